This design comes from an exercise in tuning for small area, a short achievable clock period and few clock cycles on the open sky130 flow, not from production work.
At most, simulation tests tie the RTL to the original design; equivalence was not proved.
The runs stand in the order in which they began. Some may have run side by side, so a run need not build on the results above it, and the first need not be the original design.
The series may have gaps, and a smaller design here may also do less where the tests do not look.
Function not checked in runs 6, 14 and 23: the RTL went through the layout flow alone.
No activity file was given, so power comes from the tool's default toggle rates.

### flow/design.v
package lc3b_types;
typedef logic [15:0] lc3b_word;
typedef logic [2:0] lc3b_reg;
typedef enum logic [3:0] {
	op_br  = 4'b0000,
	op_add = 4'b0001,
	op_and = 4'b0101,
	op_ldr = 4'b0110,
	op_str = 4'b0111,
	op_not = 4'b1001,
	op_jmp = 4'b1100,
	op_shf = 4'b1101,
	op_lea = 4'b1110
} lc3b_opcode;
typedef enum logic [1:0] {
	fn_add = 2'b00,
	fn_and = 2'b01,
	fn_not = 2'b10
} alu_fn;
typedef union packed {
	struct packed {
		lc3b_opcode opcode;
		lc3b_reg dest;
		lc3b_reg sr1;
		logic imm;          
		logic [1:0] unused;
		lc3b_reg sr2;
	} reg_form;
	struct packed {
		lc3b_opcode opcode;
		lc3b_reg dest;
		lc3b_reg sr1;
		logic imm;
		logic [4:0] imm5;   
	} imm_form;
} lc3b_instr;
endpackage
module tomasulo_core #(parameter tag_width = 3)
(
	input logic clk,
	input logic reset,
	input logic [15:0] instr,
	input logic instr_is_new,
	input logic [15:0] curr_pc,
	output logic stall,
	output logic commit_valid,
	output logic [2:0] commit_reg,
	output logic [15:0] commit_value
);
assign stall = 1'b0;
logic [3:0] opcode;
logic [2:0] dr, sr1, sr2;
logic is_add, is_and, is_not, is_lea, writes;
assign opcode = instr[15:12];
assign dr = instr[11:9];
assign sr1 = instr[8:6];
assign sr2 = instr[2:0];
assign is_add = (opcode == 4'b0001);
assign is_and = (opcode == 4'b0101);
assign is_not = (opcode == 4'b1001);
assign is_lea = (opcode == 4'b1110);
assign writes = is_add | is_and | is_not | is_lea;
logic v2;
logic [2:0] d2;
logic f_and2, f_not2;
logic [15:0] a2, b2;
logic [15:0] res;
always_comb
begin
	if (f_and2)
		res = a2 & b2;
	else if (f_not2)
		res = ~a2;
	else
		res = a2 + b2;
end
logic [15:0] regs [8];
logic [15:0] rd1, rd2, op_a, op_b;
assign rd1 = (v2 && d2 == sr1) ? res : regs[sr1];
assign rd2 = (v2 && d2 == sr2) ? res : regs[sr2];
assign op_a = is_lea ? curr_pc : rd1;
assign op_b = is_lea ? {{6{instr[8]}}, instr[8:0], 1'b0} :
	instr[5] ? {{11{instr[4]}}, instr[4:0]} : rd2;
logic [15:0] wdata;
assign wdata = reset ? 16'h0000 : res;
always_ff @(posedge clk)
begin
	for (int i = 0; i < 8; i++)
		if (reset || (v2 && d2 == 3'(i)))
			regs[i] <= wdata;
end
always_ff @(posedge clk)
begin
	if (reset)
		v2 <= 1'b0;
	else
		v2 <= instr_is_new && writes;
	if (reset)
		commit_valid <= 1'b0;
	else
		commit_valid <= v2;
end
always_ff @(posedge clk)
begin
	d2 <= dr;
	f_and2 <= is_and;
	f_not2 <= is_not;
	a2 <= op_a;
	b2 <= op_b;
	commit_reg <= d2;
	commit_value <= res;
end
endmodule
### flow/run.sh
#!/bin/bash
# synth_recipe.tcl (not shown) runs the flow's synth.tcl, then flattens the netlist and writes it again
# the make line also repeats each setting of config.mk as NAME=value (left out here)
make -C /OpenROAD-flow-scripts/flow DESIGN_CONFIG=/design/flow/config.mk WORK_HOME=/design/flow/orfs CLKGATE_MAP_FILE= SYNTH_SCRIPT=/design/flow/synth_recipe.tcl finish
### flow/config.mk
export PLATFORM = sky130hd
export DESIGN_NAME = tomasulo_core
export DESIGN_NICKNAME = tomasulo_core
export VERILOG_FILES = /design/flow/design.v
export SDC_FILE = /design/flow/constraint.sdc
export NUM_CORES = 4
export LEC_CHECK = 0
export CAP_MARGIN = 20
export CORE_MARGIN = 2
export CORE_UTILIZATION = 40
export SLEW_MARGIN = 20
### flow/constraint.sdc
create_clock -name core_clock -period 5.0 [get_ports {clk}]
set_input_delay 1.0000 -clock core_clock [delete_from_list [all_inputs] [get_ports {clk}]]
set_output_delay 1.0000 -clock core_clock [all_outputs]
set_load 0.01 [all_outputs]
==> implementation parameters, run 1 <==
Parameter                              Value

Detailed routing
  Antenna-violating nets left ... 0
  Initial DRC Count ... 599
  Average routed wire per standard cell ... 21.65 um
  Drt first pass iters ... 8
  Detailed-route via count ... 6,907
  Drt total wl ... 25.87 mm
  Drt via density ... 5.780
  Remaining routing DRC violations ... 0

Synthesis
  Portion of the post-synthesis area used by sequential elements ... 0.5265
  Mapped Cells ... 836
  Most used flip-flop cell after synthesis ... sky130_fd_sc_hd__edfxtp_1
  Count of distinct cell types in the synthesized netlist ... 75
  Syn Area/Cell ... 11.37 sq um
  Syn Std Cell Area ... 0.009505 sq mm
  Count of flip-flops with a built-in enable after synthesis ... 128
  Fraction of synthesis flops using an asynchronous set or reset pin ... 0
  Portion of synthesized cell area occupied by the leading cell type ... 0.4044
  Yosys warning count ... 2
  Number of synthesized register bits ... 186
  Top cells by area, synth ... sky130_fd_sc_hd__edfxtp_1 40%, sky130_fd_sc_hd__dfxtp_1 12%, sky130_fd_sc_hd__mux4_2 4.3%
  Net count after synthesis ... 889
  Post-synthesis cell type with the largest combined area ... sky130_fd_sc_hd__edfxtp_1

Floorplan
  Total die area ... 0.02501 sq mm
  Die Y ... 158.2 um
  Effective utilization at floorplan ... 0.4062
  Standard-cell rows ... 56
  Area inside the core boundary ... approximately 0.023 sq mm
  Chip Width ... between 150 and 200 um
  Total I/O pin count ... 56

Pwr
  VDD IR-drop max ... 0.2102 mV
  Cell leakage power ... 0.004020 uW
  Total power divided by cell area ... 458.4 mW/mm^2

Timing
  Fmax ... 327.9 MHz
  Transition at the pin with the smallest max-transition slack ... 1.030 ns
  Final Cycle Share ... 0.6100
  Slew Limit Headroom ... 0.3135
  Number of hold-slack violations in the final timing report ... 0
  Clock Skews ... 0.008037 ns
  Final-report max-slew violation count ... 0
  Clock period minus worst slack ... 3.050 ns
  Final setup vio count ... 0
  Setup repair after global routing missed its margin ... no
  Worst-case setup margin in the final layout ... between 1.5 and 2 ns
  Fin Setup TNS ... 0 ns

Critical path
  Critical path fanouts, max ... 8
  Reg2Reg Capture Point ... regs[3][8]
  Data required time at the worst endpoint ... approximately 5.2 ns
  Number of cells traversed by the worst register-to-register path ... 8
  Sort of element at the start of the critical path ... flop
  Worst-path cell chain ... ha_1, fa_1, a211oi_1, o21ai_1, a31oi_1, mux2i_1, nand2_1, nor2_1
  Count of buffering cells on the critical path with inverters included ... 0
  Critical path endpoint category ... flop
  Type of the worst setup path ... reg -> reg
  Origin of the critical flop-to-flop path ... b2[0]
  Stage delay of the slowest cell on the critical path ... 0.53 ns
  Minimum setup slack among reg-to-reg paths ... 1.95 ns
  CP top delay family ... compound AO/OA/AOI/OAI gates
  Slowest library cell on the worst path ... sky130_fd_sc_hd__nor2_1
  Worst Path Arrival ... 3.20 ns

Min path
  Count of cells along the worst hold path ... 0
  Source of the worst hold timing path ... d2[0]
  Min-Delay Endpoint ... commit_reg[0]
  Hold crit path type ... reg -> reg

GRT
  Number of antenna violations at the first check in global routing ... 0
  Maximum number of pins on one net before global-route repair ... 39
  First-pass GRT wire length ... 40.12 mm
  Via count of the first global-routing pass ... 6,673
  Tot GR Track Use ... 0.2154
  Grt total ovfl ... 0

Layout
  Fraction of layout cells with a size suffix above 1 ... 0.1164
  Relative area change from synthesis to final layout ... 13.69%
  Max FFs per register ... 128
  Number of nets in the layout ... 916
  Reg with most FFs ... regs
  Diode count ... 0

Job
  Max-cap check violation count ... 0

Clock tree
  Number of instances resized during post-cts repair ... 0
  Count of hold-fix buffers inserted at cts ... 0
  CTS buffer count ... 17
  Clock-pin slew on the worst setup and hold paths ... 0.07 ns
  Clock network latency to the later pin of the worst-skew pair ... about 0.43 ns
  Root buffer cell ... sky130_fd_sc_hd__clkbuf_16
  Total setup buffers inserted after CTS ... 0
  Clock tree from TritonCTS ... done
  TritonCTS sink count ... about 190
  Number of buffers between clock root and the deepest sink ... 2
  H-tree depth ... 4

Outcome
  Result of the run ... finished clean

Placement
  Pre-CTS setup slack ... 1.722 ns
  Routability Congestion ... 0.8488
  Number of buffer cells added on primary ports ... 54
  Final HPWL from detailed placement ... 17.97 mm
-- routing by layer --
| layer | up-vias | wire, um | track usage |
|---|---|---|---|
| met5 | - | 0 | 0 |
| met4 | 0 | 396 | 0.05491 |
| met3 | 31 | 1477 | 0.03367 |
| met2 | 233 | 12060 | 0.3462 |
| met1 | 3402 | 11930 | 0.3056 |
| li1 | 3241 | - | - |
-- cell families (layout without fill, tap and decap cells) --
group           Yosys count  in the layout  synth area share
other cells               1              1         0.0003945
mux                      69             69            0.1016
flops                   186            186            0.5265
xor+xnor                  9              9          0.008293
compound gates          254            254            0.1834
fa+ha+maj                18             18           0.02448
buf+inv                  91            131           0.04752
simple gates            208            208            0.1078
-- worst register-to-register path, cell delays in order, from the launching register on --
cell and delay, ns:
sky130_fd_sc_hd__dfxtp_1 0.34, sky130_fd_sc_hd__ha_1 0.22, sky130_fd_sc_hd__fa_1 0.44, sky130_fd_sc_hd__a211oi_1 0.29, sky130_fd_sc_hd__o21ai_1 0.22, sky130_fd_sc_hd__a31oi_1 0.25
sky130_fd_sc_hd__mux2i_1 0.27, sky130_fd_sc_hd__nand2_1 0.19, sky130_fd_sc_hd__nor2_1 0.53
-- how the worst max path moves through the flow --
stage                     startpoint    endpoint  slack [ns]  cells after the start
after floorplan             instr[0]      b2[14]        2.59                      6
after detailed placement    instr[6]      a2[15]        1.72                      8
after global routing           a2[0]  regs[3][8]        1.76                      8
after CTS                      b2[0]  regs[3][8]        1.94                      8
final                          b2[0]  regs[3][8]        1.95                      8
after global placement      instr[6]      a2[11]        1.74                      9
-- metrics by stage --
step	util	instance area, sq um	instances	hold slack (ns)	power, uW
6_report	0.4618	10810	1195	0.4951	4953
5_1_grt	0.4618	10810	1195	0.5059	5201
4_1_cts	0.4616	10800	1195	0.4899	4965
3_5_place_dp	0.4360	10200	1163	0.4791	3598
3_3_place_gp	0.4360	10200	1163	0.4769	3587
2_1_floorplan	-	9505	836	0.3290	3099
-- report_power, final --
part | switching (uW) | internal (uW)
clock | 651 | 716
combinational | 775 | 590
sequential | 152 | 2070
total | 1580 | 3380
-- cells in the final DEF (no fill, tap or decap), types with 11 or more instances in the layout --
cell type                         instances
sky130_fd_sc_hd__a21oi_1                 51
sky130_fd_sc_hd__a221oi_1                16
sky130_fd_sc_hd__buf_4                   15
sky130_fd_sc_hd__clkbuf_16               17
sky130_fd_sc_hd__clkdlybuf4s50_1         50
sky130_fd_sc_hd__dfxtp_1                 58
sky130_fd_sc_hd__edfxtp_1               128
sky130_fd_sc_hd__ha_1                    17
sky130_fd_sc_hd__inv_1                   30
sky130_fd_sc_hd__mux2_2                  14
sky130_fd_sc_hd__mux2i_1                 35
sky130_fd_sc_hd__mux4_2                  18
sky130_fd_sc_hd__nand2_1                 49
sky130_fd_sc_hd__nand2b_1                15
sky130_fd_sc_hd__nor2_1                  63
sky130_fd_sc_hd__nor2b_1                 21
sky130_fd_sc_hd__nor3_1                  11
sky130_fd_sc_hd__o211ai_1                14
sky130_fd_sc_hd__o21ai_0                 58
-- cells in the mapped netlist (all sizes together), types with 17 or more instances --
| cell | instances |
|---|---|
| o21ai | 67 |
| mux2i | 35 |
| nor2b | 21 |
| ha | 17 |
| nor2 | 63 |
| inv | 30 |
| buf | 42 |
| mux4 | 20 |
| dfxtp | 58 |
| nand2 | 49 |
| a21oi | 51 |
| clkbuf | 19 |
| edfxtp | 128 |
-- final cells by class --
| class | count | area [sq um] |
|---|---|---|
| clock buffers | 17 | 425.4 |
| clock inverters | 15 | 172.7 |
| fillers | 2170 | 12600 |
| inverters | 30 | 112.6 |
| multi-input cells | 559 | 4059 |
| flip-flops and latches | 186 | 5005 |
| well taps | 319 | 399.1 |
| repair buffers | 69 | 633.1 |
Testbench counts, summed over its fixed seeds: cycles 4,814.
==> run 2, diff against run 1 <==
--- a/flow/design.v
+++ b/flow/design.v
@@ -60,54 +60,37 @@
 assign is_not = (opcode == 4'b1001);
 assign is_lea = (opcode == 4'b1110);
 assign writes = is_add | is_and | is_not | is_lea;
-logic v2;
-logic [2:0] d2;
-logic f_and2, f_not2;
-logic [15:0] a2, b2;
-logic [15:0] res;
+logic [15:0] regs [8];
+logic [15:0] op_a, op_b, res;
+assign op_a = is_lea ? curr_pc : regs[sr1];
+assign op_b = is_lea ? {{6{instr[8]}}, instr[8:0], 1'b0} :
+	instr[5] ? {{11{instr[4]}}, instr[4:0]} : regs[sr2];
 always_comb
 begin
-	if (f_and2)
-		res = a2 & b2;
-	else if (f_not2)
-		res = ~a2;
+	if (is_and)
+		res = op_a & op_b;
+	else if (is_not)
+		res = ~op_a;
 	else
-		res = a2 + b2;
+		res = op_a + op_b;
 end
-logic [15:0] regs [8];
-logic [15:0] rd1, rd2, op_a, op_b;
-assign rd1 = (v2 && d2 == sr1) ? res : regs[sr1];
-assign rd2 = (v2 && d2 == sr2) ? res : regs[sr2];
-assign op_a = is_lea ? curr_pc : rd1;
-assign op_b = is_lea ? {{6{instr[8]}}, instr[8:0], 1'b0} :
-	instr[5] ? {{11{instr[4]}}, instr[4:0]} : rd2;
+logic we;
+assign we = instr_is_new && writes;
 logic [15:0] wdata;
 assign wdata = reset ? 16'h0000 : res;
 always_ff @(posedge clk)
 begin
 	for (int i = 0; i < 8; i++)
-		if (reset || (v2 && d2 == 3'(i)))
+		if (reset || (we && dr == 3'(i)))
 			regs[i] <= wdata;
 end
 always_ff @(posedge clk)
 begin
 	if (reset)
-		v2 <= 1'b0;
-	else
-		v2 <= instr_is_new && writes;
-	if (reset)
 		commit_valid <= 1'b0;
 	else
-		commit_valid <= v2;
-end
-always_ff @(posedge clk)
-begin
-	d2 <= dr;
-	f_and2 <= is_and;
-	f_not2 <= is_not;
-	a2 <= op_a;
-	b2 <= op_b;
-	commit_reg <= d2;
+		commit_valid <= we;
+	commit_reg <= dr;
 	commit_value <= res;
 end
 endmodule
==> implementation parameters, run 2 <==
Parameter                              Value

Clock tree
  CTS buffer count ... 17 (unchanged)
  H-tree depth ... 4 (unchanged)
  Clock-pin slew on the worst setup and hold paths ... 0.06 ns (about the same)
  TritonCTS sink count ... 148 (-20%)
  Clock tree from TritonCTS ... done
  Total setup buffers inserted after CTS ... 0 (unchanged)
  Clock network latency to the later pin of the worst-skew pair ... 0.44 ns (about the same)
  Number of buffers between clock root and the deepest sink ... 2 (unchanged)
  Count of hold-fix buffers inserted at cts ... 0 (unchanged)
  Number of instances resized during post-cts repair ... 0 (unchanged)
  Root buffer cell ... sky130_fd_sc_hd__clkbuf_16

Pwr
  Proportion of power drawn by combinational gates ... 0.301 (+0.026)
  Total chip power ... 4646 uW (-6.2%)
  VDD IR-drop max ... 0.2441 mV (+16%)
  Clock group share of total power ... 0.299 (+0.023)
  Proportion of power drawn by flip-flops and latches ... 0.401 (-0.048)
  Net switching fraction of the power ... 0.3113 (-0.007079)
  Total power divided by cell area ... 454.6 mW/mm^2 (-0.82%)
  Net load switching power ... 1446 uW (-8.3%)
  Cell leakage power ... 0.003926 uW (-2.3%)
  Internal cell power ... 3200 uW (-5.2%)

Job
  Max-cap check violation count ... 0 (unchanged)

GRT
  Maximum number of pins on one net before global-route repair ... 19 (-51%)
  First-pass GRT wire length ... 39.76 mm (-0.89%)
  Tot GR Track Use ... 0.2470 (+0.03157)
  Via count of the first global-routing pass ... 6,587 (-1.3%)
  Number of antenna violations at the first check in global routing ... 0 (unchanged)
  Grt total ovfl ... 0 (unchanged)

Timing
  Slew Limit Headroom ... 0.3513 (+0.03786)
  Setup repair after global routing missed its margin ... no
  Clock Skews ... 0.01191 ns (+0.003876 ns)
  Number of hold-slack violations in the final timing report ... 0 (unchanged)
  Transition at the pin with the smallest max-transition slack ... 0.9656 ns (-0.06423 ns)
  Final-report max-slew violation count ... 0 (unchanged)
  Clock period minus worst slack ... 4.622 ns (+1.572 ns)
  Fmax ... 216.4 MHz (-34%)
  Final setup vio count ... 0 (unchanged)
  Worst-case setup margin in the final layout ... 0.3782 ns (-1.572 ns)
  Hold slack ... 0.7717 ns (+0.2766 ns)
  Final Cycle Share ... 0.9244 (+0.3143)

Critical path
  Critical path endpoint category ... flop
  Type of the worst setup path ... in -> reg
  Sort of element at the start of the critical path ... input port
  Stage delay of the slowest cell on the critical path ... 0.75 ns (+0.22 ns)
  Data required time at the worst endpoint ... 5.10 ns (-0.05 ns)
  Critical Path Most Common Cell ... sky130_fd_sc_hd__o21ai_0
  Worst-path cell chain ... clkdlybuf4s50_1, buf_4, nor2b_1, a22o_1, a221o_1, o21ai_0, o21ai_0, o21ai_0, fa_1, nand2b_1, a21o_1, nand2_1, xnor2_1, o211a_1, nor3_1
  Worst Path Arrival ... 4.73 ns (+1.53 ns)
  Critical path fanouts, max ... 8 (unchanged)
  Slowest library cell on the worst path ... sky130_fd_sc_hd__nor3_1

Layout
  Most common library cell in the layout ignoring fill and taps ... sky130_fd_sc_hd__edfxtp_1
  Number of nets in the layout ... 878 (-4.1%)
  Share of the core filled with cells in the final layout ... 0.5083 (+0.04657)
  Final instance area ... 0.01022 sq mm (-5.4%)
  Diode count ... 0 (unchanged)
  Most frequent cells in the layout ... 128 x sky130_fd_sc_hd__edfxtp_1, 87 x sky130_fd_sc_hd__buf_4, 64 x sky130_fd_sc_hd__nor2_1
  Relative area change from synthesis to final layout ... 25.45%
  Max FFs per register ... 128 (unchanged)
  Fraction of layout cells with a size suffix above 1 ... 0.2074 (+0.09095)

Synthesis
  Count of flip-flops with a built-in enable after synthesis ... 128 (unchanged)
  Net count after synthesis ... 762 (-14%)
  Most common cell in the synthesized netlist ... sky130_fd_sc_hd__edfxtp_1
  Mapped Cells ... 710 (-15%)
  Top cells by area, synth ... sky130_fd_sc_hd__edfxtp_1 47%, sky130_fd_sc_hd__mux4_2 5.5%, sky130_fd_sc_hd__dfxtp_1 4.9%
  Portion of synthesized cell area occupied by the leading cell type ... 0.4718 (+0.06745)
  Fraction of synthesis flops using an asynchronous set or reset pin ... 0 (unchanged)
  Portion of the post-synthesis area used by sequential elements ... 0.5210 (-0.005559)
  Post-synthesis cell type with the largest combined area ... sky130_fd_sc_hd__edfxtp_1
  Count of distinct cell types in the synthesized netlist ... 70 (-6.7%)
  Top cell types by occurrence after synthesis ... 128 x sky130_fd_sc_hd__edfxtp_1, 64 x sky130_fd_sc_hd__nor2_1, 52 x sky130_fd_sc_hd__o21ai_0
  Number of synthesized register bits ... 148 (-20%)
  Syn Area/Cell ... 11.47 sq um (+0.91%)
  Most used flip-flop cell after synthesis ... sky130_fd_sc_hd__edfxtp_1
  Syn Std Cell Area ... 0.008147 sq mm (-14%)
  Yosys warning count ... 2 (unchanged)

Floorplan
  Standard-cell rows ... 52 (-7.1%)
  Total I/O pin count ... 56 (unchanged)
  Total die area ... 0.02152 sq mm (-14%)
  Chip Width ... 146.7 um (-7.2%)
  Effective utilization at floorplan ... 0.4052 (-0.0009545)
  Die Y ... 146.7 um (-7.2%)
  Area inside the core boundary ... 0.02010 sq mm (-14%)

Detailed routing
  Average routed wire per standard cell ... 23.62 um (+9.1%)
  Antenna-violating nets left ... 0 (unchanged)
  Remaining routing DRC violations ... 0 (unchanged)
  Drt via density ... 6.014 (+4.1%)
  Detailed-route via count ... 6,670 (-3.4%)
  Initial DRC Count ... 775 (+29%)
  Drt total wl ... 26.20 mm (+1.3%)
  Drt first pass iters ... 7 (-1)

Placement
  Routability Congestion ... 1.014 (+19%)
  Placement-stage cell area ... 0.009578 sq mm (-6.1%)
  Final HPWL from detailed placement ... 19.05 mm (+6.0%)
  Pre-CTS setup slack ... -0.2741 ns (-1.996 ns)
  Number of buffer cells added on primary ports ... 54 (unchanged)

Min path
  Hold crit path type ... reg -> reg

Outcome
  Result of the run ... finished clean
==> run 2: cell types whose count changed after synthesis, sizes merged, moves of 6 or more <==
cell | before | now
a21oi | 51 | 42
buf | 42 | 25
o21ai | 67 | 60
o221ai | 10 | 1
inv | 30 | 16
a31o | 6 | 0
nor2b | 21 | 11
o211ai | 15 | 8
and3 | 6 | 0
mux2 | 14 | 6
a221oi | 16 | 10
dfxtp | 58 | 20
==> run 2: final cells by class <==
type / instances / area, sq um
fillers: 1691 / 9884
clock inverters: 15 / 206.4
repair buffers: 146 / 1279
clock buffers: 17 / 425.4
inverters: 18 / 67.56
multi-input cells: 495 / 3660
flip-flops and latches: 148 / 4244
well taps: 270 / 337.8
==> run 2: kinds of logic (layout without fill, tap and decap cells) <==
family | count (synthesis) | after routing | share of synthesized area
mux | 66 | 66 | 0.1172
flops | 148 | 148 | 0.5210
compound gates | 220 | 220 | 0.1812
xor+xnor | 9 | 9 | 0.009676
buf+inv | 67 | 196 | 0.03886
simple gates | 182 | 182 | 0.1046
fa+ha+maj | 17 | 17 | 0.02703
other cells | 1 | 1 | 0.0004603
==> run 2: layer usage <==
metal,part of all wire,track usage,up-vias
met2,0.45,0.3864,350
met3,0.088,0.05062,47
met5,0,0,-
met4,0.022,0.07913,0
met1,0.44,0.3471,3282
li1,-,-,2991
==> run 2: power by group through the flow <==
stage          Combinational, uW  Sequential, uW  Clock (uW)
6_report                    1400            1860        1390
5_1_grt                     1500            1890        1450
4_1_cts                     1380            1860        1400
3_5_place_dp                1370            1880           0
2_1_floorplan                773            1870           0
3_3_place_gp                1340            1870           0
==> run 2: critical path: cells and delay by family <==
| kind | cells | cell delay (ns) |
|---|---|---|
| adder cells (fa/ha/maj) | 1 | 0.45 |
| buffers and inverters | 2 | 0.63 |
| XOR/XNOR | 1 | 0.08 |
| AND/OR/NAND/NOR | 4 | 1.35 |
| AO/OA/AOI/OAI | 7 | 1.21 |
==> run 2: worst paths after layout <==
check                  start         endpoint  slack [ns]  cells past startpoint
setup / recovery    instr[1]       regs[5][6]        0.38                     15
hold / removal    regs[0][9]  commit_value[9]        0.77                      3
setup reg to reg  regs[6][0]       regs[5][6]        1.14                     13
hold reg to reg   regs[0][9]  commit_value[9]        0.77                      3
==> run 2: through the flow <==
| step | instances | setup TNS (ns) |
|---|---|---|
| 2_1_floorplan | 710 | 0 |
| 3_3_place_gp | 1077 | -2.832 |
| 3_5_place_dp | 1077 | -4.324 |
| 4_1_cts | 1109 | 0 |
| 5_1_grt | 1109 | 0 |
| 6_report | 1109 | 0 |
Testbench counts for the RTL of run 2, summed over its fixed seeds: cycles 4,806.
==> run 3, diff against run 2 <==
--- a/flow/design.v
+++ b/flow/design.v
@@ -60,37 +60,60 @@
 assign is_not = (opcode == 4'b1001);
 assign is_lea = (opcode == 4'b1110);
 assign writes = is_add | is_and | is_not | is_lea;
-logic [15:0] regs [8];
-logic [15:0] op_a, op_b, res;
-assign op_a = is_lea ? curr_pc : regs[sr1];
-assign op_b = is_lea ? {{6{instr[8]}}, instr[8:0], 1'b0} :
-	instr[5] ? {{11{instr[4]}}, instr[4:0]} : regs[sr2];
+logic v2;
+logic [2:0] d2;
+logic f_and2, f_not2;
+logic [15:0] a2, b2;
+logic [15:0] res;
 always_comb
 begin
-	if (is_and)
-		res = op_a & op_b;
-	else if (is_not)
-		res = ~op_a;
+	if (f_and2)
+		res = a2 & b2;
+	else if (f_not2)
+		res = ~a2;
 	else
-		res = op_a + op_b;
+		res = a2 + b2;
 end
-logic we;
-assign we = instr_is_new && writes;
+logic [15:0] regs [8];
+logic use_pc, use_imm;
+logic [15:0] imm, early_a, early_b;
+logic fwd_a, fwd_b;
+assign use_pc = is_lea;
+assign use_imm = is_lea | instr[5];
+assign imm = is_lea ? {{6{instr[8]}}, instr[8:0], 1'b0} : {{11{instr[4]}}, instr[4:0]};
+assign early_a = use_pc ? curr_pc :
+	(commit_valid && commit_reg == sr1) ? commit_value : regs[sr1];
+assign early_b = use_imm ? imm :
+	(commit_valid && commit_reg == sr2) ? commit_value : regs[sr2];
+assign fwd_a = v2 && d2 == sr1 && !use_pc;
+assign fwd_b = v2 && d2 == sr2 && !use_imm;
 logic [15:0] wdata;
-assign wdata = reset ? 16'h0000 : res;
+assign wdata = reset ? 16'h0000 : commit_value;
 always_ff @(posedge clk)
 begin
 	for (int i = 0; i < 8; i++)
-		if (reset || (we && dr == 3'(i)))
+		if (reset || (commit_valid && commit_reg == 3'(i)))
 			regs[i] <= wdata;
 end
 always_ff @(posedge clk)
 begin
 	if (reset)
+		v2 <= 1'b0;
+	else
+		v2 <= instr_is_new && writes;
+	if (reset)
 		commit_valid <= 1'b0;
 	else
-		commit_valid <= we;
-	commit_reg <= dr;
+		commit_valid <= v2;
+end
+always_ff @(posedge clk)
+begin
+	d2 <= dr;
+	f_and2 <= is_and;
+	f_not2 <= is_not;
+	a2 <= fwd_a ? res : early_a;
+	b2 <= fwd_b ? res : early_b;
+	commit_reg <= d2;
 	commit_value <= res;
 end
 endmodule
--- a/flow/config.mk
+++ b/flow/config.mk
@@ -7,5 +7,6 @@
 export LEC_CHECK = 0
 export CAP_MARGIN = 20
 export CORE_MARGIN = 2
-export CORE_UTILIZATION = 40
+export CORE_UTILIZATION = 60
+export SETUP_SLACK_MARGIN = 3.0
 export SLEW_MARGIN = 20
==> implementation parameters, run 3 <==
Parameter                              Value

Synthesis
  Post-synthesis cell type with the largest combined area ... sky130_fd_sc_hd__edfxtp_1
  Top cells by area, synth ... sky130_fd_sc_hd__edfxtp_1 39%, sky130_fd_sc_hd__dfxtp_1 12%, sky130_fd_sc_hd__mux2i_1 3.7%
  Portion of synthesized cell area occupied by the leading cell type ... 0.3941 (-0.07772)
  Most used flip-flop cell after synthesis ... sky130_fd_sc_hd__edfxtp_1
  Number of synthesized register bits ... 186 (+26%)
  Top cell types by occurrence after synthesis ... 128 x sky130_fd_sc_hd__edfxtp_1, 71 x sky130_fd_sc_hd__nand2_1, 67 x sky130_fd_sc_hd__a21oi_1
  Mapped Cells ... 893 (+26%)
  Net count after synthesis ... 945 (+24%)
  Syn Area/Cell ... 10.92 sq um (-4.8%)
  Most common cell in the synthesized netlist ... sky130_fd_sc_hd__edfxtp_1
  Portion of the post-synthesis area used by sequential elements ... 0.5131 (-0.007815)
  Yosys warning count ... 2 (unchanged)
  Syn Std Cell Area ... 0.009753 sq mm (+20%)
  Count of flip-flops with a built-in enable after synthesis ... 128 (unchanged)
  Fraction of synthesis flops using an asynchronous set or reset pin ... 0 (unchanged)
  Count of distinct cell types in the synthesized netlist ... 85 (+21%)

Clock tree
  Count of hold-fix buffers inserted at cts ... 0 (unchanged)
  Clock-pin slew on the worst setup and hold paths ... 0.08 ns (+0.02 ns)
  Root buffer cell ... sky130_fd_sc_hd__clkbuf_16
  Number of buffers between clock root and the deepest sink ... 2 (unchanged)
  Clock network latency to the later pin of the worst-skew pair ... 0.45 ns (about the same)
  Clock tree from TritonCTS ... done
  CTS buffer count ... 17 (unchanged)
  H-tree depth ... 4 (unchanged)
  TritonCTS sink count ... 186 (+26%)

Timing
  Transition at the pin with the smallest max-transition slack ... 0.7364 ns (-0.2291 ns)
  Setup repair after global routing missed its margin ... yes
  Final setup vio count ... 0 (unchanged)
  Fmax ... 437.2 MHz (+100%)
  Number of hold-slack violations in the final timing report ... 0 (unchanged)
  Fin Setup TNS ... 0 ns (unchanged)
  Clock Skews ... 0.009852 ns (-0.002061 ns)
  Hold slack ... 0.4165 ns (-0.3552 ns)
  Final-report max-slew violation count ... 0 (unchanged)
  Final Cycle Share ... 0.4574 (-0.4669)
  Clock period minus worst slack ... 2.287 ns (-2.335 ns)
  Slew Limit Headroom ... 0.5090 (+0.1577)

Critical path
  Worst Path Arrival ... 2.60 ns (-2.13 ns)
  Critical path fanouts, max ... 5 (-3)
  Type of the worst setup path ... in -> reg
  Sort of element at the start of the critical path ... input port
  Data required time at the worst endpoint ... 5.32 ns (+0.22 ns)
  Number of cells traversed by the worst register-to-register path ... 9 (-4)
  Critical path endpoint category ... flop

Placement
  Final HPWL from detailed placement ... 19.66 mm (+3.2%)
  Routability Congestion ... 0.9816 (-3.2%)
  Number of buffer cells added on primary ports ... 54 (unchanged)

Min path
  Count of cells along the worst hold path ... 0 (-3)
  Hold crit path type ... reg -> reg

Floorplan
  Die Y ... 131.5 um (-10%)
  Total I/O pin count ... 56 (unchanged)
  Chip Width ... 131.5 um (-10%)
  Standard-cell rows ... 46 (-12%)
  Total die area ... 0.01729 sq mm (-20%)
  Area inside the core boundary ... 0.01589 sq mm (-21%)
  Effective utilization at floorplan ... 0.6140 (+0.2088)

Pwr
  Clock group share of total power ... 0.262 (-0.037)
  Proportion of power drawn by flip-flops and latches ... 0.415 (+0.014)
  Proportion of power drawn by combinational gates ... 0.324 (+0.023)
  Cell leakage power ... 0.005024 uW (+28%)
  Total power divided by cell area ... 423.0 mW/mm^2 (-6.9%)
  Total chip power ... 5515 uW (+19%)
  Net switching fraction of the power ... 0.3406 (+0.02928)
  Net load switching power ... 1878 uW (+30%)
  VDD IR-drop max ... 0.3280 mV (+34%)
  Internal cell power ... 3637 uW (+14%)

Detailed routing
  Drt via density ... 7.093 (+18%)
  Drt total wl ... 34.59 mm (+32%)
  Average routed wire per standard cell ... 27.67 um (+17%)
  Drt first pass iters ... 7 (unchanged)
  Initial DRC Count ... 1,148 (+48%)
  Detailed-route via count ... 8,866 (+33%)
  Remaining routing DRC violations ... 0 (unchanged)
  Antenna-violating nets left ... 0 (unchanged)

Layout
  Number of nets in the layout ... 1,073 (+22%)
  Number of fillers in the final layout ... 884 (-48%)
  Relative area change from synthesis to final layout ... 33.68%
  Most frequent cells in the layout ... 128 x sky130_fd_sc_hd__edfxtp_1, 85 x sky130_fd_sc_hd__buf_4, 64 x sky130_fd_sc_hd__nand2_1
  Most common library cell in the layout ignoring fill and taps ... sky130_fd_sc_hd__edfxtp_1
  Share of the core filled with cells in the final layout ... 0.8207 (+0.3124)
  Reg with most FFs ... regs
  Max FFs per register ... 128 (unchanged)
  Fraction of layout cells with a size suffix above 1 ... 0.3781 (+0.1708)
  Diode count ... 0 (unchanged)

GRT
  Via count of the first global-routing pass ... 8,221 (+25%)
  Tot GR Track Use ... 0.3782 (+0.1312)
  Number of antenna violations at the first check in global routing ... 0 (unchanged)
  Grt total ovfl ... 0 (unchanged)
  First-pass GRT wire length ... 49.65 mm (+25%)
  Maximum number of pins on one net before global-route repair ... 27 (+8)

Job
  Max-cap check violation count ... 0 (unchanged)

Outcome
  Result of the run ... finished clean
==> run 3: cell types whose count changed after synthesis, moves of 10 or more <==
cell,before,now
sky130_fd_sc_hd__dfxtp_1,20,58
sky130_fd_sc_hd__nor2b_1,11,25
sky130_fd_sc_hd__nor2_1,64,52
sky130_fd_sc_hd__inv_1,16,26
sky130_fd_sc_hd__buf_2,16,32
sky130_fd_sc_hd__a21oi_1,41,67
sky130_fd_sc_hd__o221ai_1,1,14
sky130_fd_sc_hd__nand2_1,51,71
==> run 3: final cells by class <==
class	instances	area [sq um]	area share
multi-input combinational	615	5106	0.3917
inverter	29	145.1	0.01113
clock inverter	15	202.7	0.01555
tap	216	270.3	0.02073
timing repair buffer	172	1809	0.1388
sequential	186	5079	0.3895
clock buffer	17	425.4	0.03263
==> run 3: cells by family (layout without fill, tap and decap cells) <==
group / after synthesis / after routing / share of synthesized area
xor gates and xnor gates: 19 / 19 / 0.01706
and+or+nand+nor: 229 / 230 / 0.1175
other: 1 / 1 / 0.0003845
muxes: 53 / 53 / 0.07043
AOI/OAI and AO/OA: 295 / 295 / 0.2117
buffers and inverters: 93 / 233 / 0.04721
DFF: 186 / 186 / 0.5131
adders and majority gates: 17 / 17 / 0.02258
==> run 3: worst paths after layout <==
path | startpoint | endpoint | slack (ns)
min reg2reg | d2[2] | commit_reg[2] | 0.42
min | d2[2] | commit_reg[2] | 0.42
max reg2reg | a2[0] | a2[10] | 2.76
max | instr[6] | a2[7] | 2.71
==> run 3: critical path: stages <==
cell,delay [ns]
sky130_fd_sc_hd__bufbuf_16,0.25
sky130_fd_sc_hd__xnor2_2,0.15
sky130_fd_sc_hd__nand4_1,0.34
sky130_fd_sc_hd__o211ai_1,0.26
sky130_fd_sc_hd__a21oi_1,0.15
sky130_fd_sc_hd__a221oi_1,0.30
sky130_fd_sc_hd__o31ai_1,0.14
==> run 3: power groups by stage <==
stage          clock (uW)  combinational, uW  sequential, uW
2_1_floorplan           0                846            2220
3_3_place_gp            0               1240            2270
3_5_place_dp            0               1270            2290
4_1_cts              1430               1580            2250
5_1_grt              1500               1870            2310
6_report             1440               1790            2290
==> run 3: repair_timing <==
action	CTS	global route
gates cloned	9	2
pin swaps	57	42
setup buffers	74	25
resized for setup	278	84
endpoints found under the setup margin	322	148
hold endpoints to repair	0	0
==> run 3: per-stage QoR <==
step           std cells  area [sq um]  setup slack, ns
6_report            1250         13040            2.713
5_1_grt             1250         13040            2.673
4_1_cts             1223         12460            2.801
3_5_place_dp        1108         10380            1.537
3_3_place_gp        1108         10380            1.560
2_1_floorplan        893         10010            2.660
==> run 3: per-layer routing <==
metal  vias to the layer above  track usage  wire, um
met2                       771       0.6097     16300
li1                       3685            -         -
met3                       164      0.06867      3956
met1                      4246       0.5089     12560
met5                         -            0         0
met4                         0       0.1546      1777
Testbench counts for the RTL of run 3, summed over its fixed seeds: cycles 4,814.
==> run 4, diff against run 3 <==
--- a/flow/config.mk
+++ b/flow/config.mk
@@ -7,6 +7,5 @@
 export LEC_CHECK = 0
 export CAP_MARGIN = 20
 export CORE_MARGIN = 2
-export CORE_UTILIZATION = 60
-export SETUP_SLACK_MARGIN = 3.0
+export CORE_UTILIZATION = 55
 export SLEW_MARGIN = 20
==> implementation parameters, run 4 <==
Parameter                              Value

Timing
  Clock Skews ... 0.01060 ns (+0.0007435 ns)
  Setup repair after global routing missed its margin ... no
  Slew Limit Headroom ... 0.3179 (-0.1911)
  Transition at the pin with the smallest max-transition slack ... 1.020 ns (+0.2835 ns)
  Final-report max-slew violation count ... 0 (unchanged)
  Clock period minus worst slack ... 3.176 ns (+0.8892 ns)
  Fin Setup TNS ... 0 ns (unchanged)
  Final setup vio count ... 0 (unchanged)
  Number of hold-slack violations in the final timing report ... 0 (unchanged)
  Fmax ... 314.8 MHz (-28%)
  Final Cycle Share ... 0.6353 (+0.1778)

Min path
  Source of the worst hold timing path ... d2[2]
  Hold crit path type ... reg -> reg

Pwr
  Total power divided by cell area ... 451.0 mW/mm^2 (+6.6%)
  Net load switching power ... 1607 uW (-14%)
  Clock group share of total power ... 0.273 (+0.011)
  Net switching fraction of the power ... 0.3283 (-0.01227)
  Total chip power ... 4896 uW (-11%)
  VDD IR-drop max ... 0.2652 mV (-19%)
  Proportion of power drawn by flip-flops and latches ... 0.462 (+0.047)
  Proportion of power drawn by combinational gates ... 0.265 (-0.059)
  Internal cell power ... 3288 uW (-9.6%)
  Cell leakage power ... 0.004025 uW (-20%)

Synthesis
  Net count after synthesis ... 945 (unchanged)
  Syn Std Cell Area ... 0.009753 sq mm (unchanged)
  Most used flip-flop cell after synthesis ... sky130_fd_sc_hd__edfxtp_1
  Most common cell in the synthesized netlist ... sky130_fd_sc_hd__edfxtp_1
  Portion of synthesized cell area occupied by the leading cell type ... 0.3941 (unchanged)
  Portion of the post-synthesis area used by sequential elements ... 0.5131 (unchanged)
  Fraction of synthesis flops using an asynchronous set or reset pin ... 0 (unchanged)
  Syn Area/Cell ... 10.92 sq um (unchanged)
  Count of distinct cell types in the synthesized netlist ... 85 (unchanged)
  Top cells by area, synth ... sky130_fd_sc_hd__edfxtp_1 39%, sky130_fd_sc_hd__dfxtp_1 12%, sky130_fd_sc_hd__mux2i_1 3.7%
  Yosys warning count ... 2 (unchanged)
  Post-synthesis cell type with the largest combined area ... sky130_fd_sc_hd__edfxtp_1
  Count of flip-flops with a built-in enable after synthesis ... 128 (unchanged)
  Number of synthesized register bits ... 186 (unchanged)
  Top cell types by occurrence after synthesis ... 128 x sky130_fd_sc_hd__edfxtp_1, 71 x sky130_fd_sc_hd__nand2_1, 67 x sky130_fd_sc_hd__a21oi_1
  Mapped Cells ... 893 (unchanged)

Critical path
  Critical path endpoint category ... flop
  Type of the worst setup path ... in -> reg
  Sort of element at the start of the critical path ... input port
  Worst Path Arrival ... 3.54 ns (+0.94 ns)
  Number of cells traversed by the worst register-to-register path ... 9 (unchanged)
  Data required time at the worst endpoint ... 5.36 ns (+0.04 ns)
  Origin of the critical flop-to-flop path ... a2[0]
  End of the critical path ... a2[13]
  Reg2Reg Capture Point ... a2[10]
  Critical path fanouts, max ... 17 (+12)
  Critical Path Source ... instr[8]
  Minimum setup slack among reg-to-reg paths ... 2.27 ns (-0.49 ns)

Layout
  Number of nets in the layout ... 963 (-10%)
  Final instance area ... 0.01085 sq mm (-17%)
  Diode count ... 0 (unchanged)
  Reg with most FFs ... regs
  Number of fillers in the final layout ... 1,370 (+55%)
  Most frequent cells in the layout ... 128 x sky130_fd_sc_hd__edfxtp_1, 71 x sky130_fd_sc_hd__nand2_1, 67 x sky130_fd_sc_hd__a21oi_1
  Most common library cell in the layout ignoring fill and taps ... sky130_fd_sc_hd__edfxtp_1
  Max FFs per register ... 128 (unchanged)
  Fraction of layout cells with a size suffix above 1 ... 0.1061 (-0.2721)
  Register Area ... 0.005005 sq mm (-1.5%)
  Relative area change from synthesis to final layout ... 11.29%
  Area of the multi-input gates ... 0.004288 sq mm (-16%)

Detailed routing
  Drt via density ... 6.688 (-5.7%)
  Average routed wire per standard cell ... 24.88 um (-10%)
  Met1 WL ... 11.80 mm (-6.1%)
  Met2 WL post-DR ... 13.47 mm (-17%)
  Initial DRC Count ... 794 (-31%)
  Detailed-route via count ... 7,685 (-13%)
  Met3 wire len ... 2.470 mm (-38%)
  Antenna-violating nets left ... 0 (unchanged)
  Drt total wl ... 28.58 mm (-17%)
  Top Layer Used ... met4
  Drt first pass iters ... 6 (-1)
  Remaining routing DRC violations ... 0 (unchanged)

Clock tree
  Count of hold-fix buffers inserted at cts ... 0 (unchanged)
  Number of buffers between clock root and the deepest sink ... 2 (unchanged)
  Total setup buffers inserted after CTS ... 0 (-100%)
  Number of instances resized during post-cts repair ... 0 (-100%)
  Root buffer cell ... sky130_fd_sc_hd__clkbuf_16
  Clock tree from TritonCTS ... done
  Clock-pin slew on the worst setup and hold paths ... 0.07 ns (about the same)
  Clock network latency to the later pin of the worst-skew pair ... 0.44 ns (about the same)
  H-tree depth ... 4 (unchanged)
  CTS buffer count ... 17 (unchanged)
  TritonCTS sink count ... 186 (unchanged)

Floorplan
  Effective utilization at floorplan ... 0.5639 (-0.05010)
  Chip Width ... 137.2 um (+4.3%)
  Die Y ... 137.2 um (+4.3%)
  Standard-cell rows ... 48 (+4.3%)
  Total I/O pin count ... 56 (unchanged)
  Total die area ... 0.01881 sq mm (+8.8%)
  Area inside the core boundary ... 0.01730 sq mm (+8.9%)

GRT
  Number of antenna violations at the first check in global routing ... 0 (unchanged)
  First-pass GRT wire length ... 43.61 mm (-12%)
  Maximum number of pins on one net before global-route repair ... 36 (+33%)
  Via count of the first global-routing pass ... 7,427 (-9.7%)
  Tot GR Track Use ... 0.3154 (-0.06283)
  Grt total ovfl ... 0 (unchanged)

Placement
  Routability Congestion ... 0.9193 (-6.3%)
  Number of buffer cells added on primary ports ... 54 (unchanged)
  Placement-stage cell area ... 0.01027 sq mm (-1.1%)
  Final HPWL from detailed placement ... 20.08 mm (+2.1%)

Outcome
  Result of the run ... finished clean

Job
  Max-cap check violation count ... 0 (unchanged)
==> run 4: layout make-up <==
| class | count | share of cell area |
|---|---|---|
| tap | 225 | 0.02594 |
| timing repair buffer | 63 | 0.05372 |
| clock inverter | 15 | 0.01499 |
| multi-input combinational | 614 | 0.3950 |
| clock buffer | 17 | 0.03919 |
| inverter | 29 | 0.01003 |
| sequential | 186 | 0.4611 |
==> run 4: stage by stage <==
step	instances	worst slack, ns	utilization	hold WS [ns]
4_1_cts	1149	1.870	0.6275	0.3988
3_5_place_dp	1117	1.432	0.5935	0.3887
2_1_floorplan	893	2.571	-	0.3755
6_report	1149	1.824	0.6275	0.3966
5_1_grt	1149	1.622	0.6275	0.4103
3_3_place_gp	1117	1.484	0.5935	0.3857
==> run 4: worst min-delay path by stage <==
stage / to / slack, ns / cells after the start
2_1_floorplan: commit_reg[0] / 0.38 / 0
3_3_place_gp: commit_reg[2] / 0.39 / 0
3_5_place_dp: commit_reg[2] / 0.39 / 0
4_1_cts: commit_reg[2] / 0.40 / 0
5_1_grt: commit_reg[2] / 0.41 / 0
6_report: commit_reg[2] / 0.40 / 0
==> run 4: power groups by stage <==
stage	clock, uW	sequential [uW]	combinational, uW
floorplan	0	2220	821
global placement	0	2280	1250
finish	1340	2260	1300
global route	1420	2290	1400
detailed placement	0	2280	1270
CTS	1350	2250	1280
==> run 4: cells by family (layout without fill, tap and decap cells) <==
kind of cell    after synthesis  in the layout  synth area share
flops                       186            186            0.5131
fa+ha+maj                    17             17           0.02258
xor+xnor                     19             19           0.01706
compound gates              295            295            0.2117
buf+inv                      93            124           0.04721
other cells                   1              1         0.0003845
simple gates                229            229            0.1175
mux                          53             53           0.07043
==> run 4: routing by layer <==
layer | track usage | vias up
li1 | - | 3458
met1 | 0.4350 | 3701
met2 | 0.4956 | 464
met3 | 0.05667 | 62
met4 | 0.1260 | 0
met5 | 0 | -
==> run 4: worst max-delay path: stages <==
cell and delay [ns]:
sky130_fd_sc_hd__clkdlybuf4s50_1 0.57, sky130_fd_sc_hd__clkinv_1 0.55, sky130_fd_sc_hd__nand3_1 0.74, sky130_fd_sc_hd__nor2_1 0.08, sky130_fd_sc_hd__a211oi_1 0.27, sky130_fd_sc_hd__a211oi_1 0.09, sky130_fd_sc_hd__a211oi_2 0.21
==> run 5, diff against run 4 <==
--- a/flow/config.mk
+++ b/flow/config.mk
@@ -8,4 +8,5 @@
 export CAP_MARGIN = 20
 export CORE_MARGIN = 2
 export CORE_UTILIZATION = 55
+export SETUP_SLACK_MARGIN = 2.5
 export SLEW_MARGIN = 20
==> implementation parameters, run 5 <==
Parameter                              Value

Placement
  Final HPWL from detailed placement ... 20.08 mm (unchanged)
  Routability Congestion ... 0.9193 (unchanged)
  Placement-stage cell area ... 0.01027 sq mm (unchanged)
  Number of buffer cells added on primary ports ... 54 (unchanged)

Synthesis
  Yosys warning count ... 2 (unchanged)
  Mapped Cells ... 893 (unchanged)
  Portion of the post-synthesis area used by sequential elements ... 0.5131 (unchanged)
  Post-synthesis cell type with the largest combined area ... sky130_fd_sc_hd__edfxtp_1
  Syn Area/Cell ... 10.92 sq um (unchanged)
  Count of distinct cell types in the synthesized netlist ... 85 (unchanged)
  Syn Std Cell Area ... 0.009753 sq mm (unchanged)
  Net count after synthesis ... 945 (unchanged)
  Most common cell in the synthesized netlist ... sky130_fd_sc_hd__edfxtp_1
  Fraction of synthesis flops using an asynchronous set or reset pin ... 0 (unchanged)
  Portion of synthesized cell area occupied by the leading cell type ... 0.3941 (unchanged)
  Number of synthesized register bits ... 186 (unchanged)
  Top cell types by occurrence after synthesis ... 128 x sky130_fd_sc_hd__edfxtp_1, 71 x sky130_fd_sc_hd__nand2_1, 67 x sky130_fd_sc_hd__a21oi_1
  Most used flip-flop cell after synthesis ... sky130_fd_sc_hd__edfxtp_1
  Top cells by area, synth ... sky130_fd_sc_hd__edfxtp_1 39%, sky130_fd_sc_hd__dfxtp_1 12%, sky130_fd_sc_hd__mux2i_1 3.7%
  Count of flip-flops with a built-in enable after synthesis ... 128 (unchanged)

Pwr
  Cell leakage power ... 0.004140 uW (+2.9%)
  VDD IR-drop max ... 0.2660 mV (+0.33%)
  Total power divided by cell area ... 445.1 mW/mm^2 (-1.3%)

Detailed routing
  Drt via density ... 6.670 (-0.27%)
  Average routed wire per standard cell ... 24.88 um (about the same)
  Initial DRC Count ... 814 (+2.5%)
  Detailed-route via count ... 7,764 (+1.0%)
  Antenna-violating nets left ... 0 (unchanged)
  Remaining routing DRC violations ... 0 (unchanged)
  Drt first pass iters ... 6 (unchanged)
  Drt total wl ... 28.97 mm (+1.3%)

Job
  Max-cap check violation count ... 0 (unchanged)

Layout
  Reg with most FFs ... regs
  Relative area change from synthesis to final layout ... 14.75%
  Most common library cell in the layout ignoring fill and taps ... sky130_fd_sc_hd__edfxtp_1
  Max FFs per register ... 128 (unchanged)
  Most frequent cells in the layout ... 128 x sky130_fd_sc_hd__edfxtp_1, 66 x sky130_fd_sc_hd__nand2_1, 65 x sky130_fd_sc_hd__a21oi_1
  Register Area ... 0.005015 sq mm (+0.20%)
  Diode count ... 0 (unchanged)
  Final instance area ... 0.01119 sq mm (+3.1%)
  Number of fillers in the final layout ... 1,341 (-2.1%)
  Number of nets in the layout ... 978 (+1.6%)
  Fraction of layout cells with a size suffix above 1 ... 0.1608 (+0.05475)
  Area of the multi-input gates ... 0.004432 sq mm (+3.4%)

GRT
  GR Layer Usage met1 ... 0.4305 (-0.004526)
  Tot GR Track Use ... 0.3172 (+0.001782)
  Met2 GRT Util ... 0.4972 (+0.001658)
  GRT met3 Usage ... 0.06222 (+0.005556)
  Via count of the first global-routing pass ... 7,489 (+0.83%)
  Maximum number of pins on one net before global-route repair ... 36 (unchanged)
  Grt total ovfl ... 0 (unchanged)
  First-pass GRT wire length ... 43.75 mm (+0.30%)
  Global route hottest layer ... met2
  Number of antenna violations at the first check in global routing ... 0 (unchanged)

Clock tree
  CTS buffer count ... 17 (unchanged)
  Clock network latency to the later pin of the worst-skew pair ... 0.44 ns (about the same)
  Number of buffers between clock root and the deepest sink ... 2 (unchanged)
  Count of hold-fix buffers inserted at cts ... 0 (unchanged)
  Root buffer cell ... sky130_fd_sc_hd__clkbuf_16
  Clock tree from TritonCTS ... done
  H-tree depth ... 4 (unchanged)
  TritonCTS sink count ... 186 (unchanged)
  Clock-pin slew on the worst setup and hold paths ... 0.08 ns (about the same)

Timing
  Setup repair after global routing missed its margin ... yes
  Clock Skews ... 0.01354 ns (+0.002942 ns)
  Fmax ... 403.1 MHz (+28%)
  Transition at the pin with the smallest max-transition slack ... 0.7049 ns (-0.3151 ns)
  Final setup vio count ... 0 (unchanged)
  Final-report max-slew violation count ... 0 (unchanged)
  Fin Setup TNS ... 0 ns (unchanged)
  Number of hold-slack violations in the final timing report ... 0 (unchanged)
  Slew Limit Headroom ... 0.5291 (+0.2112)
  Final Cycle Share ... 0.4961 (-0.1391)
  Hold slack ... 0.3911 ns (-0.005498 ns)
  Clock period minus worst slack ... 2.481 ns (-0.6956 ns)

Critical path
  Number of cells traversed by the worst register-to-register path ... 9 (unchanged)
  Slowest library cell on the worst path ... sky130_fd_sc_hd__clkdlybuf4s50_1
  Critical path fanouts, max ... 6 (-11)
  Data required time at the worst endpoint ... 5.35 ns (about the same)
  Reg2Reg Capture Point ... b2[4]
  Critical path endpoint category ... flop
  Worst Path Arrival ... 2.83 ns (-0.71 ns)
  Stage delay of the slowest cell on the critical path ... 0.46 ns (-0.28 ns)
  Worst-path cell chain ... clkdlybuf4s50_1, nand2_1, nor3b_4, buf_4, nor2_1, nand2_2, nor3_1, a211oi_2, a21oi_1
  Type of the worst setup path ... in -> reg
  Minimum setup slack among reg-to-reg paths ... 2.55 ns (+0.28 ns)
  Sort of element at the start of the critical path ... input port
  Origin of the critical flop-to-flop path ... a2[0]

Floorplan
  Effective utilization at floorplan ... 0.5639 (unchanged)
  Area inside the core boundary ... 0.01730 sq mm (unchanged)
  Total I/O pin count ... 56 (unchanged)
  Total die area ... 0.01881 sq mm (unchanged)
  Die Y ... 137.2 um (unchanged)
  Standard-cell rows ... 48 (unchanged)
  Chip Width ... 137.2 um (unchanged)

Outcome
  Result of the run ... finished clean

Min path
  Source of the worst hold timing path ... d2[2]
  Min-Delay Endpoint ... commit_reg[2]
  Hold crit path type ... reg -> reg
  Count of cells along the worst hold path ... 0 (unchanged)
[run 5: layout make-up]
class / instances / share of cell area
Timing Repair Buffer: 78 / 0.06775
Clock buffer: 17 / 0.03801
Sequential cell: 186 / 0.4481
Clock inverter: 15 / 0.01453
Inverter: 29 / 0.01051
Tap cell: 225 / 0.02515
Multi-Input combinational cell: 614 / 0.3960
[run 5: worst max-delay path by stage]
stage | startpoint | to | slack [ns] | depth (start not counted)
6_report | instr[14] | b2[13] | 2.52 | 9
5_1_grt | a2[0] | b2[4] | 2.43 | 9
4_1_cts | commit_value[13] | commit_value[13] | 2.51 | 1
3_5_place_dp | instr[8] | a2[13] | 1.43 | 7
3_3_place_gp | instr[8] | a2[1] | 1.48 | 7
2_1_floorplan | instr[1] | b2[7] | 2.57 | 8
[run 5: cell families after synthesis]
| family | count (synthesis) | share of synthesized area |
|---|---|---|
| AO/OA/AOI/OAI | 295 | 0.2117 |
| other | 1 | 0.0003845 |
| XOR/XNOR | 19 | 0.01706 |
| AND/OR/NAND/NOR | 229 | 0.1175 |
| flip-flops | 186 | 0.5131 |
| multiplexers | 53 | 0.07043 |
| adder cells (fa/ha/maj) | 17 | 0.02258 |
| buffers and inverters | 93 | 0.04721 |
[run 5: worst max-delay path, delay by kind of cell]
family          cells  cell delay, ns
compound gates      2            0.29
buf+inv             2            0.62
simple gates        5            0.92
[run 5: power breakdown]
part           internal (uW)  switching (uW)  total [uW]
Combinational            598             777        1370
Clock                    707             631        1340
Sequential              2030             235        2270
Total                   3340            1640        4980
[run 5: repair_timing]
action | 4_1_cts | 5_1_grt
gates resized for setup | 47 | 26
setup endpoints to repair | 231 | 104
setup buffers | 9 | 6
pin swaps | 6 | 8
[run 5: stage by stage]
| stage | total power, uW | worst slack [ns] | instances | utilization |
|---|---|---|---|---|
| final | 4981 | 2.519 | 1164 | 0.6471 |
| after global placement | 3523 | 1.484 | 1117 | 0.5935 |
| after global routing | 5186 | 2.432 | 1164 | 0.6471 |
| after floorplan | 3039 | 2.571 | 893 | - |
| after detailed placement | 3549 | 1.432 | 1117 | 0.5935 |
| after CTS | 4912 | 2.507 | 1158 | 0.6398 |
[run 5: per-layer routing]
metal	wire length, um	up-vias
met1	11990	3772
met4	1021	0
li1	-	3486
met5	0	-
met3	2459	65
met2	13500	441
==> run 6, diff against run 5 <==
==> flow/design.v (replaced) <==
package lc3b_types;
typedef logic [15:0] lc3b_word;
typedef logic [2:0] lc3b_reg;
typedef enum logic [3:0] {
	op_br  = 4'b0000,
	op_add = 4'b0001,
	op_and = 4'b0101,
	op_ldr = 4'b0110,
	op_str = 4'b0111,
	op_not = 4'b1001,
	op_jmp = 4'b1100,
	op_shf = 4'b1101,
	op_lea = 4'b1110
} lc3b_opcode;
typedef enum logic [1:0] {
	fn_add = 2'b00,
	fn_and = 2'b01,
	fn_not = 2'b10
} alu_fn;
typedef union packed {
	struct packed {
		lc3b_opcode opcode;
		lc3b_reg dest;
		lc3b_reg sr1;
		logic imm;          
		logic [1:0] unused;
		lc3b_reg sr2;
	} reg_form;
	struct packed {
		lc3b_opcode opcode;
		lc3b_reg dest;
		lc3b_reg sr1;
		logic imm;
		logic [4:0] imm5;   
	} imm_form;
} lc3b_instr;
endpackage
module tomasulo_core #(parameter tag_width = 3)
(
	input logic clk,
	input logic reset,
	input logic [15:0] instr,
	input logic instr_is_new,
	input logic [15:0] curr_pc,
	output logic stall,
	output logic commit_valid,
	output logic [2:0] commit_reg,
	output logic [15:0] commit_value
);
assign stall = 1'b0;
logic [3:0] opcode;
logic [2:0] dr, sr1, sr2;
logic is_add, is_and, is_not, is_lea, writes, use_imm;
logic [15:0] imm;
assign opcode = instr[15:12];
assign dr = instr[11:9];
assign sr1 = instr[8:6];
assign sr2 = instr[2:0];
assign is_add = (opcode == 4'b0001);
assign is_and = (opcode == 4'b0101);
assign is_not = (opcode == 4'b1001);
assign is_lea = (opcode == 4'b1110);
assign writes = is_add | is_and | is_not | is_lea;
assign use_imm = is_lea | instr[5];
assign imm = is_lea ? curr_pc + {{6{instr[8]}}, instr[8:0], 1'b0} :
	{{11{instr[4]}}, instr[4:0]};
logic v1, v2;
logic [2:0] d1, d2;
logic f_and1, f_not1, f_and2, f_not2;
logic lea1, imm1_sel;
logic [2:0] s1_1, s2_1;
logic [15:0] imm1;
logic fa_res1, fa_cv1, fb_res1, fb_cv1;
logic [15:0] a2, b2, res;
always_ff @(posedge clk)
begin
	if (reset)
	begin
		v1 <= 1'b0;
		v2 <= 1'b0;
		commit_valid <= 1'b0;
	end
	else
	begin
		v1 <= instr_is_new && writes;
		v2 <= v1;
		commit_valid <= v2;
	end
end
always_ff @(posedge clk)
begin
	d1 <= dr;
	f_and1 <= is_and;
	f_not1 <= is_not;
	lea1 <= is_lea;
	imm1_sel <= use_imm;
	s1_1 <= sr1;
	s2_1 <= sr2;
	imm1 <= imm;
	fa_res1 <= v1 && d1 == sr1 && !is_lea;
	fa_cv1 <= v2 && d2 == sr1 && !is_lea;
	fb_res1 <= v1 && d1 == sr2 && !use_imm;
	fb_cv1 <= v2 && d2 == sr2 && !use_imm;
end
logic [15:0] regs [8];
logic [15:0] early_a, early_b;
assign early_a = fa_cv1 ? commit_value : lea1 ? 16'h0000 : regs[s1_1];
assign early_b = fb_cv1 ? commit_value : imm1_sel ? imm1 : regs[s2_1];
always_ff @(posedge clk)
begin
	d2 <= d1;
	f_and2 <= f_and1;
	f_not2 <= f_not1;
	a2 <= fa_res1 ? res : early_a;
	b2 <= fb_res1 ? res : early_b;
end
always_comb
begin
	if (f_and2)
		res = a2 & b2;
	else if (f_not2)
		res = ~a2;
	else
		res = a2 + b2;
end
always_ff @(posedge clk)
begin
	commit_reg <= d2;
	commit_value <= res;
end
logic [15:0] wdata;
assign wdata = reset ? 16'h0000 : commit_value;
always_ff @(posedge clk)
begin
	for (int i = 0; i < 8; i++)
		if (reset || (commit_valid && commit_reg == 3'(i)))
			regs[i] <= wdata;
end
endmodule
--- a/flow/config.mk
+++ b/flow/config.mk
@@ -8,5 +8,5 @@
 export CAP_MARGIN = 20
 export CORE_MARGIN = 2
 export CORE_UTILIZATION = 55
-export SETUP_SLACK_MARGIN = 2.5
+export SETUP_SLACK_MARGIN = 2.75
 export SLEW_MARGIN = 20
==> implementation parameters, run 6 <==
Parameter                              Value

Synthesis
  Fraction of synthesis flops using an asynchronous set or reset pin ... 0 (unchanged)
  Most common cell in the synthesized netlist ... sky130_fd_sc_hd__edfxtp_1
  Number of synthesized register bits ... 220 (+18%)
  Net count after synthesis ... 1,036 (+9.6%)
  Top cell types by occurrence after synthesis ... 128 x sky130_fd_sc_hd__edfxtp_1, 92 x sky130_fd_sc_hd__a21oi_1, 92 x sky130_fd_sc_hd__dfxtp_1
  Post-synthesis cell type with the largest combined area ... sky130_fd_sc_hd__edfxtp_1
  Count of flip-flops with a built-in enable after synthesis ... 128 (unchanged)
  Mapped Cells ... 969 (+8.5%)
  Syn Std Cell Area ... 0.01074 sq mm (+10%)
  Portion of the post-synthesis area used by sequential elements ... 0.5296 (+0.01645)
  Most used flip-flop cell after synthesis ... sky130_fd_sc_hd__edfxtp_1
  Portion of synthesized cell area occupied by the leading cell type ... 0.3580 (-0.03606)
  Yosys warning count ... 2 (unchanged)
  Top cells by area, synth ... sky130_fd_sc_hd__edfxtp_1 36%, sky130_fd_sc_hd__dfxtp_1 17%, sky130_fd_sc_hd__a21oi_1 4.3%
  Count of distinct cell types in the synthesized netlist ... 67 (-21%)
  Syn Area/Cell ... 11.08 sq um (+1.4%)

Pwr
  Total power divided by cell area ... 437.8 mW/mm^2 (-1.6%)
  VDD IR-drop max ... 0.3109 mV (+17%)
  Total chip power ... 5719 uW (+15%)
  Cell leakage power ... 0.004947 uW (+19%)

Placement
  Placement-stage cell area ... 0.01155 sq mm (+13%)
  Number of buffer cells added on primary ports ... 54 (unchanged)
  Final HPWL from detailed placement ... 20.20 mm (+0.59%)
  Routability Congestion ... 0.8962 (-2.5%)

Layout
  Most frequent cells in the layout ... 128 x sky130_fd_sc_hd__edfxtp_1, 81 x sky130_fd_sc_hd__a21oi_1, 78 x sky130_fd_sc_hd__o21ai_0
  Most common library cell in the layout ignoring fill and taps ... sky130_fd_sc_hd__edfxtp_1
  Relative area change from synthesis to final layout ... 21.67%
  Final instance area ... 0.01306 sq mm (+17%)
  Fraction of layout cells with a size suffix above 1 ... 0.2262 (+0.06539)
  Reg with most FFs ... regs
  Share of the core filled with cells in the final layout ... 0.6755 (+0.02847)
  Max FFs per register ... 128 (unchanged)
  Diode count ... 0 (unchanged)
  Number of nets in the layout ... 1,110 (+13%)

Timing
  Transition at the pin with the smallest max-transition slack ... 1.102 ns (+0.3972 ns)
  Setup repair after global routing missed its margin ... yes
  Clock period minus worst slack ... 2.398 ns (-0.08277 ns)
  Final Cycle Share ... 0.4796 (-0.01655)
  Fin Setup TNS ... 0 ns (unchanged)
  Final setup vio count ... 0 (unchanged)
  Number of hold-slack violations in the final timing report ... 0 (unchanged)
  Clock Skews ... 0.01628 ns (+0.002745 ns)
  Slew Limit Headroom ... 0.2643 (-0.2648)
  Final-report max-slew violation count ... 0 (unchanged)
  Fmax ... 417.0 MHz (+3.5%)

GRT
  Grt total ovfl ... 0 (unchanged)
  Met2 GRT Util ... 0.4990 (+0.001761)
  GR Layer Usage met1 ... 0.4040 (-0.02651)
  Global route hottest layer ... met2
  Number of antenna violations at the first check in global routing ... 0 (unchanged)
  GRT met3 Usage ... 0.04399 (-0.01824)
  Via count of the first global-routing pass ... 8,344 (+11%)
  First-pass GRT wire length ... 47.37 mm (+8.3%)
  Tot GR Track Use ... 0.3021 (-0.01505)
  Maximum number of pins on one net before global-route repair ... 38 (+5.6%)

Critical path
  Critical path fanouts, max ... 3 (-3)
  Type of the worst setup path ... reg -> reg
  Stage delay of the slowest cell on the critical path ... 0.34 ns (-0.12 ns)
  Critical path endpoint category ... flop
  Sort of element at the start of the critical path ... flop
  Number of stages on the worst setup path ... 9 (unchanged)
  Minimum setup slack among reg-to-reg paths ... 2.60 ns (+0.05 ns)
  Number of cells traversed by the worst register-to-register path ... 9 (unchanged)
  Origin of the critical flop-to-flop path ... a2[0]
  Critical Path Source ... a2[0]
  CP top delay family ... multiplexers
  Reg2Reg Capture Point ... a2[6]
  Count of buffering cells on the critical path with inverters included ... 0 (-2)
  Worst Path Arrival ... 2.80 ns (-0.03 ns)
  Slowest library cell on the worst path ... sky130_fd_sc_hd__dfxtp_2
  End of the critical path ... a2[6]
  Data required time at the worst endpoint ... 5.40 ns (+0.05 ns)
  Worst-path cell chain ... ha_4, fa_2, a21o_1, a31o_1, a21oi_2, xor2_1, mux2i_1, mux2_4, mux2_2

Clock tree
  Clock-pin slew on the worst setup and hold paths ... 0.06 ns (-0.02 ns)
  TritonCTS sink count ... 220 (+18%)
  H-tree depth ... 1 (-3)
  Clock network latency to the later pin of the worst-skew pair ... 0.52 ns (+0.08 ns)
  Number of buffers between clock root and the deepest sink ... 3 (+1)
  CTS buffer count ... 24 (+7)
  Clock tree from TritonCTS ... done
  Root buffer cell ... sky130_fd_sc_hd__clkbuf_16
  Count of hold-fix buffers inserted at cts ... 0 (unchanged)

Floorplan
  Die Y ... 143.7 um (+4.8%)
  Area inside the core boundary ... 0.01933 sq mm (+12%)
  Standard-cell rows ... 51 (+6.3%)
  Total I/O pin count ... 56 (unchanged)
  Chip Width ... 143.7 um (+4.8%)
  Total die area ... 0.02065 sq mm (+9.8%)
  Effective utilization at floorplan ... 0.5552 (-0.008642)

Outcome
  Result of the run ... finished clean

Detailed routing
  Drt total wl ... 31.33 mm (+8.2%)
  Initial DRC Count ... 518 (-36%)
  Drt first pass iters ... 5 (-1)
  Remaining routing DRC violations ... 0 (unchanged)
  Antenna-violating nets left ... 0 (unchanged)
  Average routed wire per standard cell ... 23.62 um (-5.1%)
  Drt via density ... 6.265 (-6.1%)
  Detailed-route via count ... 8,307 (+7.0%)

Min path
  Hold crit path type ... reg -> reg

Job
  Max-cap check violation count ... 0 (unchanged)
==> run 6: cell types whose count changed after synthesis, sizes merged, moves of 8 or more <==
cell	before	now
dfxtp	58	92
o21ai	62	90
buf	48	23
a21oi	69	92
clkbuf	16	32
nor3	17	2
ha	16	30
mux2	5	19
xor2	5	18
o221ai	14	3
a22oi	13	5
inv	27	35
==> run 6: worst register-to-register path: cells and delay by family, from the launching register on <==
family | cells | cell delay, ns
AO/OA/AOI/OAI | 3 | 0.54
XOR/XNOR | 1 | 0.19
adder cells (fa/ha/maj) | 2 | 0.51
flip-flops | 1 | 0.34
multiplexers | 3 | 0.71
==> run 6: what timing repair did <==
action,CTS,global route
pin swaps,40,45
gates cloned,0,0
gates resized for setup,157,48
setup buffers,19,16
endpoints found under the hold margin,0,0
endpoints found under the setup margin,320,38
==> run 6: where the power goes <==
part | internal [uW] | switching [uW] | total [uW]
combinational | 678 | 793 | 1470
sequential | 2340 | 255 | 2590
clock | 950 | 708 | 1660
total | 3960 | 1760 | 5720
==> run 6: cells by family after synthesis <==
group / count (synthesis) / synth area share
flops: 220 / 0.5296
compound gates: 307 / 0.1797
fa+ha+maj: 32 / 0.03869
simple gates: 203 / 0.08998
other cells: 1 / 0.0003493
mux: 79 / 0.09802
xor+xnor: 37 / 0.03019
buf+inv: 90 / 0.03345
==> run 6: layout make-up <==
cell class                 instances  area, sq um
clock buffer                      28        625.6
clock inverter                    16        118.9
fill                            1433         6274
inverter                          35        135.1
multi-input combinational        659         5216
sequential                       220         5729
tap                              265        331.6
timing repair buffer             103        904.6
==> run 6: metal layers <==
metal / wire, um / up-vias / share of wire
met5: 0 / - / 0
met2: 15310 / 324 / 0.49
met3: 1801 / 73 / 0.057
met1: 13110 / 4126 / 0.42
met4: 1098 / 0 / 0.035
li1: - / 3784 / -
==> run 6: metrics by stage <==
stage                     worst slack (ns)  hold WS (ns)  cells
after floorplan                      2.475        0.3096    969
after global placement               1.636        0.3111   1247
after detailed placement             1.553        0.3128   1247
after CTS                            2.630        0.3269   1310
after global routing                 2.527        0.3348   1326
final                                2.602        0.3268   1326
==> run 6: worst min-delay path by stage <==
stage / startpoint / end / slack, ns / cells after the start
after floorplan: f_and1 / f_and2 / 0.31 / 0
after CTS: f_not1 / f_not2 / 0.33 / 0
after global placement: f_and1 / f_and2 / 0.31 / 0
final: f_not1 / f_not2 / 0.33 / 0
after global routing: f_and1 / f_and2 / 0.33 / 0
after detailed placement: f_not1 / f_not2 / 0.31 / 0
==> run 7, diff against run 6 <==
==> flow/design.v: back to that of run 3 <==
==> implementation parameters, run 7 <==
Parameter                              Value

Detailed routing
  Detailed-route via count ... 8,173 (-1.6%)
  Drt first pass iters ... 6 (+1)
  Average routed wire per standard cell ... 26.68 um (+13%)
  Initial DRC Count ... 1,092 (+110%)
  Drt via density ... 6.817 (+8.8%)
  Drt total wl ... 31.99 mm (+2.1%)
  Antenna-violating nets left ... 0 (unchanged)
  Remaining routing DRC violations ... 0 (unchanged)

Timing
  Setup repair after global routing missed its margin ... yes
  Fmax ... 437.3 MHz (+4.9%)
  Final-report max-slew violation count ... 0 (unchanged)
  Final Cycle Share ... 0.4573 (-0.02223)
  Number of hold-slack violations in the final timing report ... 0 (unchanged)
  Clock Skews ... 0.01016 ns (-0.006121 ns)
  Slew Limit Headroom ... 0.5218 (+0.2575)
  Fin Setup TNS ... 0 ns (unchanged)
  Transition at the pin with the smallest max-transition slack ... 0.7158 ns (-0.3862 ns)
  Clock period minus worst slack ... 2.287 ns (-0.1112 ns)
  Final setup vio count ... 0 (unchanged)

Synthesis
  Syn Std Cell Area ... 0.009753 sq mm (-9.1%)
  Count of distinct cell types in the synthesized netlist ... 85 (+27%)
  Top cell types by occurrence after synthesis ... 128 x sky130_fd_sc_hd__edfxtp_1, 71 x sky130_fd_sc_hd__nand2_1, 67 x sky130_fd_sc_hd__a21oi_1
  Top cells by area, synth ... sky130_fd_sc_hd__edfxtp_1 39%, sky130_fd_sc_hd__dfxtp_1 12%, sky130_fd_sc_hd__mux2i_1 3.7%
  Most common cell in the synthesized netlist ... sky130_fd_sc_hd__edfxtp_1
  Syn Area/Cell ... 10.92 sq um (-1.4%)
  Net count after synthesis ... 945 (-8.8%)
  Count of flip-flops with a built-in enable after synthesis ... 128 (unchanged)
  Mapped Cells ... 893 (-7.8%)
  Portion of the post-synthesis area used by sequential elements ... 0.5131 (-0.01645)
  Number of synthesized register bits ... 186 (-15%)
  Post-synthesis cell type with the largest combined area ... sky130_fd_sc_hd__edfxtp_1
  Fraction of synthesis flops using an asynchronous set or reset pin ... 0 (unchanged)
  Portion of synthesized cell area occupied by the leading cell type ... 0.3941 (+0.03606)
  Yosys warning count ... 2 (unchanged)
  Most used flip-flop cell after synthesis ... sky130_fd_sc_hd__edfxtp_1

Pwr
  Clock group share of total power ... 0.263 (-0.027)
  Proportion of power drawn by combinational gates ... 0.292 (+0.035)
  Net switching fraction of the power ... 0.3366 (+0.02953)
  Proportion of power drawn by flip-flops and latches ... 0.445 (-0.008)
  Cell leakage power ... 0.004588 uW (-7.3%)
  Internal cell power ... 3391 uW (-14%)
  VDD IR-drop max ... 0.2947 mV (-5.2%)
  Net load switching power ... 1720 uW (-2.0%)
  Total power divided by cell area ... 423.1 mW/mm^2 (-3.4%)

GRT
  GR Layer Usage met1 ... 0.4570 (+0.05298)
  Global route hottest layer ... met2
  Via count of the first global-routing pass ... 7,791 (-6.6%)
  Number of antenna violations at the first check in global routing ... 0 (unchanged)
  GRT met3 Usage ... 0.05815 (+0.01416)
  First-pass GRT wire length ... 46.71 mm (-1.4%)
  Tot GR Track Use ... 0.3396 (+0.03744)
  Met2 GRT Util ... 0.5404 (+0.04136)
  Grt total ovfl ... 0 (unchanged)
  Maximum number of pins on one net before global-route repair ... 29 (-24%)

Layout
  Relative area change from synthesis to final layout ... 23.87%
  Number of fillers in the final layout ... 1,217 (-15%)
  Number of nets in the layout ... 1,013 (-8.7%)
  Diode count ... 0 (unchanged)
  Reg with most FFs ... regs
  Most frequent cells in the layout ... 128 x sky130_fd_sc_hd__edfxtp_1, 65 x sky130_fd_sc_hd__nand2_1, 62 x sky130_fd_sc_hd__a21oi_1
  Fraction of layout cells with a size suffix above 1 ... 0.2433 (+0.01712)
  Non-Filler Instances ... 1,199 (-9.6%)
  Max FFs per register ... 128 (unchanged)
  Final instance area ... 0.01208 sq mm (-7.5%)
  Most common library cell in the layout ignoring fill and taps ... sky130_fd_sc_hd__edfxtp_1

Clock tree
  Clock-pin slew on the worst setup and hold paths ... 0.07 ns (about the same)
  Number of buffers between clock root and the deepest sink ... 2 (-1)
  Clock network latency to the later pin of the worst-skew pair ... 0.44 ns (-0.08 ns)
  TritonCTS sink count ... 186 (-15%)
  H-tree depth ... 4 (+3)
  Clock tree from TritonCTS ... done
  Root buffer cell ... sky130_fd_sc_hd__clkbuf_16
  CTS buffer count ... 17 (-29%)

Floorplan
  Effective utilization at floorplan ... 0.5639 (+0.008642)
  Chip Width ... 137.2 um (-4.6%)
  Total die area ... 0.01881 sq mm (-8.9%)
  Area inside the core boundary ... 0.01730 sq mm (-11%)
  Total I/O pin count ... 56 (unchanged)
  Standard-cell rows ... 48 (-5.9%)
  Die Y ... 137.2 um (-4.6%)

Critical path
  Sort of element at the start of the critical path ... input port
  Count of buffering cells on the critical path with inverters included ... 3 (+3)
  Stage delay of the slowest cell on the critical path ... 0.38 ns (+0.04 ns)
  Type of the worst setup path ... in -> reg
  Worst-path cell chain ... buf_12, buf_12, buf_12, mux2i_1, o21ai_0, a221oi_2, o211ai_1, o211ai_1, a21oi_1
  Critical Path Source ... instr[1]
  Worst Path Arrival ... 2.60 ns (-0.20 ns)
  Critical path endpoint category ... flop
  End of the critical path ... b2[0]
  Data required time at the worst endpoint ... 5.32 ns (-0.08 ns)
  Minimum setup slack among reg-to-reg paths ... 2.76 ns (+0.16 ns)
  Critical path fanouts, max ... 19 (+16)
  Reg2Reg Capture Point ... b2[6]
  Number of cells traversed by the worst register-to-register path ... 9 (unchanged)
  Origin of the critical flop-to-flop path ... b2[0]
  CP top delay family ... compound AO/OA/AOI/OAI gates
  Slowest library cell on the worst path ... sky130_fd_sc_hd__a221oi_2
  Number of stages on the worst setup path ... 9 (unchanged)
  Critical Path Most Common Cell ... sky130_fd_sc_hd__buf_12

Placement
  Number of placed instances with taps included ... 1,118 (-10%)
  Routability Congestion ... 0.9531 (+6.3%)
  Final HPWL from detailed placement ... 20.28 mm (+0.39%)
  Placement-stage cell area ... 0.01032 sq mm (-11%)
  Number of buffer cells added on primary ports ... 54 (unchanged)

Job
  Max-cap check violation count ... 0 (unchanged)

Min path
  Hold crit path type ... reg -> reg

Outcome
  Result of the run ... finished clean
## run 7: changes by cell type after synthesis, moves of 11 or more
cell and change:
sky130_fd_sc_hd__nor3_1 +12, sky130_fd_sc_hd__xor2_1 -13, sky130_fd_sc_hd__dfxtp_1 -34, sky130_fd_sc_hd__a21oi_1 -25
sky130_fd_sc_hd__mux2_2 -13, sky130_fd_sc_hd__o21ai_0 -29, sky130_fd_sc_hd__buf_2 +21, sky130_fd_sc_hd__o221ai_1 +11
sky130_fd_sc_hd__clkbuf_1 -16, sky130_fd_sc_hd__ha_1 -14
## run 7: worst register-to-register path, delay by kind of cell (launching register included)
kind | cells | cell delay (ns)
adder cells (fa/ha/maj) | 2 | 0.54
flip-flops | 1 | 0.34
AO/OA/AOI/OAI | 6 | 1.19
XOR/XNOR | 1 | 0.11
## run 7: cells by family (layout without fill, tap and decap cells)
kind of cell | after synthesis | after routing | synth area share
other | 1 | 1 | 0.0003845
buffers and inverters | 93 | 173 | 0.04721
XOR/XNOR | 19 | 19 | 0.01706
multiplexers | 53 | 53 | 0.07043
AND/OR/NAND/NOR | 229 | 230 | 0.1175
flip-flops | 186 | 186 | 0.5131
AO/OA/AOI/OAI | 295 | 295 | 0.2117
adder cells (fa/ha/maj) | 17 | 17 | 0.02258
## run 7: routing by layer
metal	share of wire	vias to the layer above
met2	0.47	588
met4	0.037	0
met5	0	-
li1	-	3561
met3	0.093	93
met1	0.40	3931
## run 7: what timing repair did
item                                    4_1_cts  5_1_grt
hold buffers                                  0        0
resized for setup                           139       47
cloned                                        5        4
endpoints found under the setup margin      314       34
pin swaps                                    30       22
setup buffers                                30       10
## run 7: worst min path at each step
stage	start	endpoint	cells past startpoint
2_1_floorplan	d2[0]	commit_reg[0]	0
3_3_place_gp	d2[0]	commit_reg[0]	0
3_5_place_dp	d2[0]	commit_reg[0]	0
4_1_cts	d2[0]	commit_reg[0]	0
5_1_grt	d2[0]	commit_reg[0]	0
6_report	d2[0]	commit_reg[0]	0
## run 7: stage by stage
step	power (uW)	worst slack [ns]	util	hold WS, ns
final	5111	2.713	0.6985	0.4143
after global routing	5288	2.704	0.6985	0.4288
after CTS	4950	2.698	0.6746	0.4153
after detailed placement	3554	1.437	0.5969	0.4105
after global placement	3531	1.521	0.5969	0.4053
after floorplan	3049	2.659	-	0.3955
## run 7: final cells by class
class                   instances  area (sq um)  area share
repair buffers                112          1313      0.1086
flip-flops and latches        186          5039      0.4170
well taps                     225         281.5     0.02330
clock buffers                  17         425.4     0.03521
inverters                      29         117.6    0.009735
clock inverters                15         160.2     0.01326
multi-input cells             615          4746      0.3928
## run 7: power by group through the flow
stage | logic [uW] | clock network, uW | registers (uW)
finish | 1500 | 1340 | 2270
global route | 1580 | 1410 | 2300
CTS | 1360 | 1340 | 2250
detailed placement | 1280 | 0 | 2280
global placement | 1260 | 0 | 2270
floorplan | 831 | 0 | 2220
Testbench counts for the RTL of run 7, summed over its fixed seeds: cycles 4,814.
==> run 8, diff against run 7 <==
==> flow/flow/run.sh (new file) <==
#!/bin/bash
# The standard layout, with clock tree synthesis told not to add dummy loads.
set -euo pipefail
bash standard.sh "CTS_ARGS=-sink_clustering_enable -repair_clock_nets -dont_use_dummy_load" finish > standard.log 2>&1
==> flow/standard.sh (new file) <==
#!/bin/bash
# synth_recipe.tcl (not shown) runs the flow's synth.tcl, then flattens the netlist and writes it again
# the make line also repeats each setting of config.mk as NAME=value (left out here)
make -C /OpenROAD-flow-scripts/flow DESIGN_CONFIG=/design/flow/config.mk WORK_HOME=/design/flow/orfs CLKGATE_MAP_FILE= SYNTH_SCRIPT=/design/flow/synth_recipe.tcl "${@:-finish}"
--- a/flow/config.mk
+++ b/flow/config.mk
@@ -8,5 +8,5 @@
 export CAP_MARGIN = 20
 export CORE_MARGIN = 2
 export CORE_UTILIZATION = 55
-export SETUP_SLACK_MARGIN = 2.75
+export SETUP_SLACK_MARGIN = 2.5
 export SLEW_MARGIN = 20
removed: flow/run.sh
==> implementation parameters, run 8 <==
Parameter                              Value

Outcome
  Result of the run ... finished clean

Synthesis
  Mapped Cells ... 893 (unchanged)
  Most used flip-flop cell after synthesis ... sky130_fd_sc_hd__edfxtp_1
  Yosys warning count ... 2 (unchanged)
  Portion of the post-synthesis area used by sequential elements ... 0.5131 (unchanged)
  Top cell types by occurrence after synthesis ... 128 x sky130_fd_sc_hd__edfxtp_1, 71 x sky130_fd_sc_hd__nand2_1, 67 x sky130_fd_sc_hd__a21oi_1
  Most common cell in the synthesized netlist ... sky130_fd_sc_hd__edfxtp_1
  Portion of synthesized cell area occupied by the leading cell type ... 0.3941 (unchanged)
  Count of distinct cell types in the synthesized netlist ... 85 (unchanged)
  Syn Area/Cell ... 10.92 sq um (unchanged)
  Syn Std Cell Area ... 0.009753 sq mm (unchanged)
  Net count after synthesis ... 945 (unchanged)
  Top cells by area, synth ... sky130_fd_sc_hd__edfxtp_1 39%, sky130_fd_sc_hd__dfxtp_1 12%, sky130_fd_sc_hd__mux2i_1 3.7%
  Post-synthesis cell type with the largest combined area ... sky130_fd_sc_hd__edfxtp_1
  Number of synthesized register bits ... 186 (unchanged)
  Fraction of synthesis flops using an asynchronous set or reset pin ... 0 (unchanged)
  Count of flip-flops with a built-in enable after synthesis ... 128 (unchanged)

Pwr
  Cell leakage power ... 0.004090 uW (-11%)
  VDD IR-drop max ... 0.2690 mV (-8.7%)
  Total power divided by cell area ... 428.1 mW/mm^2 (+1.2%)

Timing
  Transition at the pin with the smallest max-transition slack ... 0.7151 ns (-0.0007339 ns)
  Final-report max-slew violation count ... 0 (unchanged)
  Clock period minus worst slack ... 2.529 ns (+0.2423 ns)
  Setup repair after global routing missed its margin ... yes
  Clock Skews ... 0.02267 ns (+0.01251 ns)
  Fin Setup TNS ... 0 ns (unchanged)
  Number of hold-slack violations in the final timing report ... 0 (unchanged)
  Slew Limit Headroom ... 0.5223 (about the same)
  Fmax ... 395.4 MHz (-9.6%)
  Final setup vio count ... 0 (unchanged)
  Final Cycle Share ... 0.5058 (+0.04845)

Layout
  Diode count ... 0 (unchanged)
  Reg with most FFs ... regs
  Most common library cell in the layout ignoring fill and taps ... sky130_fd_sc_hd__edfxtp_1
  Non-Filler Instances ... 1,146 (-4.4%)
  Fraction of layout cells with a size suffix above 1 ... 0.1477 (-0.09566)
  Relative area change from synthesis to final layout ... 13.34%
  Number of nets in the layout ... 975 (-3.8%)
  Max FFs per register ... 128 (unchanged)
  Most frequent cells in the layout ... 128 x sky130_fd_sc_hd__edfxtp_1, 65 x sky130_fd_sc_hd__nand2_1, 65 x sky130_fd_sc_hd__a21oi_1

Floorplan
  Die Y ... 137.2 um (unchanged)
  Area inside the core boundary ... 0.01730 sq mm (unchanged)
  Effective utilization at floorplan ... 0.5639 (unchanged)
  Total die area ... 0.01881 sq mm (unchanged)
  Standard-cell rows ... 48 (unchanged)
  Total I/O pin count ... 56 (unchanged)
  Chip Width ... 137.2 um (unchanged)

GRT
  Via count of the first global-routing pass ... 7,446 (-4.4%)
  Maximum number of pins on one net before global-route repair ... 36 (+24%)
  First-pass GRT wire length ... 43.41 mm (-7.1%)
  Number of antenna violations at the first check in global routing ... 0 (unchanged)
  Grt total ovfl ... 0 (unchanged)
  Tot GR Track Use ... 0.3147 (-0.02491)

Clock tree
  TritonCTS sink count ... 186 (unchanged)
  Number of buffers between clock root and the deepest sink ... 2 (unchanged)
  Clock tree from TritonCTS ... done
  Clock-pin slew on the worst setup and hold paths ... 0.06 ns (about the same)
  Clock network latency to the later pin of the worst-skew pair ... 0.44 ns (about the same)
  H-tree depth ... 4 (unchanged)
  Count of hold-fix buffers inserted at cts ... 0 (unchanged)
  Root buffer cell ... sky130_fd_sc_hd__clkbuf_16
  CTS buffer count ... 17 (unchanged)

Detailed routing
  Drt total wl ... 28.81 mm (-9.9%)
  Detailed-route via count ... 7,620 (-6.8%)
  Remaining routing DRC violations ... 0 (unchanged)
  Antenna-violating nets left ... 0 (unchanged)
  Average routed wire per standard cell ... 25.14 um (-5.8%)
  Drt via density ... 6.649 (-2.5%)
  Initial DRC Count ... 822 (-25%)
  Drt first pass iters ... 5 (-1)

Job
  Max-cap check violation count ... 0 (unchanged)

Critical path
  Critical path endpoint category ... flop
  Critical path fanouts, max ... 3 (-16)
  Data required time at the worst endpoint ... 5.37 ns (+0.05 ns)
  Sort of element at the start of the critical path ... flop
  Type of the worst setup path ... reg -> reg
  Worst Path Arrival ... 2.90 ns (+0.30 ns)

Placement
  Routability Congestion ... 0.9193 (-3.5%)
  Number of buffer cells added on primary ports ... 54 (unchanged)
  Final HPWL from detailed placement ... 20.08 mm (-0.98%)
  Number of placed instances with taps included ... 1,117 (-0.089%)

Min path
  Hold crit path type ... reg -> reg
run 8: worst paths after layout:
kind              startpoint       endpoint  slack, ns  cells after the start
setup / recovery       a2[0]         a2[10]       2.47                      9
hold / removal         d2[2]  commit_reg[2]       0.39                      0
setup reg to reg       a2[0]         a2[10]       2.47                      9
hold reg to reg        d2[2]  commit_reg[2]       0.39                      0
run 8: area by class of cell:
| class | count | area (sq um) |
|---|---|---|
| fillers | 1357 | 6242 |
| flip-flops and latches | 186 | 5015 |
| multi-input cells | 614 | 4458 |
| repair buffers | 75 | 759.5 |
| clock buffers | 17 | 425.4 |
| well taps | 225 | 281.5 |
| inverters | 29 | 115.1 |
run 8: kinds of logic after synthesis:
logic type,share of synthesized area
multiplexers,0.07043
adder cells (fa/ha/maj),0.02258
AO/OA/AOI/OAI,0.2117
AND/OR/NAND/NOR,0.1175
XOR/XNOR,0.01706
other,0.0003845
buffers and inverters,0.04721
flip-flops,0.5131
run 8: power breakdown:
group          internal [uW]  switching (uW)  leakage [uW]
clock network            590             495      0.000209
logic                    597             781       0.00209
registers               2040             233       0.00179
total                   3220            1510       0.00409
run 8: critical path, cell delays in order, from the launching register on:
cell	delay, ns
sky130_fd_sc_hd__dfxtp_1	0.34
sky130_fd_sc_hd__ha_4	0.18
sky130_fd_sc_hd__fa_2	0.41
sky130_fd_sc_hd__a211oi_4	0.37
sky130_fd_sc_hd__o21ai_2	0.13
sky130_fd_sc_hd__a41oi_4	0.37
sky130_fd_sc_hd__xnor2_2	0.18
sky130_fd_sc_hd__o21ai_2	0.07
sky130_fd_sc_hd__o21ai_2	0.22
sky130_fd_sc_hd__o221a_1	0.20
run 8: what timing repair did:
item	in CTS	in global routing
setup endpoints to repair	239	106
pin swaps	4	9
setup buffers	6	6
resized for setup	43	34
run 8: metal layers:
| layer | wire length, um | GRT usage | part of all wire | up-vias |
|---|---|---|---|---|
| met3 | 2456 | 0.07000 | 0.085 | 73 |
| met1 | 11950 | 0.4230 | 0.41 | 3690 |
| li1 | - | - | - | 3458 |
| met2 | 13410 | 0.4950 | 0.47 | 399 |
| met4 | 992 | 0.1294 | 0.034 | 0 |
| met5 | 0 | 0 | 0 | - |
run 8: per-stage QoR:
step / setup WS, ns / utilization / hold WS [ns] / power [uW] / instance area [sq um]
5_1_grt: 2.412 / 0.6391 / 0.4004 / 4929 / 11050
2_1_floorplan: 2.571 / - / 0.3755 / 3039 / 9753
3_3_place_gp: 1.484 / 0.5935 / 0.3857 / 3523 / 10270
6_report: 2.471 / 0.6391 / 0.3881 / 4732 / 11050
3_5_place_dp: 1.432 / 0.5935 / 0.3887 / 3549 / 10270
4_1_cts: 2.496 / 0.6295 / 0.3891 / 4653 / 10890
==> run 9, diff against run 8 <==
==> flow/run.sh (new file) <==
#!/bin/bash
# synth_recipe.tcl (not shown) runs the flow's synth.tcl, then flattens the netlist and writes it again
# the make line also repeats each setting of config.mk as NAME=value (left out here)
make -C /OpenROAD-flow-scripts/flow DESIGN_CONFIG=/design/flow/config.mk WORK_HOME=/design/flow/orfs CLKGATE_MAP_FILE= SYNTH_SCRIPT=/design/flow/synth_recipe.tcl finish
--- a/flow/config.mk
+++ b/flow/config.mk
@@ -5,8 +5,9 @@
 export SDC_FILE = /design/flow/constraint.sdc
 export NUM_CORES = 4
 export LEC_CHECK = 0
+export ABC_AREA = 1
 export CAP_MARGIN = 20
 export CORE_MARGIN = 2
 export CORE_UTILIZATION = 55
-export SETUP_SLACK_MARGIN = 2.5
+export SETUP_SLACK_MARGIN = 2.6
 export SLEW_MARGIN = 20
removed: flow/flow/run.sh
removed: flow/standard.sh
==> implementation parameters, run 9 <==
Parameter                              Value

Outcome
  Result of the run ... finished clean

Synthesis
  Most used flip-flop cell after synthesis ... sky130_fd_sc_hd__edfxtp_1
  Post-synthesis cell type with the largest combined area ... sky130_fd_sc_hd__edfxtp_1
  Fraction of synthesis flops using an asynchronous set or reset pin ... 0 (unchanged)
  Syn Area/Cell ... 7.933 sq um (-27%)
  Number of synthesized register bits ... 186 (unchanged)
  Most common cell in the synthesized netlist ... sky130_fd_sc_hd__nand2_1
  Portion of the post-synthesis area used by sequential elements ... 0.5047 (-0.008418)
  Portion of synthesized cell area occupied by the leading cell type ... 0.3876 (-0.006465)
  Top cell types by occurrence after synthesis ... 322 x sky130_fd_sc_hd__nand2_1, 190 x sky130_fd_sc_hd__nor2_1, 176 x sky130_fd_sc_hd__inv_1
  Count of flip-flops with a built-in enable after synthesis ... 128 (unchanged)
  Mapped Cells ... 1,250 (+40%)
  Yosys warning count ... 2 (unchanged)
  Top cells by area, synth ... sky130_fd_sc_hd__edfxtp_1 39%, sky130_fd_sc_hd__nand2_1 12%, sky130_fd_sc_hd__dfxtp_1 12%
  Syn Std Cell Area ... 0.009916 sq mm (+1.7%)
  Net count after synthesis ... 1,302 (+38%)
  Count of distinct cell types in the synthesized netlist ... 47 (-45%)

Clock tree
  CTS buffer count ... 17 (unchanged)
  Clock-pin slew on the worst setup and hold paths ... 0.08 ns (+0.02 ns)
  Clock tree from TritonCTS ... done
  TritonCTS sink count ... 186 (unchanged)
  Clock network latency to the later pin of the worst-skew pair ... 0.45 ns (about the same)
  Root buffer cell ... sky130_fd_sc_hd__clkbuf_16
  H-tree depth ... 4 (unchanged)
  Number of buffers between clock root and the deepest sink ... 2 (unchanged)

Floorplan
  Area inside the core boundary ... 0.01784 sq mm (+3.1%)
  Die Y ... 138.3 um (+0.81%)
  Chip Width ... 138.3 um (+0.81%)
  Effective utilization at floorplan ... 0.5558 (-0.008085)
  Total die area ... 0.01912 sq mm (+1.6%)
  Standard-cell rows ... 49 (+2.1%)
  Total I/O pin count ... 56 (unchanged)

GRT
  Number of antenna violations at the first check in global routing ... 0 (unchanged)
  First-pass GRT wire length ... 47.58 mm (+9.6%)
  Via count of the first global-routing pass ... 8,739 (+17%)
  Maximum number of pins on one net before global-route repair ... 33 (-8.3%)
  Grt total ovfl ... 0 (unchanged)
  Tot GR Track Use ... 0.3256 (+0.01092)

Placement
  Number of placed instances with taps included ... 1,504 (+35%)
  Final HPWL from detailed placement ... 21.10 mm (+5.1%)
  Number of buffer cells added on primary ports ... 54 (unchanged)
  Routability Congestion ... 0.9263 (+0.76%)

Layout
  Relative area change from synthesis to final layout ... 16.38%
  Most frequent cells in the layout ... 316 x sky130_fd_sc_hd__nand2_1, 190 x sky130_fd_sc_hd__nor2_1, 172 x sky130_fd_sc_hd__inv_1
  Diode count ... 0 (unchanged)
  Non-Filler Instances ... 1,555 (+36%)
  Number of fillers in the final layout ... 1,546 (+14%)
  Reg with most FFs ... regs
  Most common library cell in the layout ignoring fill and taps ... sky130_fd_sc_hd__nand2_1
  Max FFs per register ... 128 (unchanged)
  Fraction of layout cells with a size suffix above 1 ... 0.1026 (-0.04510)
  Number of nets in the layout ... 1,365 (+40%)
  Share of the core filled with cells in the final layout ... 0.6468 (+0.007714)

Timing
  Final-report max-slew violation count ... 0 (unchanged)
  Transition at the pin with the smallest max-transition slack ... 1.035 ns (+0.3194 ns)
  Final setup vio count ... 0 (unchanged)
  Number of hold-slack violations in the final timing report ... 0 (unchanged)
  Clock period minus worst slack ... 2.384 ns (-0.1451 ns)
  Setup repair after global routing missed its margin ... yes
  Clock Skews ... 0.01324 ns (-0.009436 ns)
  Final Cycle Share ... 0.4768 (-0.02901)
  Fin Setup TNS ... 0 ns (unchanged)
  Slew Limit Headroom ... 0.3094 (-0.2129)
  Fmax ... 419.5 MHz (+6.1%)

Critical path
  Stage delay of the slowest cell on the critical path ... 0.55 ns (+0.14 ns)
  Critical path endpoint category ... output pin
  Slowest library cell on the worst path ... sky130_fd_sc_hd__clkdlybuf4s50_1
  Worst Path Arrival ... 1.38 ns (-1.52 ns)
  Sort of element at the start of the critical path ... flop
  Count of buffering cells on the critical path with inverters included ... 1 (+1)
  CP top delay family ... buffers and inverters
  Critical path fanouts, max ... 4 (+1)
  Data required time at the worst endpoint ... 4.00 ns (-1.37 ns)
  Type of the worst setup path ... reg -> out
  Worst-path cell chain ... clkdlybuf4s50_1

Pwr
  Cell leakage power ... 0.005231 uW (+28%)
  VDD IR-drop max ... 0.3078 mV (+14%)
  Total chip power ... 4774 uW (+0.88%)
  Total power divided by cell area ... 413.7 mW/mm^2 (-3.4%)

Detailed routing
  Detailed-route via count ... 8,918 (+17%)
  Antenna-violating nets left ... 0 (unchanged)
  Drt first pass iters ... 5 (unchanged)
  Initial DRC Count ... 853 (+3.8%)
  Drt via density ... 5.735 (-14%)
  Average routed wire per standard cell ... 19.94 um (-21%)
  Drt total wl ... 31.01 mm (+7.6%)
  Remaining routing DRC violations ... 0 (unchanged)

Job
  Max-cap check violation count ... 0 (unchanged)

Min path
  Hold crit path type ... reg -> reg
-- run 9: through the flow --
stage,worst slack [ns],hold slack [ns],instance area (sq um)
finish,2.616,0.3846,11540
detailed placement,1.201,0.3813,10580
CTS,2.586,0.3890,11450
global route,2.562,0.4072,11540
floorplan,2.621,0.3638,9916
global placement,1.203,0.3869,10580
-- run 9: per-layer routing --
layer  track usage  up-vias  routed length (um)
met3       0.06235      101                3023
met2        0.5190      485               14280
met5             0        -                   0
met1        0.4361     4137               12420
li1              -     4195                   -
met4        0.1450        0                1293
-- run 9: logic make-up after synthesis --
kind of cell,share of synthesized area
xor+xnor,0.004417
compound gates,0.09489
simple gates,0.2738
fa+ha+maj,0.02221
mux,0.001010
buf+inv,0.09855
flops,0.5047
other cells,0.0003782
-- run 9: final cells by class --
type / instances / area [sq um] / area share
Timing Repair inverter: 1 / 7.507 / 0.0006505
Timing Repair Buffer: 81 / 754.5 / 0.06538
Clock buffer: 18 / 429.2 / 0.03719
Sequential cell: 186 / 5020 / 0.4350
Tap cell: 229 / 286.5 / 0.02483
Clock inverter: 14 / 172.7 / 0.01496
Multi-Input combinational cell: 834 / 4094 / 0.3548
Inverter: 192 / 775.7 / 0.06722
-- run 9: final timing paths --
| path | slack, ns | end | startpoint | cells after the start |
|---|---|---|---|---|
| setup / recovery | 2.62 | commit_value[0] | commit_value[0] | 1 |
| hold reg to reg | 0.38 | commit_reg[1] | d2[1] | 0 |
| hold / removal | 0.38 | commit_reg[1] | d2[1] | 0 |
| setup reg to reg | 2.90 | b2[10] | a2[0] | 14 |
-- run 9: power breakdown --
| part | switching [uW] | internal, uW |
|---|---|---|
| sequential | 173 | 2020 |
| clock | 676 | 719 |
| combinational | 772 | 409 |
| total | 1620 | 3150 |
-- run 9: timing repair --
action | 4_1_cts | 5_1_grt
endpoints found under the setup margin | 172 | 39
gates resized for setup | 65 | 42
setup buffers | 14 | 3
gates cloned | 0 | 2
pin swaps | 3 | 2
hold buffers | 0 | 0
==> run 10, diff against run 9 <==
==> flow/flow/run.sh (new file) <==
#!/bin/bash
# The standard layout with two changes: ports are buffered with buf_2 cells,
# and clock tree synthesis adds no dummy loads.
set -euo pipefail
bash standard.sh \
	"BUFFER_PORTS_ARGS=-buffer_cell sky130_fd_sc_hd__buf_2" \
	"CTS_ARGS=-sink_clustering_enable -repair_clock_nets -dont_use_dummy_load" \
	finish > standard.log 2>&1
==> flow/standard.sh (new file) <==
#!/bin/bash
# synth_recipe.tcl (not shown) runs the flow's synth.tcl, then flattens the netlist and writes it again
# the make line also repeats each setting of config.mk as NAME=value (left out here)
make -C /OpenROAD-flow-scripts/flow DESIGN_CONFIG=/design/flow/config.mk WORK_HOME=/design/flow/orfs CLKGATE_MAP_FILE= SYNTH_SCRIPT=/design/flow/synth_recipe.tcl "${@:-finish}"
removed: flow/run.sh
==> implementation parameters, run 10 <==
Parameter                              Value

Pwr
  Clock group share of total power ... 0.252 (-0.040)
  Total power divided by cell area ... 398.9 mW/mm^2 (-3.6%)
  Cell leakage power ... 0.005062 uW (-3.2%)
  Proportion of power drawn by flip-flops and latches ... 0.499 (+0.038)
  Internal cell power ... 2952 uW (-6.4%)
  Net switching fraction of the power ... 0.3262 (-0.01332)
  Proportion of power drawn by combinational gates ... 0.249 (+0.002)
  Net load switching power ... 1429 uW (-12%)
  VDD IR-drop max ... 0.2903 mV (-5.7%)

GRT
  First-pass GRT wire length ... 45.48 mm (-4.4%)
  Maximum number of pins on one net before global-route repair ... 33 (unchanged)
  Number of antenna violations at the first check in global routing ... 0 (unchanged)
  Via count of the first global-routing pass ... 8,253 (-5.6%)
  Grt total ovfl ... 0 (unchanged)
  Tot GR Track Use ... 0.3114 (-0.01414)

Synthesis
  Yosys warning count ... 2 (unchanged)
  Portion of the post-synthesis area used by sequential elements ... 0.5047 (unchanged)
  Top cell types by occurrence after synthesis ... 322 x sky130_fd_sc_hd__nand2_1, 190 x sky130_fd_sc_hd__nor2_1, 176 x sky130_fd_sc_hd__inv_1
  Number of synthesized register bits ... 186 (unchanged)
  Syn Area/Cell ... 7.933 sq um (unchanged)
  Post-synthesis cell type with the largest combined area ... sky130_fd_sc_hd__edfxtp_1
  Most common cell in the synthesized netlist ... sky130_fd_sc_hd__nand2_1
  Portion of synthesized cell area occupied by the leading cell type ... 0.3876 (unchanged)
  Count of flip-flops with a built-in enable after synthesis ... 128 (unchanged)
  Mapped Cells ... 1,250 (unchanged)
  Fraction of synthesis flops using an asynchronous set or reset pin ... 0 (unchanged)
  Most used flip-flop cell after synthesis ... sky130_fd_sc_hd__edfxtp_1
  Count of distinct cell types in the synthesized netlist ... 47 (unchanged)
  Syn Std Cell Area ... 0.009916 sq mm (unchanged)
  Net count after synthesis ... 1,302 (unchanged)
  Top cells by area, synth ... sky130_fd_sc_hd__edfxtp_1 39%, sky130_fd_sc_hd__nand2_1 12%, sky130_fd_sc_hd__dfxtp_1 12%

Critical path
  Origin of the critical flop-to-flop path ... a2[0]
  Worst-path cell chain ... buf_2, nand3_1, clkinvlp_4, buf_4, nand2_1, nand2_1, nor2_1, nand4_1, a22oi_1, nand2_1
  Count of buffering cells on the critical path with inverters included ... 3 (+2)
  Critical path fanouts, max ... 9 (+5)
  Number of cells traversed by the worst register-to-register path ... 14 (unchanged)
  Data required time at the worst endpoint ... 5.30 ns (+1.30 ns)
  Critical path endpoint category ... flop
  Type of the worst setup path ... in -> reg
  CP top delay family ... simple AND/OR/NAND/NOR gates
  Sort of element at the start of the critical path ... input port
  Critical Path Most Common Cell ... sky130_fd_sc_hd__nand2_1
  Reg2Reg Capture Point ... b2[10]
  Minimum setup slack among reg-to-reg paths ... 2.95 ns (+0.05 ns)
  Worst Path Arrival ... 2.75 ns (+1.37 ns)
  Slowest library cell on the worst path ... sky130_fd_sc_hd__nand3_1
  Stage delay of the slowest cell on the critical path ... 0.44 ns (-0.11 ns)

Timing
  Final setup vio count ... 0 (unchanged)
  Hold slack ... 0.3994 ns (+0.01471 ns)
  Number of hold-slack violations in the final timing report ... 0 (unchanged)
  Transition at the pin with the smallest max-transition slack ... 1.031 ns (-0.003157 ns)
  Final-report max-slew violation count ... 0 (unchanged)
  Setup repair after global routing missed its margin ... yes
  Worst-case setup margin in the final layout ... 2.550 ns (-0.06596 ns)
  Fmax ... 408.2 MHz (-2.7%)
  Slew Limit Headroom ... 0.3115 (+0.002108)
  Final Cycle Share ... 0.4900 (+0.01319)
  Clock Skews ... 0.02155 ns (+0.008317 ns)
  Clock period minus worst slack ... 2.450 ns (+0.06596 ns)
  Fin Setup TNS ... 0 ns (unchanged)

Clock tree
  Root buffer cell ... sky130_fd_sc_hd__clkbuf_16
  Clock-pin slew on the worst setup and hold paths ... 0.07 ns (about the same)
  Number of buffers between clock root and the deepest sink ... 2 (unchanged)
  CTS buffer count ... 17 (unchanged)
  H-tree depth ... 4 (unchanged)
  Count of hold-fix buffers inserted at cts ... 0 (unchanged)
  Clock network latency to the later pin of the worst-skew pair ... 0.44 ns (about the same)
  Clock tree from TritonCTS ... done
  TritonCTS sink count ... 186 (unchanged)

Job
  Max-cap check violation count ... 0 (unchanged)

Outcome
  Result of the run ... finished clean

Placement
  Final HPWL from detailed placement ... 20.59 mm (-2.5%)
  Number of buffer cells added on primary ports ... 54 (unchanged)
  Pre-CTS setup slack ... 1.829 ns (+0.6278 ns)
  Routability Congestion ... 0.9108 (-1.7%)

Layout
  Most frequent cells in the layout ... 318 x sky130_fd_sc_hd__nand2_1, 190 x sky130_fd_sc_hd__nor2_1, 173 x sky130_fd_sc_hd__inv_1
  Reg with most FFs ... regs
  Number of fillers in the final layout ... 1,668 (+7.9%)
  Relative area change from synthesis to final layout ... 10.78%
  Max FFs per register ... 128 (unchanged)
  Fraction of layout cells with a size suffix above 1 ... 0.1125 (+0.009907)
  Share of the core filled with cells in the final layout ... 0.6157 (-0.03114)
  Number of nets in the layout ... 1,361 (-0.29%)
  Most common library cell in the layout ignoring fill and taps ... sky130_fd_sc_hd__nand2_1
  Diode count ... 0 (unchanged)

Min path
  Min-Delay Endpoint ... commit_reg[2]
  Count of cells along the worst hold path ... 0 (unchanged)
  Hold crit path type ... reg -> reg
  Source of the worst hold timing path ... d2[2]

Floorplan
  Effective utilization at floorplan ... 0.5558 (unchanged)
  Die Y ... 138.3 um (unchanged)
  Area inside the core boundary ... 0.01784 sq mm (unchanged)
  Chip Width ... 138.3 um (unchanged)
  Total die area ... 0.01912 sq mm (unchanged)
  Total I/O pin count ... 56 (unchanged)
  Standard-cell rows ... 49 (unchanged)

Detailed routing
  Antenna-violating nets left ... 0 (unchanged)
  Remaining routing DRC violations ... 0 (unchanged)
  Drt total wl ... 29.54 mm (-4.8%)
  Average routed wire per standard cell ... 19.23 um (-3.6%)
  Drt first pass iters ... 5 (unchanged)
  Detailed-route via count ... 8,649 (-3.0%)
  Drt via density ... 5.631 (-1.8%)
  Initial DRC Count ... 841 (-1.4%)
==> run 10: cell types whose count changed in the layout (fill, tap and decap cells not counted), moves of 4 or more <==
cell                              delta
sky130_fd_sc_hd__buf_2              +48
sky130_fd_sc_hd__clkdlybuf4s50_1    -35
sky130_fd_sc_hd__dfxtp_1            +12
sky130_fd_sc_hd__dfxtp_2            -12
sky130_fd_sc_hd__dlymetal6s2s_1      -7
sky130_fd_sc_hd__inv_6               -7
sky130_fd_sc_hd__dlygate4sd2_1       -5
sky130_fd_sc_hd__clkinv_8            -4
==> run 10: how the worst max path moves through the flow <==
stage | start | end | slack [ns] | cells after the start
3_5_place_dp | instr[1] | b2[1] | 1.83 | 11
2_1_floorplan | reset | regs[0][0] | 2.62 | 3
3_3_place_gp | instr[1] | b2[1] | 1.86 | 11
6_report | instr[7] | a2[6] | 2.55 | 10
4_1_cts | instr[2] | b2[3] | 2.59 | 10
5_1_grt | instr[0] | b2[11] | 2.53 | 12
==> run 10: layout make-up <==
| type | instances | area [sq um] | share of cell area |
|---|---|---|---|
| timing repair buffer | 79 | 470.5 | 0.04283 |
| multi-input combinational | 833 | 4048 | 0.3685 |
| inverter | 192 | 749.5 | 0.06823 |
| clock buffer | 17 | 425.4 | 0.03873 |
| sequential | 186 | 5005 | 0.4556 |
| tap | 229 | 286.5 | 0.02608 |
==> run 10: cell families after synthesis <==
logic type,after synthesis,share of synthesized area
adders and majority gates,17,0.02221
AOI/OAI and AO/OA,167,0.09489
and+or+nand+nor,642,0.2738
muxes,1,0.001010
DFF,186,0.5047
xor gates and xnor gates,5,0.004417
buffers and inverters,231,0.09855
other,1,0.0003782
==> run 10: repair_timing <==
item	in CTS	in global routing
setup buffers	4	12
setup endpoints to repair	28	25
pin swaps	1	2
resized for setup	10	20
==> run 10: metrics by stage <==
step / instances / power (uW) / cell area [sq um]
global route: 1536 / 4609 / 10980
global placement: 1503 / 3264 / 10300
floorplan: 1250 / 2884 / 9916
detailed placement: 1503 / 3281 / 10300
CTS: 1524 / 4366 / 10790
finish: 1536 / 4381 / 10980
==> run 10: worst reg2reg max path, cell delays in order, from the launching register on <==
cell	delay (ns)
sky130_fd_sc_hd__dfxtp_1	0.32
sky130_fd_sc_hd__ha_1	0.23
sky130_fd_sc_hd__fa_1	0.40
sky130_fd_sc_hd__nand2_1	0.10
sky130_fd_sc_hd__nand2_1	0.08
sky130_fd_sc_hd__nand3b_1	0.11
sky130_fd_sc_hd__nand2_1	0.13
sky130_fd_sc_hd__nand2_1	0.12
sky130_fd_sc_hd__nand2_1	0.05
sky130_fd_sc_hd__nand2_1	0.05
sky130_fd_sc_hd__nand3_1	0.06
sky130_fd_sc_hd__nand2_1	0.07
sky130_fd_sc_hd__nand2_1	0.10
sky130_fd_sc_hd__nand2_1	0.07
sky130_fd_sc_hd__nand2_1	0.05
==> run 10: power by group through the flow <==
stage	clock network (uW)	logic [uW]	registers, uW
after floorplan	0	697	2190
after global placement	0	1050	2210
after detailed placement	0	1060	2220
after CTS	1110	1070	2180
after global routing	1170	1230	2210
final	1100	1090	2190
==> run 10: layer usage <==
metal	vias to the layer above	share of wire	global-route usage
li1	4166	-	-
met1	4009	0.42	0.4285
met2	411	0.46	0.4911
met3	63	0.084	0.05958
met4	0	0.032	0.1241
met5	-	0	0
==> run 11, diff against run 10 <==
--- a/flow/config.mk
+++ b/flow/config.mk
@@ -5,7 +5,6 @@
 export SDC_FILE = /design/flow/constraint.sdc
 export NUM_CORES = 4
 export LEC_CHECK = 0
-export ABC_AREA = 1
 export CAP_MARGIN = 20
 export CORE_MARGIN = 2
 export CORE_UTILIZATION = 55
==> implementation parameters, run 11 <==
Parameter                              Value

Outcome
  Result of the run ... finished clean

Critical path
  Count of buffering cells on the critical path with inverters included ... 3 (unchanged)
  CP top delay family ... buffers and inverters
  Critical path endpoint category ... flop
  Origin of the critical flop-to-flop path ... a2[0]
  Reg2Reg Capture Point ... a2[10]
  Minimum setup slack among reg-to-reg paths ... 2.69 ns (-0.26 ns)
  Stage delay of the slowest cell on the critical path ... 0.29 ns (-0.15 ns)
  Number of cells traversed by the worst register-to-register path ... 9 (-5)
  Slowest library cell on the worst path ... sky130_fd_sc_hd__a211oi_2
  Worst-path cell chain ... buf_8, clkinv_1, buf_4, nor2_2, a22oi_1, a211oi_2, a211oi_1, nor3_1
  Type of the worst setup path ... in -> reg
  Data required time at the worst endpoint ... 5.35 ns (+0.05 ns)
  Number of stages on the worst setup path ... 8 (-2)
  Worst Path Arrival ... 2.67 ns (-0.08 ns)
  Sort of element at the start of the critical path ... input port
  Critical path fanouts, max ... 38 (+29)

Detailed routing
  Drt first pass iters ... 5 (unchanged)
  Average routed wire per standard cell ... 25.44 um (+32%)
  Drt total wl ... 29.34 mm (-0.68%)
  Detailed-route via count ... 7,779 (-10%)
  Remaining routing DRC violations ... 0 (unchanged)
  Initial DRC Count ... 770 (-8.4%)
  Antenna-violating nets left ... 0 (unchanged)
  Drt via density ... 6.747 (+20%)

Clock tree
  TritonCTS sink count ... 186 (unchanged)
  Number of buffers between clock root and the deepest sink ... 2 (unchanged)
  Clock network latency to the later pin of the worst-skew pair ... 0.43 ns (about the same)
  CTS buffer count ... 17 (unchanged)
  Root buffer cell ... sky130_fd_sc_hd__clkbuf_16
  Clock tree from TritonCTS ... done
  Clock-pin slew on the worst setup and hold paths ... 0.07 ns (about the same)
  H-tree depth ... 4 (unchanged)

Timing
  Final setup vio count ... 0 (unchanged)
  Slew Limit Headroom ... 0.3504 (+0.03887)
  Number of hold-slack violations in the final timing report ... 0 (unchanged)
  Clock period minus worst slack ... 2.318 ns (-0.1323 ns)
  Setup repair after global routing missed its margin ... yes
  Fin Setup TNS ... 0 ns (unchanged)
  Fmax ... 431.5 MHz (+5.7%)
  Final-report max-slew violation count ... 0 (unchanged)
  Transition at the pin with the smallest max-transition slack ... 0.9744 ns (-0.05690 ns)
  Final Cycle Share ... 0.4635 (-0.02647)
  Clock Skews ... 0.01928 ns (-0.002272 ns)

Floorplan
  Total I/O pin count ... 56 (unchanged)
  Standard-cell rows ... 48 (-2.0%)
  Effective utilization at floorplan ... 0.5639 (+0.008085)
  Die Y ... 137.2 um (-0.80%)
  Chip Width ... 137.2 um (-0.80%)
  Area inside the core boundary ... 0.01730 sq mm (-3.1%)
  Total die area ... 0.01881 sq mm (-1.6%)

Synthesis
  Net count after synthesis ... 945 (-27%)
  Most common cell in the synthesized netlist ... sky130_fd_sc_hd__edfxtp_1
  Post-synthesis cell type with the largest combined area ... sky130_fd_sc_hd__edfxtp_1
  Count of distinct cell types in the synthesized netlist ... 85 (+81%)
  Mapped Cells ... 893 (-29%)
  Number of synthesized register bits ... 186 (unchanged)
  Portion of synthesized cell area occupied by the leading cell type ... 0.3941 (+0.006465)
  Count of flip-flops with a built-in enable after synthesis ... 128 (unchanged)
  Syn Area/Cell ... 10.92 sq um (+38%)
  Portion of the post-synthesis area used by sequential elements ... 0.5131 (+0.008418)
  Syn Std Cell Area ... 0.009753 sq mm (-1.6%)
  Top cell types by occurrence after synthesis ... 128 x sky130_fd_sc_hd__edfxtp_1, 71 x sky130_fd_sc_hd__nand2_1, 67 x sky130_fd_sc_hd__a21oi_1
  Top cells by area, synth ... sky130_fd_sc_hd__edfxtp_1 39%, sky130_fd_sc_hd__dfxtp_1 12%, sky130_fd_sc_hd__mux2i_1 3.7%
  Most used flip-flop cell after synthesis ... sky130_fd_sc_hd__edfxtp_1
  Yosys warning count ... 2 (unchanged)
  Fraction of synthesis flops using an asynchronous set or reset pin ... 0 (unchanged)

Layout
  Most common library cell in the layout ignoring fill and taps ... sky130_fd_sc_hd__edfxtp_1
  Reg with most FFs ... regs
  Max FFs per register ... 128 (unchanged)
  Area of the multi-input gates ... 0.004469 sq mm (+10%)
  Non-Filler Instances ... 1,153 (-25%)
  Number of nets in the layout ... 982 (-28%)
  Number of fillers in the final layout ... 1,396 (-16%)
  Fraction of layout cells with a size suffix above 1 ... 0.1994 (+0.08688)
  Relative area change from synthesis to final layout ... 11.84%
  Register Area ... 0.005006 sq mm (about the same)
  Diode count ... 0 (unchanged)
  Most frequent cells in the layout ... 128 x sky130_fd_sc_hd__edfxtp_1, 66 x sky130_fd_sc_hd__nand2_1, 64 x sky130_fd_sc_hd__a21oi_1

GRT
  First-pass GRT wire length ... 43.90 mm (-3.5%)
  Tot GR Track Use ... 0.3187 (+0.007287)
  Number of antenna violations at the first check in global routing ... 0 (unchanged)
  Grt total ovfl ... 0 (unchanged)
  Maximum number of pins on one net before global-route repair ... 39 (+18%)
  Via count of the first global-routing pass ... 7,428 (-10%)

Placement
  Number of placed instances with taps included ... 1,116 (-26%)
  Number of buffer cells added on primary ports ... 54 (unchanged)
  Final HPWL from detailed placement ... 20.27 mm (-1.5%)
  Routability Congestion ... 0.9032 (-0.83%)

Min path
  Min-Delay Endpoint ... commit_reg[2]
  Hold crit path type ... reg -> reg
  Source of the worst hold timing path ... d2[2]
  Count of cells along the worst hold path ... 0 (unchanged)

Job
  Max-cap check violation count ... 0 (unchanged)

Pwr
  Total power divided by cell area ... 427.2 mW/mm^2 (+7.1%)
  VDD IR-drop max ... 0.2608 mV (-10%)
  Cell leakage power ... 0.004134 uW (-18%)
==> run 11: cell types whose count changed in the layout (fill, tap and decap cells not counted), sizes merged, moves of 10 or more <==
cell	change
nand2	-252
inv	-160
nor2	-141
nand3	-57
mux2i	+35
o22ai	-26
nor2b	+25
a21oi	+24
a211oi	+21
a221oi	+19
o221ai	+14
mux4	+12
xnor2	+12
a21o	+10
==> run 11: per-stage QoR <==
step	hold WS [ns]	area, sq um	setup slack (ns)	power (uW)	util
floorplan	0.3755	9757	2.587	3039	-
global placement	0.3875	10010	1.613	3428	0.5789
detailed placement	0.3885	10010	1.554	3470	0.5789
CTS	0.3983	10650	2.552	4576	0.6160
global route	0.4091	10910	2.553	4855	0.6306
finish	0.3983	10910	2.682	4660	0.6306
==> run 11: worst max-delay path by stage <==
stage / slack, ns / from / endpoint
after global routing: 2.55 / a2[0] / a2[10]
after floorplan: 2.59 / instr[0] / b2[7]
after detailed placement: 1.55 / instr[6] / a2[14]
final: 2.68 / instr[8] / a2[1]
after global placement: 1.61 / instr[6] / a2[7]
after CTS: 2.55 / instr[6] / a2[7]
==> run 11: area by class of cell <==
class / instances / area share
multi-input combinational: 614 / 0.4097
inverter: 29 / 0.01044
clock buffer: 17 / 0.03900
timing repair buffer: 82 / 0.05609
tap: 225 / 0.02581
sequential: 186 / 0.4589
==> run 11: layer usage <==
metal | GRT usage | part of all wire
met1 | 0.4434 | 0.43
met2 | 0.5116 | 0.47
met3 | 0.04185 | 0.070
met4 | 0.1203 | 0.031
met5 | 0 | 0
==> run 11: cell families (layout without fill, tap and decap cells) <==
group,after synthesis,count (layout),synth area share
AOI/OAI and AO/OA,295,295,0.2117
other,1,1,0.0003845
xor gates and xnor gates,19,19,0.01706
and+or+nand+nor,229,229,0.1175
buffers and inverters,93,128,0.04721
DFF,186,186,0.5131
muxes,53,53,0.07043
adders and majority gates,17,17,0.02258
==> run 11: repair_timing <==
item	in CTS	in global routing
pin swaps	4	8
setup buffers	7	12
hold buffers	0	0
cloned	0	1
gates resized for setup	42	30
setup endpoints to repair	35	30
==> run 11: where the power goes <==
part           switching [uW]  total [uW]  internal [uW]
logic                     781        1310            530
clock network             498        1090            591
registers                 225        2260           2030
==> run 12, diff against run 11 <==
==> flow/flow/run.sh (replaced) <==
#!/bin/bash
# The standard layout with two changes: ports are buffered with buf_2 cells,
# and clock tree synthesis adds no dummy loads and uses clkbuf_8 buffers.
set -euo pipefail
bash standard.sh \
	"BUFFER_PORTS_ARGS=-buffer_cell sky130_fd_sc_hd__buf_2" \
	"CTS_ARGS=-sink_clustering_enable -repair_clock_nets -dont_use_dummy_load -buf_list sky130_fd_sc_hd__clkbuf_8" \
	finish > standard.log 2>&1
--- a/flow/config.mk
+++ b/flow/config.mk
@@ -8,5 +8,5 @@
 export CAP_MARGIN = 20
 export CORE_MARGIN = 2
 export CORE_UTILIZATION = 55
-export SETUP_SLACK_MARGIN = 2.6
+export SETUP_SLACK_MARGIN = 2.8
 export SLEW_MARGIN = 20
==> implementation parameters, run 12 <==
Parameter                              Value

Synthesis
  Portion of the post-synthesis area used by sequential elements ... 0.5131 (unchanged)
  Syn Std Cell Area ... 0.009753 sq mm (unchanged)
  Count of distinct cell types in the synthesized netlist ... 85 (unchanged)
  Yosys warning count ... 2 (unchanged)
  Syn Area/Cell ... 10.92 sq um (unchanged)
  Top cells by area, synth ... sky130_fd_sc_hd__edfxtp_1 39%, sky130_fd_sc_hd__dfxtp_1 12%, sky130_fd_sc_hd__mux2i_1 3.7%
  Net count after synthesis ... 945 (unchanged)
  Top cell types by occurrence after synthesis ... 128 x sky130_fd_sc_hd__edfxtp_1, 71 x sky130_fd_sc_hd__nand2_1, 67 x sky130_fd_sc_hd__a21oi_1
  Most common cell in the synthesized netlist ... sky130_fd_sc_hd__edfxtp_1
  Fraction of synthesis flops using an asynchronous set or reset pin ... 0 (unchanged)
  Number of synthesized register bits ... 186 (unchanged)
  Portion of synthesized cell area occupied by the leading cell type ... 0.3941 (unchanged)
  Post-synthesis cell type with the largest combined area ... sky130_fd_sc_hd__edfxtp_1
  Mapped Cells ... 893 (unchanged)
  Most used flip-flop cell after synthesis ... sky130_fd_sc_hd__edfxtp_1
  Count of flip-flops with a built-in enable after synthesis ... 128 (unchanged)

Timing
  Slew Limit Headroom ... 0.5156 (+0.1652)
  Transition at the pin with the smallest max-transition slack ... 0.7251 ns (-0.2494 ns)
  Number of hold-slack violations in the final timing report ... 0 (unchanged)
  Clock period minus worst slack ... 2.308 ns (-0.009690 ns)
  Fmax ... 433.3 MHz (+0.42%)
  Final-report max-slew violation count ... 0 (unchanged)
  Final setup vio count ... 0 (unchanged)
  Final Cycle Share ... 0.4616 (-0.001938)
  Fin Setup TNS ... 0 ns (unchanged)
  Clock Skews ... 0.02593 ns (+0.006650 ns)
  Setup repair after global routing missed its margin ... yes

Detailed routing
  Initial DRC Count ... 950 (+23%)
  Drt first pass iters ... 7 (+2)
  Drt via density ... 6.761 (+0.20%)
  Drt total wl ... 29.70 mm (+1.2%)
  Detailed-route via count ... 7,876 (+1.2%)
  Antenna-violating nets left ... 0 (unchanged)
  Remaining routing DRC violations ... 0 (unchanged)
  Average routed wire per standard cell ... 25.49 um (+0.20%)

Layout
  Most common library cell in the layout ignoring fill and taps ... sky130_fd_sc_hd__edfxtp_1
  Number of nets in the layout ... 994 (+1.2%)
  Diode count ... 0 (unchanged)
  Most frequent cells in the layout ... 128 x sky130_fd_sc_hd__edfxtp_1, 67 x sky130_fd_sc_hd__nand2_1, 59 x sky130_fd_sc_hd__a21oi_1
  Relative area change from synthesis to final layout ... 14.11%
  Max FFs per register ... 128 (unchanged)
  Reg with most FFs ... regs
  Fraction of layout cells with a size suffix above 1 ... 0.2638 (+0.06448)
  Non-Filler Instances ... 1,165 (+1.0%)

GRT
  Global route hottest layer ... met2
  First-pass GRT wire length ... 43.94 mm (about the same)
  Grt total ovfl ... 0 (unchanged)
  Tot GR Track Use ... 0.3174 (-0.001350)
  Met2 GRT Util ... 0.5044 (-0.007186)
  Maximum number of pins on one net before global-route repair ... 39 (unchanged)
  GR Layer Usage met1 ... 0.4442 (+0.0008138)
  GRT met3 Usage ... 0.04296 (+0.001111)
  Via count of the first global-routing pass ... 7,466 (+0.51%)
  Number of antenna violations at the first check in global routing ... 0 (unchanged)

Clock tree
  Root buffer cell ... sky130_fd_sc_hd__clkbuf_8
  Clock tree from TritonCTS ... done
  TritonCTS sink count ... 186 (unchanged)
  Clock network latency to the later pin of the worst-skew pair ... 0.47 ns (+0.04 ns)
  Number of buffers between clock root and the deepest sink ... 2 (unchanged)
  CTS buffer count ... 17 (unchanged)
  Count of hold-fix buffers inserted at cts ... 0 (unchanged)
  H-tree depth ... 4 (unchanged)
  Clock-pin slew on the worst setup and hold paths ... 0.09 ns (+0.02 ns)

Placement
  Final HPWL from detailed placement ... 20.51 mm (+1.2%)
  Number of placed instances with taps included ... 1,118 (+0.18%)
  Number of buffer cells added on primary ports ... 54 (unchanged)
  Routability Congestion ... 0.9069 (+0.41%)

Pwr
  Cell leakage power ... 0.004166 uW (+0.76%)
  Total power divided by cell area ... 400.4 mW/mm^2 (-6.3%)
  VDD IR-drop max ... 0.3063 mV (+17%)

Outcome
  Result of the run ... finished clean

Critical path
  Number of cells traversed by the worst register-to-register path ... 9 (unchanged)
  Data required time at the worst endpoint ... 5.42 ns (+0.07 ns)
  Type of the worst setup path ... reg -> reg
  Worst Path Arrival ... 2.72 ns (+0.05 ns)
  Critical path fanouts, max ... 3 (-92%)
  Sort of element at the start of the critical path ... flop
  Critical path endpoint category ... flop

Floorplan
  Total I/O pin count ... 56 (unchanged)
  Die Y ... 137.2 um (unchanged)
  Total die area ... 0.01881 sq mm (unchanged)
  Standard-cell rows ... 48 (unchanged)
  Area inside the core boundary ... 0.01730 sq mm (unchanged)
  Chip Width ... 137.2 um (unchanged)
  Effective utilization at floorplan ... 0.5639 (unchanged)

Job
  Max-cap check violation count ... 0 (unchanged)

Min path
  Hold crit path type ... reg -> reg
  Count of cells along the worst hold path ... 0 (unchanged)
[run 12: changes by cell type in the layout (fill, tap and decap cells not counted), sizes merged]
cell / change
buf: +11
clkinvlp: +2
inv: -1
[run 12: worst paths after layout]
| check | from | to | slack, ns |
|---|---|---|---|
| worst max-delay path | b2[0] | a2[10] | 2.69 |
| worst min-delay path | d2[2] | commit_reg[2] | 0.41 |
| worst max register to register | b2[0] | a2[10] | 2.69 |
| worst min register to register | d2[2] | commit_reg[2] | 0.41 |
[run 12: stage by stage]
step                      total power [uW]  hold slack (ns)  utilization  area [sq um]  setup WS [ns]
after CTS                             4321           0.4208       0.6217         10750          2.723
after global placement                3442           0.4121       0.5851         10120          1.706
after global routing                  4642           0.4238       0.6434         11130          2.630
after floorplan                       3058           0.3962            -          9945          2.659
final                                 4456           0.4134       0.6434         11130          2.692
after detailed placement              3482           0.4082       0.5851         10120          1.651
[run 12: where the power goes]
group | total [uW] | internal [uW] | switching [uW]
registers | 2270 | 2030 | 237
logic | 1420 | 601 | 824
clock network | 761 | 301 | 460
total | 4460 | 2930 | 1520
[run 12: cells by family (layout without fill, tap and decap cells)]
logic type	after synthesis	count (layout)	share of synthesized area
AO/OA/AOI/OAI	295	295	0.2117
XOR/XNOR	19	19	0.01706
adder cells (fa/ha/maj)	17	17	0.02258
buffers and inverters	93	140	0.04721
flip-flops	186	186	0.5131
multiplexers	53	53	0.07043
other	1	1	0.0003845
AND/OR/NAND/NOR	229	229	0.1175
[run 12: routing by layer]
layer  vias to the layer above  share of wire  wire [um]
met3                        74          0.073       2170
met5                         -              0          0
met1                      3869           0.42      12550
met2                       431           0.47      14060
met4                         0          0.031        925
li1                       3502              -          -
[run 12: what timing repair did]
| item | CTS | global route |
|---|---|---|
| resized for setup | 79 | 49 |
| cloned | 0 | 2 |
| pin swaps | 28 | 23 |
| setup endpoints to repair | 58 | 41 |
| setup buffers | 10 | 18 |
[run 12: layout make-up]
cell class              count  area, sq um
fillers                  1394         6167
flip-flops and latches    186         5015
multi-input cells         614         4741
repair buffers             93        725.7
well taps                 225        281.5
clock buffers              17        234.0
inverters                  29        127.6
repair inverters            1        5.005
[run 12: worst max-delay path, stage by stage (launching register included)]
cell	delay (ns)
sky130_fd_sc_hd__dfxtp_2	0.34
sky130_fd_sc_hd__ha_4	0.16
sky130_fd_sc_hd__fa_2	0.40
sky130_fd_sc_hd__a211oi_4	0.29
sky130_fd_sc_hd__o21ai_2	0.13
sky130_fd_sc_hd__a41oi_4	0.32
sky130_fd_sc_hd__xnor2_2	0.16
sky130_fd_sc_hd__o21ai_2	0.07
sky130_fd_sc_hd__o21ai_2	0.18
sky130_fd_sc_hd__o221a_1	0.20
==> run 13, diff against run 12 <==
--- a/flow/config.mk
+++ b/flow/config.mk
@@ -8,5 +8,6 @@
 export CAP_MARGIN = 20
 export CORE_MARGIN = 2
 export CORE_UTILIZATION = 55
-export SETUP_SLACK_MARGIN = 2.8
+export SETUP_SLACK_MARGIN = 2.7
 export SLEW_MARGIN = 20
+export TNS_END_PERCENT = 5
==> implementation parameters, run 13 <==
Parameter                              Value

Outcome
  Result of the run ... finished clean

GRT
  GR Layer Usage met1 ... 0.4498 (+0.005567)
  Met2 GRT Util ... 0.5080 (+0.003593)
  Number of antenna violations at the first check in global routing ... 0 (unchanged)
  Grt total ovfl ... 0 (unchanged)
  GRT met3 Usage ... 0.06185 (+0.01889)
  Global route hottest layer ... met2
  Tot GR Track Use ... 0.3233 (+0.005923)
  First-pass GRT wire length ... 44.50 mm (+1.3%)
  Via count of the first global-routing pass ... 7,433 (-0.44%)
  Maximum number of pins on one net before global-route repair ... 39 (unchanged)

Critical path
  Critical path fanouts, max ... 32 (+29)
  Sort of element at the start of the critical path ... input port
  Type of the worst setup path ... in -> reg
  Minimum setup slack among reg-to-reg paths ... 2.66 ns (-0.03 ns)
  Worst Path Arrival ... 2.79 ns (+0.07 ns)
  Critical path endpoint category ... flop
  Slowest library cell on the worst path ... sky130_fd_sc_hd__a211oi_1
  Data required time at the worst endpoint ... 5.34 ns (-0.08 ns)
  Critical Path Most Common Cell ... sky130_fd_sc_hd__a211oi_1
  Stage delay of the slowest cell on the critical path ... 0.34 ns (-0.06 ns)
  Worst-path cell chain ... buf_6, buf_12, mux2i_1, o22ai_1, a22oi_1, a211oi_1, a211oi_1, a211oi_2

Timing
  Fin Setup TNS ... 0 ns (unchanged)
  Clock Skews ... 0.03515 ns (+0.009217 ns)
  Final setup vio count ... 0 (unchanged)
  Clock period minus worst slack ... 2.458 ns (+0.1502 ns)
  Setup repair after global routing missed its margin ... yes
  Final Cycle Share ... 0.4916 (+0.03005)
  Final-report max-slew violation count ... 0 (unchanged)
  Number of hold-slack violations in the final timing report ... 0 (unchanged)
  Fmax ... 406.8 MHz (-6.1%)
  Slew Limit Headroom ... 0.3391 (-0.1766)
  Transition at the pin with the smallest max-transition slack ... 0.9914 ns (+0.2663 ns)

Pwr
  Internal cell power ... 2848 uW (-2.9%)
  Proportion of power drawn by combinational gates ... 0.301 (-0.019)
  Total power divided by cell area ... 408.1 mW/mm^2 (+1.9%)
  Cell leakage power ... 0.004002 uW (-3.9%)
  Clock group share of total power ... 0.177 (+0.006)
  VDD IR-drop max ... 0.2125 mV (-31%)
  Net switching fraction of the power ... 0.3427 (+0.001250)
  Net load switching power ... 1485 uW (-2.4%)
  Proportion of power drawn by flip-flops and latches ... 0.522 (+0.012)

Layout
  Reg with most FFs ... regs
  Fraction of layout cells with a size suffix above 1 ... 0.1950 (-0.06881)
  Most frequent cells in the layout ... 128 x sky130_fd_sc_hd__edfxtp_1, 67 x sky130_fd_sc_hd__nand2_1, 60 x sky130_fd_sc_hd__a21oi_1
  Most common library cell in the layout ignoring fill and taps ... sky130_fd_sc_hd__edfxtp_1
  Number of nets in the layout ... 977 (-1.7%)
  Relative area change from synthesis to final layout ... 8.877%
  Diode count ... 0 (unchanged)
  Max FFs per register ... 128 (unchanged)
  Share of the core filled with cells in the final layout ... 0.6139 (-0.02951)

Synthesis
  Most common cell in the synthesized netlist ... sky130_fd_sc_hd__edfxtp_1
  Portion of synthesized cell area occupied by the leading cell type ... 0.3941 (unchanged)
  Top cells by area, synth ... sky130_fd_sc_hd__edfxtp_1 39%, sky130_fd_sc_hd__dfxtp_1 12%, sky130_fd_sc_hd__mux2i_1 3.7%
  Top cell types by occurrence after synthesis ... 128 x sky130_fd_sc_hd__edfxtp_1, 71 x sky130_fd_sc_hd__nand2_1, 67 x sky130_fd_sc_hd__a21oi_1
  Portion of the post-synthesis area used by sequential elements ... 0.5131 (unchanged)
  Syn Area/Cell ... 10.92 sq um (unchanged)
  Count of flip-flops with a built-in enable after synthesis ... 128 (unchanged)
  Net count after synthesis ... 945 (unchanged)
  Number of synthesized register bits ... 186 (unchanged)
  Syn Std Cell Area ... 0.009753 sq mm (unchanged)
  Post-synthesis cell type with the largest combined area ... sky130_fd_sc_hd__edfxtp_1
  Most used flip-flop cell after synthesis ... sky130_fd_sc_hd__edfxtp_1
  Yosys warning count ... 2 (unchanged)
  Fraction of synthesis flops using an asynchronous set or reset pin ... 0 (unchanged)
  Mapped Cells ... 893 (unchanged)
  Count of distinct cell types in the synthesized netlist ... 85 (unchanged)

Detailed routing
  Detailed-route via count ... 7,855 (-0.27%)
  Initial DRC Count ... 824 (-13%)
  Remaining routing DRC violations ... 0 (unchanged)
  Drt total wl ... 29.68 mm (about the same)
  Drt via density ... 6.842 (+1.2%)
  Average routed wire per standard cell ... 25.85 um (+1.4%)
  Drt first pass iters ... 5 (-2)
  Antenna-violating nets left ... 0 (unchanged)

Clock tree
  TritonCTS sink count ... 186 (unchanged)
  Clock network latency to the later pin of the worst-skew pair ... 0.46 ns (about the same)
  Clock tree from TritonCTS ... done
  Clock-pin slew on the worst setup and hold paths ... 0.10 ns (about the same)
  Count of hold-fix buffers inserted at cts ... 0 (unchanged)
  Root buffer cell ... sky130_fd_sc_hd__clkbuf_8
  H-tree depth ... 4 (unchanged)
  CTS buffer count ... 17 (unchanged)
  Number of buffers between clock root and the deepest sink ... 2 (unchanged)

Floorplan
  Standard-cell rows ... 48 (unchanged)
  Area inside the core boundary ... 0.01730 sq mm (unchanged)
  Total I/O pin count ... 56 (unchanged)
  Effective utilization at floorplan ... 0.5639 (unchanged)
  Total die area ... 0.01881 sq mm (unchanged)
  Die Y ... 137.2 um (unchanged)
  Chip Width ... 137.2 um (unchanged)

Min path
  Hold crit path type ... reg -> reg

Job
  Max-cap check violation count ... 0 (unchanged)

Placement
  Final HPWL from detailed placement ... 20.85 mm (+1.7%)
  Routability Congestion ... 0.9362 (+3.2%)
  Number of buffer cells added on primary ports ... 54 (unchanged)
run 13: worst paths after layout:
kind / startpoint / endpoint / depth (start not counted)
setup / recovery: instr[6] / a2[13] / 8
hold reg to reg: d2[0] / commit_reg[0] / 0
setup reg to reg: a2[0] / b2[4] / 8
hold / removal: d2[0] / commit_reg[0] / 0
run 13: what timing repair did:
| item | in CTS | in global routing |
|---|---|---|
| endpoints found under the setup margin | 36 | 34 |
| setup buffers | 10 | 4 |
| hold endpoints to repair | 0 | 0 |
| gates resized for setup | 43 | 19 |
| pin swaps | 5 | 9 |
run 13: logic make-up after synthesis:
logic type,synth area share
compound gates,0.2117
simple gates,0.1175
flops,0.5131
buf+inv,0.04721
mux,0.07043
xor+xnor,0.01706
fa+ha+maj,0.02258
other cells,0.0003845
run 13: stage by stage:
step / instances / instance area (sq um) / hold WS, ns / setup slack (ns) / power, uW
2_1_floorplan: 893 / 9826 / 0.3955 / 2.659 / 3044
3_3_place_gp: 1117 / 10050 / 0.4041 / 1.385 / 3442
3_5_place_dp: 1117 / 10050 / 0.4053 / 1.357 / 3485
4_1_cts: 1144 / 10520 / 0.4172 / 2.612 / 4277
5_1_grt: 1148 / 10620 / 0.4310 / 2.510 / 4517
6_report: 1148 / 10620 / 0.4182 / 2.542 / 4333
run 13: worst max-delay path, delay by kind of cell:
family          cells  cell delay, ns
mux                 1            0.26
compound gates      5            1.02
buf+inv             2            0.49
run 13: routing by layer:
metal | wire, um | vias up
met2 | 13820 | 463
met3 | 2570 | 73
met1 | 12390 | 3853
met4 | 904 | 0
li1 | - | 3466
met5 | 0 | -
run 13: area by class of cell:
class | instances | area [sq um]
Fill cell | 1406 | 6678
Sequential cell | 186 | 5006
Multi-Input combinational cell | 614 | 4453
Timing Repair Buffer | 77 | 524.3
Tap cell | 225 | 281.5
Clock buffer | 17 | 234.0
Inverter | 29 | 120.1
run 13: power groups by stage:
stage | registers, uW | logic, uW | clock network (uW)
6_report | 2260 | 1300 | 769
5_1_grt | 2290 | 1400 | 832
4_1_cts | 2250 | 1260 | 772
3_5_place_dp | 2280 | 1200 | 0
3_3_place_gp | 2270 | 1170 | 0
2_1_floorplan | 2220 | 826 | 0
==> run 14, diff against run 13 <==
--- a/flow/design.v
+++ b/flow/design.v
@@ -65,6 +65,13 @@
 logic f_and2, f_not2;
 logic [15:0] a2, b2;
 logic [15:0] res;
+logic [8:0] lo;
+logic [7:0] hi0, hi1;
+logic [15:0] sum;
+assign lo = {1'b0, a2[7:0]} + {1'b0, b2[7:0]};
+assign hi0 = a2[15:8] + b2[15:8];
+assign hi1 = a2[15:8] + b2[15:8] + 8'd1;
+assign sum = {lo[8] ? hi1 : hi0, lo[7:0]};
 always_comb
 begin
 	if (f_and2)
@@ -72,7 +79,7 @@
 	else if (f_not2)
 		res = ~a2;
 	else
-		res = a2 + b2;
+		res = sum;
 end
 logic [15:0] regs [8];
 logic use_pc, use_imm;
--- a/flow/config.mk
+++ b/flow/config.mk
@@ -10,4 +10,3 @@
 export CORE_UTILIZATION = 55
 export SETUP_SLACK_MARGIN = 2.7
 export SLEW_MARGIN = 20
-export TNS_END_PERCENT = 5
==> implementation parameters, run 14 <==
Parameter                              Value

Outcome
  Result of the run ... finished clean

Synthesis
  Fraction of synthesis flops using an asynchronous set or reset pin ... 0 (unchanged)
  Number of synthesized register bits ... 186 (unchanged)
  Portion of the post-synthesis area used by sequential elements ... 0.5181 (+0.004985)
  Count of distinct cell types in the synthesized netlist ... 83 (-2.4%)
  Net count after synthesis ... 939 (-0.63%)
  Top cells by area, synth ... sky130_fd_sc_hd__edfxtp_1 40%, sky130_fd_sc_hd__dfxtp_1 12%, sky130_fd_sc_hd__a21oi_1 3.8%
  Count of flip-flops with a built-in enable after synthesis ... 128 (unchanged)
  Post-synthesis cell type with the largest combined area ... sky130_fd_sc_hd__edfxtp_1
  Syn Std Cell Area ... 0.009659 sq mm (-0.96%)
  Most common cell in the synthesized netlist ... sky130_fd_sc_hd__edfxtp_1
  Syn Area/Cell ... 10.91 sq um (about the same)
  Portion of synthesized cell area occupied by the leading cell type ... 0.3979 (+0.003829)
  Mapped Cells ... 885 (-0.90%)
  Yosys warning count ... 2 (unchanged)
  Most used flip-flop cell after synthesis ... sky130_fd_sc_hd__edfxtp_1
  Top cell types by occurrence after synthesis ... 128 x sky130_fd_sc_hd__edfxtp_1, 74 x sky130_fd_sc_hd__a21oi_1, 61 x sky130_fd_sc_hd__nor2_1

Floorplan
  Die Y ... 136.5 um (-0.47%)
  Standard-cell rows ... 48 (unchanged)
  Total die area ... 0.01864 sq mm (-0.94%)
  Effective utilization at floorplan ... 0.5604 (-0.003480)
  Chip Width ... 136.5 um (-0.47%)
  Total I/O pin count ... 56 (unchanged)
  Area inside the core boundary ... 0.01724 sq mm (-0.35%)

Critical path
  Critical path fanouts, max ... 2 (-94%)
  Data required time at the worst endpoint ... 5.36 ns (+0.02 ns)
  Stage delay of the slowest cell on the critical path ... 0.43 ns (+0.09 ns)
  Slowest library cell on the worst path ... sky130_fd_sc_hd__nor4bb_4
  Sort of element at the start of the critical path ... flop
  Type of the worst setup path ... reg -> reg
  Critical path endpoint category ... flop
  Worst Path Arrival ... 2.89 ns (+0.10 ns)
  Worst-path cell chain ... ha_4, fa_2, a211oi_4, o21bai_1, a21oi_2, xor2_2, nor4bb_4, buf_4, nand4_1, and3_1

Detailed routing
  Antenna-violating nets left ... 0 (unchanged)
  Initial DRC Count ... 784 (-4.9%)
  Remaining routing DRC violations ... 0 (unchanged)
  Drt via density ... 6.617 (-3.3%)
  Average routed wire per standard cell ... 24.48 um (-5.3%)
  Drt first pass iters ... 7 (+2)
  Drt total wl ... 28.45 mm (-4.1%)
  Detailed-route via count ... 7,689 (-2.1%)

Layout
  Max FFs per register ... 128 (unchanged)
  Fraction of layout cells with a size suffix above 1 ... 0.2295 (+0.03444)
  Most frequent cells in the layout ... 128 x sky130_fd_sc_hd__edfxtp_1, 70 x sky130_fd_sc_hd__a21oi_1, 57 x sky130_fd_sc_hd__nor2_1
  Number of fillers in the final layout ... 1,382 (-1.7%)
  Diode count ... 0 (unchanged)
  Register Area ... 0.005012 sq mm (+0.13%)
  Reg with most FFs ... regs
  Most common library cell in the layout ignoring fill and taps ... sky130_fd_sc_hd__edfxtp_1
  Area of the multi-input gates ... 0.004542 sq mm (+2.0%)
  Share of the core filled with cells in the final layout ... 0.6337 (+0.01978)
  Number of nets in the layout ... 993 (+1.6%)
  Relative area change from synthesis to final layout ... 13.08%

GRT
  Via count of the first global-routing pass ... 7,280 (-2.1%)
  First-pass GRT wire length ... 42.83 mm (-3.8%)
  Number of antenna violations at the first check in global routing ... 0 (unchanged)
  Tot GR Track Use ... 0.3095 (-0.01377)
  Grt total ovfl ... 0 (unchanged)
  Maximum number of pins on one net before global-route repair ... 37 (-5.1%)

Timing
  Number of hold-slack violations in the final timing report ... 0 (unchanged)
  Final Cycle Share ... 0.5061 (+0.01443)
  Hold slack ... 0.4012 ns (-0.01705 ns)
  Setup repair after global routing missed its margin ... yes
  Slew Limit Headroom ... 0.3233 (-0.01574)
  Transition at the pin with the smallest max-transition slack ... 1.015 ns (+0.02361 ns)
  Fin Setup TNS ... 0 ns (unchanged)
  Fmax ... 395.2 MHz (-2.9%)
  Clock Skews ... 0.03274 ns (-0.002403 ns)
  Clock period minus worst slack ... 2.530 ns (+0.07214 ns)
  Final setup vio count ... 0 (unchanged)
  Final-report max-slew violation count ... 0 (unchanged)

Clock tree
  CTS buffer count ... 17 (unchanged)
  H-tree depth ... 4 (unchanged)
  Number of buffers between clock root and the deepest sink ... 2 (unchanged)
  Clock tree from TritonCTS ... done
  Clock network latency to the later pin of the worst-skew pair ... 0.47 ns (about the same)
  TritonCTS sink count ... 186 (unchanged)
  Root buffer cell ... sky130_fd_sc_hd__clkbuf_8
  Clock-pin slew on the worst setup and hold paths ... 0.09 ns (about the same)
  Count of hold-fix buffers inserted at cts ... 0 (unchanged)

Placement
  Routability Congestion ... 0.8966 (-4.2%)
  Number of buffer cells added on primary ports ... 54 (unchanged)
  Final HPWL from detailed placement ... 19.61 mm (-6.0%)

Job
  Max-cap check violation count ... 0 (unchanged)

Min path
  Hold crit path type ... reg -> reg

Pwr
  VDD IR-drop max ... 0.2073 mV (-2.5%)
  Total power divided by cell area ... 409.0 mW/mm^2 (+0.22%)
  Cell leakage power ... 0.004114 uW (+2.8%)
## run 14: worst paths after layout
check                       end  slack [ns]  startpoint  depth (start not counted)
setup / recovery         b2[15]        2.47       a2[8]                         10
hold / removal    commit_reg[2]        0.40       d2[2]                          0
setup reg to reg         b2[15]        2.47       a2[8]                         10
hold reg to reg   commit_reg[2]        0.40       d2[2]                          0
## run 14: repair_timing
action	in CTS	in global routing
setup buffers	19	9
gates cloned	1	1
hold endpoints to repair	0	0
setup endpoints to repair	34	34
pin swaps	14	16
resized for setup	52	39
## run 14: area by class of cell
type	instances	area share
repair inverters	1	0.0006873
repair buffers	94	0.06541
well taps	225	0.02577
clock buffers	17	0.02142
flip-flops and latches	186	0.4589
inverters	32	0.01203
multi-input cells	607	0.4158
## run 14: through the flow
step	total power, uW	cell area, sq um	worst slack, ns	cells
after floorplan	3075	9797	2.668	885
after global placement	3478	10080	1.669	1115
after detailed placement	3512	10080	1.624	1115
after CTS	4351	10670	2.476	1152
after global routing	4670	10920	2.408	1162
final	4467	10920	2.470	1162
## run 14: metal layers
layer	GRT usage	vias to the layer above	routed length (um)
li1	-	3459	-
met1	0.4332	3807	12010
met2	0.4969	382	13680
met3	0.05926	41	2211
met4	0.08333	0	549
met5	0	-	0
## run 14: power by group
part	internal, uW	leakage, uW	switching [uW]	total [uW]
clock network	301	0.000122	457	758
logic	612	0.00220	816	1430
registers	2040	0.00179	240	2280
total	2950	0.00411	1510	4470
## run 14: critical path, delay by kind of cell, from the launching register on
family,cells,cell delay [ns]
AND/OR/NAND/NOR,3,0.71
adder cells (fa/ha/maj),2,0.55
AO/OA/AOI/OAI,3,0.51
flip-flops,1,0.34
buffers and inverters,1,0.19
XOR/XNOR,1,0.12
## run 14: logic make-up (layout without fill, tap and decap cells)
logic type | count (synthesis) | in the layout | synth area share
other cells | 1 | 1 | 0.0003882
xor+xnor | 24 | 24 | 0.02254
compound gates | 289 | 289 | 0.2022
mux | 52 | 52 | 0.06814
simple gates | 222 | 222 | 0.1212
fa+ha+maj | 19 | 19 | 0.02617
buf+inv | 92 | 144 | 0.04119
flops | 186 | 186 | 0.5181
==> run 15, diff against run 14 <==
--- a/flow/design.v
+++ b/flow/design.v
@@ -65,13 +65,6 @@
 logic f_and2, f_not2;
 logic [15:0] a2, b2;
 logic [15:0] res;
-logic [8:0] lo;
-logic [7:0] hi0, hi1;
-logic [15:0] sum;
-assign lo = {1'b0, a2[7:0]} + {1'b0, b2[7:0]};
-assign hi0 = a2[15:8] + b2[15:8];
-assign hi1 = a2[15:8] + b2[15:8] + 8'd1;
-assign sum = {lo[8] ? hi1 : hi0, lo[7:0]};
 always_comb
 begin
 	if (f_and2)
@@ -79,7 +72,7 @@
 	else if (f_not2)
 		res = ~a2;
 	else
-		res = sum;
+		res = a2 + b2;
 end
 logic [15:0] regs [8];
 logic use_pc, use_imm;
--- a/flow/config.mk
+++ b/flow/config.mk
@@ -7,6 +7,6 @@
 export LEC_CHECK = 0
 export CAP_MARGIN = 20
 export CORE_MARGIN = 2
-export CORE_UTILIZATION = 55
+export CORE_UTILIZATION = 70
 export SETUP_SLACK_MARGIN = 2.7
 export SLEW_MARGIN = 20
==> implementation parameters, run 15 <==
Parameter                              Value

Outcome
  Result of the run ... finished clean

Synthesis
  Top cells by area, synth ... sky130_fd_sc_hd__edfxtp_1 39%, sky130_fd_sc_hd__dfxtp_1 12%, sky130_fd_sc_hd__mux2i_1 3.7%
  Yosys warning count ... 2 (unchanged)
  Portion of the post-synthesis area used by sequential elements ... 0.5131 (-0.004985)
  Most used flip-flop cell after synthesis ... sky130_fd_sc_hd__edfxtp_1
  Syn Area/Cell ... 10.92 sq um (about the same)
  Net count after synthesis ... 945 (+0.64%)
  Fraction of synthesis flops using an asynchronous set or reset pin ... 0 (unchanged)
  Count of flip-flops with a built-in enable after synthesis ... 128 (unchanged)
  Post-synthesis cell type with the largest combined area ... sky130_fd_sc_hd__edfxtp_1
  Top cell types by occurrence after synthesis ... 128 x sky130_fd_sc_hd__edfxtp_1, 71 x sky130_fd_sc_hd__nand2_1, 67 x sky130_fd_sc_hd__a21oi_1
  Count of distinct cell types in the synthesized netlist ... 85 (+2.4%)
  Syn Std Cell Area ... 0.009753 sq mm (+0.97%)
  Portion of synthesized cell area occupied by the leading cell type ... 0.3941 (-0.003829)
  Number of synthesized register bits ... 186 (unchanged)
  Most common cell in the synthesized netlist ... sky130_fd_sc_hd__edfxtp_1
  Mapped Cells ... 893 (+0.90%)

Placement
  Final HPWL from detailed placement ... 18.86 mm (-3.8%)
  Routability Congestion ... 0.9472 (+5.6%)
  Number of buffer cells added on primary ports ... 54 (unchanged)

GRT
  Tot GR Track Use ... 0.3824 (+0.07287)
  Grt total ovfl ... 0 (unchanged)
  Via count of the first global-routing pass ... 7,413 (+1.8%)
  First-pass GRT wire length ... 42.19 mm (-1.5%)
  Number of antenna violations at the first check in global routing ... 0 (unchanged)
  Maximum number of pins on one net before global-route repair ... 54 (+46%)

Detailed routing
  Antenna-violating nets left ... 0 (unchanged)
  Initial DRC Count ... 1,150 (+47%)
  Remaining routing DRC violations ... 0 (unchanged)
  Average routed wire per standard cell ... 25.75 um (+5.2%)
  Drt via density ... 7.277 (+10%)
  Drt total wl ... 28.56 mm (+0.37%)
  Detailed-route via count ... 8,070 (+5.0%)
  Drt first pass iters ... 10 (+3)

Floorplan
  Total I/O pin count ... 56 (unchanged)
  Area inside the core boundary ... 0.01372 sq mm (-20%)
  Die Y ... 122.0 um (-11%)
  Standard-cell rows ... 43 (-10%)
  Effective utilization at floorplan ... 0.7109 (+0.1505)
  Total die area ... 0.01489 sq mm (-20%)
  Chip Width ... 122.0 um (-11%)

Timing
  Clock period minus worst slack ... 2.303 ns (-0.2277 ns)
  Fmax ... 434.3 MHz (+9.9%)
  Fin Setup TNS ... 0 ns (unchanged)
  Slew Limit Headroom ... 0.3473 (+0.02402)
  Setup repair after global routing missed its margin ... yes
  Number of hold-slack violations in the final timing report ... 0 (unchanged)
  Transition at the pin with the smallest max-transition slack ... 0.9790 ns (-0.03603 ns)
  Final-report max-slew violation count ... 0 (unchanged)
  Final setup vio count ... 0 (unchanged)
  Clock Skews ... 0.03004 ns (-0.002708 ns)
  Final Cycle Share ... 0.4605 (-0.04555)

Layout
  Max FFs per register ... 128 (unchanged)
  Number of fillers in the final layout ... 880 (-36%)
  Diode count ... 0 (unchanged)
  Fraction of layout cells with a size suffix above 1 ... 0.2174 (-0.01202)
  Relative area change from synthesis to final layout ... 10.25%
  Reg with most FFs ... regs
  Most common library cell in the layout ignoring fill and taps ... sky130_fd_sc_hd__edfxtp_1
  Register Area ... 0.005014 sq mm (about the same)
  Share of the core filled with cells in the final layout ... 0.7838 (+0.1501)
  Area of the multi-input gates ... 0.004519 sq mm (-0.50%)
  Most frequent cells in the layout ... 128 x sky130_fd_sc_hd__edfxtp_1, 66 x sky130_fd_sc_hd__nand2_1, 60 x sky130_fd_sc_hd__a21oi_1
  Number of nets in the layout ... 983 (-1.0%)

Critical path
  Data required time at the worst endpoint ... 5.34 ns (-0.02 ns)
  Critical path fanouts, max ... 17 (+15)
  Worst Path Arrival ... 2.65 ns (-0.24 ns)
  Sort of element at the start of the critical path ... input port
  Critical path endpoint category ... flop
  Type of the worst setup path ... in -> reg

Pwr
  Cell leakage power ... 0.004062 uW (-1.3%)
  Total chip power ... 4388 uW (-1.8%)
  VDD IR-drop max ... 0.2402 mV (+16%)
  Total power divided by cell area ... 408.1 mW/mm^2 (-0.22%)

Clock tree
  TritonCTS sink count ... 186 (unchanged)
  Clock network latency to the later pin of the worst-skew pair ... 0.47 ns (about the same)
  Count of hold-fix buffers inserted at cts ... 0 (unchanged)
  CTS buffer count ... 17 (unchanged)
  Number of buffers between clock root and the deepest sink ... 2 (unchanged)
  H-tree depth ... 4 (unchanged)
  Root buffer cell ... sky130_fd_sc_hd__clkbuf_8
  Clock tree from TritonCTS ... done
  Clock-pin slew on the worst setup and hold paths ... 0.10 ns (about the same)

Min path
  Hold crit path type ... reg -> reg

Job
  Max-cap check violation count ... 0 (unchanged)
## run 15: final cells by class
| type | instances | share of cell area |
|---|---|---|
| multi-input combinational | 614 | 0.4203 |
| sequential | 186 | 0.4663 |
| inverter | 29 | 0.01175 |
| tap | 180 | 0.02094 |
| clock buffer | 17 | 0.02176 |
| timing repair buffer | 83 | 0.05899 |
## run 15: worst max-delay path, cell delays in order
cell,delay (ns)
sky130_fd_sc_hd__buf_6,0.24
sky130_fd_sc_hd__buf_16,0.20
sky130_fd_sc_hd__nand2b_1,0.24
sky130_fd_sc_hd__nor2_1,0.19
sky130_fd_sc_hd__a211oi_1,0.08
sky130_fd_sc_hd__a21oi_2,0.23
sky130_fd_sc_hd__nor3_1,0.09
sky130_fd_sc_hd__a211oi_1,0.27
sky130_fd_sc_hd__a21oi_1,0.08
## run 15: final timing paths
check	startpoint	slack, ns	endpoint	depth (start not counted)
hold reg to reg	d2[2]	0.43	commit_reg[2]	0
setup / recovery	instr[0]	2.70	b2[13]	9
setup reg to reg	a2[0]	2.70	a2[10]	9
hold / removal	d2[2]	0.43	commit_reg[2]	0
## run 15: timing repair
action                     CTS  global route
resized for setup           48            41
setup buffers               17             6
cloned                       0             1
pin swaps                   15            12
setup endpoints to repair   36            34
## run 15: routing by layer
metal | vias to the layer above | global-route usage | share of wire
met5 | - | 0 | 0
met2 | 623 | 0.6110 | 0.47
met4 | 0 | 0.1552 | 0.043
met1 | 3861 | 0.5081 | 0.37
li1 | 3468 | - | -
met3 | 118 | 0.09036 | 0.12
## run 15: cells by family (layout without fill, tap and decap cells)
kind of cell / Yosys count / in the layout / synth area share
AOI/OAI and AO/OA: 295 / 295 / 0.2117
and+or+nand+nor: 229 / 229 / 0.1175
DFF: 186 / 186 / 0.5131
buffers and inverters: 93 / 129 / 0.04721
muxes: 53 / 53 / 0.07043
xor gates and xnor gates: 19 / 19 / 0.01706
adders and majority gates: 17 / 17 / 0.02258
other: 1 / 1 / 0.0003845
## run 15: stage by stage
step,worst slack (ns),std cells,area (sq um),hold WS (ns)
floorplan,2.659,893,9843,0.3955
global route,2.583,1109,10750,0.4332
finish,2.697,1109,10750,0.4302
global placement,1.489,1068,9973,0.4073
detailed placement,1.384,1068,9973,0.4130
CTS,2.640,1102,10520,0.4269
## run 15: power breakdown
part	internal, uW	switching (uW)
clock	301	453
sequential	2030	237
combinational	566	798
total	2900	1490
Testbench counts for the RTL of run 15, summed over its fixed seeds: cycles 4,814.
==> run 16, diff against run 15 <==
--- a/flow/config.mk
+++ b/flow/config.mk
@@ -7,6 +7,7 @@
 export LEC_CHECK = 0
 export CAP_MARGIN = 20
 export CORE_MARGIN = 2
-export CORE_UTILIZATION = 70
+export CORE_UTILIZATION = 60
+export PLACE_DENSITY = 0.85
 export SETUP_SLACK_MARGIN = 2.7
 export SLEW_MARGIN = 20
==> implementation parameters, run 16 <==
Parameter                              Value

Synthesis
  Number of synthesized register bits ... 186 (unchanged)
  Count of distinct cell types in the synthesized netlist ... 85 (unchanged)
  Yosys warning count ... 2 (unchanged)
  Syn Area/Cell ... 10.92 sq um (unchanged)
  Top cell types by occurrence after synthesis ... 128 x sky130_fd_sc_hd__edfxtp_1, 71 x sky130_fd_sc_hd__nand2_1, 67 x sky130_fd_sc_hd__a21oi_1
  Syn Std Cell Area ... 0.009753 sq mm (unchanged)
  Post-synthesis cell type with the largest combined area ... sky130_fd_sc_hd__edfxtp_1
  Portion of the post-synthesis area used by sequential elements ... 0.5131 (unchanged)
  Mapped Cells ... 893 (unchanged)
  Most used flip-flop cell after synthesis ... sky130_fd_sc_hd__edfxtp_1
  Portion of synthesized cell area occupied by the leading cell type ... 0.3941 (unchanged)
  Net count after synthesis ... 945 (unchanged)
  Top cells by area, synth ... sky130_fd_sc_hd__edfxtp_1 39%, sky130_fd_sc_hd__dfxtp_1 12%, sky130_fd_sc_hd__mux2i_1 3.7%
  Count of flip-flops with a built-in enable after synthesis ... 128 (unchanged)
  Fraction of synthesis flops using an asynchronous set or reset pin ... 0 (unchanged)
  Most common cell in the synthesized netlist ... sky130_fd_sc_hd__edfxtp_1

Placement
  Number of buffer cells added on primary ports ... 54 (unchanged)
  Number of placed instances with taps included ... 1,107 (+3.7%)
  Routability Congestion ... 0.9883 (+4.3%)
  Final HPWL from detailed placement ... 18.97 mm (+0.56%)
  Pre-CTS setup slack ... 1.491 ns (+0.1070 ns)

Floorplan
  Effective utilization at floorplan ... 0.6140 (-0.09693)
  Area inside the core boundary ... 0.01589 sq mm (+16%)
  Standard-cell rows ... 46 (+7.0%)
  Total die area ... 0.01729 sq mm (+16%)
  Die Y ... 131.5 um (+7.7%)
  Chip Width ... 131.5 um (+7.7%)
  Total I/O pin count ... 56 (unchanged)

Pwr
  VDD IR-drop max ... 0.1866 mV (-22%)
  Proportion of power drawn by combinational gates ... 0.306 (-0.005)
  Internal cell power ... 2878 uW (-0.76%)
  Proportion of power drawn by flip-flops and latches ... 0.519 (about the same)
  Net switching fraction of the power ... 0.3386 (-0.0004488)
  Cell leakage power ... 0.004080 uW (+0.43%)
  Total power divided by cell area ... 404.9 mW/mm^2 (-0.78%)
  Net load switching power ... 1473 uW (-0.96%)
  Clock group share of total power ... 0.175 (+0.003)

Timing
  Number of hold-slack violations in the final timing report ... 0 (unchanged)
  Setup repair after global routing missed its margin ... yes
  Final-report max-slew violation count ... 0 (unchanged)
  Fmax ... 431.0 MHz (-0.76%)
  Slew Limit Headroom ... 0.2637 (-0.08368)
  Final setup vio count ... 0 (unchanged)
  Fin Setup TNS ... 0 ns (unchanged)
  Clock Skews ... 0.02278 ns (-0.007258 ns)
  Transition at the pin with the smallest max-transition slack ... 1.105 ns (+0.1255 ns)
  Final Cycle Share ... 0.4640 (+0.003536)
  Worst-case setup margin in the final layout ... 2.680 ns (-0.01768 ns)
  Clock period minus worst slack ... 2.320 ns (+0.01768 ns)

Detailed routing
  Remaining routing DRC violations ... 0 (unchanged)
  Drt total wl ... 28.13 mm (-1.5%)
  Antenna-violating nets left ... 0 (unchanged)
  Drt via density ... 6.873 (-5.5%)
  Average routed wire per standard cell ... 24.55 um (-4.7%)
  Detailed-route via count ... 7,877 (-2.4%)
  Initial DRC Count ... 1,134 (-1.4%)
  Drt first pass iters ... 6 (-4)

Critical path
  Type of the worst setup path ... in -> reg
  Critical Path Most Common Cell ... sky130_fd_sc_hd__a211oi_1
  Stage delay of the slowest cell on the critical path ... 0.44 ns (+0.17 ns)
  CP top delay family ... compound AO/OA/AOI/OAI gates
  Worst-path cell chain ... clkbuf_4, buf_8, nand2b_1, o22ai_1, nand2_1, a211oi_1, a211oi_1, nor3_1
  Slowest library cell on the worst path ... sky130_fd_sc_hd__a211oi_1
  Count of buffering cells on the critical path with inverters included ... 2 (unchanged)
  Data required time at the worst endpoint ... 5.40 ns (+0.06 ns)
  Minimum setup slack among reg-to-reg paths ... 2.71 ns (about the same)
  Worst Path Arrival ... 2.72 ns (+0.07 ns)
  Critical path endpoint category ... flop
  Sort of element at the start of the critical path ... input port
  Critical path fanouts, max ... 25 (+8)

Clock tree
  Clock tree from TritonCTS ... done
  Count of hold-fix buffers inserted at cts ... 0 (unchanged)
  TritonCTS sink count ... 186 (unchanged)
  Clock-pin slew on the worst setup and hold paths ... 0.08 ns (-0.02 ns)
  Number of buffers between clock root and the deepest sink ... 2 (unchanged)
  Clock network latency to the later pin of the worst-skew pair ... 0.48 ns (about the same)
  CTS buffer count ... 17 (unchanged)
  Root buffer cell ... sky130_fd_sc_hd__clkbuf_8
  H-tree depth ... 4 (unchanged)

GRT
  Tot GR Track Use ... 0.3194 (-0.06298)
  Maximum number of pins on one net before global-route repair ... 36 (-33%)
  First-pass GRT wire length ... 42.60 mm (+0.98%)
  Via count of the first global-routing pass ... 7,526 (+1.5%)
  Grt total ovfl ... 0 (unchanged)
  Number of antenna violations at the first check in global routing ... 1 (+1)

Layout
  Non-Filler Instances ... 1,146 (+3.3%)
  Most common library cell in the layout ignoring fill and taps ... sky130_fd_sc_hd__edfxtp_1
  Most frequent cells in the layout ... 128 x sky130_fd_sc_hd__edfxtp_1, 67 x sky130_fd_sc_hd__nand2_1, 63 x sky130_fd_sc_hd__a21oi_1
  Diode count ... 0 (unchanged)
  Relative area change from synthesis to final layout ... 10.20% (about the same)
  Fraction of layout cells with a size suffix above 1 ... 0.2151 (-0.002384)
  Max FFs per register ... 128 (unchanged)
  Number of nets in the layout ... 984 (+0.10%)
  Reg with most FFs ... regs

Min path
  Hold crit path type ... reg -> reg

Job
  Max-cap check violation count ... 0 (unchanged)

Outcome
  Result of the run ... finished clean
## run 16: logic make-up after synthesis
| kind of cell | count (synthesis) | share of synthesized area |
|---|---|---|
| AOI/OAI and AO/OA | 295 | 0.2117 |
| muxes | 53 | 0.07043 |
| xor gates and xnor gates | 19 | 0.01706 |
| other | 1 | 0.0003845 |
| and+or+nand+nor | 229 | 0.1175 |
| buffers and inverters | 93 | 0.04721 |
| adders and majority gates | 17 | 0.02258 |
| DFF | 186 | 0.5131 |
## run 16: metrics by stage
step                      power [uW]  hold WS, ns    util  cell area, sq um
after floorplan                 3046       0.3955       -              9843
after global placement          3416       0.4059  0.6321             10040
after detailed placement        3454       0.4097  0.6321             10040
after CTS                       4252       0.4212  0.6642             10550
after global routing            4520       0.4441  0.6766             10750
final                           4352       0.4339  0.6766             10750
## run 16: power groups by stage
stage	logic (uW)	clock network [uW]	registers [uW]
after floorplan	828	0	2220
after global placement	1150	0	2260
after detailed placement	1180	0	2270
after CTS	1250	763	2240
after global routing	1420	815	2290
final	1330	761	2260
## run 16: routing by layer
| layer | share of wire | global-route usage | up-vias |
|---|---|---|---|
| li1 | - | - | 3476 |
| met4 | 0.041 | 0.1413 | 0 |
| met5 | 0 | 0 | - |
| met3 | 0.11 | 0.05710 | 109 |
| met2 | 0.48 | 0.5282 | 565 |
| met1 | 0.37 | 0.4135 | 3727 |
## run 16: worst paths after layout
path	start	end	cells after the start
setup / recovery	instr[8]	a2[1]	8
hold / removal	d2[2]	commit_reg[2]	0
setup reg to reg	b2[0]	a2[10]	9
hold reg to reg	d2[2]	commit_reg[2]	0
## run 16: cell type report
cell class | count | area (sq um)
Timing Repair Buffer | 83 | 599.3
Fill cell | 1199 | 5137
Inverter | 29 | 118.9
Tap cell | 216 | 270.3
Sequential cell | 186 | 5011
Multi-Input combinational cell | 615 | 4514
Clock buffer | 17 | 234.0
## run 16: repair_timing
item,CTS,global route
setup endpoints to repair,37,36
hold endpoints to repair,0,0
gates cloned,0,2
setup buffers,19,1
gates resized for setup,38,42
pin swaps,10,18
==> run 17, diff against run 16 <==
--- a/flow/config.mk
+++ b/flow/config.mk
@@ -7,7 +7,6 @@
 export LEC_CHECK = 0
 export CAP_MARGIN = 20
 export CORE_MARGIN = 2
-export CORE_UTILIZATION = 60
-export PLACE_DENSITY = 0.85
-export SETUP_SLACK_MARGIN = 2.7
+export CORE_UTILIZATION = 70
+export SETUP_SLACK_MARGIN = 2.9
 export SLEW_MARGIN = 20
==> implementation parameters, run 17 <==
Parameter                              Value

Floorplan
  Chip Width ... 122.0 um (-7.2%)
  Effective utilization at floorplan ... 0.7109 (+0.09693)
  Total I/O pin count ... 56 (unchanged)
  Standard-cell rows ... 43 (-6.5%)
  Total die area ... 0.01489 sq mm (-14%)
  Die Y ... 122.0 um (-7.2%)
  Area inside the core boundary ... 0.01372 sq mm (-14%)

Detailed routing
  Remaining routing DRC violations ... 0 (unchanged)
  Drt total wl ... 29.38 mm (+4.4%)
  Initial DRC Count ... 1,333 (+18%)
  Drt first pass iters ... 6 (unchanged)
  Antenna-violating nets left ... 0 (unchanged)
  Detailed-route via count ... 8,174 (+3.8%)
  Average routed wire per standard cell ... 25.96 um (+5.7%)
  Drt via density ... 7.221 (+5.1%)

Synthesis
  Portion of synthesized cell area occupied by the leading cell type ... 0.3941 (unchanged)
  Top cells by area, synth ... sky130_fd_sc_hd__edfxtp_1 39%, sky130_fd_sc_hd__dfxtp_1 12%, sky130_fd_sc_hd__mux2i_1 3.7%
  Top cell types by occurrence after synthesis ... 128 x sky130_fd_sc_hd__edfxtp_1, 71 x sky130_fd_sc_hd__nand2_1, 67 x sky130_fd_sc_hd__a21oi_1
  Net count after synthesis ... 945 (unchanged)
  Number of synthesized register bits ... 186 (unchanged)
  Portion of the post-synthesis area used by sequential elements ... 0.5131 (unchanged)
  Most used flip-flop cell after synthesis ... sky130_fd_sc_hd__edfxtp_1
  Count of distinct cell types in the synthesized netlist ... 85 (unchanged)
  Mapped Cells ... 893 (unchanged)
  Yosys warning count ... 2 (unchanged)
  Syn Area/Cell ... 10.92 sq um (unchanged)
  Fraction of synthesis flops using an asynchronous set or reset pin ... 0 (unchanged)
  Count of flip-flops with a built-in enable after synthesis ... 128 (unchanged)
  Syn Std Cell Area ... 0.009753 sq mm (unchanged)
  Most common cell in the synthesized netlist ... sky130_fd_sc_hd__edfxtp_1
  Post-synthesis cell type with the largest combined area ... sky130_fd_sc_hd__edfxtp_1

Timing
  Clock Skews ... 0.02827 ns (+0.005488 ns)
  Transition at the pin with the smallest max-transition slack ... 0.7619 ns (-0.3426 ns)
  Final Cycle Share ... 0.4545 (-0.009498)
  Number of hold-slack violations in the final timing report ... 0 (unchanged)
  Fmax ... 440.0 MHz (+2.1%)
  Fin Setup TNS ... 0 ns (unchanged)
  Final-report max-slew violation count ... 0 (unchanged)
  Clock period minus worst slack ... 2.273 ns (-0.04749 ns)
  Final setup vio count ... 0 (unchanged)
  Slew Limit Headroom ... 0.4921 (+0.2284)
  Setup repair after global routing missed its margin ... yes

Layout
  Most common library cell in the layout ignoring fill and taps ... sky130_fd_sc_hd__edfxtp_1
  Relative area change from synthesis to final layout ... 15.19%
  Most frequent cells in the layout ... 128 x sky130_fd_sc_hd__edfxtp_1, 66 x sky130_fd_sc_hd__nand2_1, 61 x sky130_fd_sc_hd__a21oi_1
  Number of nets in the layout ... 1,006 (+2.2%)
  Fraction of layout cells with a size suffix above 1 ... 0.2742 (+0.05911)
  Diode count ... 0 (unchanged)
  Reg with most FFs ... regs
  Max FFs per register ... 128 (unchanged)
  Share of the core filled with cells in the final layout ... 0.8189 (+0.1423)

Critical path
  Slowest library cell on the worst path ... sky130_fd_sc_hd__fa_2
  Minimum setup slack among reg-to-reg paths ... 2.73 ns (+0.02 ns)
  Critical Path Most Common Cell ... sky130_fd_sc_hd__o21ai_2
  Type of the worst setup path ... reg -> reg
  Origin of the critical flop-to-flop path ... b2[0]
  Worst Path Arrival ... 2.67 ns (-0.05 ns)
  Count of buffering cells on the critical path with inverters included ... 0 (-2)
  Critical path endpoint category ... flop
  Reg2Reg Capture Point ... a2[10]
  Data required time at the worst endpoint ... 5.40 ns (about the same)
  Stage delay of the slowest cell on the critical path ... 0.42 ns (-0.02 ns)
  Critical path fanouts, max ... 3 (-88%)
  Sort of element at the start of the critical path ... flop
  Number of cells traversed by the worst register-to-register path ... 9 (unchanged)
  Worst-path cell chain ... ha_4, fa_2, a211oi_4, o21ai_2, a41oi_2, xnor2_2, o21ai_2, o21ai_2, o221a_1
  CP top delay family ... compound AO/OA/AOI/OAI gates

Job
  Max-cap check violation count ... 0 (unchanged)

Clock tree
  CTS buffer count ... 17 (unchanged)
  Count of hold-fix buffers inserted at cts ... 0 (unchanged)
  H-tree depth ... 4 (unchanged)
  Clock tree from TritonCTS ... done
  Number of buffers between clock root and the deepest sink ... 2 (unchanged)
  Root buffer cell ... sky130_fd_sc_hd__clkbuf_8
  TritonCTS sink count ... 186 (unchanged)
  Clock network latency to the later pin of the worst-skew pair ... 0.48 ns (about the same)
  Clock-pin slew on the worst setup and hold paths ... 0.09 ns (about the same)

Min path
  Hold crit path type ... reg -> reg
  Min-Delay Endpoint ... commit_reg[2]
  Source of the worst hold timing path ... d2[2]
  Count of cells along the worst hold path ... 0 (unchanged)

Placement
  Routability Congestion ... 0.9573 (-3.1%)
  Number of buffer cells added on primary ports ... 54 (unchanged)
  Final HPWL from detailed placement ... 18.94 mm (-0.14%)

GRT
  Tot GR Track Use ... 0.3872 (+0.06782)
  First-pass GRT wire length ... 42.79 mm (+0.44%)
  Via count of the first global-routing pass ... 7,513 (-0.17%)
  Grt total ovfl ... 0 (unchanged)
  Maximum number of pins on one net before global-route repair ... 39 (+8.3%)
  Number of antenna violations at the first check in global routing ... 0 (-1)

Pwr
  Cell leakage power ... 0.004288 uW (+5.1%)
  Clock group share of total power ... 0.170 (-0.005)
  Net switching fraction of the power ... 0.3404 (+0.001788)
  Total power divided by cell area ... 400.1 mW/mm^2 (-1.2%)
  Proportion of power drawn by combinational gates ... 0.324 (+0.018)
  VDD IR-drop max ... 0.2594 mV (+39%)
  Internal cell power ... 2965 uW (+3.0%)
  Net load switching power ... 1530 uW (+3.9%)
  Proportion of power drawn by flip-flops and latches ... 0.506 (-0.013)

Outcome
  Result of the run ... finished clean
-- run 17: cell counts after synthesis --
No cell type changed its count.
-- run 17: repair_timing --
action                                  in CTS  in global routing
gates cloned                                 2                  2
resized for setup                           89                 39
pin swaps                                   32                 28
setup buffers                               20                 22
endpoints found under the setup margin      91                 44
hold endpoints to repair                     0                  0
-- run 17: how the worst max path moves through the flow --
stage | from | end | slack, ns | cells after the start
global placement | instr[6] | a2[14] | 1.71 | 6
finish | b2[0] | a2[10] | 2.73 | 9
global route | b2[0] | a2[10] | 2.66 | 9
CTS | b2[0] | a2[10] | 2.74 | 9
detailed placement | instr[6] | a2[13] | 1.64 | 6
floorplan | instr[0] | b2[7] | 2.66 | 8
-- run 17: layer usage --
layer	vias to the layer above	routed length, um	track usage
li1	3537	-	-
met1	3882	10890	0.5124
met2	640	13870	0.6149
met3	115	3282	0.08193
met4	0	1341	0.1839
met5	-	0	0
-- run 17: through the flow --
step	area (sq um)	setup slack, ns	hold slack [ns]	total power [uW]	std cells
2_1_floorplan	9988	2.660	0.3962	3063	893
3_3_place_gp	10050	1.714	0.4061	3415	1069
3_5_place_dp	10050	1.639	0.4051	3463	1069
4_1_cts	10860	2.737	0.4083	4340	1108
5_1_grt	11230	2.661	0.4328	4641	1132
6_report	11230	2.727	0.4287	4495	1132
-- run 17: cells by family after synthesis --
family	count (synthesis)	share of synthesized area
XOR/XNOR	19	0.01706
AND/OR/NAND/NOR	229	0.1175
AO/OA/AOI/OAI	295	0.2117
adder cells (fa/ha/maj)	17	0.02258
flip-flops	186	0.5131
other	1	0.0003845
multiplexers	53	0.07043
buffers and inverters	93	0.04721
-- run 17: area by class of cell --
type / instances / area [sq um]
inverter: 29 / 126.4
fill: 815 / 2485
sequential: 186 / 5022
tap: 180 / 225.2
clock buffer: 17 / 234.0
multi-input combinational: 615 / 4711
timing repair buffer: 105 / 915.9
-- run 17: power by group through the flow --
stage	Clock (uW)	Combinational (uW)	Sequential [uW]
after CTS	749	1340	2250
final	764	1460	2270
after detailed placement	0	1180	2280
after global placement	0	1150	2270
after global routing	805	1540	2290
after floorplan	0	843	2220
-- run 17: worst register-to-register path, stage by stage (launching register included) --
cell	delay, ns
sky130_fd_sc_hd__dfxtp_2	0.34
sky130_fd_sc_hd__ha_4	0.16
sky130_fd_sc_hd__fa_2	0.42
sky130_fd_sc_hd__a211oi_4	0.32
sky130_fd_sc_hd__o21ai_2	0.12
sky130_fd_sc_hd__a41oi_2	0.22
sky130_fd_sc_hd__xnor2_2	0.16
sky130_fd_sc_hd__o21ai_2	0.08
sky130_fd_sc_hd__o21ai_2	0.19
sky130_fd_sc_hd__o221a_1	0.19
==> run 18, diff against run 17 <==
--- a/flow/config.mk
+++ b/flow/config.mk
@@ -7,6 +7,7 @@
 export LEC_CHECK = 0
 export CAP_MARGIN = 20
 export CORE_MARGIN = 2
-export CORE_UTILIZATION = 70
-export SETUP_SLACK_MARGIN = 2.9
+export CORE_UTILIZATION = 65
+export SETUP_SLACK_MARGIN = 2.8
 export SLEW_MARGIN = 20
+export TNS_END_PERCENT = 50
==> implementation parameters, run 18 <==
Parameter                              Value

Outcome
  Result of the run ... finished clean

Synthesis
  Count of flip-flops with a built-in enable after synthesis ... 128 (unchanged)
  Number of synthesized register bits ... 186 (unchanged)
  Top cell types by occurrence after synthesis ... 128 x sky130_fd_sc_hd__edfxtp_1, 71 x sky130_fd_sc_hd__nand2_1, 67 x sky130_fd_sc_hd__a21oi_1
  Portion of the post-synthesis area used by sequential elements ... 0.5131 (unchanged)
  Portion of synthesized cell area occupied by the leading cell type ... 0.3941 (unchanged)
  Most common cell in the synthesized netlist ... sky130_fd_sc_hd__edfxtp_1
  Fraction of synthesis flops using an asynchronous set or reset pin ... 0 (unchanged)
  Syn Std Cell Area ... 0.009753 sq mm (unchanged)
  Most used flip-flop cell after synthesis ... sky130_fd_sc_hd__edfxtp_1
  Mapped Cells ... 893 (unchanged)
  Top cells by area, synth ... sky130_fd_sc_hd__edfxtp_1 39%, sky130_fd_sc_hd__dfxtp_1 12%, sky130_fd_sc_hd__mux2i_1 3.7%
  Count of distinct cell types in the synthesized netlist ... 85 (unchanged)
  Yosys warning count ... 2 (unchanged)
  Syn Area/Cell ... 10.92 sq um (unchanged)
  Post-synthesis cell type with the largest combined area ... sky130_fd_sc_hd__edfxtp_1
  Net count after synthesis ... 945 (unchanged)

Layout
  Max FFs per register ... 128 (unchanged)
  Most frequent cells in the layout ... 128 x sky130_fd_sc_hd__edfxtp_1, 66 x sky130_fd_sc_hd__nand2_1, 61 x sky130_fd_sc_hd__a21oi_1
  Number of fillers in the final layout ... 986 (+21%)
  Fraction of layout cells with a size suffix above 1 ... 0.2532 (-0.02097)
  Reg with most FFs ... regs
  Share of the core filled with cells in the final layout ... 0.7576 (-0.06124)
  Relative area change from synthesis to final layout ... 13.33%
  Number of nets in the layout ... 994 (-1.2%)
  Most common library cell in the layout ignoring fill and taps ... sky130_fd_sc_hd__edfxtp_1

Pwr
  VDD IR-drop max ... 0.3352 mV (+29%)
  Cell leakage power ... 0.004206 uW (-1.9%)
  Total power divided by cell area ... 400.4 mW/mm^2 (about the same)

Placement
  Final HPWL from detailed placement ... 19.09 mm (+0.77%)
  Routability Congestion ... 0.9692 (+1.2%)
  Number of buffer cells added on primary ports ... 54 (unchanged)

Detailed routing
  Drt first pass iters ... 6 (unchanged)
  Average routed wire per standard cell ... 25.72 um (-0.91%)
  Drt total wl ... 28.94 mm (-1.5%)
  Drt via density ... 7.193 (-0.39%)
  Antenna-violating nets left ... 0 (unchanged)
  Detailed-route via count ... 8,092 (-1.0%)
  Remaining routing DRC violations ... 0 (unchanged)
  Initial DRC Count ... 992 (-26%)
  Met1 WL ... 10.97 mm (+0.81%)
  Met2 WL post-DR ... 13.44 mm (-3.1%)
  Met3 wire len ... 3.156 mm (-3.8%)
  Top Layer Used ... met4

Floorplan
  Chip Width ... 126.5 um (+3.7%)
  Total I/O pin count ... 56 (unchanged)
  Die Y ... 126.5 um (+3.7%)
  Standard-cell rows ... 44 (+2.3%)
  Total die area ... 0.01600 sq mm (+7.4%)
  Effective utilization at floorplan ... 0.6685 (-0.04237)
  Area inside the core boundary ... 0.01459 sq mm (+6.3%)

Timing
  Clock Skews ... 0.02501 ns (-0.003258 ns)
  Fmax ... 437.8 MHz (-0.50%)
  Final setup vio count ... 0 (unchanged)
  Final-report max-slew violation count ... 0 (unchanged)
  Fin Setup TNS ... 0 ns (unchanged)
  Number of hold-slack violations in the final timing report ... 0 (unchanged)
  Clock period minus worst slack ... 2.284 ns (+0.01149 ns)
  Slew Limit Headroom ... 0.3198 (-0.1723)
  Transition at the pin with the smallest max-transition slack ... 1.020 ns (+0.2584 ns)
  Setup repair after global routing missed its margin ... yes
  Final Cycle Share ... 0.4568 (+0.002298)

Clock tree
  CTS buffer count ... 17 (unchanged)
  Clock tree from TritonCTS ... done
  Clock network latency to the later pin of the worst-skew pair ... 0.47 ns (about the same)
  H-tree depth ... 4 (unchanged)
  Root buffer cell ... sky130_fd_sc_hd__clkbuf_8
  Clock-pin slew on the worst setup and hold paths ... 0.09 ns (about the same)
  TritonCTS sink count ... 186 (unchanged)
  Count of hold-fix buffers inserted at cts ... 0 (unchanged)
  Number of buffers between clock root and the deepest sink ... 2 (unchanged)

Critical path
  Critical path fanouts, max ... 3 (unchanged)
  Sort of element at the start of the critical path ... flop
  Number of cells traversed by the worst register-to-register path ... 9 (unchanged)
  Type of the worst setup path ... reg -> reg
  Worst Path Arrival ... 2.68 ns (about the same)
  Data required time at the worst endpoint ... 5.40 ns (about the same)
  Critical path endpoint category ... flop

GRT
  Maximum number of pins on one net before global-route repair ... 39 (unchanged)
  Number of antenna violations at the first check in global routing ... 2 (+2)
  Grt total ovfl ... 0 (unchanged)
  First-pass GRT wire length ... 43.48 mm (+1.6%)
  Tot GR Track Use ... 0.3553 (-0.03193)
  Via count of the first global-routing pass ... 7,608 (+1.3%)

Job
  Max-cap check violation count ... 0 (unchanged)

Min path
  Count of cells along the worst hold path ... 0 (unchanged)
  Hold crit path type ... reg -> reg
==> run 18: cell counts after synthesis <==
No cell type changed its count.
==> run 18: logic make-up (layout without fill, tap and decap cells) <==
group	after synthesis	after routing	share of synthesized area
other cells	1	2	0.0003845
flops	186	186	0.5131
mux	53	53	0.07043
xor+xnor	19	19	0.01706
compound gates	295	295	0.2117
buf+inv	93	140	0.04721
simple gates	229	229	0.1175
fa+ha+maj	17	17	0.02258
==> run 18: per-stage QoR <==
stage | setup slack, ns | instance area, sq um | instances | hold slack, ns | power [uW]
4_1_cts | 2.728 | 10710 | 1110 | 0.4184 | 4289
5_1_grt | 2.624 | 11050 | 1124 | 0.4307 | 4591
6_report | 2.716 | 11050 | 1125 | 0.4183 | 4425
3_3_place_gp | 1.551 | 10030 | 1074 | 0.4025 | 3428
2_1_floorplan | 2.659 | 9921 | 893 | 0.3962 | 3055
3_5_place_dp | 1.523 | 10030 | 1074 | 0.4082 | 3464
==> run 18: cell type report <==
type / count / area, sq um / area share
diodes: 1 / 2.502 / 0.0002264
clock buffers: 17 / 234.0 / 0.02117
inverters: 29 / 120.1 / 0.01087
multi-input cells: 614 / 4668 / 0.4223
flip-flops and latches: 186 / 5017 / 0.4539
well taps: 184 / 230.2 / 0.02083
repair buffers: 94 / 780.7 / 0.07064
==> run 18: path summary, 6_finish.rpt <==
kind                            slack [ns]             to  startpoint
worst max-delay path                  2.72          a2[6]       a2[0]
worst max register to register        2.72          a2[6]       a2[0]
worst min register to register        0.42  commit_reg[2]       d2[2]
worst min-delay path                  0.42  commit_reg[2]       d2[2]
==> run 18: power by group <==
part | leakage, uW | total (uW) | switching, uW | internal (uW)
clock | 0.000122 | 759 | 458 | 301
sequential | 0.00179 | 2270 | 237 | 2030
combinational | 0.00229 | 1400 | 815 | 580
==> run 18: repair_timing <==
action | 4_1_cts | 5_1_grt
pin swaps | 26 | 12
gates resized for setup | 70 | 52
setup buffers | 18 | 13
endpoints found under the setup margin | 40 | 81
cloned | 1 | 1
==> run 18: layer usage <==
layer / vias to the layer above / global-route usage
met2: 596 / 0.5483
met5: - / 0
met4: 0 / 0.1752
li1: 3497 / -
met1: 3879 / 0.4867
met3: 120 / 0.06790
==> run 18: critical path, cell delays in order, from the launching register on <==
cell	delay [ns]
sky130_fd_sc_hd__dfxtp_2	0.34
sky130_fd_sc_hd__ha_4	0.16
sky130_fd_sc_hd__fa_2	0.44
sky130_fd_sc_hd__a211oi_4	0.29
sky130_fd_sc_hd__o21bai_1	0.12
sky130_fd_sc_hd__a21oi_2	0.25
sky130_fd_sc_hd__xor2_1	0.11
sky130_fd_sc_hd__o211ai_1	0.21
sky130_fd_sc_hd__o21ai_2	0.13
sky130_fd_sc_hd__o211ai_1	0.17
==> run 19, diff against run 18 <==
==> flow/flow/run.sh (replaced) <==
#!/bin/bash
# The standard layout with two changes: ports are buffered with buf_1 cells,
# and clock tree synthesis adds no dummy loads and uses clkbuf_8 buffers.
set -euo pipefail
bash standard.sh \
	"BUFFER_PORTS_ARGS=-buffer_cell sky130_fd_sc_hd__buf_1" \
	"CTS_ARGS=-sink_clustering_enable -repair_clock_nets -dont_use_dummy_load -buf_list sky130_fd_sc_hd__clkbuf_8" \
	finish > standard.log 2>&1
--- a/flow/config.mk
+++ b/flow/config.mk
@@ -7,7 +7,7 @@
 export LEC_CHECK = 0
 export CAP_MARGIN = 20
 export CORE_MARGIN = 2
-export CORE_UTILIZATION = 65
-export SETUP_SLACK_MARGIN = 2.8
+export CORE_UTILIZATION = 70
+export GPL_ROUTABILITY_DRIVEN = 0
+export SETUP_SLACK_MARGIN = 2.7
 export SLEW_MARGIN = 20
-export TNS_END_PERCENT = 50
==> implementation parameters, run 19 <==
Parameter                              Value

Timing
  Fin Setup TNS ... 0 ns (unchanged)
  Slew Limit Headroom ... 0.3595 (+0.03977)
  Transition at the pin with the smallest max-transition slack ... 0.9607 ns (-0.05966 ns)
  Number of hold-slack violations in the final timing report ... 0 (unchanged)
  Setup repair after global routing missed its margin ... yes
  Final Cycle Share ... 0.4660 (+0.009110)
  Fmax ... 429.2 MHz (-2.0%)
  Clock Skews ... 0.03163 ns (+0.006622 ns)
  Final-report max-slew violation count ... 0 (unchanged)
  Final setup vio count ... 0 (unchanged)
  Clock period minus worst slack ... 2.330 ns (+0.04555 ns)

Detailed routing
  Initial DRC Count ... 1,287 (+30%)
  Drt via density ... 7.291 (+1.4%)
  Drt first pass iters ... 9 (+3)
  Detailed-route via count ... 8,217 (+1.5%)
  Average routed wire per standard cell ... 25.70 um (about the same)
  Remaining routing DRC violations ... 0 (unchanged)
  Drt total wl ... 28.96 mm (about the same)
  Antenna-violating nets left ... 0 (unchanged)

Floorplan
  Effective utilization at floorplan ... 0.7109 (+0.04237)
  Standard-cell rows ... 43 (-2.3%)
  Die Y ... 122.0 um (-3.5%)
  Total I/O pin count ... 56 (unchanged)
  Chip Width ... 122.0 um (-3.5%)
  Total die area ... 0.01489 sq mm (-6.9%)
  Area inside the core boundary ... 0.01372 sq mm (-6.0%)

Synthesis
  Top cell types by occurrence after synthesis ... 128 x sky130_fd_sc_hd__edfxtp_1, 71 x sky130_fd_sc_hd__nand2_1, 67 x sky130_fd_sc_hd__a21oi_1
  Portion of synthesized cell area occupied by the leading cell type ... 0.3941 (unchanged)
  Mapped Cells ... 893 (unchanged)
  Post-synthesis cell type with the largest combined area ... sky130_fd_sc_hd__edfxtp_1
  Count of distinct cell types in the synthesized netlist ... 85 (unchanged)
  Fraction of synthesis flops using an asynchronous set or reset pin ... 0 (unchanged)
  Most common cell in the synthesized netlist ... sky130_fd_sc_hd__edfxtp_1
  Number of synthesized register bits ... 186 (unchanged)
  Syn Area/Cell ... 10.92 sq um (unchanged)
  Count of flip-flops with a built-in enable after synthesis ... 128 (unchanged)
  Syn Std Cell Area ... 0.009753 sq mm (unchanged)
  Top cells by area, synth ... sky130_fd_sc_hd__edfxtp_1 39%, sky130_fd_sc_hd__dfxtp_1 12%, sky130_fd_sc_hd__mux2i_1 3.7%
  Most used flip-flop cell after synthesis ... sky130_fd_sc_hd__edfxtp_1
  Yosys warning count ... 2 (unchanged)
  Portion of the post-synthesis area used by sequential elements ... 0.5131 (unchanged)
  Net count after synthesis ... 945 (unchanged)

Layout
  Number of fillers in the final layout ... 869 (-12%)
  Reg with most FFs ... regs
  Fraction of layout cells with a size suffix above 1 ... 0.1837 (-0.06945)
  Diode count ... 0 (-1)
  Max FFs per register ... 128 (unchanged)
  Most frequent cells in the layout ... 128 x sky130_fd_sc_hd__edfxtp_1, 67 x sky130_fd_sc_hd__nand2_1, 61 x sky130_fd_sc_hd__a21oi_1
  Most common library cell in the layout ignoring fill and taps ... sky130_fd_sc_hd__edfxtp_1
  Relative area change from synthesis to final layout ... 11.82%
  Share of the core filled with cells in the final layout ... 0.7949 (+0.03726)
  Number of nets in the layout ... 1,001 (+0.70%)

Critical path
  Data required time at the worst endpoint ... 5.33 ns (-0.07 ns)
  Number of stages on the worst setup path ... 9 (unchanged)
  Stage delay of the slowest cell on the critical path ... 0.51 ns (+0.07 ns)
  Origin of the critical flop-to-flop path ... a2[0]
  Type of the worst setup path ... in -> reg
  Critical Path Source ... instr[1]
  Worst Path Arrival ... 2.66 ns (-0.02 ns)
  Count of buffering cells on the critical path with inverters included ... 2 (+2)
  Number of cells traversed by the worst register-to-register path ... 9 (unchanged)
  Sort of element at the start of the critical path ... input port
  Critical path endpoint category ... flop
  Worst-path cell chain ... buf_8, buf_12, mux4_2, nand2_1, o21ai_0, o22ai_1, nand2_1, o21ai_0, a21oi_1
  Critical path fanouts, max ... 27 (+24)
  Slowest library cell on the worst path ... sky130_fd_sc_hd__mux4_2
  CP top delay family ... compound AO/OA/AOI/OAI gates

Clock tree
  H-tree depth ... 4 (unchanged)
  CTS buffer count ... 17 (unchanged)
  Clock-pin slew on the worst setup and hold paths ... 0.09 ns (about the same)
  Root buffer cell ... sky130_fd_sc_hd__clkbuf_8
  Clock network latency to the later pin of the worst-skew pair ... 0.48 ns (about the same)
  Number of buffers between clock root and the deepest sink ... 2 (unchanged)
  Count of hold-fix buffers inserted at cts ... 0 (unchanged)
  TritonCTS sink count ... 186 (unchanged)
  Clock tree from TritonCTS ... done

Min path
  Count of cells along the worst hold path ... 0 (unchanged)
  Source of the worst hold timing path ... d2[0]
  Hold crit path type ... reg -> reg

GRT
  Maximum number of pins on one net before global-route repair ... 38 (-2.6%)
  Number of antenna violations at the first check in global routing ... 0 (-2)
  Tot GR Track Use ... 0.3841 (+0.02879)
  Via count of the first global-routing pass ... 7,574 (-0.45%)
  First-pass GRT wire length ... 42.46 mm (-2.3%)
  Grt total ovfl ... 0 (unchanged)

Job
  Max-cap check violation count ... 0 (unchanged)

Outcome
  Result of the run ... finished clean

Pwr
  VDD IR-drop max ... 0.2716 mV (-19%)
  Cell leakage power ... 0.004055 uW (-3.6%)
  Total power divided by cell area ... 402.5 mW/mm^2 (+0.53%)

Placement
  Number of buffer cells added on primary ports ... 54 (unchanged)
  Final HPWL from detailed placement ... 19.34 mm (+1.4%)
[run 19: cell counts after synthesis]
Identical to the previous run, type by type.
[run 19: worst reg2reg max path: cells and delay by family (launching register included)]
kind,cells,cell delay (ns)
DFF,1,0.34
AOI/OAI and AO/OA,6,1.15
adders and majority gates,2,0.59
xor gates and xnor gates,1,0.16
[run 19: logic make-up after synthesis]
logic type / count (synthesis) / synth area share
AOI/OAI and AO/OA: 295 / 0.2117
xor gates and xnor gates: 19 / 0.01706
adders and majority gates: 17 / 0.02258
buffers and inverters: 93 / 0.04721
DFF: 186 / 0.5131
muxes: 53 / 0.07043
other: 1 / 0.0003845
and+or+nand+nor: 229 / 0.1175
[run 19: worst paths after layout]
| kind | end | slack (ns) |
|---|---|---|
| hold reg to reg | commit_reg[0] | 0.40 |
| hold / removal | commit_reg[0] | 0.40 |
| setup reg to reg | a2[10] | 2.70 |
| setup / recovery | b2[3] | 2.67 |
[run 19: layer usage]
layer | vias up | track usage | wire (um)
met3 | 153 | 0.08661 | 3499
met2 | 680 | 0.6023 | 13400
met1 | 3871 | 0.5182 | 10520
met5 | - | 0 | 0
met4 | 0 | 0.1667 | 1537
li1 | 3513 | - | -
[run 19: layout make-up]
type | count | area (sq um) | share of cell area
Sequential cell | 186 | 5011 | 0.4595
Multi-Input combinational cell | 616 | 4567 | 0.4188
Timing Repair Buffer | 99 | 744.5 | 0.06827
Clock buffer | 17 | 234.0 | 0.02145
Tap cell | 180 | 225.2 | 0.02065
Inverter | 29 | 123.9 | 0.01136
[run 19: per-stage QoR]
stage,total power (uW),hold WS [ns],setup slack (ns),area (sq um),instances
2_1_floorplan,3046,0.3955,2.659,9843,893
3_3_place_gp,3394,0.4033,1.670,9942,1072
3_5_place_dp,3441,0.4094,1.559,9942,1072
4_1_cts,4236,0.4057,2.618,10440,1100
5_1_grt,4555,0.4057,2.637,10910,1127
6_report,4389,0.4026,2.670,10910,1127
[run 19: repair_timing]
item                                   CTS  global route
gates cloned                             0             4
setup endpoints to repair               36            38
pin swaps                               11            27
setup buffers                           11            23
gates resized for setup                 41            54
endpoints found under the hold margin    0             0
[run 19: report_power, final]
| group | internal (uW) | switching, uW | leakage [uW] |
|---|---|---|---|
| combinational | 552 | 808 | 0.00214 |
| sequential | 2030 | 242 | 0.00179 |
| clock | 301 | 453 | 0.000122 |
==> run 20, diff against run 19 <==
==> flow/flow/run.sh (replaced) <==
#!/bin/bash
# The standard layout with two changes: ports are buffered with buf_2 cells,
# and clock tree synthesis adds no dummy loads and uses clkbuf_8 buffers.
set -euo pipefail
bash standard.sh \
	"BUFFER_PORTS_ARGS=-buffer_cell sky130_fd_sc_hd__buf_2" \
	"CTS_ARGS=-sink_clustering_enable -repair_clock_nets -dont_use_dummy_load -buf_list sky130_fd_sc_hd__clkbuf_8" \
	finish > standard.log 2>&1
--- a/flow/config.mk
+++ b/flow/config.mk
@@ -7,7 +7,6 @@
 export LEC_CHECK = 0
 export CAP_MARGIN = 20
 export CORE_MARGIN = 2
-export CORE_UTILIZATION = 70
-export GPL_ROUTABILITY_DRIVEN = 0
+export CORE_UTILIZATION = 75
 export SETUP_SLACK_MARGIN = 2.7
 export SLEW_MARGIN = 20
==> implementation parameters, run 20 <==
Parameter                              Value

Outcome
  Terminating stage of the flow ... 5_1_grt
  Error that stopped the run ... [ERROR DPL-0033] detailed placement checks failed during check placement.
  Result of the run ... did not finish

Floorplan
  Chip Width ... 118.0 um (-3.3%)
  Effective utilization at floorplan ... 0.7697 (+0.05883)
  Standard-cell rows ... 41 (-4.7%)
  Total I/O pin count ... 56 (unchanged)
  Die Y ... 118.0 um (-3.3%)

Synthesis
  Synthesized-area fraction occupied by ao, oa, aoi and oai cells ... 0.2117 (unchanged)
  Synthesized-area fraction occupied by adder cells ... 0.02258 (unchanged)
  Post-synthesis mux area share ... 0.07043 (unchanged)
  Top cell types by occurrence after synthesis ... 128 x sky130_fd_sc_hd__edfxtp_1, 71 x sky130_fd_sc_hd__nand2_1, 67 x sky130_fd_sc_hd__a21oi_1
  Post-synthesis cell type with the largest combined area ... sky130_fd_sc_hd__edfxtp_1
  Mapped Cells ... 893 (unchanged)
  Yosys warning count ... 2 (unchanged)
  Portion of synthesized cell area occupied by the leading cell type ... 0.3941 (unchanged)
  Syn Std Cell Area ... 0.009753 sq mm (unchanged)
  Count of distinct cell types in the synthesized netlist ... 85 (unchanged)
  Most common cell in the synthesized netlist ... sky130_fd_sc_hd__edfxtp_1
  Fraction of synthesis flops using an asynchronous set or reset pin ... 0 (unchanged)
  Top cells by area, synth ... sky130_fd_sc_hd__edfxtp_1 39%, sky130_fd_sc_hd__dfxtp_1 12%, sky130_fd_sc_hd__mux2i_1 3.7%
  Syn Area/Cell ... 10.92 sq um (unchanged)
  Number of synthesized register bits ... 186 (unchanged)
  Portion of the post-synthesis area used by sequential elements ... 0.5131 (unchanged)
  Net count after synthesis ... 945 (unchanged)
  Post-synthesis simple-gate area fraction ... 0.1175 (unchanged)
  Most used flip-flop cell after synthesis ... sky130_fd_sc_hd__edfxtp_1
  Dominant combinational cell family by area after synthesis ... compound AO/OA/AOI/OAI gates
  XOR/XNOR share of the synthesized area ... 0.01706 (unchanged)
  Count of flip-flops with a built-in enable after synthesis ... 128 (unchanged)

Clock tree
  Count of hold-fix buffers inserted at cts ... 0 (unchanged)
  Root buffer cell ... sky130_fd_sc_hd__clkbuf_8
  H-tree depth ... 4 (unchanged)
  Number of buffers between clock root and the deepest sink ... 2 (unchanged)
  CTS buffer count ... 17 (unchanged)
  TritonCTS sink count ... 186 (unchanged)

Placement
  Routability Congestion ... between 0.9 and 1
  Placement-stage cell area ... 0.01000 sq mm (+0.59%)
  Final HPWL from detailed placement ... 20.59 mm (+6.4%)
  Number of buffer cells added on primary ports ... 54 (unchanged)

GRT
  Number of antenna violations at the first check in global routing ... 0
  Maximum number of pins on one net before global-route repair ... 39

Timing
  Critical endpoint after global-route timing repair ... b2[14]$_DFF_P_/D
  Kind of the worst endpoint ... register data pin
==> run 20: worst max path at each step <==
| stage | startpoint | endpoint | slack (ns) | cells past startpoint |
|---|---|---|---|---|
| floorplan | instr[0] | b2[7] | 2.66 | 8 |
| detailed placement | instr[7] | a2[7] | 1.60 | 8 |
| CTS | instr[7] | a2[14] | 2.64 | 7 |
| global placement | instr[8] | a2[14] | 1.69 | 6 |
==> run 20: cell families after synthesis <==
kind of cell,Yosys count
AOI/OAI and AO/OA,295
xor gates and xnor gates,19
adders and majority gates,17
buffers and inverters,93
DFF,186
muxes,53
other,1
and+or+nand+nor,229
==> run 20: power groups by stage <==
stage,Clock (uW),Sequential [uW],Combinational [uW]
CTS,753,2270,1290
detailed placement,0,2280,1200
floorplan,0,2220,828
global placement,0,2260,1150
==> run 20: metrics by stage <==
step                instances  total power [uW]  hold slack (ns)  utilization  worst slack (ns)
floorplan                 893              3046           0.3955            -             2.659
detailed placement       1065              3480           0.4153       0.7893             1.599
CTS                      1095              4306           0.4151       0.8327             2.640
global placement         1065              3406           0.4034       0.7893             1.693
==> run 20: repair_timing <==
item,CTS
setup buffers,13
endpoints found under the setup margin,36
resized for setup,53
cloned,0
hold endpoints to repair,0
pin swaps,13
==> run 21, diff against run 20 <==
--- a/flow/config.mk
+++ b/flow/config.mk
@@ -7,6 +7,7 @@
 export LEC_CHECK = 0
 export CAP_MARGIN = 20
 export CORE_MARGIN = 2
-export CORE_UTILIZATION = 75
-export SETUP_SLACK_MARGIN = 2.7
+export CORE_UTILIZATION = 70
+export SETUP_SLACK_MARGIN = 2.8
 export SLEW_MARGIN = 20
+export TNS_END_PERCENT = 30
==> implementation parameters, run 21 <==
Parameter                              Value

Pwr
  VDD IR-drop max ... about 0.29 mV
  Proportion of power drawn by flip-flops and latches ... 0.515
  Proportion of power drawn by combinational gates ... 0.317
  Cell leakage power ... 0.004134 uW
  Net switching fraction of the power ... 0.3400
  Clock group share of total power ... 0.168
  Net load switching power ... 1502 uW
  Total power divided by cell area ... 404.7 mW/mm^2
  Internal cell power ... slightly below 3000 uW

Layout
  Relative area change from synthesis to final layout ... 11.89%
  Reg with most FFs ... regs
  Share of the core filled with cells in the final layout ... 0.7954
  Diode count ... 0
  Max FFs per register ... 128
  Fraction of layout cells with a size suffix above 1 ... 0.2425
  Final instance area ... ~0.011 sq mm
  Most common library cell in the layout ignoring fill and taps ... sky130_fd_sc_hd__edfxtp_1
  Most frequent cells in the layout ... 128 x sky130_fd_sc_hd__edfxtp_1, 66 x sky130_fd_sc_hd__nand2_1, 64 x sky130_fd_sc_hd__a21oi_1
  Number of nets in the layout ... 990

Timing
  Fmax ... 434.3 MHz
  Number of hold-slack violations in the final timing report ... 0
  Transition at the pin with the smallest max-transition slack ... 1.010 ns
  Final Cycle Share ... 0.4606
  Slew Limit Headroom ... 0.3265
  Clock period minus worst slack ... between 2 and 2.5 ns
  Final-report max-slew violation count ... 0
  Fin Setup TNS ... 0 ns
  Setup repair after global routing missed its margin ... yes
  Final setup vio count ... 0
  Clock Skews ... ~0.024 ns

Placement
  Routability Congestion ... 0.9663 (-1.1%)
  Number of buffer cells added on primary ports ... 54 (unchanged)
  Placement-stage cell area ... 0.01001 sq mm (+0.14%)
  Final HPWL from detailed placement ... 19.45 mm (-5.6%)

Detailed routing
  Remaining routing DRC violations ... 0
  Average routed wire per standard cell ... 26.01 um
  Drt total wl ... 29.03 mm
  Antenna-violating nets left ... 0
  Detailed-route via count ... between 8,000 and 9,000
  Drt via density ... approximately 7.3
  Drt first pass iters ... 6
  Initial DRC Count ... 1,362

Floorplan
  Standard-cell rows ... 43 (+4.9%)
  Chip Width ... 122.0 um (+3.4%)
  Effective utilization at floorplan ... 0.7109 (-0.05883)
  Area inside the core boundary ... 0.01372 sq mm
  Total I/O pin count ... 56 (unchanged)
  Total die area ... 0.01489 sq mm
  Die Y ... 122.0 um (+3.4%)

Job
  Max-cap check violation count ... 0

Synthesis
  Post-synthesis cell type with the largest combined area ... sky130_fd_sc_hd__edfxtp_1
  Most common cell in the synthesized netlist ... sky130_fd_sc_hd__edfxtp_1
  Top cell types by occurrence after synthesis ... 128 x sky130_fd_sc_hd__edfxtp_1, 71 x sky130_fd_sc_hd__nand2_1, 67 x sky130_fd_sc_hd__a21oi_1
  Syn Std Cell Area ... 0.009753 sq mm (unchanged)
  Portion of synthesized cell area occupied by the leading cell type ... 0.3941 (unchanged)
  Number of synthesized register bits ... 186 (unchanged)
  Syn Area/Cell ... 10.92 sq um (unchanged)
  Count of flip-flops with a built-in enable after synthesis ... 128 (unchanged)
  Portion of the post-synthesis area used by sequential elements ... 0.5131 (unchanged)
  Net count after synthesis ... 945 (unchanged)
  Yosys warning count ... 2 (unchanged)
  Fraction of synthesis flops using an asynchronous set or reset pin ... 0 (unchanged)
  Mapped Cells ... 893 (unchanged)
  Top cells by area, synth ... sky130_fd_sc_hd__edfxtp_1 39%, sky130_fd_sc_hd__dfxtp_1 12%, sky130_fd_sc_hd__mux2i_1 3.7%
  Most used flip-flop cell after synthesis ... sky130_fd_sc_hd__edfxtp_1
  Count of distinct cell types in the synthesized netlist ... 85 (unchanged)

Clock tree
  H-tree depth ... 4 (unchanged)
  Number of buffers between clock root and the deepest sink ... 2 (unchanged)
  CTS buffer count ... 17 (unchanged)
  Root buffer cell ... sky130_fd_sc_hd__clkbuf_8
  TritonCTS sink count ... 186 (unchanged)
  Clock network latency to the later pin of the worst-skew pair ... 0.47 ns
  Clock-pin slew on the worst setup and hold paths ... 0.09 ns
  Clock tree from TritonCTS ... done

GRT
  Tot GR Track Use ... 0.3976
  Number of antenna violations at the first check in global routing ... 0
  Via count of the first global-routing pass ... around 7,800
  Maximum number of pins on one net before global-route repair ... 42
  Grt total ovfl ... 0
  First-pass GRT wire length ... 43.83 mm

Critical path
  Stage delay of the slowest cell on the critical path ... 0.42 ns
  Count of buffering cells on the critical path with inverters included ... 1
  Worst Path Arrival ... 2.71 ns
  Critical Path Most Common Cell ... sky130_fd_sc_hd__nor2_1
  Critical path fanouts, max ... 3
  Worst-path cell chain ... ha_4, fa_2, a211oi_4, nor2_1, or3_4, a2bb2oi_4, buf_6, o22ai_1, nor2_1
  CP top delay family ... compound AO/OA/AOI/OAI gates
  Data required time at the worst endpoint ... 5.41 ns
  Critical path endpoint category ... flop
  Slowest library cell on the worst path ... sky130_fd_sc_hd__fa_2
  Sort of element at the start of the critical path ... flop
  Type of the worst setup path ... reg -> reg

Min path
  Hold crit path type ... reg -> reg

Outcome
  Result of the run ... finished clean
==> run 21: area by class of cell <==
| type | instances | area (sq um) |
|---|---|---|
| multi-input cells | 614 | 4646 |
| well taps | 180 | 225.2 |
| fillers | 844 | 2806 |
| repair buffers | 90 | 668.1 |
| clock buffers | 17 | 234.0 |
| inverters | 29 | 125.1 |
| flip-flops and latches | 186 | 5015 |
==> run 21: worst paths after layout <==
check / start / endpoint / slack, ns / cells past startpoint
max: a2[0] / a2[4] / 2.70 / 9
min: d2[2] / commit_reg[2] / 0.44 / 0
max reg2reg: a2[0] / a2[4] / 2.70 / 9
min reg2reg: d2[2] / commit_reg[2] / 0.44 / 0
==> run 21: routing by layer <==
metal	vias up	wire length [um]	global-route usage
met4	0	1179	0.1753
met2	665	13960	0.6334
met3	119	3159	0.08474
li1	3497	-	-
met5	-	0	0
met1	3878	10730	0.5302
==> run 21: kinds of logic (layout without fill, tap and decap cells) <==
logic type	Yosys count	in the layout	synth area share
other cells	1	1	0.0003845
xor+xnor	19	19	0.01706
simple gates	229	229	0.1175
buf+inv	93	136	0.04721
fa+ha+maj	17	17	0.02258
compound gates	295	295	0.2117
flops	186	186	0.5131
mux	53	53	0.07043
==> run 21: repair_timing <==
action | CTS | global route
hold endpoints to repair | 0 | 0
setup buffers | 20 | 9
setup endpoints to repair | 39 | 54
pin swaps | 21 | 22
hold buffers | 0 | 0
resized for setup | 61 | 47
cloned | 1 | 0
==> run 21: metrics by stage <==
step	hold WS (ns)	total power (uW)	setup WS, ns	cells
after floorplan	0.3962	3054	2.659	893
after global placement	0.4161	3403	1.552	1069
after detailed placement	0.4295	3462	1.430	1069
after CTS	0.4403	4262	2.699	1107
after global routing	0.4520	4578	2.650	1116
final	0.4369	4417	2.697	1116
==> run 21: power groups by stage <==
stage | logic (uW) | clock network [uW] | registers [uW]
floorplan | 835 | 0 | 2220
global placement | 1140 | 0 | 2270
detailed placement | 1190 | 0 | 2280
CTS | 1280 | 737 | 2250
global route | 1490 | 796 | 2290
finish | 1400 | 743 | 2270
==> run 22, diff against run 21 <==
==> flow/config.mk (replaced) <==
export PLATFORM = sky130hd
export DESIGN_NAME = tomasulo_core
export DESIGN_NICKNAME = tomasulo_core
export VERILOG_FILES = /design/flow/design.v
export SDC_FILE = /design/flow/constraint.sdc
export NUM_CORES = 4
export LEC_CHECK = 0
export CAP_MARGIN = 5
export CORE_MARGIN = 2
export CORE_UTILIZATION = 70
export SETUP_SLACK_MARGIN = 2.7
export SLEW_MARGIN = 5
==> implementation parameters, run 22 <==
Parameter                              Value

Synthesis
  Portion of the post-synthesis area used by sequential elements ... 0.5131 (unchanged)
  Portion of synthesized cell area occupied by the leading cell type ... 0.3941 (unchanged)
  Fraction of synthesis flops using an asynchronous set or reset pin ... 0 (unchanged)
  Post-synthesis mux area share ... 0.07043 (unchanged)
  Count of distinct cell types in the synthesized netlist ... 85 (unchanged)
  Top cell types by occurrence after synthesis ... 128 x sky130_fd_sc_hd__edfxtp_1, 71 x sky130_fd_sc_hd__nand2_1, 67 x sky130_fd_sc_hd__a21oi_1
  Syn Area/Cell ... 10.92 sq um (unchanged)
  Net count after synthesis ... 945 (unchanged)
  Most common cell in the synthesized netlist ... sky130_fd_sc_hd__edfxtp_1
  Most used flip-flop cell after synthesis ... sky130_fd_sc_hd__edfxtp_1
  Synthesized-area fraction occupied by adder cells ... 0.02258 (unchanged)
  Post-synthesis cell type with the largest combined area ... sky130_fd_sc_hd__edfxtp_1
  Dominant combinational cell family by area after synthesis ... compound AO/OA/AOI/OAI gates
  Top cells by area, synth ... sky130_fd_sc_hd__edfxtp_1 39%, sky130_fd_sc_hd__dfxtp_1 12%, sky130_fd_sc_hd__mux2i_1 3.7%
  Synthesized-area fraction occupied by ao, oa, aoi and oai cells ... 0.2117 (unchanged)
  XOR/XNOR share of the synthesized area ... 0.01706 (unchanged)
  Syn Std Cell Area ... 0.009753 sq mm (unchanged)
  Number of synthesized register bits ... 186 (unchanged)
  Post-synthesis simple-gate area fraction ... 0.1175 (unchanged)
  Yosys warning count ... 2 (unchanged)
  Count of flip-flops with a built-in enable after synthesis ... 128 (unchanged)
  Mapped Cells ... 893 (unchanged)

Detailed routing
  Drt total wl ... 28.56 mm (-1.6%)
  Remaining routing DRC violations ... 0 (unchanged)
  Average routed wire per standard cell ... 25.75 um (-1.0%)
  Drt via density ... 7.277 (-0.47%)
  Detailed-route via count ... 8,070 (-1.1%)
  Initial DRC Count ... 1,150 (-16%)
  Drt first pass iters ... 10 (+4)
  Antenna-violating nets left ... 0 (unchanged)

Layout
  Most frequent cells in the layout ... 128 x sky130_fd_sc_hd__edfxtp_1, 66 x sky130_fd_sc_hd__nand2_1, 60 x sky130_fd_sc_hd__a21oi_1
  Reg with most FFs ... regs
  Most common library cell in the layout ignoring fill and taps ... sky130_fd_sc_hd__edfxtp_1
  Diode count ... 0 (unchanged)
  Number of fillers in the final layout ... 880 (+4.3%)
  Max FFs per register ... 128 (unchanged)
  Relative area change from synthesis to final layout ... 10.25%
  Non-Filler Instances ... 1,109 (-0.63%)
  Fraction of layout cells with a size suffix above 1 ... 0.2174 (-0.02508)
  Number of nets in the layout ... 983 (-0.71%)
  Register Area ... 0.005014 sq mm (about the same)
  Area of the multi-input gates ... 0.004519 sq mm (-2.7%)

Outcome
  Result of the run ... finished clean

Floorplan
  Total die area ... 0.01489 sq mm (unchanged)
  Effective utilization at floorplan ... 0.7109 (unchanged)
  Die Y ... 122.0 um (unchanged)
  Standard-cell rows ... 43 (unchanged)
  Total I/O pin count ... 56 (unchanged)
  Area inside the core boundary ... 0.01372 sq mm (unchanged)
  Chip Width ... 122.0 um (unchanged)

Timing
  Final-report max-slew violation count ... 0 (unchanged)
  Clock period minus worst slack ... 2.303 ns (-0.0002600 ns)
  Final Cycle Share ... 0.4605 (about the same)
  Slew Limit Headroom ... 0.3473 (+0.02087)
  Fin Setup TNS ... 0 ns (unchanged)
  Transition at the pin with the smallest max-transition slack ... 0.9790 ns (-0.03130 ns)
  Final setup vio count ... 0 (unchanged)
  Fmax ... 434.3 MHz (about the same)
  Number of hold-slack violations in the final timing report ... 0 (unchanged)
  Clock Skews ... 0.03004 ns (+0.005899 ns)
  Setup repair after global routing missed its margin ... yes
  Hold slack ... 0.4302 ns (-0.006686 ns)

Min path
  Count of cells along the worst hold path ... 0 (unchanged)
  Hold crit path type ... reg -> reg
  Source of the worst hold timing path ... d2[2]

Clock tree
  H-tree depth ... 4 (unchanged)
  CTS buffer count ... 17 (unchanged)
  Clock tree from TritonCTS ... done
  Root buffer cell ... sky130_fd_sc_hd__clkbuf_8
  Clock-pin slew on the worst setup and hold paths ... 0.10 ns (about the same)
  TritonCTS sink count ... 186 (unchanged)
  Count of hold-fix buffers inserted at cts ... 0 (unchanged)
  Clock network latency to the later pin of the worst-skew pair ... 0.47 ns (about the same)
  Number of buffers between clock root and the deepest sink ... 2 (unchanged)

Critical path
  Critical Path Most Common Cell ... sky130_fd_sc_hd__a211oi_1
  Worst Path Arrival ... 2.65 ns (-0.06 ns)
  Count of buffering cells on the critical path with inverters included ... 2 (+1)
  Sort of element at the start of the critical path ... input port
  Stage delay of the slowest cell on the critical path ... 0.27 ns (-0.15 ns)
  Slowest library cell on the worst path ... sky130_fd_sc_hd__a211oi_1
  Critical path endpoint category ... flop
  Worst-path cell chain ... buf_6, buf_16, nand2b_1, nor2_1, a211oi_1, a21oi_2, nor3_1, a211oi_1, a21oi_1
  CP top delay family ... compound AO/OA/AOI/OAI gates
  Origin of the critical flop-to-flop path ... a2[0]
  Critical path fanouts, max ... 17 (+14)
  Critical Path Source ... instr[0]
  Number of cells traversed by the worst register-to-register path ... 9 (unchanged)
  Type of the worst setup path ... in -> reg
  Number of stages on the worst setup path ... 9 (unchanged)
  Data required time at the worst endpoint ... 5.34 ns (-0.07 ns)

Pwr
  Cell leakage power ... 0.004062 uW (-1.7%)
  Total chip power ... 4388 uW (-0.66%)
  Total power divided by cell area ... 408.1 mW/mm^2 (+0.82%)
  VDD IR-drop max ... 0.2402 mV (-18%)

Placement
  Routability Congestion ... 0.9472 (-2.0%)
  Final HPWL from detailed placement ... 18.86 mm (-3.0%)
  Number of placed instances with taps included ... 1,068 (-0.094%)
  Number of buffer cells added on primary ports ... 54 (unchanged)

GRT
  Tot GR Track Use ... 0.3824 (-0.01523)
  Global route hottest layer ... met2
  First-pass GRT wire length ... 42.19 mm (-3.7%)
  Grt total ovfl ... 0 (unchanged)
  Number of antenna violations at the first check in global routing ... 0 (unchanged)
  Maximum number of pins on one net before global-route repair ... 54 (+29%)
  GRT met3 Usage ... 0.09036 (+0.005618)
  Via count of the first global-routing pass ... 7,413 (-5.1%)
  Met2 GRT Util ... 0.6110 (-0.02235)
  GR Layer Usage met1 ... 0.5081 (-0.02209)

Job
  Max-cap check violation count ... 0 (unchanged)
[run 22: cell count changes in the layout (fill, tap and decap cells not counted), sizes merged]
cell / previous run / this run
clkinvlp: 2 / 4
buf: 89 / 82
inv: 25 / 24
clkinv: 2 / 1
clkbuf: 17 / 18
bufbuf: 1 / 0
[run 22: final timing paths]
path,endpoint,slack [ns]
worst min-delay path,commit_reg[2],0.43
worst min register to register,commit_reg[2],0.43
worst max-delay path,b2[13],2.70
worst max register to register,a2[10],2.70
[run 22: what timing repair did]
item / CTS / global route
gates resized for setup: 48 / 41
setup buffers: 17 / 6
endpoints found under the setup margin: 36 / 34
pin swaps: 15 / 12
gates cloned: 0 / 1
[run 22: layout make-up]
class / instances / share of cell area
tap: 180 / 0.02094
inverter: 29 / 0.01175
sequential: 186 / 0.4663
multi-input combinational: 614 / 0.4203
timing repair buffer: 83 / 0.05899
clock buffer: 17 / 0.02176
[run 22: logic make-up after synthesis]
kind of cell             after synthesis
other                                  1
adder cells (fa/ha/maj)               17
flip-flops                           186
AO/OA/AOI/OAI                        295
multiplexers                          53
XOR/XNOR                              19
buffers and inverters                 93
AND/OR/NAND/NOR                      229
[run 22: layer usage]
metal | wire length, um | vias to the layer above
met5 | 0 | -
met4 | 1216 | 0
met3 | 3323 | 118
met2 | 13500 | 623
met1 | 10520 | 3861
li1 | - | 3468
[run 22: stage by stage]
step | util | instance area [sq um] | setup WS [ns]
5_1_grt | 0.7838 | 10750 | 2.583
2_1_floorplan | - | 9843 | 2.659
3_3_place_gp | 0.7269 | 9973 | 1.489
6_report | 0.7838 | 10750 | 2.697
3_5_place_dp | 0.7269 | 9973 | 1.384
4_1_cts | 0.7667 | 10520 | 2.640
[run 22: where the power goes]
group          leakage, uW  switching [uW]  internal, uW  total, uW
clock network     0.000122             453           301        753
logic              0.00215             798           566       1360
registers          0.00179             237          2030       2270
==> run 23, diff against run 22 <==
--- a/flow/design.v
+++ b/flow/design.v
@@ -60,33 +60,56 @@
 assign is_not = (opcode == 4'b1001);
 assign is_lea = (opcode == 4'b1110);
 assign writes = is_add | is_and | is_not | is_lea;
+logic [15:0] regs [8];
 logic v2;
 logic [2:0] d2;
 logic f_and2, f_not2;
 logic [15:0] a2, b2;
-logic [15:0] res;
+logic fa2, fb2;
+logic use_pc, use_imm;
+logic [15:0] imm;
+assign use_pc = is_lea;
+assign use_imm = is_lea | instr[5];
+assign imm = is_lea ? {{6{instr[8]}}, instr[8:0], 1'b0} : {{11{instr[4]}}, instr[4:0]};
+always_ff @(posedge clk)
+begin
+	d2 <= dr;
+	f_and2 <= is_and;
+	f_not2 <= is_not;
+	a2 <= use_pc ? curr_pc :
+		(commit_valid && commit_reg == sr1) ? commit_value : regs[sr1];
+	b2 <= use_imm ? imm :
+		(commit_valid && commit_reg == sr2) ? commit_value : regs[sr2];
+	fa2 <= v2 && d2 == sr1 && !use_pc;
+	fb2 <= v2 && d2 == sr2 && !use_imm;
+end
+logic [15:0] a, b, res;
+assign a = fa2 ? commit_value : a2;
+assign b = fb2 ? commit_value : b2;
 always_comb
 begin
 	if (f_and2)
-		res = a2 & b2;
+		res = a & b;
 	else if (f_not2)
-		res = ~a2;
+		res = ~a;
 	else
-		res = a2 + b2;
+		res = a + b;
 end
-logic [15:0] regs [8];
-logic use_pc, use_imm;
-logic [15:0] imm, early_a, early_b;
-logic fwd_a, fwd_b;
-assign use_pc = is_lea;
-assign use_imm = is_lea | instr[5];
-assign imm = is_lea ? {{6{instr[8]}}, instr[8:0], 1'b0} : {{11{instr[4]}}, instr[4:0]};
-assign early_a = use_pc ? curr_pc :
-	(commit_valid && commit_reg == sr1) ? commit_value : regs[sr1];
-assign early_b = use_imm ? imm :
-	(commit_valid && commit_reg == sr2) ? commit_value : regs[sr2];
-assign fwd_a = v2 && d2 == sr1 && !use_pc;
-assign fwd_b = v2 && d2 == sr2 && !use_imm;
+always_ff @(posedge clk)
+begin
+	if (reset)
+	begin
+		v2 <= 1'b0;
+		commit_valid <= 1'b0;
+	end
+	else
+	begin
+		v2 <= instr_is_new && writes;
+		commit_valid <= v2;
+	end
+	commit_reg <= d2;
+	commit_value <= res;
+end
 logic [15:0] wdata;
 assign wdata = reset ? 16'h0000 : commit_value;
 always_ff @(posedge clk)
@@ -95,25 +118,4 @@
 		if (reset || (commit_valid && commit_reg == 3'(i)))
 			regs[i] <= wdata;
 end
-always_ff @(posedge clk)
-begin
-	if (reset)
-		v2 <= 1'b0;
-	else
-		v2 <= instr_is_new && writes;
-	if (reset)
-		commit_valid <= 1'b0;
-	else
-		commit_valid <= v2;
-end
-always_ff @(posedge clk)
-begin
-	d2 <= dr;
-	f_and2 <= is_and;
-	f_not2 <= is_not;
-	a2 <= fwd_a ? res : early_a;
-	b2 <= fwd_b ? res : early_b;
-	commit_reg <= d2;
-	commit_value <= res;
-end
 endmodule
--- a/flow/config.mk
+++ b/flow/config.mk
@@ -5,8 +5,8 @@
 export SDC_FILE = /design/flow/constraint.sdc
 export NUM_CORES = 4
 export LEC_CHECK = 0
-export CAP_MARGIN = 5
+export CAP_MARGIN = 20
 export CORE_MARGIN = 2
 export CORE_UTILIZATION = 70
 export SETUP_SLACK_MARGIN = 2.7
-export SLEW_MARGIN = 5
+export SLEW_MARGIN = 20
==> implementation parameters, run 23 <==
Parameter                              Value

Placement
  Pre-CTS setup slack ... 1.645 ns (+0.2614 ns)
  Routability Congestion ... 0.9462 (-0.11%)
  Number of buffer cells added on primary ports ... 54 (unchanged)
  Final HPWL from detailed placement ... 17.19 mm (-8.9%)

Timing
  Final Cycle Share ... 0.4969 (+0.03639)
  Fin Setup TNS ... 0 ns (unchanged)
  Worst-case setup margin in the final layout ... 2.516 ns (-0.1820 ns)
  Slew Limit Headroom ... 0.3216 (-0.02571)
  Setup repair after global routing missed its margin ... yes
  Transition at the pin with the smallest max-transition slack ... 1.018 ns (+0.03857 ns)
  Clock period minus worst slack ... 2.484 ns (+0.1820 ns)
  Clock Skews ... 0.02274 ns (-0.007299 ns)
  Number of hold-slack violations in the final timing report ... 0 (unchanged)
  Final-report max-slew violation count ... 0 (unchanged)
  Fmax ... 402.5 MHz (-7.3%)
  Final setup vio count ... 0 (unchanged)

Critical path
  Stage delay of the slowest cell on the critical path ... 0.40 ns (+0.13 ns)
  Data required time at the worst endpoint ... 5.33 ns (about the same)
  Number of cells traversed by the worst register-to-register path ... 9 (unchanged)
  Origin of the critical flop-to-flop path ... commit_value[0]
  Minimum setup slack among reg-to-reg paths ... 2.52 ns (-0.18 ns)
  Worst Path Arrival ... 2.82 ns (+0.17 ns)
  End of the critical path ... commit_value[14]
  Count of buffering cells on the critical path with inverters included ... 0 (-2)
  Critical path endpoint category ... flop
  Type of the worst setup path ... reg -> reg
  Critical Path Source ... commit_value[0]
  Sort of element at the start of the critical path ... flop
  Reg2Reg Capture Point ... commit_value[14]
  Worst-path cell chain ... mux2_4, ha_4, fa_2, a21oi_4, o311ai_4, a31o_4, a31oi_4, xor2_1, a222oi_1
  Slowest library cell on the worst path ... sky130_fd_sc_hd__dfxtp_1
  Critical path fanouts, max ... 6 (-11)
  Number of stages on the worst setup path ... 9 (unchanged)
  CP top delay family ... compound AO/OA/AOI/OAI gates

Synthesis
  Net count after synthesis ... 912 (-3.5%)
  Syn Std Cell Area ... 0.009721 sq mm (-0.33%)
  Mapped Cells ... 860 (-3.7%)
  Count of flip-flops with a built-in enable after synthesis ... 128 (unchanged)
  Syn Area/Cell ... 11.30 sq um (+3.5%)
  Portion of the post-synthesis area used by sequential elements ... 0.5190 (+0.005836)
  Post-synthesis cell type with the largest combined area ... sky130_fd_sc_hd__edfxtp_1
  Yosys warning count ... 2 (unchanged)
  Fraction of synthesis flops using an asynchronous set or reset pin ... 0 (unchanged)
  Number of synthesized register bits ... 188 (+1.1%)
  Top cells by area, synth ... sky130_fd_sc_hd__edfxtp_1 40%, sky130_fd_sc_hd__dfxtp_1 12%, sky130_fd_sc_hd__mux2_2 5.0%
  Top cell types by occurrence after synthesis ... 128 x sky130_fd_sc_hd__edfxtp_1, 77 x sky130_fd_sc_hd__a21oi_1, 71 x sky130_fd_sc_hd__nand2_1
  Portion of synthesized cell area occupied by the leading cell type ... 0.3954 (+0.001319)
  Most used flip-flop cell after synthesis ... sky130_fd_sc_hd__edfxtp_1
  Most common cell in the synthesized netlist ... sky130_fd_sc_hd__edfxtp_1
  Count of distinct cell types in the synthesized netlist ... 67 (-21%)

Clock tree
  Clock network latency to the later pin of the worst-skew pair ... 0.45 ns (-0.02 ns)
  TritonCTS sink count ... 188 (+1.1%)
  Clock-pin slew on the worst setup and hold paths ... 0.08 ns (-0.02 ns)
  Root buffer cell ... sky130_fd_sc_hd__clkbuf_8
  CTS buffer count ... 17 (unchanged)
  H-tree depth ... 4 (unchanged)
  Number of buffers between clock root and the deepest sink ... 2 (unchanged)
  Clock tree from TritonCTS ... done
  Count of hold-fix buffers inserted at cts ... 0 (unchanged)

Min path
  Hold crit path type ... reg -> reg
  Source of the worst hold timing path ... d2[1]

Layout
  Most common library cell in the layout ignoring fill and taps ... sky130_fd_sc_hd__edfxtp_1
  Most frequent cells in the layout ... 128 x sky130_fd_sc_hd__edfxtp_1, 73 x sky130_fd_sc_hd__a21oi_1, 71 x sky130_fd_sc_hd__nand2_1
  Fraction of layout cells with a size suffix above 1 ... 0.2497 (+0.03229)
  Reg with most FFs ... regs
  Diode count ... 0 (unchanged)
  Number of nets in the layout ... 967 (-1.6%)
  Max FFs per register ... 128 (unchanged)
  Relative area change from synthesis to final layout ... 13.86%
  Number of fillers in the final layout ... 841 (-4.4%)

Floorplan
  Effective utilization at floorplan ... 0.7085 (-0.002371)
  Standard-cell rows ... 43 (unchanged)
  Total I/O pin count ... 56 (unchanged)
  Area inside the core boundary ... 0.01372 sq mm (unchanged)
  Total die area ... 0.01485 sq mm (-0.33%)
  Chip Width ... 121.8 um (-0.16%)
  Die Y ... 121.8 um (-0.16%)

Detailed routing
  Initial DRC Count ... 1,114 (-3.1%)
  Remaining routing DRC violations ... 0 (unchanged)
  Drt total wl ... 27.17 mm (-4.9%)
  Drt via density ... 7.080 (-2.7%)
  Drt first pass iters ... 6 (-4)
  Detailed-route via count ... 7,738 (-4.1%)
  Average routed wire per standard cell ... 24.85 um (-3.5%)
  Antenna-violating nets left ... 0 (unchanged)

GRT
  Number of antenna violations at the first check in global routing ... 0 (unchanged)
  Via count of the first global-routing pass ... 7,170 (-3.3%)
  Grt total ovfl ... 0 (unchanged)
  Maximum number of pins on one net before global-route repair ... 41 (-24%)
  First-pass GRT wire length ... 40.37 mm (-4.3%)
  Tot GR Track Use ... 0.3637 (-0.01867)

Pwr
  Total power divided by cell area ... 402.5 mW/mm^2 (-1.4%)
  Net switching fraction of the power ... 0.3280 (-0.01106)
  Proportion of power drawn by flip-flops and latches ... 0.518 (about the same)
  Clock group share of total power ... 0.170 (-0.002)
  VDD IR-drop max ... 0.2446 mV (+1.8%)
  Internal cell power ... 2994 uW (+3.2%)
  Proportion of power drawn by combinational gates ... 0.312 (about the same)
  Cell leakage power ... 0.004112 uW (+1.2%)
  Net load switching power ... 1461 uW (-1.8%)

Job
  Max-cap check violation count ... 0 (unchanged)

Outcome
  Result of the run ... finished clean
[run 23: changes by cell type in the layout (fill, tap and decap cells not counted), moves of 7 or more]
cell	change
sky130_fd_sc_hd__a211oi_1	-10
sky130_fd_sc_hd__a21oi_1	+13
sky130_fd_sc_hd__a21oi_2	-7
sky130_fd_sc_hd__a22o_1	+8
sky130_fd_sc_hd__ha_1	-7
sky130_fd_sc_hd__ha_4	+11
sky130_fd_sc_hd__mux2_2	+28
sky130_fd_sc_hd__mux2_4	+10
sky130_fd_sc_hd__mux2i_1	-16
sky130_fd_sc_hd__nor2_1	-9
sky130_fd_sc_hd__o22ai_1	-14
[run 23: worst min-delay path by stage]
stage / endpoint / slack (ns) / cells after the start
2_1_floorplan: commit_reg[0] / 0.37 / 0
3_3_place_gp: commit_reg[1] / 0.38 / 0
3_5_place_dp: commit_reg[0] / 0.39 / 0
4_1_cts: commit_reg[1] / 0.38 / 0
5_1_grt: commit_reg[1] / 0.39 / 0
6_report: commit_reg[1] / 0.38 / 0
[run 23: repair_timing]
item | CTS | global route
cloned | 3 | 2
resized for setup | 70 | 39
setup buffers | 15 | 12
setup endpoints to repair | 45 | 37
pin swaps | 10 | 13
[run 23: metrics by stage]
| stage | hold slack (ns) | area (sq um) | std cells | power, uW | util |
|---|---|---|---|---|---|
| 2_1_floorplan | 0.3746 | 9817 | 860 | 3030 | - |
| 3_3_place_gp | 0.3811 | 9971 | 1044 | 3361 | 0.7268 |
| 3_5_place_dp | 0.3864 | 9976 | 1044 | 3413 | 0.7271 |
| 4_1_cts | 0.3782 | 10730 | 1079 | 4282 | 0.7819 |
| 5_1_grt | 0.3885 | 11070 | 1093 | 4625 | 0.8067 |
| 6_report | 0.3763 | 11070 | 1093 | 4455 | 0.8067 |
[run 23: cells by family (layout without fill, tap and decap cells)]
group / after synthesis / in the layout / synth area share
and+or+nand+nor: 203 / 205 / 0.1004
muxes: 81 / 81 / 0.1125
adders and majority gates: 17 / 17 / 0.02265
buffers and inverters: 91 / 142 / 0.05136
DFF: 188 / 188 / 0.5190
xor gates and xnor gates: 25 / 25 / 0.02253
other: 1 / 1 / 0.0003858
AOI/OAI and AO/OA: 254 / 254 / 0.1712
[run 23: layer usage]
metal	part of all wire	wire, um	track usage	vias to the layer above
li1	-	-	-	3353
met2	0.48	13010	0.5841	574
met4	0.032	856	0.1164	0
met3	0.10	2849	0.06227	80
met5	0	0	0	-
met1	0.38	10450	0.5108	3731
[run 23: power by group through the flow]
stage                     Combinational (uW)  Clock [uW]  Sequential (uW)
after floorplan                          785           0             2240
after global placement                  1070           0             2290
after detailed placement                1100           0             2310
after CTS                               1250         754             2280
after global routing                    1480         817             2330
final                                   1390         758             2310
[run 23: area by class of cell]
cell class	instances	area [sq um]	share of cell area
multi-input combinational	583	4656	0.4206
sequential	188	5052	0.4565
timing repair buffer	93	775.7	0.07009
inverter	32	125.1	0.01130
tap	180	225.2	0.02035
clock buffer	17	234.0	0.02114
==> run 24, diff against run 23 <==
--- a/flow/design.v
+++ b/flow/design.v
@@ -60,56 +60,33 @@
 assign is_not = (opcode == 4'b1001);
 assign is_lea = (opcode == 4'b1110);
 assign writes = is_add | is_and | is_not | is_lea;
-logic [15:0] regs [8];
 logic v2;
 logic [2:0] d2;
 logic f_and2, f_not2;
 logic [15:0] a2, b2;
-logic fa2, fb2;
+logic [15:0] res;
+always_comb
+begin
+	if (f_and2)
+		res = a2 & b2;
+	else if (f_not2)
+		res = ~a2;
+	else
+		res = a2 + b2;
+end
+logic [15:0] regs [8];
 logic use_pc, use_imm;
-logic [15:0] imm;
+logic [15:0] imm, early_a, early_b;
+logic fwd_a, fwd_b;
 assign use_pc = is_lea;
 assign use_imm = is_lea | instr[5];
 assign imm = is_lea ? {{6{instr[8]}}, instr[8:0], 1'b0} : {{11{instr[4]}}, instr[4:0]};
-always_ff @(posedge clk)
-begin
-	d2 <= dr;
-	f_and2 <= is_and;
-	f_not2 <= is_not;
-	a2 <= use_pc ? curr_pc :
-		(commit_valid && commit_reg == sr1) ? commit_value : regs[sr1];
-	b2 <= use_imm ? imm :
-		(commit_valid && commit_reg == sr2) ? commit_value : regs[sr2];
-	fa2 <= v2 && d2 == sr1 && !use_pc;
-	fb2 <= v2 && d2 == sr2 && !use_imm;
-end
-logic [15:0] a, b, res;
-assign a = fa2 ? commit_value : a2;
-assign b = fb2 ? commit_value : b2;
-always_comb
-begin
-	if (f_and2)
-		res = a & b;
-	else if (f_not2)
-		res = ~a;
-	else
-		res = a + b;
-end
-always_ff @(posedge clk)
-begin
-	if (reset)
-	begin
-		v2 <= 1'b0;
-		commit_valid <= 1'b0;
-	end
-	else
-	begin
-		v2 <= instr_is_new && writes;
-		commit_valid <= v2;
-	end
-	commit_reg <= d2;
-	commit_value <= res;
-end
+assign early_a = use_pc ? curr_pc :
+	(commit_valid && commit_reg == sr1) ? commit_value : regs[sr1];
+assign early_b = use_imm ? imm :
+	(commit_valid && commit_reg == sr2) ? commit_value : regs[sr2];
+assign fwd_a = v2 && d2 == sr1 && !use_pc;
+assign fwd_b = v2 && d2 == sr2 && !use_imm;
 logic [15:0] wdata;
 assign wdata = reset ? 16'h0000 : commit_value;
 always_ff @(posedge clk)
@@ -118,4 +95,25 @@
 		if (reset || (commit_valid && commit_reg == 3'(i)))
 			regs[i] <= wdata;
 end
+always_ff @(posedge clk)
+begin
+	if (reset)
+		v2 <= 1'b0;
+	else
+		v2 <= instr_is_new && writes;
+	if (reset)
+		commit_valid <= 1'b0;
+	else
+		commit_valid <= v2;
+end
+always_ff @(posedge clk)
+begin
+	d2 <= dr;
+	f_and2 <= is_and;
+	f_not2 <= is_not;
+	a2 <= fwd_a ? res : early_a;
+	b2 <= fwd_b ? res : early_b;
+	commit_reg <= d2;
+	commit_value <= res;
+end
 endmodule
--- a/flow/config.mk
+++ b/flow/config.mk
@@ -5,6 +5,7 @@
 export SDC_FILE = /design/flow/constraint.sdc
 export NUM_CORES = 4
 export LEC_CHECK = 0
+export ABC_AREA = 1
 export CAP_MARGIN = 20
 export CORE_MARGIN = 2
 export CORE_UTILIZATION = 70
==> implementation parameters, run 24 <==
Parameter                              Value

Placement
  Number of buffer cells added on primary ports ... 54 (unchanged)
  Routability Congestion ... 1.043 (+10%)
  Final HPWL from detailed placement ... 20.68 mm (+20%)

Pwr
  VDD IR-drop max ... 0.2776 mV (+14%)
  Cell leakage power ... 0.004968 uW (+21%)
  Total power divided by cell area ... 378.1 mW/mm^2 (-6.1%)
  Total chip power ... 4072 uW (-8.6%)

Floorplan
  Standard-cell rows ... 43 (unchanged)
  Total I/O pin count ... 56 (unchanged)
  Chip Width ... 123.0 um (+0.97%)
  Die Y ... 123.0 um (+0.97%)
  Total die area ... 0.01513 sq mm (+1.9%)
  Area inside the core boundary ... 0.01388 sq mm (+1.2%)
  Effective utilization at floorplan ... 0.7144 (+0.005823)

Timing
  Final-report max-slew violation count ... 0 (unchanged)
  Final Cycle Share ... 0.4548 (-0.04213)
  Clock period minus worst slack ... 2.274 ns (-0.2107 ns)
  Fmax ... 439.8 MHz (+9.3%)
  Hold slack ... 0.4033 ns (+0.02701 ns)
  Final setup vio count ... 0 (unchanged)
  Clock Skews ... 0.03295 ns (+0.01022 ns)
  Slew Limit Headroom ... 0.5321 (+0.2105)
  Transition at the pin with the smallest max-transition slack ... 0.6944 ns (-0.3231 ns)
  Fin Setup TNS ... 0 ns (unchanged)
  Number of hold-slack violations in the final timing report ... 0 (unchanged)
  Setup repair after global routing missed its margin ... yes

Clock tree
  Number of buffers between clock root and the deepest sink ... 2 (unchanged)
  Clock network latency to the later pin of the worst-skew pair ... 0.47 ns (+0.02 ns)
  TritonCTS sink count ... 186 (-1.1%)
  CTS buffer count ... 17 (unchanged)
  Clock-pin slew on the worst setup and hold paths ... 0.08 ns (about the same)
  Root buffer cell ... sky130_fd_sc_hd__clkbuf_8
  Clock tree from TritonCTS ... done
  H-tree depth ... 4 (unchanged)

Layout
  Area of the multi-input gates ... 0.004055 sq mm (-13%)
  Number of fillers in the final layout ... 1,034 (+23%)
  Fraction of layout cells with a size suffix above 1 ... 0.1189 (-0.1308)
  Relative area change from synthesis to final layout ... 8.618%
  Register Area ... 0.005005 sq mm (-0.94%)
  Most common library cell in the layout ignoring fill and taps ... sky130_fd_sc_hd__nand2_1
  Reg with most FFs ... regs
  Max FFs per register ... 128 (unchanged)
  Diode count ... 0 (unchanged)
  Most frequent cells in the layout ... 317 x sky130_fd_sc_hd__nand2_1, 189 x sky130_fd_sc_hd__nor2_1, 172 x sky130_fd_sc_hd__inv_1
  Number of nets in the layout ... 1,366 (+41%)

Critical path
  Critical Path Most Common Cell ... sky130_fd_sc_hd__nand2_1
  Stage delay of the slowest cell on the critical path ... 0.23 ns (-0.17 ns)
  Worst Path Arrival ... 2.63 ns (-0.19 ns)
  CP top delay family ... simple AND/OR/NAND/NOR gates
  Sort of element at the start of the critical path ... input port
  Worst-path cell chain ... clkbuf_4, inv_2, nand3_4, clkinvlp_4, buf_4, nand2_1, o21ai_0, nor2_1, nand4_1, nand3_1, nand2_1, nand2_1, nand2_1
  Critical path fanouts, max ... 8 (+2)
  Slowest library cell on the worst path ... sky130_fd_sc_hd__clkinvlp_4
  Critical path endpoint category ... flop
  Data required time at the worst endpoint ... 5.35 ns (+0.02 ns)
  Count of buffering cells on the critical path with inverters included ... 4 (+4)
  Type of the worst setup path ... in -> reg

Synthesis
  Count of distinct cell types in the synthesized netlist ... 47 (-30%)
  Fraction of synthesis flops using an asynchronous set or reset pin ... 0 (unchanged)
  Post-synthesis cell type with the largest combined area ... sky130_fd_sc_hd__edfxtp_1
  Portion of the post-synthesis area used by sequential elements ... 0.5047 (-0.01425)
  Yosys warning count ... 2 (unchanged)
  Most common cell in the synthesized netlist ... sky130_fd_sc_hd__nand2_1
  Top cells by area, synth ... sky130_fd_sc_hd__edfxtp_1 39%, sky130_fd_sc_hd__nand2_1 12%, sky130_fd_sc_hd__dfxtp_1 12%
  Portion of synthesized cell area occupied by the leading cell type ... 0.3876 (-0.007784)
  Syn Std Cell Area ... 0.009916 sq mm (+2.0%)
  Syn Area/Cell ... 7.933 sq um (-30%)
  Count of flip-flops with a built-in enable after synthesis ... 128 (unchanged)
  Mapped Cells ... 1,250 (+45%)
  Most used flip-flop cell after synthesis ... sky130_fd_sc_hd__edfxtp_1
  Top cell types by occurrence after synthesis ... 322 x sky130_fd_sc_hd__nand2_1, 190 x sky130_fd_sc_hd__nor2_1, 176 x sky130_fd_sc_hd__inv_1
  Number of synthesized register bits ... 186 (-1.1%)
  Net count after synthesis ... 1,302 (+43%)

Detailed routing
  Average routed wire per standard cell ... 19.43 um (-22%)
  Detailed-route via count ... 9,021 (+17%)
  Remaining routing DRC violations ... 0 (unchanged)
  Drt first pass iters ... 6 (unchanged)
  Antenna-violating nets left ... 0 (unchanged)
  Drt via density ... 6.046 (-15%)
  Initial DRC Count ... 1,414 (+27%)
  Drt total wl ... 28.99 mm (+6.7%)

GRT
  Number of antenna violations at the first check in global routing ... 0 (unchanged)
  Tot GR Track Use ... 0.3873 (+0.02355)
  First-pass GRT wire length ... 43.07 mm (+6.7%)
  Via count of the first global-routing pass ... 8,198 (+14%)
  Maximum number of pins on one net before global-route repair ... 33 (-20%)
  Grt total ovfl ... 0 (unchanged)

Min path
  Hold crit path type ... reg -> reg

Job
  Max-cap check violation count ... 0 (unchanged)

Outcome
  Result of the run ... finished clean
==> run 24: changes by cell type after synthesis, moves of 32 or more <==
cell                      change
sky130_fd_sc_hd__nor2_1     +146
sky130_fd_sc_hd__nand2_1    +251
sky130_fd_sc_hd__mux2_2      -43
sky130_fd_sc_hd__inv_1      +148
sky130_fd_sc_hd__o22ai_1     +38
sky130_fd_sc_hd__nand3_1     +47
sky130_fd_sc_hd__a21oi_1     -32
==> run 24: layout make-up <==
class | instances | share of cell area
Timing Repair Buffer | 82 | 0.04531
Inverter | 192 | 0.07017
Clock buffer | 17 | 0.02172
Sequential cell | 186 | 0.4647
Tap cell | 180 | 0.02091
Timing Repair inverter | 1 | 0.0006970
Multi-Input combinational cell | 834 | 0.3765
==> run 24: what timing repair did <==
action	in CTS	in global routing
gates cloned	0	2
gates resized for setup	9	29
setup buffers	3	16
setup endpoints to repair	25	24
hold buffers	0	0
pin swaps	1	3
==> run 24: final timing paths <==
check                               from       endpoint  slack [ns]  depth (start not counted)
worst min register to register     d2[1]  commit_reg[1]        0.40                          0
worst min-delay path               d2[1]  commit_reg[1]        0.40                          0
worst max-delay path            instr[1]          b2[9]        2.73                         13
worst max register to register    f_not2          a2[2]        2.87                          7
==> run 24: routing by layer <==
| layer | vias up | global-route usage | part of all wire |
|---|---|---|---|
| met5 | - | 0 | 0 |
| met4 | 0 | 0.2038 | 0.055 |
| met3 | 149 | 0.09548 | 0.12 |
| met2 | 649 | 0.5994 | 0.45 |
| met1 | 4062 | 0.5078 | 0.37 |
| li1 | 4161 | - | - |
==> run 24: logic make-up after synthesis <==
logic type                 share of synthesized area
AOI/OAI and AO/OA                            0.09489
xor gates and xnor gates                    0.004417
adders and majority gates                    0.02221
buffers and inverters                        0.09855
DFF                                           0.5047
muxes                                       0.001010
other                                      0.0003782
and+or+nand+nor                               0.2738
==> run 24: through the flow <==
stage	util	cell area, sq um	instances	setup slack, ns
finish	0.7759	10770	1492	2.726
global route	0.7759	10770	1492	2.683
CTS	0.7576	10520	1474	2.707
detailed placement	0.7370	10230	1454	2.028
global placement	0.7370	10230	1454	2.017
floorplan	-	9916	1250	2.667
==> run 24: power breakdown <==
part / total [uW] / internal, uW / switching, uW / leakage [uW]
registers: 2200 / 2020 / 184 / 0.00179
clock network: 747 / 301 / 447 / 0.000122
logic: 1120 / 344 / 781 / 0.00305
total: 4070 / 2660 / 1410 / 0.00497
Testbench counts for the RTL of run 24, summed over its fixed seeds: cycles 4,814.

-- port drivers added, routing unchanged --
How much do the figures lean on ideal ports? The routed layouts below were timed once more, with nothing changed but the port constraints.
Step 1: set_driving_cell puts a clkbuf_16 on clk and a buf_2 on each other input, an assumption about the parent block.
Step 2 adds t to the input delays and takes it off the output delays; t is the mean of the earliest and latest rising clock arrival at the registers after step 1. Input paths then give back, and output paths get back, about the clock's delay inside the block.
Slacks: ideal / step 1 / step 2; pairs: ideal / step 1.
run | shift t [ns] | setup WS [ns] | worst setup path after step 2 | latest minus earliest clock arrival (ns) | cell pins on the clock port's net
run 1 | 0.473 | 1.950 / 1.950 / 1.630 | input to register | 0.010 / 0.010 | 1
run 2 | 0.475 | 0.378 / 0.398 / -0.077 | input to register | 0.012 / 0.011 | 1
run 3 | 0.484 | 2.713 / 2.607 / 2.123 | input to register | 0.011 / 0.011 | 1
run 4 | 0.474 | 1.824 / 1.832 / 1.358 | input to register | 0.011 / 0.011 | 1
run 5 | 0.476 | 2.519 / 2.497 / 2.050 | input to register | 0.014 / 0.014 | 1
run 6 | 0.559 | 2.602 / 2.602 / 2.087 | input to register | 0.017 / 0.017 | 1
run 7 | 0.478 | 2.713 / 2.644 / 2.165 | input to register | 0.011 / 0.011 | 1
run 8 | 0.471 | 2.471 / 2.471 / 2.044 | input to register | 0.027 / 0.027 | 1
run 9 | 0.488 | 2.616 / 2.567 / 2.231 | input to register | 0.014 / 0.015 | 1
run 10 | 0.471 | 2.550 / 2.569 / 2.098 | input to register | 0.023 / 0.022 | 1
run 11 | 0.464 | 2.682 / 2.669 / 2.206 | input to register | 0.019 / 0.019 | 1
run 12 | 0.496 | 2.692 / 2.692 / 2.263 | input to register | 0.033 / 0.033 | 1
run 13 | 0.493 | 2.542 / 2.545 / 2.051 | input to register | 0.039 / 0.039 | 1
run 14 | 0.495 | 2.470 / 2.470 / 2.144 | input to register | 0.033 / 0.033 | 1
run 15 | 0.497 | 2.697 / 2.686 / 2.189 | input to register | 0.030 / 0.030 | 1
run 16 | 0.510 | 2.680 / 2.676 / 2.166 | input to register | 0.025 / 0.024 | 1
run 17 | 0.502 | 2.727 / 2.727 / 2.250 | input to register | 0.030 / 0.031 | 1
run 18 | 0.498 | 2.716 / 2.690 / 2.192 | input to register | 0.025 / 0.025 | 1
run 19 | 0.500 | 2.670 / 2.660 / 2.160 | input to register | 0.032 / 0.032 | 1
run 21 | 0.498 | 2.697 / 2.690 / 2.269 | input to register | 0.027 / 0.027 | 1
run 22 | 0.497 | 2.697 / 2.686 / 2.189 | input to register | 0.030 / 0.030 | 1
run 23 | 0.476 | 2.516 / 2.516 / 2.244 | input to register | 0.026 / 0.026 | 1
run 24 | 0.495 | 2.726 / 2.731 / 2.235 | input to register | 0.034 / 0.033 | 1
Met with ideal ports but missed after step 2: setup timing in run 2. For run 3, which loses most, drivers alone change the setup slack by -0.106 ns; drivers and shift together by -0.590 ns.
